Source: an optimization exercise on an open RTL-to-GDS flow (aim: small area, a short achievable clock period and few clock cycles). Production flows keep margins and buffers that such runs may drop.
Function was checked by simulation only, so behaviour that the tests miss may differ from the original.
Runs are listed by start time; runs that overlapped did not see each other's results, and the first one shown may already differ from the original design.
Not every run is shown, and edits may drop behaviour that the tests do not exercise.

--- run.sh ---
#!/bin/bash
# synth_recipe.tcl (not shown) runs the flow's synth.tcl, then flattens the netlist and writes it again
# the make line also repeats each setting of config.mk as NAME=value (left out here)
make -C /OpenROAD-flow-scripts/flow DESIGN_CONFIG=/design/flow/config.mk WORK_HOME=/design/flow/orfs CLKGATE_MAP_FILE= SYNTH_SCRIPT=/design/flow/synth_recipe.tcl finish
--- config.mk ---
export PLATFORM = sky130hd
export DESIGN_NAME = postfix_stack_evaluator_core
export DESIGN_NICKNAME = postfix_stack_evaluator_core
export VERILOG_FILES = /design/flow/design.v
export SDC_FILE = /design/flow/constraint.sdc
export NUM_CORES = 4
export LEC_CHECK = 0
export CAP_MARGIN = 20
export CORE_MARGIN = 2
export CORE_UTILIZATION = 40
export SLEW_MARGIN = 20
export SYNTH_MEMORY_MAX_BITS = 8192
--- constraint.sdc ---
create_clock -name core_clock -period 7.0 [get_ports {clk}]
set_input_delay 1.4000 -clock core_clock [delete_from_list [all_inputs] [get_ports {clk}]]
set_output_delay 1.4000 -clock core_clock [all_outputs]
set_load 0.01 [all_outputs]
--- design.v ---
package pse_pkg;
  localparam int STACK_DEPTH_DEF = 128;
  localparam int CMD_W     = 3;
  localparam int OPERAND_W = 16;
  localparam int VALUE_W   = 32;
  localparam int STATUS_W  = 3;
  localparam int DEPTH_W   = 8;
  localparam int S_DATA_W  = 24;
  localparam int M_DATA_W  = 48;
  localparam logic [CMD_W-1:0] CMD_PUSH = 3'd0;
  localparam logic [CMD_W-1:0] CMD_ADD  = 3'd1;
  localparam logic [CMD_W-1:0] CMD_SUB  = 3'd2;
  localparam logic [CMD_W-1:0] CMD_MUL  = 3'd3;
  localparam logic [CMD_W-1:0] CMD_DIV  = 3'd4;
  localparam logic [STATUS_W-1:0] ST_OK        = 3'd0;
  localparam logic [STATUS_W-1:0] ST_UNDERFLOW = 3'd1;
  localparam logic [STATUS_W-1:0] ST_OVERFLOW  = 3'd2;
  localparam logic [STATUS_W-1:0] ST_DIVZERO   = 3'd3;
  localparam logic [STATUS_W-1:0] ST_INVALID   = 3'd4;
  localparam logic [STATUS_W-1:0] ST_MALFORMED = 3'd5;
  typedef enum logic [1:0] {
    ALU_ADD,
    ALU_SUB,
    ALU_MUL,
    ALU_DIV
  } alu_op_t;
  typedef struct packed {
    logic    start;
    alu_op_t op;
  } alu_ctrl_t;
endpackage
module pse_ram #(
  parameter int WIDTH = 32,
  parameter int DEPTH = 128
) (
  input  logic                     clk,
  input  logic                     wr_en,
  input  logic [$clog2(DEPTH)-1:0] wr_addr,
  input  logic [WIDTH-1:0]         wr_data,
  input  logic                     rd_en,
  input  logic [$clog2(DEPTH)-1:0] rd_addr,
  output logic [WIDTH-1:0]         rd_data
);
  logic [WIDTH-1:0] mem [DEPTH];
  always_ff @(posedge clk) begin
    if (wr_en) begin
      mem[wr_addr] <= wr_data;
    end
    if (rd_en) begin
      rd_data <= mem[rd_addr];
    end
  end
endmodule
module pse_alu (
  input  logic                                clk,
  input  logic                                rst,
  input  pse_pkg::alu_ctrl_t                  ctrl,
  input  logic signed [pse_pkg::VALUE_W-1:0]  a,
  input  logic signed [pse_pkg::VALUE_W-1:0]  b,
  output logic                                done,
  output logic signed [pse_pkg::VALUE_W-1:0]  result
);
  localparam int MUL_STEPS = 32;
  localparam int DIV_STEPS = 48;
  localparam logic signed [31:0] SAT_MAX = 32'sh7FFF_FFFF;
  localparam logic signed [31:0] SAT_MIN = 32'sh8000_0000;
  typedef enum logic [2:0] {
    A_IDLE,
    A_ADD,
    A_MUL,
    A_MFIX,
    A_DIV,
    A_DFIX
  } state_t;
  state_t             state;
  pse_pkg::alu_op_t            op;
  logic signed [31:0] opa;
  logic signed [31:0] opb;
  logic               neg;
  logic [5:0]         cnt;
  logic [31:0]        hi;
  logic [31:0]        lo;
  logic [31:0]        mcand;
  logic [31:0]        rem;
  logic [47:0]        num;
  logic [31:0] mag_a;
  logic [31:0] mag_b;
  logic [33:0] x;
  logic [33:0] y;
  logic        sub;
  logic [33:0] sum;
  logic signed [31:0] add_sat;
  logic [63:0]        prod;
  logic signed [63:0] prod_sh;
  logic signed [31:0] mul_sat;
  logic [47:0]        quo_neg;
  logic signed [31:0] div_sat;
  assign mag_a = a[31] ? (~a + 32'd1) : a;
  assign mag_b = b[31] ? (~b + 32'd1) : b;
  always_comb begin
    x   = '0;
    y   = '0;
    sub = 1'b0;
    case (state)
      A_ADD: begin
        x   = {{2{opa[31]}}, opa};
        y   = {{2{opb[31]}}, opb};
        sub = (op == pse_pkg::ALU_SUB);
      end
      A_MUL: begin
        x = {2'b00, hi};
        y = lo[0] ? {2'b00, mcand} : '0;
      end
      A_DIV: begin
        x   = {1'b0, rem, num[47]};
        y   = {2'b00, mcand};
        sub = 1'b1;
      end
      default: begin
        x = '0;
      end
    endcase
  end
  assign sum = x + (sub ? ~y : y) + 34'(sub);
  assign add_sat = (sum[32] != sum[31]) ? (sum[32] ? SAT_MIN : SAT_MAX) : sum[31:0];
  assign prod    = neg ? (~{hi, lo} + 64'd1) : {hi, lo};
  assign prod_sh = $signed(prod) >>> 16;
  assign mul_sat = ((&prod_sh[63:31]) || !(|prod_sh[63:31])) ? prod_sh[31:0] :
                   (prod_sh[63] ? SAT_MIN : SAT_MAX);
  assign quo_neg = ~num + 48'd1;
  always_comb begin
    if (neg) begin
      div_sat = (num > 48'h0000_8000_0000) ? SAT_MIN : quo_neg[31:0];
    end else begin
      div_sat = (num > 48'h0000_7FFF_FFFF) ? SAT_MAX : num[31:0];
    end
  end
  always_ff @(posedge clk) begin
    if (rst) begin
      state <= A_IDLE;
      done  <= 1'b0;
    end else begin
      done <= 1'b0;
      case (state)
        A_IDLE: begin
          if (ctrl.start) begin
            opa   <= a;
            opb   <= b;
            op    <= ctrl.op;
            neg   <= a[31] ^ b[31];
            cnt   <= '0;
            mcand <= mag_b;
            case (ctrl.op)
              pse_pkg::ALU_MUL: begin
                hi    <= '0;
                lo    <= mag_a;
                state <= A_MUL;
              end
              pse_pkg::ALU_DIV: begin
                rem   <= '0;
                num   <= {mag_a, 16'd0};
                state <= A_DIV;
              end
              default: begin
                state <= A_ADD;
              end
            endcase
          end
        end
        A_ADD: begin
          result <= add_sat;
          done   <= 1'b1;
          state  <= A_IDLE;
        end
        A_MUL: begin
          hi  <= sum[32:1];
          lo  <= {sum[0], lo[31:1]};
          cnt <= cnt + 6'd1;
          if (cnt == 6'(MUL_STEPS - 1)) begin
            state <= A_MFIX;
          end
        end
        A_MFIX: begin
          result <= mul_sat;
          done   <= 1'b1;
          state  <= A_IDLE;
        end
        A_DIV: begin
          if (!sum[33]) begin
            rem <= sum[31:0];
          end else begin
            rem <= {rem[30:0], num[47]};
          end
          num <= {num[46:0], !sum[33]};
          cnt <= cnt + 6'd1;
          if (cnt == 6'(DIV_STEPS - 1)) begin
            state <= A_DFIX;
          end
        end
        A_DFIX: begin
          result <= div_sat;
          done   <= 1'b1;
          state  <= A_IDLE;
        end
        default: begin
          state <= A_IDLE;
        end
      endcase
    end
  end
endmodule
module postfix_stack_evaluator_core #(
  parameter int STACK_DEPTH = pse_pkg::STACK_DEPTH_DEF
) (
  input  logic                          clk,
  input  logic                          rst,
  input  logic                          s_tvalid,
  output logic                          s_tready,
  input  logic [pse_pkg::S_DATA_W-1:0]  s_tdata,    
  input  logic                          s_tlast,    
  output logic                          m_tvalid,
  input  logic                          m_tready,
  output logic [pse_pkg::M_DATA_W-1:0]  m_tdata,    
  output logic                          m_tlast     
);
  localparam int CW = $clog2(STACK_DEPTH + 1);
  localparam int AW = $clog2(STACK_DEPTH);
  typedef enum logic [2:0] {
    S_IDLE,
    S_EXEC,
    S_LOAD,
    S_CALC,
    S_FINISH
  } state_t;
  state_t                       state;
  logic [pse_pkg::CMD_W-1:0]             cmd_r;
  logic signed [pse_pkg::OPERAND_W-1:0]  operand_r;
  logic                         last_r;
  logic [CW-1:0]                count;
  logic [pse_pkg::VALUE_W-1:0]           tos;
  logic [pse_pkg::STATUS_W-1:0]          err_latch;
  logic [pse_pkg::VALUE_W-1:0]  value_o;
  logic [pse_pkg::STATUS_W-1:0] status_o;
  logic [pse_pkg::DEPTH_W-1:0]  depth_o;
  logic               wr_en;
  logic [AW-1:0]      wr_addr;
  logic [pse_pkg::VALUE_W-1:0] wr_data;
  logic               rd_en;
  logic [AW-1:0]      rd_addr;
  logic [pse_pkg::VALUE_W-1:0] rd_data;
  pse_pkg::alu_ctrl_t          alu_ctrl;
  logic               alu_done;
  logic [pse_pkg::VALUE_W-1:0] alu_result;
  logic               full;
  logic               ops_ok;
  logic               out_free;
  logic [pse_pkg::VALUE_W-1:0] push_val;
  logic [pse_pkg::STATUS_W-1:0] fin_status;
  logic [pse_pkg::VALUE_W-1:0]  fin_value;
  logic [pse_pkg::DEPTH_W-1:0]  fin_depth;
  function automatic logic [pse_pkg::STATUS_W-1:0] flag(input logic [pse_pkg::STATUS_W-1:0] cur,
                                               input logic [pse_pkg::STATUS_W-1:0] code);
    flag = (cur == pse_pkg::ST_OK) ? code : cur;
  endfunction
  assign s_tready = (state == S_IDLE);
  assign m_tdata  = {5'd0, depth_o, status_o, value_o};
  assign full     = (count == CW'(STACK_DEPTH));
  assign ops_ok   = (count >= CW'(2));
  assign out_free = !m_tvalid || m_tready;
  assign push_val = {operand_r, 16'd0};
  always_comb begin
    wr_en   = ((state == S_EXEC) && (cmd_r == pse_pkg::CMD_PUSH) && !full) ||
              ((state == S_CALC) && alu_done);
    wr_addr = (state == S_EXEC) ? AW'(count) : AW'(count - CW'(2));
    wr_data = (state == S_EXEC) ? push_val : alu_result;
    rd_en   = (state == S_EXEC);
    rd_addr = AW'(count - CW'(2));
  end
  always_comb begin
    alu_ctrl.start = (state == S_LOAD);
    case (cmd_r)
      pse_pkg::CMD_SUB: alu_ctrl.op = pse_pkg::ALU_SUB;
      pse_pkg::CMD_MUL: alu_ctrl.op = pse_pkg::ALU_MUL;
      pse_pkg::CMD_DIV: alu_ctrl.op = pse_pkg::ALU_DIV;
      default: alu_ctrl.op = pse_pkg::ALU_ADD;
    endcase
  end
  always_comb begin
    if (last_r) begin
      fin_status = ((err_latch == pse_pkg::ST_OK) && (count != CW'(1))) ? pse_pkg::ST_MALFORMED : err_latch;
      fin_value  = (fin_status == pse_pkg::ST_OK) ? tos : '0;
      fin_depth  = '0;
    end else begin
      fin_status = err_latch;
      fin_value  = (count != '0) ? tos : '0;
      fin_depth  = pse_pkg::DEPTH_W'(count);
    end
  end
  pse_ram #(
    .WIDTH (pse_pkg::VALUE_W),
    .DEPTH (STACK_DEPTH)
  ) u_stack (
    .clk     (clk),
    .wr_en   (wr_en),
    .wr_addr (wr_addr),
    .wr_data (wr_data),
    .rd_en   (rd_en),
    .rd_addr (rd_addr),
    .rd_data (rd_data)
  );
  pse_alu u_alu (
    .clk    (clk),
    .rst    (rst),
    .ctrl   (alu_ctrl),
    .a      (rd_data),
    .b      (tos),
    .done   (alu_done),
    .result (alu_result)
  );
  always_ff @(posedge clk) begin
    if (rst) begin
      state     <= S_IDLE;
      count     <= '0;
      err_latch <= pse_pkg::ST_OK;
      m_tvalid  <= 1'b0;
    end else begin
      if (m_tvalid && m_tready && (state != S_FINISH)) begin
        m_tvalid <= 1'b0;
      end
      case (state)
        S_IDLE: begin
          if (s_tvalid) begin
            cmd_r     <= s_tdata[2:0];
            operand_r <= s_tdata[18:3];
            last_r    <= s_tlast;
            state     <= S_EXEC;
          end
        end
        S_EXEC: begin
          state <= S_FINISH;
          case (cmd_r)
            pse_pkg::CMD_PUSH: begin
              if (full) begin
                err_latch <= flag(err_latch, pse_pkg::ST_OVERFLOW);
              end else begin
                tos   <= push_val;
                count <= count + CW'(1);
              end
            end
            pse_pkg::CMD_ADD, pse_pkg::CMD_SUB, pse_pkg::CMD_MUL, pse_pkg::CMD_DIV: begin
              if (!ops_ok) begin
                err_latch <= flag(err_latch, pse_pkg::ST_UNDERFLOW);
              end else if ((cmd_r == pse_pkg::CMD_DIV) && (tos == '0)) begin
                err_latch <= flag(err_latch, pse_pkg::ST_DIVZERO);
              end else begin
                state <= S_LOAD;
              end
            end
            default: begin
              err_latch <= flag(err_latch, pse_pkg::ST_INVALID);
            end
          endcase
        end
        S_LOAD: begin
          state <= S_CALC;
        end
        S_CALC: begin
          if (alu_done) begin
            tos   <= alu_result;
            count <= count - CW'(1);
            state <= S_FINISH;
          end
        end
        S_FINISH: begin
          if (out_free) begin
            m_tvalid <= 1'b1;
            value_o  <= fin_value;
            status_o <= fin_status;
            depth_o  <= fin_depth;
            m_tlast  <= last_r;
            if (last_r) begin
              count     <= '0;
              err_latch <= pse_pkg::ST_OK;
            end
            state <= S_IDLE;
          end
        end
        default: begin
          state <= S_IDLE;
        end
      endcase
    end
  end
endmodule
==> results of run 1 <==
## cell type report
cell class                      count  area share
Antenna cell                        8  0.00009770
Clock buffer                      540     0.05775
Clock inverter                    300     0.01381
Inverter                           41   0.0007511
Multi-Input combinational cell   3428      0.2108
Sequential cell                  4523      0.6620
Tap cell                         5928     0.03620
Timing Repair Buffer              408     0.01859
## layout by cell type, fill, tap and decap left out, drive strengths merged, types with 13 or more instances in the layout
cell	instances
mux2i	72
and3	28
o21ai	202
nor3	40
o31ai	44
xnor2	117
inv	58
nand3	84
clkinv	220
a31oi	26
clkinvlp	20
nand4	17
edfxtp	4504
buf	339
dfxtp	19
bufinv	43
a21o	14
nor2	344
mux2	64
clkdlybuf4s50	69
ha	43
a21oi	178
a22oi	66
or3	28
o221ai	16
clkbuf	540
mux4	1280
nor2b	41
nand2	345
and2	65
nand2b	28
nor4	35
o211ai	50
or4	16
a211oi	14
xor2	57
o41ai	13
## flip-flops by register name (all words and copies together) (netlist names), 6 cells and up
register	flops
u_alu.num	48
u_stack.rd_data	32
u_alu.result	32
u_alu.hi	32
depth_o	8
tos	32
u_stack.mem	4096
u_alu.rem	32
value_o	32
u_alu.opa	32
count	8
u_alu.lo	32
u_alu.mcand	31
u_alu.opb	32
u_alu.cnt	6
operand_r	16
## cell families (layout without fill, tap and decap cells)
group           after synthesis  after routing  share of synthesized area
simple gates               1102           1102                    0.02865
flops                      4523           4523                     0.7559
mux                        1416           1416                     0.1687
compound gates              686            686                    0.02404
other cells                   1             13                 0.00002090
xor+xnor                    174            174                   0.008494
buf+inv                     515           1289                    0.01101
fa+ha+maj                    45             45                   0.003166
## worst max-delay path: stages, from the launching register on
cell and delay (ps):
dfxtp_1 740, and3b_1 270, o311ai_0 540, o22a_1 470
inv_1 120, fa_1 470, nand2b_1 190, a21oi_1 290
o2111ai_1 250, a31oi_1 310, o22ai_1 160, buf_4 180
o21ai_0 210, xor2_1 470, a21oi_1 130, buf_4 250
a22oi_4 180, o2111ai_1 340
## worst max path at each step
stage	slack [ps]	to
CTS	1230	u_stack.mem[21][15]
global route	790	u_alu.result[19]
detailed placement	1250	u_stack.mem[21][13]
finish	1070	u_alu.result[2]
global placement	1280	u_stack.mem[21][13]
floorplan	440	u_alu.num[0]
## routing by layer
metal	track usage	routed length, um
met1	0.2954	195300
met2	0.3241	222900
met3	0.03182	38970
met4	0.07889	20540
met5	0	22
## through the flow
stage	utilization	worst slack [ps]	cell area (um2)	hold slack, ps
finish	0.4594	1067	204900	479.9
global route	0.4594	793.7	204900	480.8
global placement	0.4262	1279	190100	471.9
detailed placement	0.4262	1247	190100	480.4
CTS	0.4591	1225	204800	473.1
floorplan	-	444.0	179500	426.4
==> flow_summary_export.csv, run 1 <==
group,metric,value,unit
clocking,root_buffer,"clkbuf_16",
worst_setup_path,cp_max_fo,19,
die,dieArea,453900,um2
clocking,clk_latency,1000,ps
worst_setup_path,worstSetupStartpointType,"register",
worst_setup_path,required,7630,ps
worst_setup_path,crit_path_end_kind,"register",
clocking,clkTransAtPathRegs,60,ps
place,io_buffers,69,
synthesis,synth_edf_count,4504,
place,place_hpwl,278.2,mm
place,gp_congestion,0.9132,
synthesis,yosys_register_bits,4523,
cells_and_area,seq_area,135600,um2
routing,drt_iter0_drc,11490,
synthesis,syn_inst,8462,
timing,min_period_over_period,0.8476,
cells_and_area,final_cells,15180,
worst_hold_path,hold_start,"u_stack.rd_data[13]",
worst_setup_path,worstPathArrival,6560,ps
routing,firstDrtPassIters,6,
place,post-place-cells,14330,
clocking,cts_hold_buf,0,
grt,grt_max_degree,135,
outcome,outcome,"no timing/DRC/antenna violations",
grt,grt_usage,0.2073,
clocking,cts_tree,"done",
die,die_w,673.7,um
worst_setup_path,reg2reg_depth,17,
flow_run,cap_violations,0,
timing,fin_worst_skew,67.03,ps
worst_setup_path,reg2reg_from,"u_alu.state[0]",
die,io-pin-count,80,
grt,grt_pass1_wl,672.2,mm
routing,antenna_left,0,
synthesis,synth_top_area_frac,0.7538,
timing,fmax,168.5,MHz
synthesis,synth-seq-area-share,0.7559,
die,initial_core_util,0.4023,
grt,grt_pass1_vias,88940,
worst_hold_path,min_path_cells,0,
clocking,cts_resized,0,
timing,setup_viol,0,
synthesis,syn_area_per_cell,21.20,um2
worst_hold_path,hp-class,"reg2reg",
synthesis,ys_async_sr_fraction,0,
cells_and_area,nNetsFinal,8929,
clocking,clock_sinks,4523,
worst_setup_path,regToRegSetupSlack,1070,ps
worst_setup_path,crit_type,"reg2reg",
grt,antenna_found_initial,36,
clocking,cts_buffers,454,
synthesis,synth_ff_type,"edfxtp_1",
timing,report.final.slew_viol_count,0,
routing,routed_wl,477.7,mm
clocking,postCtsSetupRepairBufs,0,
worst_hold_path,whs_endpoint,"u_alu.opa[13]",
synthesis,yosys.cell_count.top_type,"edfxtp_1",
timing,grt_setup_unrepaired,"false",
clocking,clock_path_buffers,4,
grt,grt-ovfl-total,0,
cells_and_area,n_fill_cell,36800,
worst_setup_path,critPathLaunch,"u_alu.state[0]",
die,die_y,673.7,um
cells_and_area,syn_to_final_growth,14.20,%
synthesis,synth_commonest_cells,"edfxtp_1 (4504), mux4_2 (1280), nand2_1 (345)",
timing,relSlewSlack,0.2015,
die,fp-row-count,245,
synthesis,ys_types,84,
routing,avgRoutedWirePerCell,31.48,um
synthesis,yosys_warnings,3,
timing,worstMarginPinSlew,1188,ps
cells_and_area,multi_input_area,43200,um2
timing,min_period,5933,ps
routing,drc_errors,0,
synthesis,synth_area,179400,um2
timing,hold_violations,0,
routing,post_drt_via_cell_ratio,5.853,
clocking,cts_htree_levels,5,
cells_and_area,layout-drive-gt1-share,0.2752,
synthesis,yosys.area.top_type,"edfxtp_1",
worst_setup_path,rr_endpoint,"u_alu.result[2]",
die,core,446000,um2
routing,num_vias,88830,
synthesis,synth_area_leaders,"edfxtp_1 (75%), mux4_2 (16%), nand2_1 (0.72%)",
timing,tns,0,ps
Testbench counts, summed over its fixed seeds: cycles 135,588.
Power of run 1 is not shown: the default activity estimate is doubtful for this run.
## Run 2: large edit since run 1, in outline
design.v: 394 -> 3654 lines; modules unchanged: 0
  pse_ram: edited, 22 -> 20 lines
  pse_mul_tree: new, 3286 lines, shown in part
  postfix_stack_evaluator_core: edited, 183 -> 317 lines
  removed: pse_alu
==> module pse_ram as of run 2 <==
module pse_ram #(
  parameter int WIDTH = 32,
  parameter int DEPTH = 126,
  parameter int AW    = 7
) (
  input  logic             clk,
  input  logic             wr_en,
  input  logic [AW-1:0]    wr_addr,
  input  logic [WIDTH-1:0] wr_data,
  input  logic [AW-1:0]    rd_addr,
  output logic [WIDTH-1:0] rd_data
);
  logic [WIDTH-1:0] mem [DEPTH];
  always_ff @(posedge clk) begin
    if (wr_en) begin
      mem[wr_addr] <= wr_data;
    end
  end
  assign rd_data = (rd_addr < AW'(DEPTH)) ? mem[rd_addr] : '0;
endmodule
==> module pse_mul_tree as of run 2, first 110 of 3286 lines <==
module pse_mul_tree (
  input  logic [31:0] x,
  input  logic [31:0] y,
  output logic [63:0] sum_o,
  output logic [63:0] carry_o
);
  logic [33:0] xe;
  logic [15:0] one, two, neg;
  assign xe = {{2{x[31]}}, x};
  logic pp0_0;
  logic pp0_1;
  logic pp0_2;
  logic pp0_3;
  logic pp0_4;
  logic pp0_5;
  logic pp0_6;
  logic pp0_7;
  logic pp0_8;
  logic pp0_9;
  logic pp0_10;
  logic pp0_11;
  logic pp0_12;
  logic pp0_13;
  logic pp0_14;
  logic pp0_15;
  logic pp0_16;
  logic pp0_17;
  logic pp0_18;
  logic pp0_19;
  logic pp0_20;
  logic pp0_21;
  logic pp0_22;
  logic pp0_23;
  logic pp0_24;
  logic pp0_25;
  logic pp0_26;
  logic pp0_27;
  logic pp0_28;
  logic pp0_29;
  logic pp0_30;
  logic pp0_31;
  logic pp0_32;
  logic pp0_33;
  logic ppn0;
  logic pp1_0;
  logic pp1_1;
  logic pp1_2;
  logic pp1_3;
  logic pp1_4;
  logic pp1_5;
  logic pp1_6;
  logic pp1_7;
  logic pp1_8;
  logic pp1_9;
  logic pp1_10;
  logic pp1_11;
  logic pp1_12;
  logic pp1_13;
  logic pp1_14;
  logic pp1_15;
  logic pp1_16;
  logic pp1_17;
  logic pp1_18;
  logic pp1_19;
  logic pp1_20;
  logic pp1_21;
  logic pp1_22;
  logic pp1_23;
  logic pp1_24;
  logic pp1_25;
  logic pp1_26;
  logic pp1_27;
  logic pp1_28;
  logic pp1_29;
  logic pp1_30;
  logic pp1_31;
  logic pp1_32;
  logic pp1_33;
  logic ppn1;
  logic pp2_0;
  logic pp2_1;
  logic pp2_2;
  logic pp2_3;
  logic pp2_4;
  logic pp2_5;
  logic pp2_6;
  logic pp2_7;
  logic pp2_8;
  logic pp2_9;
  logic pp2_10;
  logic pp2_11;
  logic pp2_12;
  logic pp2_13;
  logic pp2_14;
  logic pp2_15;
  logic pp2_16;
  logic pp2_17;
  logic pp2_18;
  logic pp2_19;
  logic pp2_20;
  logic pp2_21;
  logic pp2_22;
  logic pp2_23;
  logic pp2_24;
  logic pp2_25;
  logic pp2_26;
  logic pp2_27;
  logic pp2_28;
  logic pp2_29;
  logic pp2_30;
==> module postfix_stack_evaluator_core as of run 2 <==
module postfix_stack_evaluator_core #(
  parameter int STACK_DEPTH = pse_pkg::STACK_DEPTH_DEF
) (
  input  logic                          clk,
  input  logic                          rst,
  input  logic                          s_tvalid,
  output logic                          s_tready,
  input  logic [pse_pkg::S_DATA_W-1:0]  s_tdata,    
  input  logic                          s_tlast,    
  output logic                          m_tvalid,
  input  logic                          m_tready,
  output logic [pse_pkg::M_DATA_W-1:0]  m_tdata,    
  output logic                          m_tlast     
);
  localparam int CW = $clog2(STACK_DEPTH + 1);
  localparam int AW = $clog2(STACK_DEPTH);
  localparam logic [31:0] SAT_MAX = 32'h7FFF_FFFF;
  localparam logic [31:0] SAT_MIN = 32'h8000_0000;
  typedef enum logic [2:0] {
    X_RUN,
    X_MUL,
    X_DNORM,
    X_DITER,
    X_DFIN
  } xstate_t;
  function automatic logic [1:0] lz2(input logic [1:0] v);
    lz2 = v[1] ? 2'd0 : (v[0] ? 2'd1 : 2'd2);
  endfunction
  function automatic logic [2:0] lz4(input logic [3:0] v);
    logic [1:0] h, l;
    h = lz2(v[3:2]);
    l = lz2(v[1:0]);
    lz4 = h[1] ? {l[1], ~l[1], l[0]} : {1'b0, h};
  endfunction
  function automatic logic [3:0] lz8(input logic [7:0] v);
    logic [2:0] h, l;
    h = lz4(v[7:4]);
    l = lz4(v[3:0]);
    lz8 = h[2] ? {l[2], ~l[2], l[1:0]} : {1'b0, h};
  endfunction
  function automatic logic [4:0] lz16(input logic [15:0] v);
    logic [3:0] h, l;
    h = lz8(v[15:8]);
    l = lz8(v[7:0]);
    lz16 = h[3] ? {l[3], ~l[3], l[2:0]} : {1'b0, h};
  endfunction
  function automatic logic [5:0] lz32(input logic [31:0] v);
    logic [4:0] h, l;
    h = lz16(v[31:16]);
    l = lz16(v[15:0]);
    lz32 = h[4] ? {l[4], ~l[4], l[3:0]} : {1'b0, h};
  endfunction
  function automatic logic [pse_pkg::STATUS_W-1:0] flag(input logic [pse_pkg::STATUS_W-1:0] cur,
                                                        input logic [pse_pkg::STATUS_W-1:0] code);
    flag = (cur == pse_pkg::ST_OK) ? code : cur;
  endfunction
  xstate_t                      xs;
  logic                         tv;
  logic [pse_pkg::CMD_W-1:0]    tcmd;
  logic [15:0]                  topnd;
  logic                         tlast;
  logic [31:0]                  tos;
  logic [31:0]                  nos;
  logic [CW-1:0]                cnt;
  logic [AW-1:0]                wp;         
  logic [AW-1:0]                rp;         
  logic [pse_pkg::STATUS_W-1:0] err;
  logic                         op_last;
  logic                         hv, sv;
  logic [43:0]                  hd, sd;     
  logic [63:0]                  mt_s, mt_c;
  logic [63:0]                  ms, mc;
  logic [31:0]                  d_a, d_b;
  logic                         d_neg;
  logic                         d_sat;
  logic                         d_odd;
  logic [31:0]                  d_r;
  logic [31:0]                  d_bn;
  logic [33:0]                  d_q;
  logic [4:0]                   d_it;
  logic is_push, is_addsub, is_mul, is_div, is_arith, is_inv;
  logic full, ge2;
  logic ok_push, ok_addsub, ok_mul, ok_div;
  logic take, start_op, emit, pop, fin;
  logic [pse_pkg::STATUS_W-1:0] code, err_n, st_n;
  logic [CW-1:0] cnt_n;
  logic [31:0] tos_n;
  logic last_n;
  logic val_zero;
  logic [31:0] mem_rd;
  logic        mem_we;
  assign is_push   = (tcmd == pse_pkg::CMD_PUSH);
  assign is_addsub = (tcmd == pse_pkg::CMD_ADD) || (tcmd == pse_pkg::CMD_SUB);
  assign is_mul    = (tcmd == pse_pkg::CMD_MUL);
  assign is_div    = (tcmd == pse_pkg::CMD_DIV);
  assign is_arith  = is_addsub || is_mul || is_div;
  assign is_inv    = !is_push && !is_arith;
  assign full = (cnt == CW'(STACK_DEPTH));
  assign ge2  = (cnt >= CW'(2));
  assign ok_push   = is_push && !full;
  assign ok_addsub = is_addsub && ge2;
  assign ok_mul    = is_mul && ge2;
  assign ok_div    = is_div && ge2 && (tos != '0);
  always_comb begin
    code = pse_pkg::ST_OK;
    if (is_push && full)                 code = pse_pkg::ST_OVERFLOW;
    else if (is_arith && !ge2)           code = pse_pkg::ST_UNDERFLOW;
    else if (is_div && (tos == '0))      code = pse_pkg::ST_DIVZERO;
    else if (is_inv)                     code = pse_pkg::ST_INVALID;
  end
  assign take     = tv && (xs == X_RUN) && !sv;
  assign s_tready = !tv || take;
  assign start_op = take && (ok_mul || ok_div);
  assign fin  = ((xs == X_MUL) || (xs == X_DFIN)) && !sv;
  assign pop  = (take && ok_addsub) || fin;
  assign emit = (take && !start_op) || fin;
  logic [32:0] as_sum;
  logic [31:0] as_res;
  assign as_sum = {nos[31], nos} + ({33{tcmd[1]}} ^ {tos[31], tos}) + 33'(tcmd[1]);
  assign as_res = (as_sum[32] != as_sum[31]) ? (as_sum[32] ? SAT_MIN : SAT_MAX) : as_sum[31:0];
  pse_mul_tree u_mul (
    .x       (nos),
    .y       (tos),
    .sum_o   (mt_s),
    .carry_o (mt_c)
  );
  always_ff @(posedge clk) begin
    ms <= mt_s;
    mc <= mt_c;
  end
  logic [63:0] prod;
  logic [31:0] mul_res;
  assign prod    = ms + mc;
  assign mul_res = ((&prod[63:47]) || !(|prod[63:47])) ? prod[47:16] :
                   (prod[63] ? SAT_MIN : SAT_MAX);
  logic [5:0]  lz_a, lz_b;
  logic [31:0] a_norm, b_norm;
  logic signed [6:0] d_n;
  assign lz_a   = lz32(d_a);
  assign lz_b   = lz32(d_b);
  assign a_norm = (d_a << lz_a[4:0]) >> 1;
  assign b_norm = d_b << lz_b[4:0];
  assign d_n    = 7'sd17 + $signed({1'b0, lz_b}) - $signed({1'b0, lz_a});
  logic [32:0] st1_w, st2_w;
  logic [33:0] st1_t, st2_t;
  logic        st1_b, st2_b;
  logic [31:0] st1_r, st2_r;
  assign st1_w = {d_r, 1'b0};
  assign st1_t = {1'b0, st1_w} - {2'b00, d_bn};
  assign st1_b = !st1_t[33];
  assign st1_r = st1_b ? st1_t[31:0] : st1_w[31:0];
  assign st2_w = {st1_r, 1'b0};
  assign st2_t = {1'b0, st2_w} - {2'b00, d_bn};
  assign st2_b = !st2_t[33];
  assign st2_r = st2_b ? st2_t[31:0] : st2_w[31:0];
  logic [31:0] d_quo;
  logic [31:0] div_res;
  assign d_quo   = d_odd ? d_q[32:1] : d_q[31:0];
  assign div_res = d_sat ? (d_neg ? SAT_MIN : SAT_MAX) : (d_neg ? (~d_quo + 32'd1) : d_quo);
  always_ff @(posedge clk) begin
    if (xs == X_RUN) begin
      d_a   <= nos[31] ? (~nos + 32'd1) : nos;
      d_b   <= tos[31] ? (~tos + 32'd1) : tos;
      d_neg <= nos[31] ^ tos[31];
    end
    case (xs)
      X_DNORM: begin
        d_sat <= (d_a[31:15] >= d_b[16:0]) && (d_b[31:17] == '0);
        d_odd <= d_n[0];
        d_r   <= a_norm;
        d_bn  <= b_norm;
        d_q   <= '0;
        d_it  <= 5'(d_n[6:1] + 6'(d_n[0]));
      end
      X_DITER: begin
        d_r  <= st2_r;
        d_q  <= {d_q[31:0], st1_b, st2_b};
        d_it <= d_it - 5'd1;
      end
      default: ;
    endcase
  end
  always_comb begin
    tos_n = tos;
    case (xs)
      X_MUL:   tos_n = mul_res;
      X_DFIN:  tos_n = div_res;
      default: tos_n = ok_push ? {topnd, 16'd0} : (ok_addsub ? as_res : tos);
    endcase
  end
  always_comb begin
    err_n  = take ? flag(err, code) : err;
    last_n = take ? tlast : op_last;
    if (pop)                          cnt_n = cnt - CW'(1);
    else if (take && ok_push)         cnt_n = cnt + CW'(1);
    else                              cnt_n = cnt;
    if (last_n) begin
      st_n     = ((err_n == pse_pkg::ST_OK) && (cnt_n != CW'(1))) ? pse_pkg::ST_MALFORMED : err_n;
      val_zero = (st_n != pse_pkg::ST_OK);
    end else begin
      st_n     = err_n;
      val_zero = (cnt_n == '0);
    end
  end
  assign mem_we = take && ok_push && ge2;
  pse_ram #(
    .WIDTH (32),
    .DEPTH (STACK_DEPTH - 2),
    .AW    (AW)
  ) u_stack (
    .clk     (clk),
    .wr_en   (mem_we),
    .wr_addr (wp),
    .wr_data (nos),
    .rd_addr (rp),
    .rd_data (mem_rd)
  );
  always_ff @(posedge clk) begin
    if ((take && ok_push) || (pop)) begin
      tos <= tos_n;
    end
    if (take && ok_push) begin
      nos <= tos;
    end else if (pop) begin
      nos <= mem_rd;
    end
    if (take) begin
      op_last <= tlast;
    end
  end
  always_ff @(posedge clk) begin
    if (rst) begin
      tv  <= 1'b0;
      xs  <= X_RUN;
      cnt <= '0;
      wp  <= AW'(-2);
      rp  <= AW'(-3);
      err <= pse_pkg::ST_OK;
    end else begin
      if (s_tvalid && s_tready) begin
        tv    <= 1'b1;
        tcmd  <= s_tdata[2:0];
        topnd <= s_tdata[18:3];
        tlast <= s_tlast;
      end else if (take) begin
        tv <= 1'b0;
      end
      if (emit && last_n) begin
        cnt <= '0;
        wp  <= AW'(-2);
        rp  <= AW'(-3);
        err <= pse_pkg::ST_OK;
      end else begin
        cnt <= cnt_n;
        err <= err_n;
        if (pop) begin
          wp <= wp - AW'(1);
          rp <= rp - AW'(1);
        end else if (take && ok_push) begin
          wp <= wp + AW'(1);
          rp <= rp + AW'(1);
        end
      end
      case (xs)
        X_RUN: begin
          if (take && ok_mul)      xs <= X_MUL;
          else if (take && ok_div) xs <= X_DNORM;
        end
        X_MUL: begin
          if (!sv) xs <= X_RUN;
        end
        X_DNORM: begin
          if ((d_a[31:15] >= d_b[16:0]) && (d_b[31:17] == '0)) xs <= X_DFIN;
          else if (d_n <= 7'sd0)                              xs <= X_DFIN;
          else                                                xs <= X_DITER;
        end
        X_DITER: begin
          if (d_it == 5'd1) xs <= X_DFIN;
        end
        X_DFIN: begin
          if (!sv) xs <= X_RUN;
        end
        default: xs <= X_RUN;
      endcase
    end
  end
  logic [43:0] res_n;
  assign res_n = {last_n, (last_n ? 8'd0 : 8'(cnt_n)), st_n, (val_zero ? 32'd0 : tos_n)};
  always_ff @(posedge clk) begin
    if (rst) begin
      hv <= 1'b0;
      sv <= 1'b0;
    end else begin
      if (!hv || m_tready) begin
        if (sv) begin
          hv <= 1'b1;
          sv <= emit;
        end else begin
          hv <= emit;
        end
      end else if (emit) begin
        sv <= 1'b1;
      end
    end
  end
  always_ff @(posedge clk) begin
    if (!hv || m_tready) begin
      hd <= sv ? sd : res_n;
    end
    if (emit) begin
      sd <= res_n;
    end
  end
  assign m_tvalid = hv;
  assign m_tdata  = {5'd0, hd[42:0]};
  assign m_tlast  = hd[43];
endmodule
==> flow_summary_export.csv, run 2 <==
group,metric,value,unit
worst_setup_path,cp_cell_sequence,"ha_1 -> nand2_1 -> or3_1 -> or4_1 -> o211ai_1 -> a21oi_1 -> o21ai_4 -> mux2_2 -> ha_1 -> or2_2 -> o31ai_1 -> a21oi_1 -> a311o_1 -> a311oi_1 -> buf_4 -> o31ai_1 -> o211a_1 -> a31oi_1 -> o21bai_1 -> a21oi_1 -> xnor2_1 -> mux2i_1 -> a21oi_1",
grt,grt.busiest_layer,"met2",
place,gp_congestion,0.9561,
worst_setup_path,cp_slowest_cell,"or4_1",
worst_setup_path,worstSetupStartpointType,"register",
cells_and_area,nNetsFinal,13010,
timing,tns,0,ps
worst_setup_path,reg2reg_depth,23,
grt,grt_pass1_wl,885.7,mm
synthesis,syn_area_per_cell,17.28,um2
die,fp-row-count,265,
place,place_hpwl,394.3,mm
timing,setup_viol,0,
timing,fmax,155.5,MHz
clocking,clock_path_buffers,4,
grt,grt-ovfl-total,0,
worst_setup_path,worstPathArrival,7140,ps
synthesis,synth_comb_area_leader,"multiplexers",
synthesis,synth_area_leaders,"edfxtp_1 (63%), mux4_2 (14%), fa_1 (4.1%)",
synthesis,synth_edf_count,4373,
worst_setup_path,cp_common_cell,"a21oi_1",
outcome,outcome,"no timing/DRC/antenna violations",
synthesis,post_synth_xor_area_fraction,0.03234,
routing,firstDrtPassIters,6,
cells_and_area,syn_to_final_growth,12.63,%
synthesis,synth_top_area_frac,0.6280,
worst_hold_path,hp-class,"reg2reg",
cells_and_area,n_fill_cell,43950,
synthesis,synth_compound_area_frac,0.05418,
synthesis,synth_ff_type,"edfxtp_1",
clocking,clkTransAtPathRegs,60,ps
worst_setup_path,crit_buf_inv,1,
worst_hold_path,hold_start,"tv",
routing,antenna_left,0,
worst_setup_path,crit_type,"reg2reg",
worst_setup_path,rr_endpoint,"d_r[28]",
worst_setup_path,regToRegSetupSlack,570,ps
clocking,cts_htree_levels,5,
timing,report.final.slew_viol_count,0,
cells_and_area,largest_reg_flops,4032,
clocking,root_buffer,"clkbuf_16",
die,io-pin-count,80,
synthesis,synth_area,209100,um2
worst_setup_path,cp_max_fo,8,
synthesis,yosys.area_share.adder,0.05803,
synthesis,yosys_register_bits,4538,
timing,hold_violations,0,
cells_and_area,reg_top3,"u_stack.mem (4032), mc (63), ms (63)",
die,die_w,727.0,um
grt,grt_usage,0.2329,
cells_and_area,layout-drive-gt1-share,0.2149,
timing,relSlewSlack,0.1659,
die,dieArea,528600,um2
grt,grtUsageMet2,0.3628,
worst_setup_path,reg2reg_from,"d_r[13]",
timing,worstMarginPinSlew,1251,ps
worst_hold_path,min_path_cells,2,
synthesis,yosys.cell_count.top_type,"edfxtp_1",
synthesis,ys_types,101,
cells_and_area,largest-register,"u_stack.mem",
worst_setup_path,crit_path_end_kind,"register",
timing,fin_worst_skew,87.72,ps
worst_setup_path,crit_family,"compound AO/OA/AOI/OAI gates",
worst_setup_path,required,7710,ps
cells_and_area,utilization,0.4521,
routing,num_vias,117200,
grt,grtUsageMet1,0.3232,
synthesis,synth-simple-area-share,0.03208,
die,die_y,727.0,um
grt,grt_pass1_vias,118300,
timing,min_period_over_period,0.9189,
worst_setup_path,slowest_delay,540,ps
routing,post_drt_via_cell_ratio,5.971,
synthesis,syn_inst,12100,
grt,grt_max_degree,163,
clocking,clock_sinks,4538,
routing,drc_errors,0,
place,io_buffers,69,
clocking,cts_tree,"done",
flow_run,cap_violations,0,
synthesis,synth_commonest_cells,"edfxtp_1 (4373), mux4_2 (1290), xnor2_1 (654)",
routing,routed_wl,628.9,mm
routing,avgRoutedWirePerCell,32.04,um
cells_and_area,final_common_cell,"edfxtp_1",
synthesis,yosys.area.top_type,"edfxtp_1",
worst_setup_path,critPathLaunch,"d_r[13]",
routing,drt_iter0_drc,14840,
die,core,520900,um2
grt,antenna_found_initial,44,
synthesis,synth-seq-area-share,0.6438,
timing,grt_setup_unrepaired,"false",
timing,min_period,6432,ps
clocking,clk_latency,1060,ps
die,initial_core_util,0.4014,
synthesis,yosys_warnings,2,
synthesis,ys_async_sr_fraction,0,
grt,use_met3,0.04808,
cells_and_area,final_cell_mix,"edfxtp_1 (4373), mux4_2 (1290), xnor2_1 (654), inv_1 (572), a22oi_1 (502)",
clocking,cts_hold_buf,0,
synthesis,synth.area.mux_share,0.1538,
clocking,cts_buffers,462,
worst_hold_path,whs_endpoint,"tv",
## run 2: cell count changes after synthesis, sizes merged, moves of 67 or more
cell / previous run / this run
mux2i: 72 / 225
inv: 40 / 584
fa: 1 / 433
clkbuf: 337 / 579
xnor2: 117 / 654
buf: 137 / 242
dfxtp: 19 / 165
nand2: 345 / 412
ha: 43 / 277
a22oi: 66 / 502
nor2: 344 / 419
a21oi: 178 / 338
edfxtp: 4504 / 4373
## run 2: worst max path at each step
stage / to / slack (ps) / depth (start not counted)
global route: d_r[28] / 110 / 24
floorplan: d_r[28] / 910 / 25
finish: d_r[28] / 570 / 23
CTS: d_r[26] / 440 / 24
detailed placement: d_r[26] / 610 / 24
global placement: d_r[6] / 370 / 26
## run 2: layer usage
| metal | wire length (um) | up-vias |
|---|---|---|
| met3 | 55340 | 1167 |
| li1 | - | 48110 |
| met4 | 28070 | 20 |
| met5 | 139 | - |
| met2 | 289100 | 5712 |
| met1 | 256200 | 62190 |
## run 2: metrics by stage
step	setup slack (ps)	hold WS, ps	std cells	cell area, um2
6_report	567.5	531.1	19630	235500
4_1_cts	442.8	530.4	19600	235300
2_1_floorplan	906.6	394.0	12110	209100
3_5_place_dp	605.9	526.4	18750	220500
3_3_place_gp	374.1	497.6	18740	220300
5_1_grt	107.0	555.5	19610	235500
## run 2: area by class of cell
cell class	count	area, um2	share of cell area
tap	6942	8686	0.03688
sequential	4538	134600	0.5717
inverter	593	2231	0.009473
clock inverter	283	2668	0.01133
antenna	21	52.55	0.0002231
multi-input combinational	6154	70270	0.2984
clock buffer	570	12110	0.05144
timing repair buffer	526	4847	0.02058
## run 2: repair_timing
action / in CTS / in global routing
setup buffers: 0 / 0
resized for setup: 0 / 1
setup endpoints to repair: 0 / 1
## run 2: kinds of logic (layout without fill, tap and decap cells)
family,after synthesis,in the layout
compound gates,1672,1672
xor+xnor,772,772
fa+ha+maj,710,710
buf+inv,1414,1972
flops,4538,4538
mux,1591,1591
other cells,1,26
simple gates,1404,1404
## run 2: tightest hold or removal path: stages (launching register included)
cell and delay (ps):
dfxtp_1 350, a21oi_1 70, nor2_1 70
Testbench counts for the RTL of run 2, summed over its fixed seeds: cycles 22,515.
Power of run 2 is left out: the tool's default activity adds up to more than one toggle a clock period on the data nets, which glitch-free logic cannot reach.
==> inputs of run 3 (changes only) <==
--- a/config.mk
+++ b/config.mk
@@ -5,8 +5,10 @@
 export SDC_FILE = /design/flow/constraint.sdc
 export NUM_CORES = 4
 export LEC_CHECK = 0
+export ABC_CLOCK_PERIOD_IN_PS = 3500
 export CAP_MARGIN = 20
 export CORE_MARGIN = 2
 export CORE_UTILIZATION = 40
+export SETUP_SLACK_MARGIN = 3.0
 export SLEW_MARGIN = 20
 export SYNTH_MEMORY_MAX_BITS = 8192
==> flow_summary_export.csv, run 3 <==
group,metric,value,unit
clocking,cts_htree_levels,5,
synthesis,yosys.area.top_type,"edfxtp_1",
worst_setup_path,crit_family,"compound AO/OA/AOI/OAI gates",
timing,worstMarginPinSlew,1387,ps
grt,antenna_found_initial,50,
cells_and_area,final_cell_mix,"edfxtp_1 (4373), mux4_2 (1290), buf_4 (816), xnor2_1 (623), inv_1 (495)",
clocking,root_buffer,"clkbuf_16",
routing,post_drt_via_cell_ratio,6.058,
timing,min_period_over_period,0.8214,
grt,grt_usage,0.2497,
synthesis,yosys_register_bits,4538,
timing,hold_slack,538.3,ps
synthesis,synth_edf_count,4373,
worst_setup_path,crit_type,"reg2reg",
die,die_y,727.0,um
die,fp-row-count,265,
routing,firstDrtPassIters,6,
flow_run,cap_violations,0,
grt,grt_pass1_vias,122800,
timing,relSlewSlack,0.07560,
timing,hold_violations,0,
timing,tns,0,ps
die,die_w,727.0,um
timing,setup_viol,0,
routing,num_vias,124200,
cells_and_area,largest-register,"u_stack.mem",
routing,drc_errors,0,
worst_setup_path,worstSetupStartpointType,"register",
clocking,clock_path_buffers,4,
clocking,cts_buffers,464,
routing,routed_wl,679.2,mm
synthesis,synth_ff_type,"edfxtp_1",
timing,grt_setup_unrepaired,"true",
cells_and_area,fin_area,252100,um2
place,place_hpwl,391.1,mm
place,gp_congestion,0.9476,
cells_and_area,final_common_cell,"edfxtp_1",
worst_setup_path,cp_max_fo,6,
cells_and_area,utilization,0.4840,
cells_and_area,largest_reg_flops,4032,
synthesis,synth_area_leaders,"edfxtp_1 (63%), mux4_2 (14%), fa_1 (4.1%)",
worst_setup_path,crit_buf_inv,3,
synthesis,ys_types,101,
synthesis,syn_inst,12100,
timing,fin_worst_skew,126.8,ps
die,dieArea,528600,um2
synthesis,syn_area_per_cell,17.28,um2
routing,drt_iter0_drc,16720,
clocking,clkTransAtPathRegs,60,ps
grt,grt_pass1_wl,941.4,mm
synthesis,synth_top_area_frac,0.6280,
die,io-pin-count,80,
clocking,clk_latency,1090,ps
synthesis,yosys_warnings,2,
die,initial_core_util,0.4014,
outcome,outcome,"no timing/DRC/antenna violations",
cells_and_area,nNetsFinal,13880,
cells_and_area,layout-drive-gt1-share,0.3302,
place,placed_area,220900,um2
synthesis,synth_commonest_cells,"edfxtp_1 (4373), mux4_2 (1290), xnor2_1 (654)",
grt,grt-ovfl-total,0,
worst_setup_path,worstPathArrival,6550,ps
grt,grt_max_degree,162,
routing,avgRoutedWirePerCell,33.14,um
timing,min_period,5750,ps
worst_hold_path,hp-class,"reg2reg",
synthesis,yosys.cell_count.top_type,"edfxtp_1",
place,io_buffers,69,
synthesis,ys_async_sr_fraction,0,
cells_and_area,reg_top3,"u_stack.mem (4032), mc (63), ms (63)",
timing,report.final.slew_viol_count,0,
cells_and_area,syn_to_final_growth,20.57,%
clocking,cts_tree,"done",
die,core,520900,um2
worst_setup_path,crit_path_end_kind,"register",
worst_setup_path,slowest_delay,440,ps
clocking,clock_sinks,4538,
synthesis,synth-seq-area-share,0.6438,
worst_setup_path,required,7800,ps
routing,antenna_left,0,
worst_setup_path,cp_slowest_cell,"edfxtp_1",
timing,fmax,173.9,MHz
cells_and_area,n_fill_cell,42540,
synthesis,synth_area,209100,um2
run 3: cell counts after synthesis:
Identical to the previous run, type by type.
run 3: kinds of logic (layout without fill, tap and decap cells):
kind of cell,Yosys count,after routing,synth area share
multiplexers,1591,1591,0.1538
XOR/XNOR,772,772,0.03234
flip-flops,4538,4538,0.6438
adder cells (fa/ha/maj),710,710,0.05803
AO/OA/AOI/OAI,1672,1675,0.05418
other,1,26,0.00001793
buffers and inverters,1414,2819,0.02576
AND/OR/NAND/NOR,1404,1424,0.03208
run 3: what timing repair did:
action | CTS | global route
setup endpoints to repair | 4091 | 1187
hold buffers | 0 | 0
setup buffers | 571 | 166
pin swaps | 455 | 226
resized for setup | 1424 | 349
cloned | 68 | 8
run 3: path summary, 6_finish.rpt:
| path | from | endpoint | slack, ps | cells past startpoint |
|---|---|---|---|---|
| setup / recovery | d_r[9] | d_r[28] | 1250 | 25 |
| hold / removal | sd[40] | hd[40] | 540 | 2 |
| setup reg to reg | d_r[9] | d_r[28] | 1250 | 25 |
| hold reg to reg | sd[40] | hd[40] | 540 | 2 |
run 3: area by class of cell:
type | count | area, um2 | share of cell area
antenna | 21 | 52.55 | 0.0002084
clock buffer | 549 | 12080 | 0.04790
clock inverter | 313 | 3306 | 0.01311
inverter | 593 | 2340 | 0.009281
multi-input combinational | 6177 | 76140 | 0.3020
sequential | 4538 | 134700 | 0.5342
tap | 6942 | 8686 | 0.03445
timing repair buffer | 1364 | 14840 | 0.05886
run 3: through the flow:
step	setup WS, ps	instances
after global placement	471.1	18800
after detailed placement	532.8	18800
after floorplan	1286	12110
after global routing	993.7	20480
after CTS	1299	20300
final	1250	20500
run 3: worst reg2reg max path: stages (launching register included):
cell	delay, ps
edfxtp_1	440
ha_4	320
nand3_4	80
or3_4	390
or4_4	420
o211ai_1	120
a21oi_2	80
o21ai_4	240
buf_6	170
mux2_4	330
ha_4	250
buf_6	110
a21o_1	160
a21oi_2	130
nor2b_1	60
a311o_1	410
a311oi_2	340
o31ai_2	120
o211a_1	280
a31oi_2	190
buf_4	140
o21bai_1	50
a21oi_1	170
xnor2_1	110
mux2i_1	280
a21oi_1	110
run 3: metal layers:
metal | wire, um | GRT usage
met5 | 115 | 0
met4 | 34420 | 0.1042
met3 | 66720 | 0.05199
met2 | 311000 | 0.3868
met1 | 266900 | 0.3450
Power of run 3 is left out for the same reason.
==> inputs of run 4 (changes only) <==
--- a/design.v
+++ b/design.v
@@ -3403,18 +3403,22 @@
   logic [AW-1:0]                rp;         
   logic [pse_pkg::STATUS_W-1:0] err;
   logic                         op_last;
-  logic                         hv, sv;
-  logic [43:0]                  hd, sd;     
+  logic                         hv;
+  logic [43:0]                  hd;         
+  logic                         room;
   logic [63:0]                  mt_s, mt_c;
   logic [63:0]                  ms, mc;
   logic [31:0]                  d_a, d_b;
+  logic [5:0]                   lz_a, lz_b;
   logic                         d_neg;
   logic                         d_sat;
-  logic                         d_odd;
-  logic [31:0]                  d_r;
-  logic [31:0]                  d_bn;
-  logic [33:0]                  d_q;
-  logic [4:0]                   d_it;
+  logic                         d_first;
+  logic [36:0]                  d_r;        
+  logic [36:0]                  d_b1;       
+  logic [39:0]                  d_b3, d_b5, d_b7;
+  logic [31:0]                  d_q;
+  logic [31:0]                  d_qm;       
+  logic [3:0]                   d_it;
   logic is_push, is_addsub, is_mul, is_div, is_arith, is_inv;
   logic full, ge2;
   logic ok_push, ok_addsub, ok_mul, ok_div;
@@ -3437,20 +3441,24 @@
   assign ok_push   = is_push && !full;
   assign ok_addsub = is_addsub && ge2;
   assign ok_mul    = is_mul && ge2;
-  assign ok_div    = is_div && ge2 && (tos != '0);
+  assign ok_div    = is_div && ge2;
   always_comb begin
     code = pse_pkg::ST_OK;
     if (is_push && full)                 code = pse_pkg::ST_OVERFLOW;
     else if (is_arith && !ge2)           code = pse_pkg::ST_UNDERFLOW;
-    else if (is_div && (tos == '0))      code = pse_pkg::ST_DIVZERO;
     else if (is_inv)                     code = pse_pkg::ST_INVALID;
   end
-  assign take     = tv && (xs == X_RUN) && !sv;
+  assign room     = !hv || m_tready;
+  assign take     = tv && (xs == X_RUN) && room;
   assign s_tready = !tv || take;
   assign start_op = take && (ok_mul || ok_div);
-  assign fin  = ((xs == X_MUL) || (xs == X_DFIN)) && !sv;
+  logic dz;
+  assign dz   = (xs == X_DNORM) && lz_b[5] && room;
+  logic d_last;
+  assign d_last = (xs == X_DITER) && (d_it == 4'd1);
+  assign fin  = ((xs == X_MUL) || (xs == X_DFIN) || d_last) && room;
   assign pop  = (take && ok_addsub) || fin;
-  assign emit = (take && !start_op) || fin;
+  assign emit = (take && !start_op) || fin || dz;
   logic [32:0] as_sum;
   logic [31:0] as_res;
   assign as_sum = {nos[31], nos} + ({33{tcmd[1]}} ^ {tos[31], tos}) + 33'(tcmd[1]);
@@ -3470,49 +3478,98 @@
   assign prod    = ms + mc;
   assign mul_res = ((&prod[63:47]) || !(|prod[63:47])) ? prod[47:16] :
                    (prod[63] ? SAT_MIN : SAT_MAX);
-  logic [5:0]  lz_a, lz_b;
   logic [31:0] a_norm, b_norm;
-  logic signed [6:0] d_n;
-  assign lz_a   = lz32(d_a);
-  assign lz_b   = lz32(d_b);
-  assign a_norm = (d_a << lz_a[4:0]) >> 1;
+  logic [31:0] abs_nos, abs_tos;
+  logic signed [6:0] d_k;
+  assign abs_nos = nos[31] ? (~nos + 32'd1) : nos;
+  assign abs_tos = tos[31] ? (~tos + 32'd1) : tos;
+  logic [3:0]  k_steps;
+  logic [1:0]  k_sh;        
+  assign a_norm = d_a << lz_a[4:0];
   assign b_norm = d_b << lz_b[4:0];
-  assign d_n    = 7'sd17 + $signed({1'b0, lz_b}) - $signed({1'b0, lz_a});
-  logic [32:0] st1_w, st2_w;
-  logic [33:0] st1_t, st2_t;
-  logic        st1_b, st2_b;
-  logic [31:0] st1_r, st2_r;
-  assign st1_w = {d_r, 1'b0};
-  assign st1_t = {1'b0, st1_w} - {2'b00, d_bn};
-  assign st1_b = !st1_t[33];
-  assign st1_r = st1_b ? st1_t[31:0] : st1_w[31:0];
-  assign st2_w = {st1_r, 1'b0};
-  assign st2_t = {1'b0, st2_w} - {2'b00, d_bn};
-  assign st2_b = !st2_t[33];
-  assign st2_r = st2_b ? st2_t[31:0] : st2_w[31:0];
-  logic [31:0] d_quo;
-  logic [31:0] div_res;
-  assign d_quo   = d_odd ? d_q[32:1] : d_q[31:0];
-  assign div_res = d_sat ? (d_neg ? SAT_MIN : SAT_MAX) : (d_neg ? (~d_quo + 32'd1) : d_quo);
+  assign d_k    = 7'sd16 + $signed({1'b0, lz_b}) - $signed({1'b0, lz_a});
+  always_comb begin
+    k_steps = '0;
+    k_sh    = '0;
+    for (int i = 0; i < 32; i++) begin
+      if (d_k[4:0] == 5'(i)) begin
+        k_steps = 4'((i + 5) / 3);
+        k_sh    = 2'(5 - (3 * ((i + 5) / 3) - i));
+      end
+    end
+  end
+  logic [39:0] r8_w;
+  logic [40:0] r8_t [1:7];
+  logic [7:1]  r8_g;
+  logic [7:0]  r8_sel;
+  logic [36:0] r8_r;
+  logic [2:0]  r8_d;
+  logic [39:0] r8_m [1:7];
+  assign r8_m[1] = {3'b000, d_b1};
+  assign r8_m[2] = {2'b00, d_b1, 1'b0};
+  assign r8_m[3] = d_b3;
+  assign r8_m[4] = {1'b0, d_b1, 2'b00};
+  assign r8_m[5] = d_b5;
+  assign r8_m[6] = {d_b3[38:0], 1'b0};
+  assign r8_m[7] = d_b7;
+  assign r8_w = {d_r, 3'b000};
+  always_comb begin
+    for (int j = 1; j <= 7; j++) begin
+      r8_t[j] = {1'b0, r8_w} - {1'b0, r8_m[j]};
+      r8_g[j] = !r8_t[j][40] && (!d_first || (j == 1));
+    end
+    r8_sel[0] = !r8_g[1];
+    for (int j = 1; j <= 6; j++) begin
+      r8_sel[j] = r8_g[j] && !r8_g[j+1];
+    end
+    r8_sel[7] = r8_g[7];
+    r8_r = {37{r8_sel[0]}} & r8_w[36:0];
+    for (int j = 1; j <= 7; j++) begin
+      r8_r = r8_r | ({37{r8_sel[j]}} & r8_t[j][36:0]);
+    end
+    r8_d[2] = r8_g[4];
+    r8_d[1] = (r8_g[2] && !r8_g[4]) || r8_g[6];
+    r8_d[0] = (r8_g[1] && !r8_g[2]) || (r8_g[3] && !r8_g[4]) || (r8_g[5] && !r8_g[6]) || r8_g[7];
+  end
+  logic [31:0] q_n, qm_n;
+  logic [31:0] div_res, div_sat;
+  assign q_n     = {d_q[28:0], r8_d};
+  assign qm_n    = (r8_d != 3'd0) ? {d_q[28:0], r8_d - 3'd1} : {d_qm[28:0], 3'b111};
+  assign div_res = d_neg ? ~qm_n : q_n;
+  assign div_sat = d_sat ? (d_neg ? SAT_MIN : SAT_MAX) : 32'd0;
   always_ff @(posedge clk) begin
     if (xs == X_RUN) begin
-      d_a   <= nos[31] ? (~nos + 32'd1) : nos;
-      d_b   <= tos[31] ? (~tos + 32'd1) : tos;
+      d_a   <= abs_nos;
+      d_b   <= abs_tos;
+      lz_a  <= lz32(abs_nos);
+      lz_b  <= lz32(abs_tos);
       d_neg <= nos[31] ^ tos[31];
     end
     case (xs)
       X_DNORM: begin
-        d_sat <= (d_a[31:15] >= d_b[16:0]) && (d_b[31:17] == '0);
-        d_odd <= d_n[0];
-        d_r   <= a_norm;
-        d_bn  <= b_norm;
-        d_q   <= '0;
-        d_it  <= 5'(d_n[6:1] + 6'(d_n[0]));
+        d_sat   <= (d_a[31:15] >= d_b[16:0]) && (d_b[31:17] == '0);
+        d_first <= 1'b1;
+        case (k_sh)
+          2'd2:    d_r <= {3'b000, a_norm, 2'b00};
+          2'd1:    d_r <= {4'b0000, a_norm, 1'b0};
+          default: d_r <= {5'b00000, a_norm};
+        endcase
+        d_b1    <= {b_norm, 5'b00000};
+        d_q     <= '0;
+        d_qm    <= '1;
+        d_it    <= k_steps;
       end
-      X_DITER: begin
-        d_r  <= st2_r;
-        d_q  <= {d_q[31:0], st1_b, st2_b};
-        d_it <= d_it - 5'd1;
+      X_DITER: if (!d_last || room) begin
+        d_first <= 1'b0;
+        if (d_first) begin
+          d_b3 <= {3'b000, d_b1} + {2'b00, d_b1, 1'b0};
+          d_b5 <= {3'b000, d_b1} + {1'b0, d_b1, 2'b00};
+          d_b7 <= {d_b1, 3'b000} - {3'b000, d_b1};
+        end
+        d_r  <= r8_r;
+        d_q  <= q_n;
+        d_qm <= qm_n;
+        d_it <= d_it - 4'd1;
       end
       default: ;
     endcase
@@ -3520,13 +3577,15 @@
   always_comb begin
     tos_n = tos;
     case (xs)
+      X_RUN:   tos_n = ok_push ? {topnd, 16'd0} : (ok_addsub ? as_res : tos);
       X_MUL:   tos_n = mul_res;
-      X_DFIN:  tos_n = div_res;
-      default: tos_n = ok_push ? {topnd, 16'd0} : (ok_addsub ? as_res : tos);
+      X_DITER: tos_n = div_res;
+      X_DFIN:  tos_n = div_sat;
+      default: tos_n = tos;
     endcase
   end
   always_comb begin
-    err_n  = take ? flag(err, code) : err;
+    err_n  = take ? flag(err, code) : (dz ? flag(err, pse_pkg::ST_DIVZERO) : err);
     last_n = take ? tlast : op_last;
     if (pop)                          cnt_n = cnt - CW'(1);
     else if (take && ok_push)         cnt_n = cnt + CW'(1);
@@ -3604,18 +3663,24 @@
           else if (take && ok_div) xs <= X_DNORM;
         end
         X_MUL: begin
-          if (!sv) xs <= X_RUN;
+          if (room) xs <= X_RUN;
         end
         X_DNORM: begin
-          if ((d_a[31:15] >= d_b[16:0]) && (d_b[31:17] == '0)) xs <= X_DFIN;
-          else if (d_n <= 7'sd0)                              xs <= X_DFIN;
-          else                                                xs <= X_DITER;
+          if (lz_b[5]) begin
+            if (room) xs <= X_RUN;
+          end else if ((d_a[31:15] >= d_b[16:0]) && (d_b[31:17] == '0)) begin
+            xs <= X_DFIN;
+          end else if (d_k < 7'sd0) begin
+            xs <= X_DFIN;
+          end else begin
+            xs <= X_DITER;
+          end
         end
         X_DITER: begin
-          if (d_it == 5'd1) xs <= X_DFIN;
+          if (d_last && room) xs <= X_RUN;
         end
         X_DFIN: begin
-          if (!sv) xs <= X_RUN;
+          if (room) xs <= X_RUN;
         end
         default: xs <= X_RUN;
       endcase
@@ -3626,26 +3691,15 @@
   always_ff @(posedge clk) begin
     if (rst) begin
       hv <= 1'b0;
-      sv <= 1'b0;
-    end else begin
-      if (!hv || m_tready) begin
-        if (sv) begin
-          hv <= 1'b1;
-          sv <= emit;
-        end else begin
-          hv <= emit;
-        end
-      end else if (emit) begin
-        sv <= 1'b1;
-      end
+    end else if (emit) begin
+      hv <= 1'b1;
+    end else if (m_tready) begin
+      hv <= 1'b0;
     end
   end
   always_ff @(posedge clk) begin
-    if (!hv || m_tready) begin
-      hd <= sv ? sd : res_n;
-    end
     if (emit) begin
-      sd <= res_n;
+      hd <= res_n;
     end
   end
   assign m_tvalid = hv;
--- a/config.mk
+++ b/config.mk
@@ -5,10 +5,9 @@
 export SDC_FILE = /design/flow/constraint.sdc
 export NUM_CORES = 4
 export LEC_CHECK = 0
-export ABC_CLOCK_PERIOD_IN_PS = 3500
 export CAP_MARGIN = 20
 export CORE_MARGIN = 2
 export CORE_UTILIZATION = 40
-export SETUP_SLACK_MARGIN = 3.0
+export SETUP_SLACK_MARGIN = 2.5
 export SLEW_MARGIN = 20
 export SYNTH_MEMORY_MAX_BITS = 8192
==> flow_summary_export.csv, run 4 <==
group,metric,value,unit
timing,setup_viol,0,
timing,relSlewSlack,0.1522,
cells_and_area,layout-drive-gt1-share,0.2581,
grt,grt_pass1_wl,963.2,mm
timing,grt_setup_unrepaired,"true",
timing,min_period_over_period,0.7877,
routing,drc_errors,0,
routing,antenna_left,0,
synthesis,synth-seq-area-share,0.6169,
place,post-place-cells,20940,
timing,hold_violations,0,
clocking,clock_path_buffers,4,
worst_hold_path,hp-class,"reg2reg",
grt,grt_usage,0.2362,
die,dieArea,563400,um2
worst_setup_path,crit_path_end_kind,"register",
synthesis,synth_area_leaders,"edfxtp_1 (60%), mux4_2 (13%), fa_1 (4.0%)",
clocking,cts_tree,"done",
worst_setup_path,crit_path_end,"hd[22]",
synthesis,synth_edf_count,4471,
synthesis,ys_async_sr_fraction,0,
routing,avgRoutedWirePerCell,30.51,um
worst_setup_path,reg2reg_from,"d_b1[6]",
die,initial_core_util,0.4010,
clocking,cts_buffers,473,
timing,min_period,5514,ps
grt,grt_max_degree,164,
grt,grt-ovfl-total,0,
timing,tns,0,ps
grt,grt_pass1_vias,131200,
worst_setup_path,crit_type,"reg2reg",
cells_and_area,final_common_cell,"edfxtp_1",
die,fp-row-count,274,
worst_setup_path,slowest_delay,410,ps
cells_and_area,multi_input_area,84140,um2
worst_setup_path,reg2reg_depth,26,
timing,worstMarginPinSlew,1264,ps
grt,antenna_found_initial,30,
outcome,outcome,"no timing/DRC/antenna violations",
worst_setup_path,rr_endpoint,"hd[22]",
routing,post_drt_via_cell_ratio,5.900,
worst_setup_path,regToRegSetupSlack,1490,ps
cells_and_area,syn_to_final_growth,16.79,%
worst_setup_path,worstPathArrival,6290,ps
worst_hold_path,min_path_cells,2,
clocking,root_buffer,"clkbuf_16",
worst_setup_path,cp_common_cell,"buf_4",
synthesis,synth_ff_type,"edfxtp_1",
die,io-pin-count,80,
cells_and_area,nNetsFinal,15410,
synthesis,yosys.cell_count.top_type,"edfxtp_1",
synthesis,yosys_warnings,4,
synthesis,synth_area,223000,um2
die,die_y,750.6,um
routing,num_vias,131400,
flow_run,cap_violations,0,
worst_setup_path,critPathLaunch,"d_b1[6]",
synthesis,syn_area_per_cell,16.28,um2
synthesis,ys_types,115,
cells_and_area,final_cell_mix,"edfxtp_1 (4471), mux4_2 (1318), xnor2_1 (755), inv_1 (658), buf_4 (642)",
die,die_w,750.6,um
cells_and_area,n_fill_cell,47270,
place,gp_congestion,0.9075,
worst_setup_path,required,7770,ps
routing,firstDrtPassIters,6,
worst_setup_path,cp_max_fo,5,
timing,fmax,181.4,MHz
cells_and_area,largest-register,"u_stack.mem",
clocking,clk_latency,1050,ps
routing,drt_iter0_drc,15080,
worst_setup_path,worstSetupStartpointType,"register",
synthesis,syn_inst,13690,
clocking,clkTransAtPathRegs,60,ps
timing,fin_worst_skew,103.7,ps
cells_and_area,reg_top3,"u_stack.mem (4032), mc (63), ms (63)",
place,place_hpwl,414.8,mm
routing,routed_wl,679.4,mm
timing,report.final.slew_viol_count,0,
cells_and_area,final_cells,22270,
synthesis,synth_top_area_frac,0.6022,
cells_and_area,seq_area,137600,um2
die,core,556100,um2
clocking,cts_hold_buf,0,
cells_and_area,largest_reg_flops,4032,
synthesis,yosys.area.top_type,"edfxtp_1",
synthesis,synth_commonest_cells,"edfxtp_1 (4471), mux4_2 (1318), xnor2_1 (790)",
clocking,cts_htree_levels,5,
clocking,clock_sinks,4635,
place,io_buffers,69,
synthesis,yosys_register_bits,4635,
worst_setup_path,cp_slowest_cell,"a221oi_2",
==> run 4: changes by cell type in the layout (fill, tap and decap cells not counted), sizes merged, moves of 98 or more <==
cell / change
buf: -322
ha: +264
a21oi: +143
nor2: +141
inv: +139
xnor2: +136
a21o: +118
edfxtp: +98
==> run 4: area by class of cell <==
cell class / instances / area share
Sequential cell: 4635 / 0.5283
Multi-Input combinational cell: 7513 / 0.3231
Clock buffer: 578 / 0.04753
Timing Repair Buffer: 1031 / 0.04326
Tap cell: 7452 / 0.03581
Inverter: 743 / 0.01131
Clock inverter: 299 / 0.01052
Antenna cell: 16 / 0.0001538
==> run 4: cell families after synthesis <==
logic type / Yosys count / share of synthesized area
other: 1 / 0.00001682
muxes: 1527 / 0.1429
DFF: 4635 / 0.6169
xor gates and xnor gates: 970 / 0.03810
AOI/OAI and AO/OA: 2239 / 0.06779
buffers and inverters: 1550 / 0.02644
and+or+nand+nor: 1789 / 0.03804
adders and majority gates: 981 / 0.06987
==> run 4: through the flow <==
step	hold WS, ps	utilization	cell area (um2)	setup slack [ps]
floorplan	416.5	-	223600	1019
global placement	501.2	0.4246	236100	684.0
detailed placement	514.0	0.4247	236200	656.1
CTS	529.5	0.4643	258200	1577
global route	573.2	0.4682	260400	1374
finish	531.8	0.4683	260400	1486
==> run 4: worst min path at each step <==
stage                       from        to  slack [ps]
after CTS                  rp[6]     rp[6]         530
final                      rp[6]     rp[6]         530
after floorplan           tos[1]     mc[0]         420
after global placement     rp[6]  register         500
after global routing       xs[0]     xs[2]         570
after detailed placement   rp[6]  register         510
==> run 4: worst max-delay path, delay by kind of cell, from the launching register on <==
kind                     cells  cell delay [ps]
multiplexers                 1              210
AND/OR/NAND/NOR              7             1380
adder cells (fa/ha/maj)      2              350
buffers and inverters        7             1160
AO/OA/AOI/OAI                9             1780
flip-flops                   1              400
==> run 4: what timing repair did <==
| action | in CTS | in global routing |
|---|---|---|
| resized for setup | 704 | 316 |
| setup endpoints to repair | 2515 | 581 |
| pin swaps | 197 | 157 |
| setup buffers | 310 | 87 |
| gates cloned | 31 | 2 |
==> run 4: metal layers <==
layer  wire [um]  track usage
met5          61            0
met4       29500      0.08677
met3       57690      0.04213
met2      317200       0.3785
met1      274900       0.3245
Testbench counts for the RTL of run 4, summed over its fixed seeds: cycles 19,624.
Power of run 4 is not shown: the default activity estimate is doubtful for this run.
==> inputs of run 5 (changes only) <==
--- a/design.v
+++ b/design.v
@@ -3414,8 +3414,9 @@
   logic                         d_sat;
   logic                         d_first;
   logic [36:0]                  d_r;        
-  logic [36:0]                  d_b1;       
-  logic [39:0]                  d_b3, d_b5, d_b7;
+  logic [31:0]                  d_b1;       
+  logic [33:0]                  d_b3;       
+  logic [34:0]                  d_b5, d_b7;
   logic [31:0]                  d_q;
   logic [31:0]                  d_qm;       
   logic [3:0]                   d_it;
@@ -3505,13 +3506,13 @@
   logic [36:0] r8_r;
   logic [2:0]  r8_d;
   logic [39:0] r8_m [1:7];
-  assign r8_m[1] = {3'b000, d_b1};
-  assign r8_m[2] = {2'b00, d_b1, 1'b0};
-  assign r8_m[3] = d_b3;
-  assign r8_m[4] = {1'b0, d_b1, 2'b00};
-  assign r8_m[5] = d_b5;
-  assign r8_m[6] = {d_b3[38:0], 1'b0};
-  assign r8_m[7] = d_b7;
+  assign r8_m[1] = {3'b000, d_b1, 5'd0};
+  assign r8_m[2] = {2'b00, d_b1, 6'd0};
+  assign r8_m[3] = {1'b0, d_b3, 5'd0};
+  assign r8_m[4] = {1'b0, d_b1, 7'd0};
+  assign r8_m[5] = {d_b5, 5'd0};
+  assign r8_m[6] = {d_b3, 6'd0};
+  assign r8_m[7] = {d_b7, 5'd0};
   assign r8_w = {d_r, 3'b000};
   always_comb begin
     for (int j = 1; j <= 7; j++) begin
@@ -3534,7 +3535,7 @@
   logic [31:0] q_n, qm_n;
   logic [31:0] div_res, div_sat;
   assign q_n     = {d_q[28:0], r8_d};
-  assign qm_n    = (r8_d != 3'd0) ? {d_q[28:0], r8_d - 3'd1} : {d_qm[28:0], 3'b111};
+  assign qm_n    = r8_g[1] ? {d_q[28:0], r8_d - 3'd1} : {d_qm[28:0], 3'b111};
   assign div_res = d_neg ? ~qm_n : q_n;
   assign div_sat = d_sat ? (d_neg ? SAT_MIN : SAT_MAX) : 32'd0;
   always_ff @(posedge clk) begin
@@ -3554,7 +3555,7 @@
           2'd1:    d_r <= {4'b0000, a_norm, 1'b0};
           default: d_r <= {5'b00000, a_norm};
         endcase
-        d_b1    <= {b_norm, 5'b00000};
+        d_b1    <= b_norm;
         d_q     <= '0;
         d_qm    <= '1;
         d_it    <= k_steps;
@@ -3562,7 +3563,7 @@
       X_DITER: if (!d_last || room) begin
         d_first <= 1'b0;
         if (d_first) begin
-          d_b3 <= {3'b000, d_b1} + {2'b00, d_b1, 1'b0};
+          d_b3 <= {2'b00, d_b1} + {1'b0, d_b1, 1'b0};
           d_b5 <= {3'b000, d_b1} + {1'b0, d_b1, 2'b00};
           d_b7 <= {d_b1, 3'b000} - {3'b000, d_b1};
         end
--- a/config.mk
+++ b/config.mk
@@ -7,7 +7,7 @@
 export LEC_CHECK = 0
 export CAP_MARGIN = 20
 export CORE_MARGIN = 2
-export CORE_UTILIZATION = 40
-export SETUP_SLACK_MARGIN = 2.5
+export CORE_UTILIZATION = 55
+export SETUP_SLACK_MARGIN = 2.0
 export SLEW_MARGIN = 20
 export SYNTH_MEMORY_MAX_BITS = 8192
==> flow_summary_export.csv, run 5 <==
group,metric,value,unit
routing,avgRoutedWirePerCell,34.23,um
routing,post_drt_via_cell_ratio,6.649,
routing,num_vias,134400,
die,dieArea,411900,um2
synthesis,synth_area_leaders,"edfxtp_1 (60%), mux4_2 (13%), fa_1 (3.9%)",
worst_hold_path,hold_start,"d_r[1]",
worst_setup_path,slowest_delay,590,ps
cells_and_area,largest_reg_flops,4032,
clocking,cts_buffers,469,
cells_and_area,nNetsFinal,15360,
outcome,outcome,"no timing/DRC/antenna violations",
clocking,clkTransAtPathRegs,60,ps
clocking,cts_htree_levels,5,
routing,routed_wl,692.0,mm
worst_setup_path,cp_max_fo,8,
worst_hold_path,hp-class,"reg2reg",
cells_and_area,final_common_cell,"edfxtp_1",
die,core,405500,um2
worst_setup_path,cp_cell_sequence,"ha_2 -> nand4_1 -> or3_1 -> or3_1 -> o22a_1 -> nand3_4 -> a41oi_2 -> xnor2_1 -> or4_1 -> nor4_4 -> buf_4 -> a21o_4 -> a21oi_2 -> a2111o_1 -> and2_1",
cells_and_area,largest-register,"u_stack.mem",
timing,worstMarginPinSlew,1151,ps
place,placed_area,233800,um2
place,dpl_worst_slack,586.2,ps
timing,fmax,198.4,MHz
timing,setup_viol,0,
synthesis,synth_top_area_frac,0.6001,
worst_setup_path,reg2reg_from,"mc[40]",
place,place_hpwl,438.5,mm
die,die_y,641.8,um
clocking,clock_path_buffers,4,
worst_setup_path,critPathLaunch,"mc[40]",
worst_setup_path,worstSetupStartpointType,"register",
cells_and_area,reg_top3,"u_stack.mem (4032), mc (63), ms (63)",
flow_run,cap_violations,0,
grt,grt_usage,0.3306,
worst_setup_path,crit_buf_inv,1,
grt,antenna_found_initial,61,
synthesis,yosys_warnings,4,
timing,hold_violations,0,
timing,fin_worst_skew,92.19,ps
synthesis,synth_area,223700,um2
synthesis,yosys_register_bits,4635,
worst_setup_path,crit_family,"simple AND/OR/NAND/NOR gates",
worst_setup_path,required,7730,ps
routing,firstDrtPassIters,6,
timing,relSlewSlack,0.2328,
routing,antenna_left,0,
grt,grt_max_degree,165,
place,gp_congestion,0.9452,
synthesis,ys_async_sr_fraction,0,
synthesis,synth_edf_count,4471,
clocking,cts_tree,"done",
synthesis,ys_types,121,
worst_setup_path,crit_type,"reg2reg",
cells_and_area,layout-drive-gt1-share,0.2291,
die,fp-row-count,234,
die,die_w,641.8,um
cells_and_area,syn_to_final_growth,13.53,%
timing,min_period_over_period,0.7199,
grt,grt_pass1_wl,974.4,mm
worst_setup_path,worstPathArrival,5770,ps
synthesis,syn_area_per_cell,16.19,um2
timing,grt_setup_unrepaired,"true",
synthesis,synth_commonest_cells,"edfxtp_1 (4471), mux4_2 (1317), xnor2_1 (812)",
routing,drc_errors,0,
synthesis,yosys.cell_count.top_type,"edfxtp_1",
clocking,clock_sinks,4635,
synthesis,synth-seq-area-share,0.6148,
worst_setup_path,cp_common_cell,"or3_1",
worst_setup_path,crit_path_end_kind,"register",
synthesis,syn_inst,13820,
cells_and_area,final_cell_mix,"edfxtp_1 (4471), mux4_2 (1317), xnor2_1 (804), inv_1 (727), buf_4 (643)",
cells_and_area,fin_area,254000,um2
routing,drt_iter0_drc,17580,
clocking,root_buffer,"clkbuf_16",
timing,report.final.slew_viol_count,0,
grt,grt-ovfl-total,0,
grt,grt_pass1_vias,132500,
timing,min_period,5039,ps
place,io_buffers,69,
synthesis,yosys.area.top_type,"edfxtp_1",
die,io-pin-count,80,
timing,hold_slack,538.8,ps
timing,tns,0,ps
timing,worst_slack,1961,ps
clocking,clk_latency,1050,ps
synthesis,synth_ff_type,"edfxtp_1",
worst_setup_path,cp_slowest_cell,"or4_1",
die,initial_core_util,0.5517,
## run 5: metal layers
metal,track usage,part of all wire,vias up
met1,0.4784,0.40,70480
met5,0,0.00028,-
li1,-,-,55290
met4,0.1175,0.041,30
met3,0.06796,0.099,1316
met2,0.5032,0.46,7283
## run 5: cells by family (layout without fill, tap and decap cells)
kind of cell    count (synthesis)  after routing  share of synthesized area
buf+inv                      1589           2518                    0.02723
other cells                     1             33                 0.00001676
compound gates               2315           2317                    0.06966
fa+ha+maj                     981            981                    0.06962
mux                          1528           1528                     0.1423
simple gates                 1790           1795                    0.03795
flops                        4635           4635                     0.6148
xor+xnor                      980            980                    0.03837
## run 5: area by class of cell
type,instances,area [um2]
Clock inverter,321,3369
Fill cell,29200,151500
Sequential cell,4635,137600
Timing Repair Buffer,871,8339
Inverter,768,2962
Multi-Input combinational cell,7606,82710
Tap cell,5428,6792
Clock buffer,558,12160
Antenna cell,28,70.07
## run 5: metrics by stage
step / cells / utilization
5_1_grt: 20190 / 0.6262
4_1_cts: 20020 / 0.6201
3_5_place_dp: 19010 / 0.5765
2_1_floorplan: 13820 / -
3_3_place_gp: 19000 / 0.5763
6_report: 20220 / 0.6263
## run 5: final timing paths
check	endpoint	slack [ps]	cells after the start
setup / recovery	hd[7]	1960	15
hold / removal	d_r[4]	540	2
setup reg to reg	hd[7]	1960	15
hold reg to reg	d_r[4]	540	2
## run 5: tightest hold or removal path: stages (launching register included)
cell	delay (ps)
edfxtp_1	320
nand2_1	40
o21ai_0	70
## run 5: timing repair
action / in CTS / in global routing
setup endpoints to repair: 2565 / 1149
gates resized for setup: 177 / 216
setup buffers: 125 / 158
cloned: 8 / 8
pin swaps: 27 / 85
hold buffers: 0 / 0
Testbench counts for the RTL of run 5, summed over its fixed seeds: cycles 19,624.
Power of run 5 is not shown: the default activity estimate is doubtful for this run.
==> inputs of run 6 (changes only) <==
--- a/design.v
+++ b/design.v
@@ -3504,7 +3504,7 @@
   logic [7:1]  r8_g;
   logic [7:0]  r8_sel;
   logic [36:0] r8_r;
-  logic [2:0]  r8_d;
+  logic [2:0]  r8_d, r8_dm;
   logic [39:0] r8_m [1:7];
   assign r8_m[1] = {3'b000, d_b1, 5'd0};
   assign r8_m[2] = {2'b00, d_b1, 6'd0};
@@ -3528,22 +3528,25 @@
     for (int j = 1; j <= 7; j++) begin
       r8_r = r8_r | ({37{r8_sel[j]}} & r8_t[j][36:0]);
     end
-    r8_d[2] = r8_g[4];
-    r8_d[1] = (r8_g[2] && !r8_g[4]) || r8_g[6];
-    r8_d[0] = (r8_g[1] && !r8_g[2]) || (r8_g[3] && !r8_g[4]) || (r8_g[5] && !r8_g[6]) || r8_g[7];
+    r8_d[0]  = r8_sel[1] || r8_sel[3] || r8_sel[5] || r8_sel[7];
+    r8_d[1]  = r8_sel[2] || r8_sel[3] || r8_sel[6] || r8_sel[7];
+    r8_d[2]  = r8_sel[4] || r8_sel[5] || r8_sel[6] || r8_sel[7];
+    r8_dm[0] = r8_sel[2] || r8_sel[4] || r8_sel[6];
+    r8_dm[1] = r8_sel[3] || r8_sel[4] || r8_sel[7];
+    r8_dm[2] = r8_sel[5] || r8_sel[6] || r8_sel[7];
   end
   logic [31:0] q_n, qm_n;
   logic [31:0] div_res, div_sat;
   assign q_n     = {d_q[28:0], r8_d};
-  assign qm_n    = r8_g[1] ? {d_q[28:0], r8_d - 3'd1} : {d_qm[28:0], 3'b111};
+  assign qm_n    = r8_g[1] ? {d_q[28:0], r8_dm} : {d_qm[28:0], 3'b111};
   assign div_res = d_neg ? ~qm_n : q_n;
   assign div_sat = d_sat ? (d_neg ? SAT_MIN : SAT_MAX) : 32'd0;
   always_ff @(posedge clk) begin
+    d_a  <= abs_nos;
+    d_b  <= abs_tos;
+    lz_a <= lz32(abs_nos);
+    lz_b <= lz32(abs_tos);
     if (xs == X_RUN) begin
-      d_a   <= abs_nos;
-      d_b   <= abs_tos;
-      lz_a  <= lz32(abs_nos);
-      lz_b  <= lz32(abs_tos);
       d_neg <= nos[31] ^ tos[31];
     end
     case (xs)
--- a/config.mk
+++ b/config.mk
@@ -8,6 +8,7 @@
 export CAP_MARGIN = 20
 export CORE_MARGIN = 2
 export CORE_UTILIZATION = 55
+export CTS_BUF_LIST = sky130_fd_sc_hd__clkbuf_8
 export SETUP_SLACK_MARGIN = 2.0
 export SLEW_MARGIN = 20
 export SYNTH_MEMORY_MAX_BITS = 8192
==> flow_summary_export.csv, run 6 <==
group,metric,value,unit
clocking,clock_path_buffers,4,
worst_setup_path,regToRegSetupSlack,1960,ps
place,place_hpwl,439.1,mm
grt,grt_max_degree,164,
synthesis,yosys.area.top_type,"edfxtp_1",
grt,grt_usage,0.3356,
synthesis,syn_inst,13890,
timing,hold_violations,0,
cells_and_area,largest_reg_flops,4032,
cells_and_area,utilization,0.6224,
die,io-pin-count,80,
synthesis,synth-seq-area-share,0.6138,
clocking,cts_buffers,741,
timing,fmax,198.6,MHz
worst_hold_path,min_path_cells,2,
synthesis,ys_async_sr_fraction,0,
die,dieArea,410300,um2
timing,setup_viol,0,
die,core,403200,um2
worst_setup_path,slowest_delay,620,ps
worst_setup_path,required,8090,ps
timing,tns,0,ps
synthesis,synth_area,222900,um2
routing,firstDrtPassIters,7,
clocking,clk_latency,1270,ps
timing,min_period_over_period,0.7193,
worst_setup_path,crit_path_end_kind,"register",
cells_and_area,largest-register,"u_stack.mem",
timing,relSlewSlack,0.1726,
cells_and_area,syn_to_final_growth,12.61,%
synthesis,yosys.cell_count.top_type,"edfxtp_1",
cells_and_area,nNetsFinal,15670,
cells_and_area,final_common_cell,"edfxtp_1",
routing,avgRoutedWirePerCell,33.69,um
synthesis,yosys_register_bits,4635,
synthesis,ys_types,97,
grt,grt-ovfl-total,0,
cells_and_area,reg_top3,"u_stack.mem (4032), mc (63), ms (63)",
grt,grt_pass1_wl,978.8,mm
synthesis,yosys_warnings,4,
die,die_w,640.5,um
worst_hold_path,hold_start,"rp[5]",
clocking,cts_hold_buf,0,
routing,drc_errors,0,
place,io_buffers,69,
routing,routed_wl,696.2,mm
synthesis,synth_ff_type,"edfxtp_1",
worst_setup_path,reg2reg_depth,16,
worst_setup_path,cp_cell_sequence,"clkinvlp_4 -> ha_4 -> buf_12 -> buf_8 -> a22oi_1 -> xnor2_1 -> ha_1 -> inv_1 -> fa_1 -> inv_1 -> fa_1 -> inv_1 -> fa_1 -> inv_1 -> fa_2 -> fa_2",
worst_setup_path,reg2reg_from,"tos[12]",
timing,min_period,5035,ps
worst_setup_path,cp_max_fo,18,
die,initial_core_util,0.5527,
worst_setup_path,worstPathArrival,6120,ps
synthesis,synth_edf_count,4395,
worst_setup_path,worstSetupStartpointType,"register",
timing,grt_setup_unrepaired,"true",
synthesis,synth_top_area_frac,0.5922,
routing,post_drt_via_cell_ratio,6.545,
worst_hold_path,hp-class,"reg2reg",
synthesis,synth_commonest_cells,"edfxtp_1 (4395), mux4_2 (1315), xnor2_1 (785)",
flow_run,cap_violations,0,
synthesis,syn_area_per_cell,16.04,um2
place,gp_congestion,0.9640,
timing,report.final.slew_viol_count,0,
worst_setup_path,rr_endpoint,"ms[28]",
die,die_y,640.5,um
clocking,clock_sinks,4635,
routing,antenna_left,0,
worst_setup_path,cp_slowest_cell,"fa_1",
clocking,cts_tree,"done",
die,fp-row-count,233,
routing,drt_iter0_drc,16700,
worst_setup_path,cp_common_cell,"inv_1",
routing,num_vias,135300,
grt,grt_pass1_vias,134900,
worst_setup_path,crit_type,"reg2reg",
clocking,root_buffer,"clkbuf_8",
worst_setup_path,crit_family,"adder cells",
synthesis,synth_area_leaders,"edfxtp_1 (59%), mux4_2 (13%), fa_1 (4.0%)",
timing,worstMarginPinSlew,1240,ps
clocking,cts_htree_levels,6,
clocking,clkTransAtPathRegs,60,ps
grt,antenna_found_initial,38,
outcome,outcome,"no timing/DRC/antenna violations",
cells_and_area,final_cell_mix,"edfxtp_1 (4395), mux4_2 (1315), inv_1 (991), xnor2_1 (776), clkbuf_8 (762)",
worst_setup_path,crit_buf_inv,7,
timing,fin_worst_skew,108.9,ps
timing,hold_slack,531.4,ps
cells_and_area,layout-drive-gt1-share,0.2333,
-- run 6: cell types whose count changed after synthesis, moves of 24 or more --
| cell | delta |
|---|---|
| dfxtp_1 | +76 |
| edfxtp_1 | -76 |
| nor2_1 | +51 |
| a21oi_1 | -36 |
| o21bai_1 | +35 |
| xnor2_1 | -27 |
| buf_1 | +24 |
-- run 6: per-layer routing --
metal	track usage	wire (um)	share of wire	vias up
met5	0	90	0.00013	-
met4	0.1256	28490	0.041	14
met3	0.07018	68180	0.098	1326
met2	0.5162	319800	0.46	7325
met1	0.4766	279700	0.40	70660
li1	-	-	-	55930
-- run 6: area by class of cell --
type                            count  area [um2]
Tap cell                         5405        6763
Fill cell                       29650      152200
Multi-Input combinational cell   7661       82730
Inverter                          765        2962
Clock inverter                    562        3048
Timing Repair Buffer              858        8134
Sequential cell                  4635      136800
Antenna cell                       19       47.55
Timing Repair inverter              1       5.005
Clock buffer                      759       10450
-- run 6: what timing repair did --
action	in CTS	in global routing
setup endpoints to repair	1569	217
cloned	5	6
resized for setup	186	177
setup buffers	101	113
pin swaps	22	51
-- run 6: stage by stage --
step	cells	area [um2]	setup WS, ps
2_1_floorplan	13890	223800	922.7
3_3_place_gp	19090	233500	941.5
3_5_place_dp	19100	233600	873.4
4_1_cts	20530	249000	1955
5_1_grt	20650	250900	1924
6_report	20670	250900	1965
-- run 6: worst max path at each step --
| stage | from | to | slack, ps | cells past startpoint |
|---|---|---|---|---|
| after floorplan | nos[31] | ms[36] | 920 | 16 |
| after CTS | tos[10] | ms[28] | 1950 | 16 |
| after global routing | d_r[8] | d_r[18] | 1920 | 19 |
| after detailed placement | m_tready | hd[28] | 870 | 15 |
| final | tos[12] | ms[28] | 1960 | 16 |
| after global placement | d_r[3] | d_r[20] | 940 | 19 |
-- run 6: kinds of logic after synthesis --
group,after synthesis,synth area share
buffers and inverters,1599,0.02710
adders and majority gates,983,0.06996
and+or+nand+nor,1859,0.03882
xor gates and xnor gates,968,0.03804
muxes,1515,0.1422
DFF,4635,0.6138
other,1,0.00001683
AOI/OAI and AO/OA,2330,0.07006
-- run 6: worst register-to-register path, cell delays in order, from the launching register on --
cell	delay, ps
edfxtp_1	530
clkinvlp_4	280
ha_4	410
buf_12	130
buf_8	210
a22oi_1	130
xnor2_1	180
ha_1	270
inv_1	50
fa_1	620
inv_1	80
fa_1	480
inv_1	50
fa_1	470
inv_1	50
fa_2	530
fa_2	420
Testbench counts for the RTL of run 6, summed over its fixed seeds: cycles 19,624.
Power of run 6 is not shown: the default activity estimate is doubtful for this run.
==> inputs of run 7 (changes only) <==
--- a/config.mk
+++ b/config.mk
@@ -9,6 +9,6 @@
 export CORE_MARGIN = 2
 export CORE_UTILIZATION = 55
 export CTS_BUF_LIST = sky130_fd_sc_hd__clkbuf_8
-export SETUP_SLACK_MARGIN = 2.0
+export SETUP_SLACK_MARGIN = 2.6
 export SLEW_MARGIN = 20
 export SYNTH_MEMORY_MAX_BITS = 8192
==> flow_summary_export.csv, run 7 <==
group,metric,value,unit
timing,fin_worst_skew,119.8,ps
synthesis,synth-simple-area-share,0.03882,
die,core,403200,um2
grt,grt_pass1_vias,138900,
die,dieArea,410300,um2
flow_run,cap_violations,0,
die,io-pin-count,80,
clocking,cts_tree,"done",
routing,avgRoutedWirePerCell,34.16,um
cells_and_area,final_cell_mix,"edfxtp_1 (4395), mux4_2 (1315), inv_1 (912), buf_4 (873), clkbuf_8 (761)",
worst_setup_path,crit_type,"reg2reg",
synthesis,synth_edf_count,4395,
timing,report.final.slew_viol_count,0,
die,initial_core_util,0.5527,
synthesis,synth_compound_area_frac,0.07006,
synthesis,ys_types,97,
clocking,cts_buffers,739,
clocking,root_buffer,"clkbuf_8",
cells_and_area,reg_top3,"u_stack.mem (4032), mc (63), ms (63)",
synthesis,yosys_warnings,4,
timing,fmax,208.3,MHz
worst_setup_path,required,8180,ps
cells_and_area,nNetsFinal,16180,
die,die_y,640.5,um
timing,setup_viol,0,
timing,tns,0,ps
synthesis,synth_ff_type,"edfxtp_1",
synthesis,synth_area,222900,um2
place,gp_congestion,0.9559,
synthesis,syn_inst,13890,
cells_and_area,largest_reg_flops,4032,
grt,grt_pass1_wl,1010,mm
routing,routed_wl,724.1,mm
synthesis,yosys.area.top_type,"edfxtp_1",
routing,firstDrtPassIters,9,
routing,drt_iter0_drc,18480,
worst_setup_path,cp_slowest_cell,"edfxtp_1",
timing,hold_violations,0,
place,io_buffers,69,
timing,min_period_over_period,0.6858,
cells_and_area,syn_to_final_growth,17.46,%
synthesis,post_synth_xor_area_fraction,0.03804,
grt,grt_usage,0.3473,
timing,hold_slack,523.8,ps
synthesis,synth_commonest_cells,"edfxtp_1 (4395), mux4_2 (1315), xnor2_1 (785)",
clocking,cts_htree_levels,6,
die,die_w,640.5,um
worst_setup_path,worstSetupStartpointType,"register",
grt,grt-ovfl-total,0,
clocking,clkTransAtPathRegs,70,ps
routing,post_drt_via_cell_ratio,6.587,
clocking,clock_sinks,4635,
synthesis,synth_top_area_frac,0.5922,
worst_setup_path,cp_max_fo,5,
routing,num_vias,139600,
synthesis,ys_async_sr_fraction,0,
place,place_hpwl,436.0,mm
synthesis,yosys.area_share.adder,0.06996,
grt,antenna_found_initial,51,
cells_and_area,utilization,0.6493,
routing,antenna_left,0,
worst_setup_path,crit_buf_inv,6,
routing,drc_errors,0,
worst_setup_path,worstPathArrival,5980,ps
cells_and_area,layout-drive-gt1-share,0.3006,
synthesis,yosys_register_bits,4635,
worst_setup_path,slowest_delay,540,ps
place,placed_area,233800,um2
timing,worstMarginPinSlew,1179,ps
worst_hold_path,hp-class,"reg2reg",
synthesis,synth.area.mux_share,0.1422,
synthesis,synth_comb_area_leader,"multiplexers",
worst_setup_path,crit_family,"adder cells",
cells_and_area,final_common_cell,"edfxtp_1",
grt,grt_max_degree,164,
synthesis,syn_area_per_cell,16.04,um2
worst_setup_path,cp_cell_sequence,"inv_2 -> ha_4 -> buf_12 -> buf_4 -> a22oi_2 -> xnor2_2 -> fa_2 -> fa_1 -> inv_1 -> fa_1 -> inv_1 -> fa_1 -> inv_1 -> fa_2 -> fa_2",
cells_and_area,fin_area,261800,um2
worst_setup_path,crit_path_end_kind,"register",
timing,grt_setup_unrepaired,"true",
outcome,outcome,"no timing/DRC/antenna violations",
timing,min_period,4800,ps
clocking,clk_latency,1320,ps
synthesis,yosys.cell_count.top_type,"edfxtp_1",
die,fp-row-count,233,
cells_and_area,largest-register,"u_stack.mem",
clocking,clock_path_buffers,4,
clocking,cts_hold_buf,0,
timing,relSlewSlack,0.2096,
synthesis,synth-seq-area-share,0.6138,
synthesis,synth_area_leaders,"edfxtp_1 (59%), mux4_2 (13%), fa_1 (4.0%)",
run 7: path summary, 6_finish.rpt:
kind                 from  endpoint  slack (ps)  cells past startpoint
setup / recovery  tos[14]    ms[36]        2200                     15
setup reg to reg  tos[14]    ms[36]        2200                     15
hold / removal      rp[5]  register         520                      2
hold reg to reg     rp[5]  register         520                      2
run 7: kinds of logic after synthesis:
logic type / Yosys count
other: 1
flip-flops: 4635
adder cells (fa/ha/maj): 983
AO/OA/AOI/OAI: 2330
AND/OR/NAND/NOR: 1859
buffers and inverters: 1599
multiplexers: 1515
XOR/XNOR: 968
run 7: worst min-delay path, stage by stage (launching register included):
cell      delay (ps)
dfxtp_1          330
nand2_1           60
o211ai_1          90
run 7: through the flow:
stage	setup WS (ps)	cells
after global routing	2159	21180
after global placement	952.7	19080
after detailed placement	775.4	19090
after CTS	2319	20950
final	2200	21200
after floorplan	920.3	13890
run 7: cell type report:
class	instances	area [um2]
inverters	765	2984
clock buffers	760	10460
multi-input cells	7671	86960
well taps	5405	6763
clock inverters	576	3167
repair buffers	1360	14540
fillers	28470	141400
diodes	23	57.56
flip-flops and latches	4635	136800
run 7: timing repair:
action                                   CTS  global route
endpoints found under the setup margin  4301           294
setup buffers                            489           203
resized for setup                       1015           575
pin swaps                                302           329
cloned                                    36            14
run 7: per-layer routing:
layer | GRT usage | up-vias | part of all wire
met5 | 0.002954 | - | 0.00057
met4 | 0.1407 | 32 | 0.049
met3 | 0.08718 | 1704 | 0.11
met2 | 0.5233 | 8089 | 0.45
met1 | 0.4882 | 72780 | 0.39
li1 | - | 57010 | -
Power of run 7 is not shown: the default activity estimate is doubtful for this run.
==> inputs of run 8 (changes only) <==
--- a/design.v
+++ b/design.v
@@ -41,13 +41,32 @@
   input  logic [AW-1:0]    rd_addr,
   output logic [WIDTH-1:0] rd_data
 );
+  localparam int NG = (DEPTH + 3) / 4;
   logic [WIDTH-1:0] mem [DEPTH];
+  logic [WIDTH-1:0] grp [NG];
+  logic [NG-1:0]    gsel;
   always_ff @(posedge clk) begin
-    if (wr_en) begin
-      mem[wr_addr] <= wr_data;
+    for (int i = 0; i < DEPTH; i++) begin
+      if (wr_en && (wr_addr == AW'(i))) begin
+        mem[i] <= wr_data;
+      end
+    end
+  end
+  always_comb begin
+    for (int g = 0; g < NG; g++) begin
+      grp[g] = '0;
+      for (int j = 0; j < 4; j++) begin
+        if ((4 * g + j < DEPTH) && (rd_addr[1:0] == 2'(j))) begin
+          grp[g] = mem[(4 * g + j < DEPTH) ? (4 * g + j) : 0];
+        end
+      end
+      gsel[g] = (rd_addr[AW-1:2] == (AW-2)'(g));
+    end
+    rd_data = '0;
+    for (int g = 0; g < NG; g++) begin
+      rd_data = rd_data | ({WIDTH{gsel[g]}} & grp[g]);
     end
   end
-  assign rd_data = (rd_addr < AW'(DEPTH)) ? mem[rd_addr] : '0;
 endmodule
 module pse_mul_tree (
   input  logic [31:0] x,
--- a/config.mk
+++ b/config.mk
@@ -7,8 +7,8 @@
 export LEC_CHECK = 0
 export CAP_MARGIN = 20
 export CORE_MARGIN = 2
-export CORE_UTILIZATION = 55
+export CORE_UTILIZATION = 60
 export CTS_BUF_LIST = sky130_fd_sc_hd__clkbuf_8
-export SETUP_SLACK_MARGIN = 2.6
+export SETUP_SLACK_MARGIN = 2.5
 export SLEW_MARGIN = 20
 export SYNTH_MEMORY_MAX_BITS = 8192
==> flow_summary_export.csv, run 8 <==
group,metric,value,unit
outcome,outcome,"no timing/DRC/antenna violations",
clocking,clock_sinks,4628,
routing,drt_iter0_drc,29410,
worst_setup_path,required,8150,ps
clocking,cts_htree_levels,6,
worst_setup_path,worstSetupStartpointType,"register",
grt,grt_usage,0.4640,
timing,min_period_over_period,0.7120,
synthesis,yosys_warnings,6,
cells_and_area,largest-register,"u_stack.mem",
cells_and_area,final_common_cell,"edfxtp_1",
cells_and_area,final_cell_mix,"edfxtp_1 (4395), buf_4 (965), inv_1 (892), nor2_1 (885), a21oi_1 (885)",
grt,grt_pass1_vias,152800,
routing,num_vias,159500,
grt,grt_max_degree,154,
clocking,cts_buffers,723,
timing,relSlewSlack,0.1495,
flow_run,cap_violations,0,
routing,routed_wl,879.9,mm
worst_hold_path,whs_endpoint,"d_r[4]",
timing,report.final.slew_viol_count,0,
clocking,root_buffer,"clkbuf_8",
worst_setup_path,crit_type,"reg2reg",
worst_setup_path,reg2reg_from,"tos[6]",
place,io_buffers,69,
worst_hold_path,hp-class,"reg2reg",
synthesis,synth-seq-area-share,0.6169,
routing,firstDrtPassIters,9,
place,place_hpwl,547.3,mm
cells_and_area,reg_top3,"u_stack.mem (4032), mc (63), ms (63)",
synthesis,yosys_register_bits,4628,
die,io-pin-count,80,
clocking,clock_path_buffers,4,
synthesis,ys_async_sr_fraction,0,
grt,antenna_found_initial,74,
timing,tns,0,ps
synthesis,synth_edf_count,4395,
synthesis,synth_area,221500,um2
worst_hold_path,min_path_cells,2,
timing,fin_worst_skew,128.9,ps
synthesis,yosys.area.top_type,"edfxtp_1",
cells_and_area,n_fill_cell,24480,
clocking,cts_tree,"done",
worst_setup_path,worstPathArrival,6140,ps
timing,worstMarginPinSlew,1276,ps
place,gp_congestion,1.002,
synthesis,synth_area_leaders,"edfxtp_1 (60%), mux4_2 (5.2%), fa_1 (4.0%)",
synthesis,synth_commonest_cells,"edfxtp_1 (4395), nor2_1 (1057), a21oi_1 (952)",
worst_hold_path,hold_start,"d_r[1]",
routing,drc_errors,0,
cells_and_area,utilization,0.7011,
die,die_y,611.6,um
synthesis,synth_ff_type,"edfxtp_1",
worst_setup_path,crit_path_end_kind,"register",
timing,grt_setup_unrepaired,"true",
grt,grt-ovfl-total,0,
cells_and_area,syn_to_final_growth,16.59,%
routing,post_drt_via_cell_ratio,7.162,
cells_and_area,layout-drive-gt1-share,0.2227,
timing,fmax,200.6,MHz
clocking,clk_latency,1330,ps
die,fp-row-count,223,
die,core,368300,um2
synthesis,yosys.cell_count.top_type,"edfxtp_1",
synthesis,synth_top_area_frac,0.5959,
worst_setup_path,rr_endpoint,"ms[35]",
die,die_w,611.6,um
cells_and_area,nNetsFinal,17830,
worst_setup_path,reg2reg_depth,15,
synthesis,syn_area_per_cell,14.17,um2
die,dieArea,374000,um2
clocking,clkTransAtPathRegs,70,ps
die,initial_core_util,0.6013,
routing,avgRoutedWirePerCell,39.50,um
grt,grt_pass1_wl,1193,mm
synthesis,ys_types,116,
routing,antenna_left,0,
timing,hold_slack,551.6,ps
cells_and_area,largest_reg_flops,4032,
timing,min_period,4984,ps
worst_setup_path,regToRegSetupSlack,2020,ps
timing,hold_violations,0,
synthesis,syn_inst,15630,
worst_setup_path,cp_max_fo,3,
timing,setup_viol,0,
run 8: area by class of cell:
type	count	area, um2	area share
Antenna cell	53	132.6	0.0005136
Inverter	756	2934	0.01136
Multi-Input combinational cell	9302	84480	0.3272
Timing Repair Buffer	1412	14400	0.05577
Sequential cell	4628	136700	0.5293
Tap cell	4837	6052	0.02344
Clock buffer	738	10160	0.03933
Clock inverter	550	3390	0.01313
run 8: how the worst max path moves through the flow:
| stage | from | end |
|---|---|---|
| 6_report | tos[6] | ms[35] |
| 5_1_grt | tos[16] | ms[35] |
| 4_1_cts | tos[6] | ms[37] |
| 3_5_place_dp | lz_a[3] | d_r[27] |
| 3_3_place_gp | m_tready | u_stack.mem[103][3] |
| 2_1_floorplan | nos[31] | ms[36] |
run 8: metal layers:
metal / vias up / GRT usage / part of all wire
met3: 3508 / 0.1594 / 0.15
li1: 62640 / - / -
met5: - / 0.001679 / 0.00034
met1: 79010 / 0.5753 / 0.33
met4: 42 / 0.3327 / 0.090
met2: 14330 / 0.6826 / 0.43
run 8: per-stage QoR:
step	setup WS [ps]	cells	instance area, um2
2_1_floorplan	1024	15640	222700
3_3_place_gp	1075	20240	232400
3_5_place_dp	1032	20250	232500
4_1_cts	2093	22030	254200
5_1_grt	1930	22240	258100
6_report	2016	22280	258200
run 8: cells by family (layout without fill, tap and decap cells):
kind of cell / count (synthesis) / in the layout / share of synthesized area
xor gates and xnor gates: 971 / 971 / 0.03847
DFF: 4628 / 4628 / 0.6169
and+or+nand+nor: 2564 / 2565 / 0.05320
AOI/OAI and AO/OA: 3633 / 3636 / 0.1110
other: 1 / 58 / 0.00001693
adders and majority gates: 977 / 977 / 0.07007
buffers and inverters: 1711 / 3456 / 0.02942
muxes: 1148 / 1148 / 0.08085
run 8: repair_timing:
action,in CTS,in global routing
setup buffers,471,194
pin swaps,258,287
hold buffers,0,0
cloned,19,2
setup endpoints to repair,3669,1366
resized for setup,695,463
run 8: critical path: stages, from the launching register on:
cell and delay (ps):
edfxtp_1 590, clkinvlp_4 240, ha_4 280, buf_12 140
a22oi_2 270, xnor2_4 160, fa_1 580, inv_2 40
fa_1 490, inv_2 40, fa_1 490, inv_2 40
fa_1 490, inv_1 50, fa_1 520, fa_2 440
Testbench counts for the RTL of run 8, summed over its fixed seeds: cycles 19,624.
Power of run 8 is not shown: the default activity estimate is doubtful for this run.
==> inputs of run 9 (changes only) <==
--- a/design.v
+++ b/design.v
@@ -41,32 +41,13 @@
   input  logic [AW-1:0]    rd_addr,
   output logic [WIDTH-1:0] rd_data
 );
-  localparam int NG = (DEPTH + 3) / 4;
   logic [WIDTH-1:0] mem [DEPTH];
-  logic [WIDTH-1:0] grp [NG];
-  logic [NG-1:0]    gsel;
   always_ff @(posedge clk) begin
-    for (int i = 0; i < DEPTH; i++) begin
-      if (wr_en && (wr_addr == AW'(i))) begin
-        mem[i] <= wr_data;
-      end
-    end
-  end
-  always_comb begin
-    for (int g = 0; g < NG; g++) begin
-      grp[g] = '0;
-      for (int j = 0; j < 4; j++) begin
-        if ((4 * g + j < DEPTH) && (rd_addr[1:0] == 2'(j))) begin
-          grp[g] = mem[(4 * g + j < DEPTH) ? (4 * g + j) : 0];
-        end
-      end
-      gsel[g] = (rd_addr[AW-1:2] == (AW-2)'(g));
-    end
-    rd_data = '0;
-    for (int g = 0; g < NG; g++) begin
-      rd_data = rd_data | ({WIDTH{gsel[g]}} & grp[g]);
+    if (wr_en) begin
+      mem[wr_addr] <= wr_data;
     end
   end
+  assign rd_data = (rd_addr < AW'(DEPTH)) ? mem[rd_addr] : '0;
 endmodule
 module pse_mul_tree (
   input  logic [31:0] x,
--- a/config.mk
+++ b/config.mk
@@ -7,7 +7,7 @@
 export LEC_CHECK = 0
 export CAP_MARGIN = 20
 export CORE_MARGIN = 2
-export CORE_UTILIZATION = 60
+export CORE_UTILIZATION = 65
 export CTS_BUF_LIST = sky130_fd_sc_hd__clkbuf_8
 export SETUP_SLACK_MARGIN = 2.5
 export SLEW_MARGIN = 20
==> flow_summary_export.csv, run 9 <==
group,metric,value,unit
routing,num_vias,146300,
outcome,check.faults,"capacitance limit, slew limit",
worst_setup_path,crit_path_end,"ms[37]",
cells_and_area,largest-register,"u_stack.mem",
die,die_y,589.5,um
synthesis,syn_inst,13890,
place,dpl_worst_slack,592.4,ps
timing,report.final.slew_viol_count,11,
grt,grtUsageMet2,0.6363,
routing,post_drt_via_cell_ratio,7.230,
routing,antenna_left,0,
worst_setup_path,cp_slowest_cell,"edfxtp_1",
cells_and_area,layout-drive-gt1-share,0.2910,
clocking,clock_sinks,4635,
worst_setup_path,cp_common_cell,"fa_1",
routing,routed_wl,767.4,mm
worst_setup_path,rr_endpoint,"ms[37]",
synthesis,synth-seq-area-share,0.6138,
cells_and_area,largest_reg_flops,4032,
worst_setup_path,cp_max_fo,5,
worst_setup_path,worstSetupStartpointType,"register",
synthesis,yosys.area.top_type,"edfxtp_1",
synthesis,synth_ff_type,"edfxtp_1",
clocking,cts_buffers,711,
worst_setup_path,crit_type,"reg2reg",
cells_and_area,nNetsFinal,16090,
grt,grt.busiest_layer,"met2",
grt,grt_pass1_vias,141300,
synthesis,synth_top_area_frac,0.5922,
timing,min_period_over_period,0.7150,
timing,setup_viol,0,
flow_run,cap_violations,1,
routing,drt_iter0_drc,24460,
outcome,outcome,"failed layout checks",
cells_and_area,final_common_cell,"edfxtp_1",
synthesis,yosys_warnings,4,
timing,min_period,5005,ps
worst_setup_path,reg2reg_depth,16,
synthesis,post_synth_xor_area_fraction,0.03804,
cells_and_area,syn_to_final_growth,16.14,%
worst_setup_path,slowest_delay,600,ps
worst_hold_path,hp-class,"reg2reg",
timing,fin_worst_skew,87.38,ps
timing,worstMarginPinSlew,1551,ps
clocking,cts_tree,"done",
cells_and_area,fin_area,258800,um2
timing,worst_slack,1995,ps
synthesis,yosys.cell_count.top_type,"edfxtp_1",
synthesis,ys_async_sr_fraction,0,
grt,grt_pass1_wl,1041,mm
clocking,clock_path_buffers,4,
routing,firstDrtPassIters,10,
synthesis,yosys_register_bits,4635,
die,initial_core_util,0.6513,
die,die_w,589.5,um
worst_setup_path,reg2reg_from,"tos[3]",
grt,use_met3,0.1307,
die,core,342200,um2
grt,grt_usage,0.4260,
worst_setup_path,crit_path_end_kind,"register",
clocking,root_buffer,"clkbuf_8",
synthesis,ys_types,97,
synthesis,syn_area_per_cell,16.04,um2
synthesis,yosys.area_share.adder,0.06996,
clocking,clk_latency,1290,ps
timing,relSlewSlack,-0.03626,
grt,grt-ovfl-total,0,
synthesis,synth_edf_count,4395,
place,io_buffers,69,
synthesis,synth_compound_area_frac,0.07006,
worst_setup_path,critPathLaunch,"tos[3]",
clocking,clkTransAtPathRegs,70,ps
timing,fmax,199.8,MHz
timing,grt_setup_unrepaired,"true",
die,dieArea,347600,um2
grt,antenna_found_initial,52,
grt,grt_max_degree,165,
worst_setup_path,cp_cell_sequence,"clkinv_2 -> ha_4 -> buf_4 -> o21ai_4 -> xnor2_2 -> buf_4 -> fa_1 -> inv_2 -> fa_1 -> inv_1 -> fa_1 -> inv_1 -> fa_1 -> inv_2 -> fa_2 -> fa_2",
clocking,cts_hold_buf,0,
cells_and_area,reg_top3,"u_stack.mem (4032), mc (63), ms (63)",
die,fp-row-count,215,
timing,hold_violations,0,
routing,drc_errors,0,
cells_and_area,n_fill_cell,19010,
synthesis,synth_area_leaders,"edfxtp_1 (59%), mux4_2 (13%), fa_1 (4.0%)",
grt,grtUsageMet1,0.5836,
worst_setup_path,regToRegSetupSlack,1990,ps
synthesis,synth_commonest_cells,"edfxtp_1 (4395), mux4_2 (1315), xnor2_1 (785)",
synthesis,synth_comb_area_leader,"multiplexers",
cells_and_area,utilization,0.7564,
worst_setup_path,required,8170,ps
synthesis,synth.area.mux_share,0.1422,
place,gp_congestion,0.9841,
cells_and_area,final_cell_mix,"edfxtp_1 (4395), mux4_2 (1315), inv_1 (902), buf_4 (829), xnor2_1 (740)",
place,place_hpwl,447.6,mm
synthesis,synth-simple-area-share,0.03882,
synthesis,synth_area,222900,um2
clocking,cts_htree_levels,6,
worst_setup_path,worstPathArrival,6170,ps
place,placed_area,232100,um2
die,io-pin-count,80,
routing,avgRoutedWirePerCell,37.93,um
timing,tns,0,ps
run 9: changes by cell type after synthesis, moves of 43 or more:
cell,previous run,this run
a21oi_1,952,508
clkbuf_1,719,602
nand4_1,116,66
o22ai_1,299,76
nand2_1,618,513
nor2b_1,62,105
a221oi_1,166,49
nor4_1,72,23
mux2i_1,602,139
nor2_1,1057,615
a22oi_1,709,556
mux4_2,509,1315
a22o_1,155,10
run 9: through the flow:
step | hold WS (ps) | instances
final | 460.1 | 20240
after global routing | 500.6 | 20220
after CTS | 450.6 | 19930
after detailed placement | 510.9 | 18180
after global placement | 502.2 | 18170
after floorplan | 390.4 | 13890
run 9: repair_timing:
item,in CTS,in global routing
setup buffers,426,254
gates cloned,44,21
pin swaps,252,298
endpoints found under the hold margin,0,0
setup endpoints to repair,4297,810
gates resized for setup,775,584
run 9: kinds of logic (layout without fill, tap and decap cells):
kind of cell,count (synthesis),in the layout
compound gates,2330,2330
xor+xnor,968,968
fa+ha+maj,983,983
buf+inv,1599,3329
flops,4635,4635
mux,1515,1515
other cells,1,28
simple gates,1859,1890
run 9: final cells by class:
cell class	count	area (um2)	area share
clock inverter	559	3346	0.01293
clock buffer	725	9978	0.03855
tap	4557	5702	0.02203
inverter	765	2957	0.01142
antenna	23	57.56	0.0002224
multi-input combinational	7691	86430	0.3340
timing repair buffer	1280	13520	0.05222
sequential	4635	136800	0.5287
run 9: critical path: cells and delay by family (launching register included):
family / cells / cell delay (ps)
compound gates: 1 / 60
flops: 1 / 600
xor+xnor: 1 / 180
fa+ha+maj: 7 / 3380
buf+inv: 7 / 690
run 9: how the worst min path moves through the flow:
stage	cells past startpoint	endpoint	from	slack, ps
after floorplan	0	d_b[0]	tos[0]	390
after global placement	2	register	rp[6]	500
after detailed placement	2	register	rp[6]	510
after CTS	1	d_r[4]	d_r[1]	450
after global routing	1	d_r[4]	d_r[1]	500
final	1	d_r[4]	d_r[1]	460
run 9: routing by layer:
| layer | up-vias | part of all wire |
|---|---|---|
| li1 | 56820 | - |
| met1 | 73670 | 0.34 |
| met2 | 13270 | 0.44 |
| met3 | 2487 | 0.15 |
| met4 | 46 | 0.062 |
| met5 | - | 0.00039 |
Testbench counts for the RTL of run 9, summed over its fixed seeds: cycles 19,624.
Power of run 9 is not shown: the default activity estimate is doubtful for this run.
==> inputs of run 10 (changes only) <==
--- a/design.v
+++ b/design.v
@@ -41,13 +41,32 @@
   input  logic [AW-1:0]    rd_addr,
   output logic [WIDTH-1:0] rd_data
 );
+  localparam int NG = (DEPTH + 3) / 4;
   logic [WIDTH-1:0] mem [DEPTH];
+  logic [WIDTH-1:0] grp [NG];
+  logic [NG-1:0]    gsel;
   always_ff @(posedge clk) begin
-    if (wr_en) begin
-      mem[wr_addr] <= wr_data;
+    for (int i = 0; i < DEPTH; i++) begin
+      if (wr_en && (wr_addr == AW'(i))) begin
+        mem[i] <= wr_data;
+      end
+    end
+  end
+  always_comb begin
+    for (int g = 0; g < NG; g++) begin
+      grp[g] = '0;
+      for (int j = 0; j < 4; j++) begin
+        if ((4 * g + j < DEPTH) && (rd_addr[1:0] == 2'(j))) begin
+          grp[g] = mem[(4 * g + j < DEPTH) ? (4 * g + j) : 0];
+        end
+      end
+      gsel[g] = (rd_addr[AW-1:2] == (AW-2)'(g));
+    end
+    rd_data = '0;
+    for (int g = 0; g < NG; g++) begin
+      rd_data = rd_data | ({WIDTH{gsel[g]}} & grp[g]);
     end
   end
-  assign rd_data = (rd_addr < AW'(DEPTH)) ? mem[rd_addr] : '0;
 endmodule
 module pse_mul_tree (
   input  logic [31:0] x,
--- a/config.mk
+++ b/config.mk
@@ -7,8 +7,8 @@
 export LEC_CHECK = 0
 export CAP_MARGIN = 20
 export CORE_MARGIN = 2
-export CORE_UTILIZATION = 65
+export CORE_UTILIZATION = 55
 export CTS_BUF_LIST = sky130_fd_sc_hd__clkbuf_8
-export SETUP_SLACK_MARGIN = 2.5
+export SETUP_SLACK_MARGIN = 2.6
 export SLEW_MARGIN = 20
 export SYNTH_MEMORY_MAX_BITS = 8192
==> flow_summary_export.csv, run 10 <==
group,metric,value,unit
worst_hold_path,hold_start,"d_r[0]",
clocking,clk_latency,1320,ps
worst_setup_path,slowest_delay,520,ps
worst_setup_path,cp_slowest_cell,"edfxtp_1",
routing,firstDrtPassIters,9,
cells_and_area,nNetsFinal,18010,
cells_and_area,reg_top3,"u_stack.mem (4032), mc (63), ms (63)",
die,dieArea,407800,um2
synthesis,yosys_warnings,6,
worst_hold_path,hp-class,"reg2reg",
cells_and_area,syn_to_final_growth,18.61,%
routing,post_drt_via_cell_ratio,6.947,
worst_setup_path,crit_path_end_kind,"register",
worst_setup_path,cp_cell_sequence,"clkinvlp_4 -> ha_4 -> buf_12 -> buf_12 -> buf_4 -> a22oi_2 -> xnor2_2 -> fa_2 -> fa_1 -> inv_1 -> fa_1 -> inv_1 -> fa_1 -> inv_2 -> fa_2 -> fa_2",
cells_and_area,final_cell_mix,"edfxtp_1 (4395), buf_4 (1021), inv_1 (911), nor2_1 (882), a21oi_1 (878)",
worst_setup_path,critPathLaunch,"tos[4]",
worst_setup_path,crit_buf_inv,7,
clocking,cts_htree_levels,6,
synthesis,synth_ff_type,"edfxtp_1",
timing,fmax,202.0,MHz
clocking,clock_sinks,4628,
worst_setup_path,regToRegSetupSlack,2050,ps
synthesis,synth_top_area_frac,0.5959,
synthesis,ys_async_sr_fraction,0,
timing,min_period,4949,ps
flow_run,cap_violations,0,
worst_setup_path,required,8120,ps
timing,fin_worst_skew,133.1,ps
routing,antenna_left,0,
die,die_y,638.6,um
die,io-pin-count,80,
worst_setup_path,reg2reg_from,"tos[4]",
grt,grt_usage,0.4345,
timing,relSlewSlack,0.1217,
cells_and_area,final_common_cell,"edfxtp_1",
cells_and_area,multi_input_area,85940,um2
cells_and_area,layout-drive-gt1-share,0.2418,
synthesis,syn_area_per_cell,14.17,um2
grt,grt-ovfl-total,0,
synthesis,synth_area_leaders,"edfxtp_1 (60%), mux4_2 (5.2%), fa_1 (4.0%)",
timing,tns,0,ps
cells_and_area,n_fill_cell,29070,
synthesis,synth_area,221500,um2
timing,min_period_over_period,0.7071,
timing,worstMarginPinSlew,1317,ps
worst_setup_path,cp_max_fo,5,
die,core,401700,um2
worst_setup_path,crit_family,"adder cells",
routing,drt_iter0_drc,26410,
die,fp-row-count,233,
clocking,clkTransAtPathRegs,60,ps
die,die_w,638.6,um
synthesis,synth_commonest_cells,"edfxtp_1 (4395), nor2_1 (1057), a21oi_1 (952)",
place,gp_congestion,0.9971,
place,place_hpwl,563.6,mm
routing,drc_errors,0,
place,io_buffers,69,
synthesis,synth_edf_count,4395,
worst_setup_path,worstPathArrival,6070,ps
grt,grt_pass1_wl,1218,mm
cells_and_area,largest-register,"u_stack.mem",
clocking,cts_buffers,742,
cells_and_area,seq_area,136700,um2
synthesis,yosys.area.top_type,"edfxtp_1",
clocking,root_buffer,"clkbuf_8",
synthesis,syn_inst,15630,
synthesis,synth-seq-area-share,0.6169,
worst_setup_path,worstSetupStartpointType,"register",
grt,grt_max_degree,141,
synthesis,yosys.cell_count.top_type,"edfxtp_1",
timing,setup_viol,0,
die,initial_core_util,0.5513,
worst_setup_path,crit_type,"reg2reg",
cells_and_area,fin_area,262700,um2
timing,report.final.slew_viol_count,0,
place,placed_area,233300,um2
clocking,clock_path_buffers,4,
clocking,cts_tree,"done",
routing,avgRoutedWirePerCell,39.66,um
synthesis,ys_types,116,
routing,routed_wl,909.4,mm
grt,grt_pass1_vias,151900,
grt,antenna_found_initial,72,
timing,grt_setup_unrepaired,"true",
synthesis,yosys_register_bits,4628,
outcome,outcome,"no timing/DRC/antenna violations",
cells_and_area,largest_reg_flops,4032,
timing,hold_violations,0,
routing,num_vias,159300,
## run 10: layer usage
| metal | GRT usage | share of wire | up-vias |
|---|---|---|---|
| li1 | - | - | 63080 |
| met1 | 0.5522 | 0.34 | 79910 |
| met2 | 0.6485 | 0.44 | 13230 |
| met3 | 0.1314 | 0.14 | 3054 |
| met4 | 0.2864 | 0.082 | 34 |
| met5 | 0 | 0.00027 | - |
## run 10: tightest hold or removal path: stages (launching register included)
cell and delay [ps]:
edfxtp_1 330, nand2_1 40, o21ai_0 70
## run 10: per-stage QoR
| stage | hold slack, ps | setup WS, ps | util | std cells |
|---|---|---|---|---|
| CTS | 557.3 | 2170 | 0.6401 | 22610 |
| detailed placement | 535.4 | 1018 | 0.5808 | 20710 |
| floorplan | 406.5 | 1024 | - | 15640 |
| finish | 563.2 | 2051 | 0.6539 | 22930 |
| global placement | 529.4 | 629.7 | 0.5805 | 20700 |
| global route | 581.6 | 1951 | 0.6537 | 22890 |
## run 10: logic make-up after synthesis
logic type / after synthesis / share of synthesized area
other: 1 / 0.00001693
XOR/XNOR: 971 / 0.03847
multiplexers: 1148 / 0.08085
AND/OR/NAND/NOR: 2564 / 0.05320
adder cells (fa/ha/maj): 977 / 0.07007
flip-flops: 4628 / 0.6169
AO/OA/AOI/OAI: 3633 / 0.1110
buffers and inverters: 1711 / 0.02942
## run 10: path summary, 6_finish.rpt
kind            end  depth (start not counted)
min          d_r[3]                          2
max          ms[26]                         16
min reg2reg  d_r[3]                          2
max reg2reg  ms[26]                         16
## run 10: area by class of cell
type	count	share of cell area
Clock inverter	564	0.01246
Antenna cell	59	0.0005620
Multi-Input combinational cell	9304	0.3272
Inverter	756	0.01127
Timing Repair Buffer	1576	0.06328
Clock buffer	758	0.03971
Tap cell	5287	0.02518
Sequential cell	4628	0.5204
## run 10: repair_timing
| action | in CTS | in global routing |
|---|---|---|
| setup endpoints to repair | 4353 | 605 |
| hold buffers | 0 | 0 |
| gates resized for setup | 971 | 598 |
| pin swaps | 311 | 405 |
| setup buffers | 562 | 247 |
| cloned | 18 | 12 |
Testbench counts for the RTL of run 10, summed over its fixed seeds: cycles 19,624.
Power of run 10 is not shown: the default activity estimate is doubtful for this run.
==> inputs of run 11 (changes only) <==
--- a/design.v
+++ b/design.v
@@ -41,32 +41,13 @@
   input  logic [AW-1:0]    rd_addr,
   output logic [WIDTH-1:0] rd_data
 );
-  localparam int NG = (DEPTH + 3) / 4;
   logic [WIDTH-1:0] mem [DEPTH];
-  logic [WIDTH-1:0] grp [NG];
-  logic [NG-1:0]    gsel;
   always_ff @(posedge clk) begin
-    for (int i = 0; i < DEPTH; i++) begin
-      if (wr_en && (wr_addr == AW'(i))) begin
-        mem[i] <= wr_data;
-      end
-    end
-  end
-  always_comb begin
-    for (int g = 0; g < NG; g++) begin
-      grp[g] = '0;
-      for (int j = 0; j < 4; j++) begin
-        if ((4 * g + j < DEPTH) && (rd_addr[1:0] == 2'(j))) begin
-          grp[g] = mem[(4 * g + j < DEPTH) ? (4 * g + j) : 0];
-        end
-      end
-      gsel[g] = (rd_addr[AW-1:2] == (AW-2)'(g));
-    end
-    rd_data = '0;
-    for (int g = 0; g < NG; g++) begin
-      rd_data = rd_data | ({WIDTH{gsel[g]}} & grp[g]);
+    if (wr_en) begin
+      mem[wr_addr] <= wr_data;
     end
   end
+  assign rd_data = (rd_addr < AW'(DEPTH)) ? mem[rd_addr] : '0;
 endmodule
 module pse_mul_tree (
   input  logic [31:0] x,
--- a/config.mk
+++ b/config.mk
@@ -9,6 +9,6 @@
 export CORE_MARGIN = 2
 export CORE_UTILIZATION = 55
 export CTS_BUF_LIST = sky130_fd_sc_hd__clkbuf_8
-export SETUP_SLACK_MARGIN = 2.6
+export SETUP_SLACK_MARGIN = 3.0
 export SLEW_MARGIN = 20
 export SYNTH_MEMORY_MAX_BITS = 8192
==> flow_summary_export.csv, run 11 <==
group,metric,value,unit
outcome,outcome,"no timing/DRC/antenna violations",
grt,use_met3,0.08268,
synthesis,synth_comb_area_leader,"multiplexers",
cells_and_area,largest-register,"u_stack.mem",
timing,grt_setup_unrepaired,"true",
timing,fin_worst_skew,111.9,ps
routing,num_vias,141100,
synthesis,synth_ff_type,"edfxtp_1",
die,die_w,640.5,um
grt,grt_pass1_vias,139600,
cells_and_area,syn_to_final_growth,19.40,%
clocking,clock_path_buffers,4,
worst_setup_path,slowest_delay,530,ps
die,die_y,640.5,um
flow_run,cap_violations,0,
die,core,403200,um2
grt,grt_pass1_wl,1032,mm
worst_setup_path,crit_buf_inv,5,
die,dieArea,410300,um2
grt,grt-ovfl-total,0,
synthesis,ys_types,97,
synthesis,synth-simple-area-share,0.03882,
die,fp-row-count,233,
grt,grtUsageMet1,0.4912,
worst_setup_path,worstSetupStartpointType,"register",
worst_setup_path,crit_path_end_kind,"register",
synthesis,synth.area.mux_share,0.1422,
synthesis,synth_top_area_frac,0.5922,
cells_and_area,final_cells,21440,
synthesis,synth_area_leaders,"edfxtp_1 (59%), mux4_2 (13%), fa_1 (4.0%)",
cells_and_area,utilization,0.6599,
worst_setup_path,crit_type,"reg2reg",
synthesis,yosys_warnings,4,
worst_setup_path,worstPathArrival,5900,ps
cells_and_area,final_common_cell,"edfxtp_1",
grt,antenna_found_initial,45,
worst_setup_path,critPathLaunch,"tos[14]",
timing,min_period,4815,ps
routing,routed_wl,741.4,mm
worst_setup_path,cp_cell_sequence,"inv_2 -> ha_4 -> buf_8 -> a22oi_2 -> xnor2_2 -> fa_1 -> fa_1 -> inv_2 -> fa_1 -> inv_1 -> fa_2 -> inv_2 -> fa_2 -> fa_2",
synthesis,syn_inst,13890,
worst_setup_path,crit_family,"adder cells",
synthesis,synth_commonest_cells,"edfxtp_1 (4395), mux4_2 (1315), xnor2_1 (785)",
die,initial_core_util,0.5527,
clocking,root_buffer,"clkbuf_8",
timing,tns,0,ps
worst_hold_path,hp-class,"reg2reg",
grt,grt_max_degree,165,
place,io_buffers,69,
clocking,clkTransAtPathRegs,60,ps
synthesis,yosys.area.top_type,"edfxtp_1",
clocking,cts_hold_buf,0,
worst_setup_path,reg2reg_depth,14,
grt,grt.busiest_layer,"met2",
cells_and_area,final_cell_mix,"edfxtp_1 (4395), mux4_2 (1315), buf_4 (986), inv_1 (918), clkbuf_8 (775)",
routing,firstDrtPassIters,9,
synthesis,yosys.area_share.adder,0.06996,
synthesis,synth_edf_count,4395,
clocking,cts_tree,"done",
synthesis,synth_area,222900,um2
worst_hold_path,min_path_cells,2,
synthesis,ys_async_sr_fraction,0,
die,io-pin-count,80,
cells_and_area,reg_top3,"u_stack.mem (4032), mc (63), ms (63)",
routing,drt_iter0_drc,18120,
routing,drc_errors,0,
grt,grt_usage,0.3564,
place,gp_congestion,0.9529,
timing,setup_viol,0,
synthesis,synth-seq-area-share,0.6138,
synthesis,synth_compound_area_frac,0.07006,
place,place_hpwl,444.5,mm
timing,fmax,207.7,MHz
clocking,cts_htree_levels,6,
clocking,clk_latency,1280,ps
synthesis,yosys.cell_count.top_type,"edfxtp_1",
timing,hold_slack,515.4,ps
timing,worstMarginPinSlew,1200,ps
synthesis,yosys_register_bits,4635,
cells_and_area,nNetsFinal,16420,
worst_setup_path,cp.depth,14,
worst_setup_path,reg2reg_from,"tos[14]",
clocking,cts_buffers,739,
worst_hold_path,hold_start,"rp[4]",
grt,grtUsageMet2,0.5515,
synthesis,syn_area_per_cell,16.04,um2
cells_and_area,largest_reg_flops,4032,
cells_and_area,layout-drive-gt1-share,0.3231,
timing,report.final.slew_viol_count,0,
timing,min_period_over_period,0.6879,
routing,avgRoutedWirePerCell,34.59,um
worst_setup_path,required,8090,ps
clocking,clock_sinks,4635,
synthesis,post_synth_xor_area_fraction,0.03804,
routing,post_drt_via_cell_ratio,6.585,
worst_setup_path,cp_max_fo,6,
place,post-place-cells,19090,
routing,antenna_left,0,
worst_setup_path,cp_slowest_cell,"fa_1",
timing,hold_violations,0,
timing,relSlewSlack,0.2000,
-- run 11: changes by cell type in the layout (fill, tap and decap cells not counted), sizes merged, moves of 43 or more --
cell and change:
nor2 -435, nand4 -51, nor4 -57, a22o -145, nor2b +43, nand2 -105, mux2i -463, a22oi -153
mux4 +806, a2111oi -45, a21oi -445, o22ai -223, o21ai -58, a221oi -118
-- run 11: metrics by stage --
stage	instance area, um2	worst slack, ps
global route	266000	2086
detailed placement	234000	824.9
floorplan	225100	920.3
CTS	261200	2268
finish	266100	2185
global placement	233900	822.0
-- run 11: cell families after synthesis --
group                    count (synthesis)
AO/OA/AOI/OAI                         2330
XOR/XNOR                               968
adder cells (fa/ha/maj)                983
buffers and inverters                 1599
flip-flops                            4635
multiplexers                          1515
other                                    1
AND/OR/NAND/NOR                       1859
-- run 11: worst register-to-register path, cell delays in order (launching register included) --
cell      delay [ps]
edfxtp_1         520
inv_2            140
ha_4             320
buf_8            160
a22oi_2          240
xnor2_2          120
fa_1             510
fa_1             530
inv_2             50
fa_1             510
inv_1             60
fa_2             530
inv_2             40
fa_2             530
fa_2             420
-- run 11: area by class of cell --
cell class                      count  area [um2]
Antenna cell                       22       55.05
Clock buffer                      774       10650
Clock inverter                    562        3168
Fill cell                       27940      137100
Inverter                          765        3062
Multi-Input combinational cell   7674       88250
Sequential cell                  4635      136800
Tap cell                         5405        6763
Timing Repair Buffer             1598       17290
Timing Repair inverter              1       8.758
-- run 11: timing repair --
| item | in CTS | in global routing |
|---|---|---|
| endpoints found under the setup margin | 4311 | 1017 |
| pin swaps | 471 | 436 |
| resized for setup | 1360 | 559 |
| setup buffers | 677 | 248 |
| gates cloned | 48 | 10 |
-- run 11: layer usage --
| layer | wire [um] | up-vias |
|---|---|---|
| met2 | 342200 | 8120 |
| met3 | 77620 | 1652 |
| li1 | - | 57570 |
| met5 | 719 | - |
| met4 | 35940 | 50 |
| met1 | 284900 | 73760 |
-- run 11: final timing paths --
check	endpoint	slack (ps)
max	ms[37]	2180
min	register	520
max reg2reg	ms[37]	2180
min reg2reg	register	520
Testbench counts for the RTL of run 11, summed over its fixed seeds: cycles 19,624.
Power of run 11 is not shown: the default activity estimate is doubtful for this run.
==> inputs of run 12 (changes only) <==
--- a/design.v
+++ b/design.v
@@ -51,12 +51,13 @@
 endmodule
 module pse_mul_tree (
   input  logic [31:0] x,
-  input  logic [31:0] y,
+  input  logic [15:0] one,
+  input  logic [15:0] two,
+  input  logic [15:0] neg,
   output logic [63:0] sum_o,
   output logic [63:0] carry_o
 );
   logic [33:0] xe;
-  logic [15:0] one, two, neg;
   assign xe = {{2{x[31]}}, x};
   logic pp0_0;
   logic pp0_1;
@@ -1608,9 +1609,6 @@
   logic c988;
   logic s989;
   logic c990;
-  assign one[0] = y[0] ^ 1'b0;
-  assign two[0] = (y[1] & ~y[0] & ~1'b0) | (~y[1] & y[0] & 1'b0);
-  assign neg[0] = y[1];
   assign pp0_0 = ((one[0] & xe[0]) | (two[0] & 1'b0)) ^ neg[0];
   assign pp0_1 = ((one[0] & xe[1]) | (two[0] & xe[0])) ^ neg[0];
   assign pp0_2 = ((one[0] & xe[2]) | (two[0] & xe[1])) ^ neg[0];
@@ -1646,9 +1644,6 @@
   assign pp0_32 = ((one[0] & xe[32]) | (two[0] & xe[31])) ^ neg[0];
   assign pp0_33 = ((one[0] & xe[33]) | (two[0] & xe[32])) ^ neg[0];
   assign ppn0 = ~pp0_33;
-  assign one[1] = y[2] ^ y[1];
-  assign two[1] = (y[3] & ~y[2] & ~y[1]) | (~y[3] & y[2] & y[1]);
-  assign neg[1] = y[3];
   assign pp1_0 = ((one[1] & xe[0]) | (two[1] & 1'b0)) ^ neg[1];
   assign pp1_1 = ((one[1] & xe[1]) | (two[1] & xe[0])) ^ neg[1];
   assign pp1_2 = ((one[1] & xe[2]) | (two[1] & xe[1])) ^ neg[1];
@@ -1684,9 +1679,6 @@
   assign pp1_32 = ((one[1] & xe[32]) | (two[1] & xe[31])) ^ neg[1];
   assign pp1_33 = ((one[1] & xe[33]) | (two[1] & xe[32])) ^ neg[1];
   assign ppn1 = ~pp1_33;
-  assign one[2] = y[4] ^ y[3];
-  assign two[2] = (y[5] & ~y[4] & ~y[3]) | (~y[5] & y[4] & y[3]);
-  assign neg[2] = y[5];
   assign pp2_0 = ((one[2] & xe[0]) | (two[2] & 1'b0)) ^ neg[2];
   assign pp2_1 = ((one[2] & xe[1]) | (two[2] & xe[0])) ^ neg[2];
   assign pp2_2 = ((one[2] & xe[2]) | (two[2] & xe[1])) ^ neg[2];
@@ -1722,9 +1714,6 @@
   assign pp2_32 = ((one[2] & xe[32]) | (two[2] & xe[31])) ^ neg[2];
   assign pp2_33 = ((one[2] & xe[33]) | (two[2] & xe[32])) ^ neg[2];
   assign ppn2 = ~pp2_33;
-  assign one[3] = y[6] ^ y[5];
-  assign two[3] = (y[7] & ~y[6] & ~y[5]) | (~y[7] & y[6] & y[5]);
-  assign neg[3] = y[7];
   assign pp3_0 = ((one[3] & xe[0]) | (two[3] & 1'b0)) ^ neg[3];
   assign pp3_1 = ((one[3] & xe[1]) | (two[3] & xe[0])) ^ neg[3];
   assign pp3_2 = ((one[3] & xe[2]) | (two[3] & xe[1])) ^ neg[3];
@@ -1760,9 +1749,6 @@
   assign pp3_32 = ((one[3] & xe[32]) | (two[3] & xe[31])) ^ neg[3];
   assign pp3_33 = ((one[3] & xe[33]) | (two[3] & xe[32])) ^ neg[3];
   assign ppn3 = ~pp3_33;
-  assign one[4] = y[8] ^ y[7];
-  assign two[4] = (y[9] & ~y[8] & ~y[7]) | (~y[9] & y[8] & y[7]);
-  assign neg[4] = y[9];
   assign pp4_0 = ((one[4] & xe[0]) | (two[4] & 1'b0)) ^ neg[4];
   assign pp4_1 = ((one[4] & xe[1]) | (two[4] & xe[0])) ^ neg[4];
   assign pp4_2 = ((one[4] & xe[2]) | (two[4] & xe[1])) ^ neg[4];
@@ -1798,9 +1784,6 @@
   assign pp4_32 = ((one[4] & xe[32]) | (two[4] & xe[31])) ^ neg[4];
   assign pp4_33 = ((one[4] & xe[33]) | (two[4] & xe[32])) ^ neg[4];
   assign ppn4 = ~pp4_33;
-  assign one[5] = y[10] ^ y[9];
-  assign two[5] = (y[11] & ~y[10] & ~y[9]) | (~y[11] & y[10] & y[9]);
-  assign neg[5] = y[11];
   assign pp5_0 = ((one[5] & xe[0]) | (two[5] & 1'b0)) ^ neg[5];
   assign pp5_1 = ((one[5] & xe[1]) | (two[5] & xe[0])) ^ neg[5];
   assign pp5_2 = ((one[5] & xe[2]) | (two[5] & xe[1])) ^ neg[5];
@@ -1836,9 +1819,6 @@
   assign pp5_32 = ((one[5] & xe[32]) | (two[5] & xe[31])) ^ neg[5];
   assign pp5_33 = ((one[5] & xe[33]) | (two[5] & xe[32])) ^ neg[5];
   assign ppn5 = ~pp5_33;
-  assign one[6] = y[12] ^ y[11];
-  assign two[6] = (y[13] & ~y[12] & ~y[11]) | (~y[13] & y[12] & y[11]);
-  assign neg[6] = y[13];
   assign pp6_0 = ((one[6] & xe[0]) | (two[6] & 1'b0)) ^ neg[6];
   assign pp6_1 = ((one[6] & xe[1]) | (two[6] & xe[0])) ^ neg[6];
   assign pp6_2 = ((one[6] & xe[2]) | (two[6] & xe[1])) ^ neg[6];
@@ -1874,9 +1854,6 @@
   assign pp6_32 = ((one[6] & xe[32]) | (two[6] & xe[31])) ^ neg[6];
   assign pp6_33 = ((one[6] & xe[33]) | (two[6] & xe[32])) ^ neg[6];
   assign ppn6 = ~pp6_33;
-  assign one[7] = y[14] ^ y[13];
-  assign two[7] = (y[15] & ~y[14] & ~y[13]) | (~y[15] & y[14] & y[13]);
-  assign neg[7] = y[15];
   assign pp7_0 = ((one[7] & xe[0]) | (two[7] & 1'b0)) ^ neg[7];
   assign pp7_1 = ((one[7] & xe[1]) | (two[7] & xe[0])) ^ neg[7];
   assign pp7_2 = ((one[7] & xe[2]) | (two[7] & xe[1])) ^ neg[7];
@@ -1912,9 +1889,6 @@
   assign pp7_32 = ((one[7] & xe[32]) | (two[7] & xe[31])) ^ neg[7];
   assign pp7_33 = ((one[7] & xe[33]) | (two[7] & xe[32])) ^ neg[7];
   assign ppn7 = ~pp7_33;
-  assign one[8] = y[16] ^ y[15];
-  assign two[8] = (y[17] & ~y[16] & ~y[15]) | (~y[17] & y[16] & y[15]);
-  assign neg[8] = y[17];
   assign pp8_0 = ((one[8] & xe[0]) | (two[8] & 1'b0)) ^ neg[8];
   assign pp8_1 = ((one[8] & xe[1]) | (two[8] & xe[0])) ^ neg[8];
   assign pp8_2 = ((one[8] & xe[2]) | (two[8] & xe[1])) ^ neg[8];
@@ -1950,9 +1924,6 @@
   assign pp8_32 = ((one[8] & xe[32]) | (two[8] & xe[31])) ^ neg[8];
   assign pp8_33 = ((one[8] & xe[33]) | (two[8] & xe[32])) ^ neg[8];
   assign ppn8 = ~pp8_33;
-  assign one[9] = y[18] ^ y[17];
-  assign two[9] = (y[19] & ~y[18] & ~y[17]) | (~y[19] & y[18] & y[17]);
-  assign neg[9] = y[19];
   assign pp9_0 = ((one[9] & xe[0]) | (two[9] & 1'b0)) ^ neg[9];
   assign pp9_1 = ((one[9] & xe[1]) | (two[9] & xe[0])) ^ neg[9];
   assign pp9_2 = ((one[9] & xe[2]) | (two[9] & xe[1])) ^ neg[9];
@@ -1988,9 +1959,6 @@
   assign pp9_32 = ((one[9] & xe[32]) | (two[9] & xe[31])) ^ neg[9];
   assign pp9_33 = ((one[9] & xe[33]) | (two[9] & xe[32])) ^ neg[9];
   assign ppn9 = ~pp9_33;
-  assign one[10] = y[20] ^ y[19];
-  assign two[10] = (y[21] & ~y[20] & ~y[19]) | (~y[21] & y[20] & y[19]);
-  assign neg[10] = y[21];
   assign pp10_0 = ((one[10] & xe[0]) | (two[10] & 1'b0)) ^ neg[10];
   assign pp10_1 = ((one[10] & xe[1]) | (two[10] & xe[0])) ^ neg[10];
   assign pp10_2 = ((one[10] & xe[2]) | (two[10] & xe[1])) ^ neg[10];
@@ -2026,9 +1994,6 @@
   assign pp10_32 = ((one[10] & xe[32]) | (two[10] & xe[31])) ^ neg[10];
   assign pp10_33 = ((one[10] & xe[33]) | (two[10] & xe[32])) ^ neg[10];
   assign ppn10 = ~pp10_33;
-  assign one[11] = y[22] ^ y[21];
-  assign two[11] = (y[23] & ~y[22] & ~y[21]) | (~y[23] & y[22] & y[21]);
-  assign neg[11] = y[23];
   assign pp11_0 = ((one[11] & xe[0]) | (two[11] & 1'b0)) ^ neg[11];
   assign pp11_1 = ((one[11] & xe[1]) | (two[11] & xe[0])) ^ neg[11];
   assign pp11_2 = ((one[11] & xe[2]) | (two[11] & xe[1])) ^ neg[11];
@@ -2064,9 +2029,6 @@
   assign pp11_32 = ((one[11] & xe[32]) | (two[11] & xe[31])) ^ neg[11];
   assign pp11_33 = ((one[11] & xe[33]) | (two[11] & xe[32])) ^ neg[11];
   assign ppn11 = ~pp11_33;
-  assign one[12] = y[24] ^ y[23];
-  assign two[12] = (y[25] & ~y[24] & ~y[23]) | (~y[25] & y[24] & y[23]);
-  assign neg[12] = y[25];
   assign pp12_0 = ((one[12] & xe[0]) | (two[12] & 1'b0)) ^ neg[12];
   assign pp12_1 = ((one[12] & xe[1]) | (two[12] & xe[0])) ^ neg[12];
   assign pp12_2 = ((one[12] & xe[2]) | (two[12] & xe[1])) ^ neg[12];
@@ -2102,9 +2064,6 @@
   assign pp12_32 = ((one[12] & xe[32]) | (two[12] & xe[31])) ^ neg[12];
   assign pp12_33 = ((one[12] & xe[33]) | (two[12] & xe[32])) ^ neg[12];
   assign ppn12 = ~pp12_33;
-  assign one[13] = y[26] ^ y[25];
-  assign two[13] = (y[27] & ~y[26] & ~y[25]) | (~y[27] & y[26] & y[25]);
-  assign neg[13] = y[27];
   assign pp13_0 = ((one[13] & xe[0]) | (two[13] & 1'b0)) ^ neg[13];
   assign pp13_1 = ((one[13] & xe[1]) | (two[13] & xe[0])) ^ neg[13];
   assign pp13_2 = ((one[13] & xe[2]) | (two[13] & xe[1])) ^ neg[13];
@@ -2140,9 +2099,6 @@
   assign pp13_32 = ((one[13] & xe[32]) | (two[13] & xe[31])) ^ neg[13];
   assign pp13_33 = ((one[13] & xe[33]) | (two[13] & xe[32])) ^ neg[13];
   assign ppn13 = ~pp13_33;
-  assign one[14] = y[28] ^ y[27];
-  assign two[14] = (y[29] & ~y[28] & ~y[27]) | (~y[29] & y[28] & y[27]);
-  assign neg[14] = y[29];
   assign pp14_0 = ((one[14] & xe[0]) | (two[14] & 1'b0)) ^ neg[14];
   assign pp14_1 = ((one[14] & xe[1]) | (two[14] & xe[0])) ^ neg[14];
   assign pp14_2 = ((one[14] & xe[2]) | (two[14] & xe[1])) ^ neg[14];
@@ -2178,9 +2134,6 @@
   assign pp14_32 = ((one[14] & xe[32]) | (two[14] & xe[31])) ^ neg[14];
   assign pp14_33 = ((one[14] & xe[33]) | (two[14] & xe[32])) ^ neg[14];
   assign ppn14 = ~pp14_33;
-  assign one[15] = y[30] ^ y[29];
-  assign two[15] = (y[31] & ~y[30] & ~y[29]) | (~y[31] & y[30] & y[29]);
-  assign neg[15] = y[31];
   assign pp15_0 = ((one[15] & xe[0]) | (two[15] & 1'b0)) ^ neg[15];
   assign pp15_1 = ((one[15] & xe[1]) | (two[15] & xe[0])) ^ neg[15];
   assign pp15_2 = ((one[15] & xe[2]) | (two[15] & xe[1])) ^ neg[15];
@@ -3335,6 +3288,61 @@
   assign sum_o[63] = ppn15;
   assign carry_o[63] = c990;
 endmodule
+module pse_booth_enc (
+  input  logic [31:0] y,
+  output logic [15:0] one,
+  output logic [15:0] two,
+  output logic [15:0] neg
+);
+  assign one[0] = y[0] ^ 1'b0;
+  assign two[0] = (y[1] & ~y[0] & ~1'b0) | (~y[1] & y[0] & 1'b0);
+  assign neg[0] = y[1];
+  assign one[1] = y[2] ^ y[1];
+  assign two[1] = (y[3] & ~y[2] & ~y[1]) | (~y[3] & y[2] & y[1]);
+  assign neg[1] = y[3];
+  assign one[2] = y[4] ^ y[3];
+  assign two[2] = (y[5] & ~y[4] & ~y[3]) | (~y[5] & y[4] & y[3]);
+  assign neg[2] = y[5];
+  assign one[3] = y[6] ^ y[5];
+  assign two[3] = (y[7] & ~y[6] & ~y[5]) | (~y[7] & y[6] & y[5]);
+  assign neg[3] = y[7];
+  assign one[4] = y[8] ^ y[7];
+  assign two[4] = (y[9] & ~y[8] & ~y[7]) | (~y[9] & y[8] & y[7]);
+  assign neg[4] = y[9];
+  assign one[5] = y[10] ^ y[9];
+  assign two[5] = (y[11] & ~y[10] & ~y[9]) | (~y[11] & y[10] & y[9]);
+  assign neg[5] = y[11];
+  assign one[6] = y[12] ^ y[11];
+  assign two[6] = (y[13] & ~y[12] & ~y[11]) | (~y[13] & y[12] & y[11]);
+  assign neg[6] = y[13];
+  assign one[7] = y[14] ^ y[13];
+  assign two[7] = (y[15] & ~y[14] & ~y[13]) | (~y[15] & y[14] & y[13]);
+  assign neg[7] = y[15];
+  assign one[8] = y[16] ^ y[15];
+  assign two[8] = (y[17] & ~y[16] & ~y[15]) | (~y[17] & y[16] & y[15]);
+  assign neg[8] = y[17];
+  assign one[9] = y[18] ^ y[17];
+  assign two[9] = (y[19] & ~y[18] & ~y[17]) | (~y[19] & y[18] & y[17]);
+  assign neg[9] = y[19];
+  assign one[10] = y[20] ^ y[19];
+  assign two[10] = (y[21] & ~y[20] & ~y[19]) | (~y[21] & y[20] & y[19]);
+  assign neg[10] = y[21];
+  assign one[11] = y[22] ^ y[21];
+  assign two[11] = (y[23] & ~y[22] & ~y[21]) | (~y[23] & y[22] & y[21]);
+  assign neg[11] = y[23];
+  assign one[12] = y[24] ^ y[23];
+  assign two[12] = (y[25] & ~y[24] & ~y[23]) | (~y[25] & y[24] & y[23]);
+  assign neg[12] = y[25];
+  assign one[13] = y[26] ^ y[25];
+  assign two[13] = (y[27] & ~y[26] & ~y[25]) | (~y[27] & y[26] & y[25]);
+  assign neg[13] = y[27];
+  assign one[14] = y[28] ^ y[27];
+  assign two[14] = (y[29] & ~y[28] & ~y[27]) | (~y[29] & y[28] & y[27]);
+  assign neg[14] = y[29];
+  assign one[15] = y[30] ^ y[29];
+  assign two[15] = (y[31] & ~y[30] & ~y[29]) | (~y[31] & y[30] & y[29]);
+  assign neg[15] = y[31];
+endmodule
 module postfix_stack_evaluator_core #(
   parameter int STACK_DEPTH = pse_pkg::STACK_DEPTH_DEF
 ) (
@@ -3464,9 +3472,25 @@
   logic [31:0] as_res;
   assign as_sum = {nos[31], nos} + ({33{tcmd[1]}} ^ {tos[31], tos}) + 33'(tcmd[1]);
   assign as_res = (as_sum[32] != as_sum[31]) ? (as_sum[32] ? SAT_MIN : SAT_MAX) : as_sum[31:0];
+  logic [31:0] nos_n;
+  logic [15:0] nb_one_n, nb_two_n, nb_neg_n;
+  logic [15:0] nb_one, nb_two, nb_neg;
+  pse_booth_enc u_benc (
+    .y   (nos_n),
+    .one (nb_one_n),
+    .two (nb_two_n),
+    .neg (nb_neg_n)
+  );
+  always_ff @(posedge clk) begin
+    nb_one <= nb_one_n;
+    nb_two <= nb_two_n;
+    nb_neg <= nb_neg_n;
+  end
   pse_mul_tree u_mul (
-    .x       (nos),
-    .y       (tos),
+    .x       (tos),
+    .one     (nb_one),
+    .two     (nb_two),
+    .neg     (nb_neg),
     .sum_o   (mt_s),
     .carry_o (mt_c)
   );
@@ -3615,15 +3639,20 @@
     .rd_addr (rp),
     .rd_data (mem_rd)
   );
+  always_comb begin
+    if (take && ok_push) begin
+      nos_n = tos;
+    end else if (pop) begin
+      nos_n = mem_rd;
+    end else begin
+      nos_n = nos;
+    end
+  end
   always_ff @(posedge clk) begin
     if ((take && ok_push) || (pop)) begin
       tos <= tos_n;
     end
-    if (take && ok_push) begin
-      nos <= tos;
-    end else if (pop) begin
-      nos <= mem_rd;
-    end
+    nos <= nos_n;
     if (take) begin
       op_last <= tlast;
     end
--- a/config.mk
+++ b/config.mk
@@ -9,6 +9,6 @@
 export CORE_MARGIN = 2
 export CORE_UTILIZATION = 55
 export CTS_BUF_LIST = sky130_fd_sc_hd__clkbuf_8
-export SETUP_SLACK_MARGIN = 3.0
+export SETUP_SLACK_MARGIN = 2.6
 export SLEW_MARGIN = 20
 export SYNTH_MEMORY_MAX_BITS = 8192
==> flow_summary_export.csv, run 12 <==
group,metric,value,unit
outcome,outcome,"no timing/DRC/antenna violations",
place,dpl_worst_slack,1035,ps
synthesis,synth_area,223800,um2
clocking,clk_latency,1310,ps
clocking,clkTransAtPathRegs,70,ps
die,die_y,641.9,um
place,place_hpwl,435.2,mm
die,initial_core_util,0.5515,
timing,report.final.slew_viol_count,0,
synthesis,yosys.area.top_type,"edfxtp_1",
die,die_w,641.9,um
timing,fin_worst_skew,99.06,ps
routing,routed_wl,723.0,mm
grt,grt-ovfl-total,0,
synthesis,ys_async_sr_fraction,0,
cells_and_area,syn_to_final_growth,15.77,%
place,placed_area,234500,um2
routing,avgRoutedWirePerCell,34.32,um
clocking,root_buffer,"clkbuf_8",
synthesis,synth_top_area_frac,0.5854,
worst_setup_path,crit_type,"reg2reg",
timing,hold_violations,0,
synthesis,synth_commonest_cells,"edfxtp_1 (4363), mux4_2 (1317), inv_1 (762)",
die,io-pin-count,80,
flow_run,cap_violations,0,
timing,worstMarginPinSlew,1120,ps
synthesis,yosys_register_bits,4666,
worst_setup_path,crit_path_end_kind,"register",
grt,grt_pass1_wl,1010,mm
clocking,clock_sinks,4666,
die,dieArea,412000,um2
cells_and_area,final_common_cell,"edfxtp_1",
place,io_buffers,69,
cells_and_area,utilization,0.6384,
timing,setup_viol,0,
timing,grt_setup_unrepaired,"true",
routing,antenna_left,0,
timing,min_period,4740,ps
cells_and_area,final_cell_mix,"edfxtp_1 (4363), mux4_2 (1317), inv_1 (966), clkbuf_8 (773), buf_4 (738)",
worst_setup_path,worstSetupStartpointType,"register",
clocking,cts_hold_buf,0,
routing,post_drt_via_cell_ratio,6.567,
worst_hold_path,hp-class,"reg2reg",
synthesis,synth_ff_type,"edfxtp_1",
timing,min_period_over_period,0.6771,
timing,relSlewSlack,0.2534,
synthesis,synth_edf_count,4363,
cells_and_area,nNetsFinal,16000,
synthesis,synth_area_leaders,"edfxtp_1 (59%), mux4_2 (13%), fa_1 (3.9%)",
clocking,clock_path_buffers,4,
timing,tns,0,ps
synthesis,syn_inst,13930,
routing,num_vias,138300,
clocking,cts_buffers,742,
synthesis,ys_types,107,
synthesis,synth-seq-area-share,0.6126,
synthesis,syn_area_per_cell,16.07,um2
die,core,405800,um2
place,gp_congestion,0.9595,
cells_and_area,reg_top3,"u_stack.mem (4032), mc (63), ms (63)",
timing,fmax,211.0,MHz
cells_and_area,largest_reg_flops,4032,
die,fp-row-count,234,
synthesis,yosys_warnings,4,
synthesis,yosys.cell_count.top_type,"edfxtp_1",
cells_and_area,largest-register,"u_stack.mem",
cells_and_area,fin_area,259100,um2
grt,grt_pass1_vias,138500,
cells_and_area,layout-drive-gt1-share,0.2750,
routing,drc_errors,0,
worst_setup_path,cp_max_fo,6,
grt,grt_max_degree,111,
grt,antenna_found_initial,42,
clocking,cts_tree,"done",
grt,grt_usage,0.3430,
worst_setup_path,required,8110,ps
cells_and_area,n_fill_cell,29180,
timing,worst_slack,2260,ps
clocking,cts_htree_levels,6,
worst_setup_path,worstPathArrival,5850,ps
routing,firstDrtPassIters,9,
routing,drt_iter0_drc,16590,
-- run 12: cell count changes after synthesis, moves of 45 or more --
cell,change
dfxtp_1,+63
xnor2_1,-252
xor2_1,+268
clkbuf_1,-67
o22ai_1,-47
buf_2,+55
a21oi_1,-45
-- run 12: through the flow --
stage,hold slack [ps],std cells
CTS,534.6,20820
detailed placement,514.0,19150
finish,535.0,21070
global placement,502.7,19140
floorplan,342.7,13930
global route,572.2,21030
-- run 12: path summary, 6_finish.rpt --
| path | endpoint | from | slack (ps) | cells past startpoint |
|---|---|---|---|---|
| max | tos[24] | tcmd[1] | 2260 | 19 |
| min | rp[6] | rp[6] | 530 | 2 |
| max reg2reg | tos[24] | tcmd[1] | 2260 | 19 |
| min reg2reg | rp[6] | rp[6] | 530 | 2 |
-- run 12: timing repair --
action                                   CTS  global route
pin swaps                                222           261
endpoints found under the setup margin  2817          1039
gates cloned                              31            13
resized for setup                        747           451
setup buffers                            313           187
-- run 12: cell families after synthesis --
logic type	synth area share
muxes	0.1422
and+or+nand+nor	0.03844
other	0.00001676
buffers and inverters	0.02726
adders and majority gates	0.06881
DFF	0.6126
xor gates and xnor gates	0.03851
AOI/OAI and AO/OA	0.07216
-- run 12: area by class of cell --
type                    count  area, um2  area share
diodes                     48      120.1   0.0004636
multi-input cells        7677      85990      0.3319
well taps                5428       6792     0.02622
repair buffers           1146      12350     0.04767
flip-flops and latches   4666     137300      0.5300
clock buffers             772      10630     0.04101
inverters                 772       3004     0.01160
clock inverters           557       2897     0.01118
-- run 12: routing by layer --
layer / wire [um] / global-route usage / vias up / part of all wire
met5: 170 / 0 / - / 0.00024
met4: 38330 / 0.1606 / 12 / 0.053
met3: 66010 / 0.06579 / 1690 / 0.091
met2: 348200 / 0.5567 / 7745 / 0.48
met1: 270200 / 0.4509 / 72030 / 0.37
li1: - / - / 56870 / -
-- run 12: critical path, stage by stage, from the launching register on --
cell and delay, ps:
edfxtp_1 430, buf_8 180, buf_12 150, xor2_1 160
ha_2 360, o211ai_1 100, a21o_4 220, a211oi_4 280
nor4_1 80, o21a_1 210, or4_4 500, a31oi_4 210
buf_6 130, buf_6 90, o21ai_4 90, maj3_2 390
o211a_1 270, o31a_1 350, and2_4 160, a211oi_2 210
Testbench counts for the RTL of run 12, summed over its fixed seeds: cycles 19,624.
Power of run 12 is not shown: default switching activity piles up to over one toggle a cycle in this logic, so the estimate is an artifact.
==> inputs of run 13 (changes only) <==
--- a/config.mk
+++ b/config.mk
@@ -8,7 +8,9 @@
 export CAP_MARGIN = 20
 export CORE_MARGIN = 2
 export CORE_UTILIZATION = 55
-export CTS_BUF_LIST = sky130_fd_sc_hd__clkbuf_8
+export CTS_BUF_LIST = sky130_fd_sc_hd__clkbuf_16
+export CTS_CLUSTER_DIAMETER = 60
+export CTS_CLUSTER_SIZE = 20
 export SETUP_SLACK_MARGIN = 2.6
 export SLEW_MARGIN = 20
 export SYNTH_MEMORY_MAX_BITS = 8192
==> flow_summary_export.csv, run 13 <==
group,metric,value,unit
outcome,outcome,"no timing/DRC/antenna violations",
die,die_w,641.9,um
worst_setup_path,cp_max_fo,4,
timing,grt_setup_unrepaired,"true",
die,io-pin-count,80,
synthesis,syn_inst,13930,
routing,num_vias,136400,
clocking,clkTransAtPathRegs,80,ps
synthesis,yosys.area.top_type,"edfxtp_1",
clocking,cts_hold_buf,0,
timing,fin_worst_skew,80.87,ps
synthesis,synth_area,223800,um2
routing,firstDrtPassIters,6,
die,die_y,641.9,um
worst_setup_path,cp_slowest_cell,"edfxtp_1",
grt,grt_max_degree,111,
cells_and_area,utilization,0.6380,
worst_setup_path,regToRegSetupSlack,2230,ps
synthesis,ys_types,107,
flow_run,cap_violations,0,
place,gp_congestion,0.9595,
cells_and_area,n_fill_cell,28840,
worst_setup_path,required,7700,ps
cells_and_area,final_cell_mix,"edfxtp_1 (4363), mux4_2 (1317), inv_1 (748), buf_4 (720), xnor2_1 (512)",
synthesis,synth-simple-area-share,0.03844,
synthesis,yosys_warnings,4,
grt,grt_pass1_vias,135100,
worst_setup_path,cp_cell_sequence,"buf_6 -> clkinvlp_4 -> buf_6 -> ha_4 -> inv_2 -> fa_2 -> a21oi_4 -> o221a_4 -> a211o_1 -> a211o_1 -> nand3b_1 -> a211o_1 -> a311oi_2 -> o22a_2 -> buf_6 -> or3_4 -> nor3_2 -> a2111o_1 -> a2111oi_4 -> buf_4 -> a31oi_1",
worst_setup_path,slowest_delay,390,ps
synthesis,synth_area_leaders,"edfxtp_1 (59%), mux4_2 (13%), fa_1 (3.9%)",
synthesis,synth.area.mux_share,0.1422,
routing,post_drt_via_cell_ratio,6.685,
cells_and_area,reg_top3,"u_stack.mem (4032), mc (63), ms (63)",
die,initial_core_util,0.5515,
worst_setup_path,worstPathArrival,5470,ps
timing,relSlewSlack,0.1156,
timing,report.final.slew_viol_count,0,
routing,avgRoutedWirePerCell,35.22,um
synthesis,synth_edf_count,4363,
cells_and_area,final_common_cell,"edfxtp_1",
die,fp-row-count,234,
place,post-place-cells,19150,
synthesis,ys_async_sr_fraction,0,
timing,min_period_over_period,0.6815,
routing,routed_wl,718.5,mm
cells_and_area,largest-register,"u_stack.mem",
worst_setup_path,worstSetupStartpointType,"register",
worst_setup_path,crit_type,"reg2reg",
synthesis,synth-seq-area-share,0.6126,
worst_setup_path,crit_family,"compound AO/OA/AOI/OAI gates",
routing,drt_iter0_drc,16520,
cells_and_area,layout-drive-gt1-share,0.2729,
synthesis,post_synth_xor_area_fraction,0.03851,
routing,antenna_left,0,
grt,antenna_found_initial,39,
worst_hold_path,hp-class,"reg2reg",
grt,grt_usage,0.3400,
cells_and_area,largest_reg_flops,4032,
timing,hold_violations,0,
cells_and_area,syn_to_final_growth,15.68,%
synthesis,synth_comb_area_leader,"multiplexers",
synthesis,yosys.area_share.adder,0.06881,
cells_and_area,nNetsFinal,15630,
worst_setup_path,crit_buf_inv,6,
synthesis,synth_ff_type,"edfxtp_1",
clocking,clock_sinks,4666,
grt,grt-ovfl-total,0,
clocking,cts_tree,"done",
clocking,clock_path_buffers,4,
cells_and_area,final_cells,20400,
worst_setup_path,crit_path_end_kind,"register",
timing,fmax,209.6,MHz
place,io_buffers,69,
synthesis,synth_compound_area_frac,0.07216,
die,core,405800,um2
synthesis,syn_area_per_cell,16.07,um2
clocking,clk_latency,1030,ps
timing,min_period,4770,ps
clocking,root_buffer,"clkbuf_16",
timing,setup_viol,0,
synthesis,synth_top_area_frac,0.5854,
synthesis,yosys_register_bits,4666,
place,place_hpwl,435.2,mm
grt,grt_pass1_wl,1000,mm
timing,tns,0,ps
timing,worstMarginPinSlew,1327,ps
routing,drc_errors,0,
clocking,cts_buffers,379,
die,dieArea,412000,um2
clocking,cts_htree_levels,5,
synthesis,yosys.cell_count.top_type,"edfxtp_1",
synthesis,synth_commonest_cells,"edfxtp_1 (4363), mux4_2 (1317), inv_1 (762)",
[run 13: changes by cell type in the layout (fill, tap and decap cells not counted), sizes merged, moves of 3 or more]
cell	change
clkbuf	-382
clkinv	-171
inv	-130
clkinvlp	+34
diode	-18
buf	-8
bufinv	+6
bufbuf	+3
[run 13: what timing repair did]
action / in CTS / in global routing
setup endpoints to repair: 2853 / 1649
setup buffers: 322 / 171
pin swaps: 213 / 252
gates resized for setup: 746 / 515
gates cloned: 31 / 18
[run 13: worst paths after layout]
kind / from / endpoint / cells past startpoint
max: d_r[3] / d_r[9] / 21
min: rp[1] / register / 2
max reg2reg: d_r[3] / d_r[9] / 21
min reg2reg: rp[1] / register / 2
[run 13: layout make-up]
class	instances	area, um2	area share
Sequential cell	4666	137300	0.5303
Tap cell	5428	6792	0.02623
Antenna cell	30	75.07	0.0002900
Clock inverter	296	3219	0.01244
Inverter	772	3014	0.01164
Multi-Input combinational cell	7676	86160	0.3328
Clock buffer	386	9659	0.03731
Timing Repair Buffer	1145	12670	0.04893
[run 13: per-stage QoR]
stage	hold WS [ps]	instance area [um2]	setup slack, ps
floorplan	342.7	224800	2257
global placement	502.7	234500	1092
detailed placement	514.0	234500	1035
CTS	523.7	254600	2300
global route	561.9	258800	2175
finish	536.7	258900	2230
[run 13: worst reg2reg max path, delay by kind of cell, from the launching register on]
| family | cells | cell delay (ps) |
|---|---|---|
| adder cells (fa/ha/maj) | 2 | 510 |
| AO/OA/AOI/OAI | 10 | 2490 |
| buffers and inverters | 6 | 640 |
| AND/OR/NAND/NOR | 3 | 460 |
| flip-flops | 1 | 390 |
[run 13: routing by layer]
metal | global-route usage | vias up | wire [um]
met5 | 0 | - | 144
met4 | 0.1512 | 16 | 38260
met3 | 0.05846 | 1522 | 60060
met2 | 0.5568 | 7076 | 348600
met1 | 0.4505 | 71760 | 271400
li1 | - | 55990 | -
[run 13: kinds of logic after synthesis]
kind of cell             after synthesis
AO/OA/AOI/OAI                       2359
XOR/XNOR                             984
adder cells (fa/ha/maj)              968
buffers and inverters               1593
flip-flops                          4666
multiplexers                        1523
other                                  1
AND/OR/NAND/NOR                     1835
Power of run 13 is left out for the same reason.
==> inputs of run 14 (changes only) <==
--- a/config.mk
+++ b/config.mk
@@ -7,10 +7,8 @@
 export LEC_CHECK = 0
 export CAP_MARGIN = 20
 export CORE_MARGIN = 2
-export CORE_UTILIZATION = 55
-export CTS_BUF_LIST = sky130_fd_sc_hd__clkbuf_16
-export CTS_CLUSTER_DIAMETER = 60
-export CTS_CLUSTER_SIZE = 20
-export SETUP_SLACK_MARGIN = 2.6
+export CORE_UTILIZATION = 58
+export CTS_BUF_LIST = sky130_fd_sc_hd__clkbuf_8
+export SETUP_SLACK_MARGIN = 2.4
 export SLEW_MARGIN = 20
 export SYNTH_MEMORY_MAX_BITS = 8192
==> flow_summary_export.csv, run 14 <==
group,metric,value,unit
outcome,outcome,"no timing/DRC/antenna violations",
routing,drt_iter0_drc,18140,
worst_setup_path,rr_endpoint,"d_r[9]",
worst_setup_path,required,7920,ps
grt,grt_usage,0.3544,
synthesis,yosys.cell_count.top_type,"edfxtp_1",
grt,grt.busiest_layer,"met2",
die,dieArea,390800,um2
grt,grt_max_degree,156,
worst_setup_path,worstSetupStartpointType,"register",
synthesis,synth-seq-area-share,0.6126,
worst_setup_path,cp_max_fo,6,
synthesis,synth_area,223800,um2
timing,relSlewSlack,0.2283,
clocking,cts_htree_levels,6,
cells_and_area,largest-register,"u_stack.mem",
routing,avgRoutedWirePerCell,34.29,um
synthesis,yosys.area.top_type,"edfxtp_1",
synthesis,synth_edf_count,4363,
cells_and_area,final_common_cell,"edfxtp_1",
routing,drc_errors,0,
synthesis,synth_area_leaders,"edfxtp_1 (59%), mux4_2 (13%), fa_1 (3.9%)",
cells_and_area,n_fill_cell,26980,
routing,antenna_left,0,
worst_setup_path,crit_path_end_kind,"register",
cells_and_area,largest_reg_flops,4032,
grt,grtUsageMet1,0.4779,
cells_and_area,nNetsFinal,15810,
timing,setup_viol,0,
die,io-pin-count,80,
grt,antenna_found_initial,37,
worst_setup_path,worstPathArrival,5640,ps
grt,grt_pass1_vias,137700,
grt,use_met3,0.07269,
cells_and_area,seq_area,137300,um2
clocking,clk_latency,1300,ps
timing,min_period_over_period,0.6736,
timing,worstMarginPinSlew,1155,ps
synthesis,synth_top_area_frac,0.5854,
cells_and_area,final_cell_mix,"edfxtp_1 (4363), mux4_2 (1317), inv_1 (996), clkbuf_8 (758), buf_4 (662)",
die,die_w,625.2,um
worst_hold_path,min_path_cells,2,
grt,grtUsageMet2,0.5578,
routing,firstDrtPassIters,9,
grt,grt_pass1_wl,985.7,mm
timing,fin_worst_skew,122.1,ps
place,io_buffers,69,
die,fp-row-count,228,
synthesis,syn_area_per_cell,16.07,um2
synthesis,syn_inst,13930,
die,initial_core_util,0.5815,
timing,report.final.slew_viol_count,0,
synthesis,synth_commonest_cells,"edfxtp_1 (4363), mux4_2 (1317), inv_1 (762)",
clocking,root_buffer,"clkbuf_8",
clocking,cts_buffers,736,
synthesis,yosys_register_bits,4666,
grt,grt-ovfl-total,0,
worst_setup_path,regToRegSetupSlack,2280,ps
cells_and_area,layout-drive-gt1-share,0.2473,
worst_setup_path,reg2reg_depth,19,
clocking,clock_path_buffers,4,
place,place_hpwl,416.4,mm
die,die_y,625.2,um
die,core,384800,um2
worst_hold_path,hold_start,"rp[3]",
cells_and_area,multi_input_area,83990,um2
worst_hold_path,hp-class,"reg2reg",
flow_run,cap_violations,0,
clocking,cts_tree,"done",
worst_setup_path,reg2reg_from,"d_r[3]",
cells_and_area,utilization,0.6599,
timing,hold_slack,537.4,ps
synthesis,yosys_warnings,4,
clocking,clkTransAtPathRegs,70,ps
synthesis,ys_async_sr_fraction,0,
timing,grt_setup_unrepaired,"true",
worst_setup_path,crit_type,"reg2reg",
routing,routed_wl,702.1,mm
synthesis,ys_types,107,
routing,num_vias,138300,
synthesis,synth_ff_type,"edfxtp_1",
timing,hold_violations,0,
cells_and_area,reg_top3,"u_stack.mem (4032), mc (63), ms (63)",
timing,fmax,212.1,MHz
clocking,clock_sinks,4666,
routing,post_drt_via_cell_ratio,6.755,
timing,tns,0,ps
timing,min_period,4715,ps
cells_and_area,syn_to_final_growth,13.48,%
place,gp_congestion,0.9644,
run 14: what timing repair did:
item	in CTS	in global routing
pin swaps	93	113
cloned	34	15
setup endpoints to repair	4159	1691
endpoints found under the hold margin	0	0
gates resized for setup	371	342
setup buffers	202	128
hold buffers	0	0
run 14: worst max-delay path by stage:
stage                     cells after the start             endpoint       from  slack (ps)
final                                        19               d_r[9]     d_r[3]        2280
after global routing                         19               d_r[9]     d_r[3]        2160
after CTS                                    19               d_r[7]     d_r[4]        2190
after detailed placement                      9  u_stack.mem[50][15]   m_tready         760
after global placement                        9  u_stack.mem[50][15]   m_tready         810
after floorplan                              18               hd[24]  nb_neg[0]        2260
run 14: logic make-up (layout without fill, tap and decap cells):
family / count (synthesis) / after routing / synth area share
xor+xnor: 984 / 984 / 0.03851
simple gates: 1835 / 1845 / 0.03844
fa+ha+maj: 968 / 968 / 0.06881
mux: 1523 / 1523 / 0.1422
buf+inv: 1593 / 3042 / 0.02726
other cells: 1 / 26 / 0.00001676
compound gates: 2359 / 2360 / 0.07216
flops: 4666 / 4666 / 0.6126
run 14: final cells by class:
cell class	count	area share
timing repair buffer	954	0.03891
clock inverter	559	0.01206
multi-input combinational	7685	0.3307
inverter	772	0.01166
tap	5060	0.02493
sequential	4666	0.5405
antenna	21	0.0002069
clock buffer	757	0.04103
run 14: metrics by stage:
step | std cells | worst slack (ps) | cell area (um2)
final | 20470 | 2285 | 254000
after global routing | 20460 | 2159 | 253900
after CTS | 20310 | 2194 | 251100
after detailed placement | 18760 | 761.6 | 233300
after global placement | 18760 | 811.5 | 233300
after floorplan | 13930 | 2257 | 224200
run 14: per-layer routing:
layer  routed length (um)  up-vias  share of wire
met5                   80        -        0.00011
met4                38750       14          0.055
met3                71490     1792           0.10
met2               329000     8294           0.47
met1               262900    71680           0.37
li1                     -    56520              -
run 14: critical path, cell delays in order (launching register included):
cell and delay, ps:
edfxtp_1 450, inv_2 80, ha_1 220, inv_1 80
fa_2 230, a211oi_1 80, o21bai_1 300, a41oi_2 180
buf_6 160, o32a_1 430, a31oi_4 300, a41oi_2 190
a21o_4 260, o211ai_1 210, buf_6 250, nor3_1 90
a2111o_1 430, a2111oi_4 250, buf_4 170, a31oi_1 70
Power of run 14 is not shown: the default activity estimate is doubtful for this run.
==> inputs of run 15 (changes only) <==
--- a/config.mk
+++ b/config.mk
@@ -7,8 +7,9 @@
 export LEC_CHECK = 0
 export CAP_MARGIN = 20
 export CORE_MARGIN = 2
-export CORE_UTILIZATION = 58
+export CORE_UTILIZATION = 55
 export CTS_BUF_LIST = sky130_fd_sc_hd__clkbuf_8
-export SETUP_SLACK_MARGIN = 2.4
+export SETUP_SLACK_MARGIN = 2.6
 export SLEW_MARGIN = 20
 export SYNTH_MEMORY_MAX_BITS = 8192
+export TNS_END_PERCENT = 30
==> flow_summary_export.csv, run 15 <==
group,metric,value,unit
worst_setup_path,required,8030,ps
die,core,405800,um2
routing,firstDrtPassIters,7,
cells_and_area,final_common_cell,"edfxtp_1",
clocking,cts_buffers,742,
synthesis,synth_area_leaders,"edfxtp_1 (59%), mux4_2 (13%), fa_1 (3.9%)",
routing,antenna_left,1,
timing,worst_slack,2167,ps
die,dieArea,412000,um2
synthesis,synth.area.mux_share,0.1422,
grt,grt_pass1_vias,138000,
clocking,cts_htree_levels,6,
routing,num_vias,139500,
die,io-pin-count,80,
cells_and_area,final_cell_mix,"edfxtp_1 (4363), mux4_2 (1317), inv_1 (972), clkbuf_8 (762), buf_4 (714)",
routing,wl_met2,326.7,mm
synthesis,syn_inst,13930,
routing,drc_errors,0,
die,die_y,641.9,um
place,post-place-cells,19140,
worst_setup_path,crit_path_end_kind,"register",
worst_setup_path,crit_type,"reg2reg",
outcome,outcome,"failed layout checks",
worst_setup_path,rr_endpoint,"hd[24]",
routing,top_layer,"met5",
routing,met3RoutedLength,78.82,mm
synthesis,yosys.cell_count.top_type,"edfxtp_1",
worst_hold_path,hold_start,"d_r[0]",
synthesis,synth_comb_area_leader,"multiplexers",
synthesis,synth_commonest_cells,"edfxtp_1 (4363), mux4_2 (1317), inv_1 (762)",
timing,fmax,206.9,MHz
cells_and_area,syn_to_final_growth,15.43,%
clocking,clkTransAtPathRegs,60,ps
outcome,check.faults,"antenna rules",
timing,min_period,4833,ps
timing,min_period_over_period,0.6905,
synthesis,synth_ff_type,"edfxtp_1",
grt,grt_pass1_wl,1014,mm
synthesis,yosys_warnings,4,
die,initial_core_util,0.5515,
grt,grt-ovfl-total,0,
worst_hold_path,hp-class,"reg2reg",
clocking,clock_sinks,4666,
worst_setup_path,cp_max_fo,7,
timing,tns,0,ps
place,gp_congestion,0.9509,
timing,worstMarginPinSlew,1189,ps
cells_and_area,final_cells,21010,
clocking,root_buffer,"clkbuf_8",
grt,grt_max_degree,143,
routing,avgRoutedWirePerCell,34.62,um
place,dpl_worst_slack,664.6,ps
flow_run,cap_violations,0,
synthesis,synth_top_area_frac,0.5854,
routing,routed_wl,727.5,mm
cells_and_area,largest-register,"u_stack.mem",
die,die_w,641.9,um
grt,grt_usage,0.3455,
cells_and_area,largest_reg_flops,4032,
routing,post_drt_via_cell_ratio,6.637,
synthesis,synth_area,223800,um2
worst_setup_path,regToRegSetupSlack,2170,ps
routing,drt-met1-wl,287.3,mm
worst_setup_path,worstPathArrival,5860,ps
timing,relSlewSlack,0.2056,
grt,antenna_found_initial,47,
timing,fin_worst_skew,108.3,ps
synthesis,yosys.area_share.adder,0.06881,
timing,grt_setup_unrepaired,"true",
worst_setup_path,reg2reg_depth,19,
synthesis,yosys.area.top_type,"edfxtp_1",
cells_and_area,layout-drive-gt1-share,0.2709,
synthesis,synth_compound_area_frac,0.07216,
worst_hold_path,whs_endpoint,"d_r[3]",
synthesis,synth-simple-area-share,0.03844,
cells_and_area,reg_top3,"u_stack.mem (4032), mc (63), ms (63)",
clocking,clk_latency,1260,ps
worst_setup_path,worstSetupStartpointType,"register",
clocking,clock_path_buffers,4,
clocking,cts_hold_buf,0,
timing,setup_viol,0,
place,place_hpwl,438.8,mm
die,fp-row-count,234,
synthesis,synth_edf_count,4363,
synthesis,syn_area_per_cell,16.07,um2
timing,report.final.slew_viol_count,0,
synthesis,post_synth_xor_area_fraction,0.03851,
clocking,cts_tree,"done",
worst_setup_path,reg2reg_from,"tcmd[1]",
synthesis,synth-seq-area-share,0.6126,
synthesis,yosys_register_bits,4666,
cells_and_area,nNetsFinal,15950,
timing,hold_violations,0,
routing,drt_iter0_drc,18190,
synthesis,ys_types,107,
worst_hold_path,min_path_cells,2,
synthesis,ys_async_sr_fraction,0,
place,io_buffers,69,
## run 15: cell count changes in the layout (fill, tap and decap cells not counted), sizes merged
cell      change
buf         +140
clkinv       +37
inv          -23
diode        +22
clkbuf       +10
nor2          -7
bufinv        -4
bufbuf        -3
clkinvlp      -3
o2111ai       +2
a31oi         +1
o21ai         -1
## run 15: worst max-delay path by stage
stage / start / endpoint / cells after the start
floorplan: nb_neg[0] / hd[24] / 18
global placement: m_tready / u_stack.mem[26][18] / 9
detailed placement: m_tready / u_stack.mem[26][18] / 9
CTS: d_r[5] / hd[2] / 17
global route: tcmd[1] / hd[24] / 19
finish: tcmd[1] / hd[24] / 19
## run 15: layout make-up
cell class	instances	area (um2)
clock inverters	566	2845
inverters	772	2944
well taps	5428	6792
diodes	43	107.6
fillers	29420	147500
repair buffers	1096	11850
clock buffers	762	10490
flip-flops and latches	4666	137300
multi-input cells	7680	86000
## run 15: stage by stage
stage               utilization  hold slack (ps)  area [um2]
floorplan                     -            342.7      224700
global placement         0.5771            512.1      234200
detailed placement       0.5772            519.1      234200
CTS                      0.6259            533.0      254000
global route             0.6363            573.6      258200
finish                   0.6366            530.4      258300
## run 15: timing repair
action	CTS	global route
gates resized for setup	667	438
pin swaps	193	210
setup buffers	276	176
gates cloned	29	21
endpoints found under the setup margin	4213	672
## run 15: cells by family (layout without fill, tap and decap cells)
logic type / Yosys count / in the layout
simple gates: 1835 / 1838
fa+ha+maj: 968 / 968
mux: 1523 / 1523
buf+inv: 1593 / 3196
flops: 4666 / 4666
other cells: 1 / 48
compound gates: 2359 / 2362
xor+xnor: 984 / 984
## run 15: worst max-delay path, cell delays in order, from the launching register on
cell and delay (ps):
edfxtp_1 500, buf_12 200, xor2_2 140, inv_1 80, fa_2 340, nand2b_4 160
a21o_4 230, a211oi_4 310, nor4_2 70, o21a_1 210, or4_4 500, a31oi_4 220
buf_6 140, o21ai_4 70, buf_6 180, maj3_2 320, o211a_1 240, o31a_1 320
and2_4 160, a211oi_2 240
## run 15: routing by layer
metal  up-vias  GRT usage
li1      56820          -
met1     72590     0.4889
met2      8442     0.5185
met3      1603    0.08267
met4        14     0.1454
met5         -          0
Power of run 15 is not shown: the default activity estimate is doubtful for this run.
==> inputs of run 16 (changes only) <==
--- a/config.mk
+++ b/config.mk
@@ -7,9 +7,8 @@
 export LEC_CHECK = 0
 export CAP_MARGIN = 20
 export CORE_MARGIN = 2
-export CORE_UTILIZATION = 55
+export CORE_UTILIZATION = 60
 export CTS_BUF_LIST = sky130_fd_sc_hd__clkbuf_8
-export SETUP_SLACK_MARGIN = 2.6
+export SETUP_SLACK_MARGIN = 2.4
 export SLEW_MARGIN = 20
 export SYNTH_MEMORY_MAX_BITS = 8192
-export TNS_END_PERCENT = 30
==> flow_summary_export.csv, run 16 <==
group,metric,value,unit
clocking,clock_path_buffers,4,
routing,drt-met1-wl,258.3,mm
worst_setup_path,cp_max_fo,4,
cells_and_area,n_fill_cell,24890,
cells_and_area,seq_area,137300,um2
clocking,cts_htree_levels,6,
routing,top_layer,"met5",
die,fp-row-count,224,
clocking,cts_tree,"done",
cells_and_area,reg_top3,"u_stack.mem (4032), mc (63), ms (63)",
place,gp_congestion,0.9485,
die,initial_core_util,0.6017,
synthesis,synth-seq-area-share,0.6126,
routing,routed_wl,692.8,mm
synthesis,yosys_warnings,4,
synthesis,synth_commonest_cells,"edfxtp_1 (4363), mux4_2 (1317), inv_1 (762)",
worst_setup_path,crit_type,"reg2reg",
worst_hold_path,hp-class,"reg2reg",
routing,avgRoutedWirePerCell,33.89,um
routing,firstDrtPassIters,6,
timing,tns,0,ps
worst_setup_path,worstPathArrival,5910,ps
cells_and_area,utilization,0.6860,
routing,wl_met2,327.7,mm
clocking,cts_hold_buf,0,
synthesis,syn_inst,13930,
die,io-pin-count,80,
die,core,371900,um2
grt,antenna_found_initial,30,
grt,grt-ovfl-total,0,
cells_and_area,final_cell_mix,"edfxtp_1 (4363), mux4_2 (1317), inv_1 (975), clkbuf_8 (760), buf_4 (694)",
timing,min_period_over_period,0.6952,
cells_and_area,largest-register,"u_stack.mem",
grt,grt_usage,0.3595,
routing,num_vias,138600,
clocking,cts_buffers,736,
timing,fmax,205.5,MHz
worst_setup_path,cp_common_cell,"buf_12",
place,placed_area,233200,um2
synthesis,synth_area,223800,um2
cells_and_area,final_cells,20440,
routing,antenna_left,0,
synthesis,synth_edf_count,4363,
synthesis,synth_ff_type,"edfxtp_1",
synthesis,syn_area_per_cell,16.07,um2
timing,hold_violations,0,
clocking,clkTransAtPathRegs,60,ps
grt,grt_max_degree,131,
cells_and_area,fin_area,255100,um2
clocking,root_buffer,"clkbuf_8",
synthesis,ys_async_sr_fraction,0,
timing,relSlewSlack,0.2270,
place,post-place-cells,18650,
worst_setup_path,crit_path_end_kind,"register",
grt,grt_pass1_vias,137400,
timing,setup_viol,0,
routing,post_drt_via_cell_ratio,6.779,
cells_and_area,largest_reg_flops,4032,
worst_setup_path,required,8050,ps
routing,drt_iter0_drc,17720,
timing,min_period,4866,ps
timing,worstMarginPinSlew,1157,ps
die,die_w,614.7,um
clocking,clk_latency,1300,ps
synthesis,synth_top_area_frac,0.5854,
worst_setup_path,regToRegSetupSlack,2130,ps
synthesis,yosys.cell_count.top_type,"edfxtp_1",
timing,report.final.slew_viol_count,0,
timing,grt_setup_unrepaired,"true",
place,io_buffers,69,
worst_setup_path,cp_cell_sequence,"buf_12 -> buf_6 -> buf_8 -> buf_12 -> xor2_4 -> ha_4 -> nand2b_4 -> a21o_1 -> a211oi_4 -> nor4_2 -> o21a_1 -> or4_4 -> a31oi_4 -> o21ai_4 -> buf_4 -> maj3_2 -> o211a_1 -> o31a_1 -> and2_4 -> a211oi_2",
grt,grt_pass1_wl,973.6,mm
flow_run,cap_violations,0,
routing,met3RoutedLength,72.15,mm
worst_setup_path,crit_family,"compound AO/OA/AOI/OAI gates",
routing,drc_errors,0,
synthesis,synth_area_leaders,"edfxtp_1 (59%), mux4_2 (13%), fa_1 (3.9%)",
clocking,clock_sinks,4666,
place,place_hpwl,418.6,mm
synthesis,yosys.area.top_type,"edfxtp_1",
worst_setup_path,crit_buf_inv,5,
cells_and_area,syn_to_final_growth,14.00,%
worst_setup_path,slowest_delay,500,ps
synthesis,yosys_register_bits,4666,
worst_setup_path,cp_slowest_cell,"or4_4",
timing,fin_worst_skew,76.82,ps
cells_and_area,final_common_cell,"edfxtp_1",
die,die_y,614.7,um
worst_setup_path,worstSetupStartpointType,"register",
synthesis,ys_types,107,
cells_and_area,multi_input_area,84410,um2
outcome,outcome,"no timing/DRC/antenna violations",
cells_and_area,nNetsFinal,15850,
die,dieArea,377900,um2
cells_and_area,layout-drive-gt1-share,0.2541,
==> run 16: cell counts after synthesis <==
No cell type changed its count.
==> run 16: cell type report <==
| cell class | count | area share |
|---|---|---|
| Timing Repair Buffer | 1003 | 0.04110 |
| Sequential cell | 4666 | 0.5381 |
| Clock buffer | 758 | 0.04089 |
| Multi-Input combinational cell | 7683 | 0.3309 |
| Tap cell | 4972 | 0.02438 |
| Clock inverter | 569 | 0.01294 |
| Antenna cell | 15 | 0.0001471 |
| Timing Repair inverter | 1 | 0.00001962 |
| Inverter | 772 | 0.01159 |
==> run 16: per-stage QoR <==
step | setup slack (ps) | hold WS, ps
after CTS | 2211 | 535.0
after global placement | 1102 | 499.5
after detailed placement | 1108 | 517.0
after global routing | 2056 | 564.3
after floorplan | 2257 | 342.7
final | 2134 | 539.4
==> run 16: routing by layer <==
layer,up-vias,track usage
li1,56600,-
met1,71670,0.4881
met2,8517,0.5723
met3,1757,0.07101
met4,16,0.1564
met5,-,0.002778
==> run 16: cell families (layout without fill, tap and decap cells) <==
family | Yosys count | count (layout) | synth area share
AOI/OAI and AO/OA | 2359 | 2360 | 0.07216
xor gates and xnor gates | 984 | 984 | 0.03851
adders and majority gates | 968 | 968 | 0.06881
buffers and inverters | 1593 | 3103 | 0.02726
DFF | 4666 | 4666 | 0.6126
muxes | 1523 | 1523 | 0.1422
other | 1 | 20 | 0.00001676
and+or+nand+nor | 1835 | 1843 | 0.03844
==> run 16: worst reg2reg max path: cells and delay by family, from the launching register on <==
| kind | cells | cell delay, ps |
|---|---|---|
| AOI/OAI and AO/OA | 8 | 1910 |
| adders and majority gates | 2 | 640 |
| DFF | 1 | 410 |
| buffers and inverters | 5 | 710 |
| xor gates and xnor gates | 1 | 180 |
| and+or+nand+nor | 4 | 810 |
==> run 16: worst paths after layout <==
check	depth (start not counted)	start	to
hold / removal	2	rp[6]	register
hold reg to reg	2	rp[6]	register
setup / recovery	20	tcmd[1]	tos[24]
setup reg to reg	20	tcmd[1]	tos[24]
==> run 16: repair_timing <==
action | 4_1_cts | 5_1_grt
pin swaps | 99 | 209
endpoints found under the hold margin | 0 | 0
setup buffers | 173 | 226
endpoints found under the setup margin | 327 | 1533
gates cloned | 20 | 21
resized for setup | 385 | 427
Power of run 16 is not shown: the default activity estimate is doubtful for this run.

[what the ideal ports hide]
In the flow no input, the clock included, has a driving cell. The finished layouts below were timed again as built, in two steps.
Step 1: set_driving_cell puts a clkbuf_16 on clk and a buf_2 on each other input, an assumption about the parent block.
Step 2 adds t to the input delays and takes it off the output delays; t is the mean of the earliest and latest rising clock arrival at the registers after step 1. Input paths then give back, and output paths get back, about the clock's delay inside the block.
Three values: ideal, step 1, step 2; two values: the first two.
run | shift t [ns] | slack for setup (ns) | worst setup path after step 2 | worst slew at a driven data input, ns
run 1 | 1.079 | 1.067 / 1.067 / 1.067 | register to register | 0.04
run 2 | 1.129 | 0.568 / 0.568 / 0.568 | register to register | 0.12
run 3 | 1.143 | 1.250 / 1.250 / 1.250 | register to register | 0.23
run 4 | 1.117 | 1.486 / 1.486 / 1.486 | register to register | 0.12
run 5 | 1.116 | 1.961 / 1.961 / 1.229 | input to register | 0.04
run 6 | 1.324 | 1.965 / 1.965 / 1.293 | input to register | 0.05
run 7 | 1.359 | 2.200 / 2.200 / 1.557 | input to register | 0.06
run 8 | 1.395 | 2.016 / 2.016 / 1.595 | input to register | 0.04
run 9 | 1.369 | 1.995 / 1.995 / 1.576 | input to register | 0.05
run 10 | 1.377 | 2.051 / 2.051 / 1.561 | input to register | 0.06
run 11 | 1.337 | 2.185 / 2.185 / 1.646 | input to register | 0.07
run 12 | 1.373 | 2.260 / 2.260 / 1.516 | input to register | 0.28
run 13 | 1.117 | 2.230 / 2.230 / 1.747 | input to register | 0.28
run 14 | 1.337 | 2.285 / 2.285 / 1.387 | input to register | 0.05
run 15 | 1.317 | 2.167 / 2.167 / 1.454 | input to register | 0.06
run 16 | 1.361 | 2.134 / 2.134 / 1.502 | input to register | 0.05
For run 14, which loses most, drivers alone change the setup slack by 0.000 ns; drivers and shift together by -0.898 ns.
